What follows belongs to an exercise in optimizing a design on an open flow for small area and a short achievable clock period; a production flow would make more cautious choices.
RTL that was checked went through simulation tests only; none was proved equivalent to the original.
Runs are listed by start time; runs that overlapped did not see each other's results, and the first one shown may already differ from the original design.
The series may have gaps, and a smaller design here may also do less where the tests do not look.
Only the layout flow was run in runs 9 to 11, 13, 15, 19, 20 and 22; the RTL was not checked for function there.
Power figures rest on the tool's default switching activity, not on a simulated workload. The clock port is modelled as an ideal driver; clocking choices that lean on that would not hold on a real chip.

[design.v]
package store_buffer_pkg;
  localparam int ROB_ENTRIES = 32;
  localparam int ISSUE_WIDTH = 2;
  localparam int SB_ENTRIES  = 8;
  localparam int ROB_IDX_W   = $clog2(ROB_ENTRIES);
endpackage
module store_buffer_fwd_match #(
  parameter  int N  = 8,
  localparam int PW = $clog2(N)
) (
  input  logic [N-1:0]        valid_i,
  input  logic [N-1:0][29:0]  addr_i,
  input  logic [N-1:0][31:0]  data_i,
  input  logic [N-1:0][3:0]   be_i,
  input  logic [N-1:0]        tail_oh_i,
  input  logic [29:0]         ld_waddr_i,
  input  logic [3:0]          ld_be_i,
  output logic                hit_o,
  output logic                stall_o,
  output logic [31:0]         data_o
);
  function automatic logic [N-1:0] younger_mask(int i, int j);
    for (int t = 0; t < N; t++) begin
      younger_mask[t] = ((j - t + N) % N) > ((i - t + N) % N);
    end
  endfunction
  logic [N-1:0]        m;
  logic [N-1:0]        sel;
  logic [N-1:0]        cov;
  logic [N-1:0][N-1:0] younger;
  for (genvar i = 0; i < N; i++) begin : g_age
    for (genvar j = 0; j < N; j++) begin : g_pair
      localparam logic [N-1:0] MASK = younger_mask(i, j);
      assign younger[i][j] = |(tail_oh_i & MASK);
    end
  end
  always_comb begin
    for (int i = 0; i < N; i++) begin
      m[i]   = addr_i[i] == ld_waddr_i;
      cov[i] = (ld_be_i & ~be_i[i]) == 4'b0000;
    end
    for (int i = 0; i < N; i++) begin
      sel[i] = valid_i[i] && m[i] && (m & younger[i]) == '0;
    end
  end
  always_comb begin
    data_o = '0;
    for (int i = 0; i < N; i++) begin
      data_o = data_o | ({32{sel[i]}} & data_i[i]);
    end
  end
  assign hit_o   = |(sel & cov);
  assign stall_o = |(sel & ~cov);
endmodule
module store_buffer #(
  parameter  int SB_ENTRIES = store_buffer_pkg::SB_ENTRIES,
  parameter  int ROB_SIZE   = store_buffer_pkg::ROB_ENTRIES,
  localparam int IDX_BITS   = $clog2(ROB_SIZE)
) (
  input  logic                                clk,
  input  logic                                reset,
  input  logic                                st_wr_en,
  input  logic [IDX_BITS-1:0]                 st_wr_rob_idx,
  input  logic [31:0]                         st_wr_addr,
  input  logic [31:0]                         st_wr_data,
  input  logic [3:0]                          st_wr_be,
  input  logic [store_buffer_pkg::ISSUE_WIDTH-1:0]              commit_valid,
  input  logic [store_buffer_pkg::ISSUE_WIDTH-1:0]              commit_is_store,
  input  logic [store_buffer_pkg::ISSUE_WIDTH-1:0][IDX_BITS-1:0] commit_rob_idx,
  input  logic                                flush_en,
  output logic                                dc_req_valid,
  output logic [31:0]                         dc_req_addr,
  output logic [31:0]                         dc_req_data,
  output logic [3:0]                          dc_req_be,
  input  logic                                dc_req_ready,
  input  logic [31:0]                         ld_fwd_addr,
  input  logic [3:0]                          ld_fwd_be,
  output logic                                ld_fwd_hit,
  output logic                                ld_fwd_stall,
  output logic [31:0]                         ld_fwd_data,
  output logic                                sb_full,
  output logic                                sb_empty,
  output logic                                sb_err
);
  localparam int PW = $clog2(SB_ENTRIES);
  logic [SB_ENTRIES-1:0][IDX_BITS-1:0] rob_q;
  logic [SB_ENTRIES-1:0][29:0]         addr_q;
  logic [SB_ENTRIES-1:0][31:0]         data_q;
  logic [SB_ENTRIES-1:0][3:0]          be_q;
  logic [PW:0] head_q, cmt_q, tail_q;
  logic [PW:0] head_d, cmt_d, tail_d;
  logic        err_q, err_d;
  logic          full, empty, req_v, drain, wr_ok;
  logic          a0, a1;
  logic [PW:0]   avail;
  logic [PW-1:0] cmt1;
  logic [IDX_BITS-1:0] rob_c0, rob_c1, rob_s1;
  logic [SB_ENTRIES-1:0] valid;
  logic [SB_ENTRIES-1:0] head_oh;
  logic unused_lo;
  assign unused_lo = ^{st_wr_addr[1:0], ld_fwd_addr[1:0]};
  assign full  = head_q == {~tail_q[PW], tail_q[PW-1:0]};
  assign empty = tail_q == head_q;
  assign req_v = cmt_q != head_q;
  assign drain = req_v && dc_req_ready;
  assign wr_ok = st_wr_en && !full && !flush_en;
  assign avail = tail_q - cmt_q;
  assign a0 = commit_valid[0] && commit_is_store[0];
  assign a1 = commit_valid[1] && commit_is_store[1];
  assign cmt1   = cmt_q[PW-1:0] + PW'(1);
  assign rob_c0 = rob_q[cmt_q[PW-1:0]];
  assign rob_c1 = rob_q[cmt1];
  assign rob_s1 = a0 ? rob_c1 : rob_c0;
  always_comb begin
    err_d = err_q;
    if (st_wr_en && full) err_d = 1'b1;
    if ((a0 || a1) && avail == '0) err_d = 1'b1;
    if (a0 && a1 && avail == (PW+1)'(1)) err_d = 1'b1;
    if (a0 && rob_c0 != commit_rob_idx[0]) err_d = 1'b1;
    if (a1 && rob_s1 != commit_rob_idx[1]) err_d = 1'b1;
    head_d = head_q + (PW+1)'(drain);
    cmt_d  = cmt_q + (PW+1)'(a0) + (PW+1)'(a1);
    tail_d = flush_en ? cmt_d : tail_q + (PW+1)'(wr_ok);
  end
  always_ff @(posedge clk or posedge reset) begin
    if (reset) begin
      head_q <= '0;
      cmt_q  <= '0;
      tail_q <= '0;
      err_q  <= 1'b0;
    end else begin
      head_q <= head_d;
      cmt_q  <= cmt_d;
      tail_q <= tail_d;
      err_q  <= err_d;
    end
  end
  always_ff @(posedge clk) begin
    for (int i = 0; i < SB_ENTRIES; i++) begin
      if (wr_ok && tail_q[PW-1:0] == PW'(i)) begin
        rob_q[i]  <= st_wr_rob_idx;
        addr_q[i] <= st_wr_addr[31:2];
        data_q[i] <= st_wr_data;
        be_q[i]   <= st_wr_be;
      end
    end
  end
  logic [SB_ENTRIES-1:0] tail_oh, ge_head, lt_tail;
  logic                  wrapped;
  assign wrapped = head_q[PW] != tail_q[PW];
  always_comb begin
    for (int i = 0; i < SB_ENTRIES; i++) begin
      head_oh[i] = head_q[PW-1:0] == i[PW-1:0];
      tail_oh[i] = tail_q[PW-1:0] == i[PW-1:0];
    end
    ge_head[0] = head_oh[0];
    lt_tail[0] = ~tail_oh[0];
    for (int i = 1; i < SB_ENTRIES; i++) begin
      ge_head[i] = ge_head[i-1] | head_oh[i];
      lt_tail[i] = lt_tail[i-1] & ~tail_oh[i];
    end
    valid = wrapped ? (ge_head | lt_tail) : (ge_head & lt_tail);
  end
  always_comb begin
    dc_req_addr = '0;
    dc_req_data = '0;
    dc_req_be   = '0;
    for (int i = 0; i < SB_ENTRIES; i++) begin
      dc_req_addr = dc_req_addr | ({32{head_oh[i]}} & {addr_q[i], 2'b00});
      dc_req_data = dc_req_data | ({32{head_oh[i]}} & data_q[i]);
      dc_req_be   = dc_req_be   | ({4{head_oh[i]}} & be_q[i]);
    end
  end
  assign dc_req_valid = req_v;
  assign sb_full  = full;
  assign sb_empty = empty;
  assign sb_err   = err_q;
  store_buffer_fwd_match #(
    .N (SB_ENTRIES)
  ) u_fwd (
    .valid_i    (valid),
    .addr_i     (addr_q),
    .data_i     (data_q),
    .be_i       (be_q),
    .tail_oh_i  (tail_oh),
    .ld_waddr_i (ld_fwd_addr[31:2]),
    .ld_be_i    (ld_fwd_be),
    .hit_o      (ld_fwd_hit),
    .stall_o    (ld_fwd_stall),
    .data_o     (ld_fwd_data)
  );
endmodule
[run.sh]
#!/bin/bash
# synth_recipe.tcl (not shown) runs the flow's synth.tcl, then flattens the netlist and writes it again
# the make line also repeats each setting of config.mk as NAME=value (left out here)
make -C /OpenROAD-flow-scripts/flow DESIGN_CONFIG=/design/flow/config.mk WORK_HOME=/design/flow/orfs CLKGATE_MAP_FILE= SYNTH_SCRIPT=/design/flow/synth_recipe.tcl finish
[constraint.sdc]
create_clock -name core_clock -period 12.0 [get_ports {clk}]
set_input_delay 2.4000 -clock core_clock [delete_from_list [all_inputs] [get_ports {clk}]]
set_output_delay 2.4000 -clock core_clock [all_outputs]
set_load 0.01 [all_outputs]
[config.mk]
export PLATFORM = sky130hd
export DESIGN_NAME = store_buffer
export DESIGN_NICKNAME = store_buffer
export VERILOG_FILES = /design/flow/design.v
export SDC_FILE = /design/flow/constraint.sdc
export NUM_CORES = 4
export LEC_CHECK = 0
export CAP_MARGIN = 20
export CORE_MARGIN = 2
export CORE_UTILIZATION = 40
export SLEW_MARGIN = 20
==> summary.txt, run 1 <==
Status
  • Status: no timing/DRC/antenna violations

Clock tree
  • Hold bufs inserted after CTS: 0
  • TritonCTS clock tree: built
  • Clock Latency Late Sink: 0.64 ns
  • Number of clock sinks: just under 600
  • Clk root buf: sky130_fd_sc_hd__clkbuf_16
  • Setup bufs post-CTS: 0
  • CTS H-tree lvls: 2
  • Clock transition at path regs: about 0.060 ns
  • Buffers from clock root to sink, at most: 3
  • Post-CTS sizing: 0
  • TritonCTS buffer count: a little under 60

Global route
  • Total Routing Usage GR: 0.271
  • Sum of overflow across all layers after global routing: 0
  • Pin count of the biggest net entering global routing: 60
  • Vias in the first global route: slightly below 20000
  • Antenna violations before repair: 9
  • First-pass GRT wire length: about 140000 um

Synthesis
  • Netlist area before placement: 27400 sq um
  • Cells after Synth: 2007
  • Count of yosys warnings during synthesis: 2
  • Avg Cell Area, Syn: ~14 sq um
  • Post-synth EDFFs: around 570
  • Register bit total from synthesis: slightly below 600
  • Most used flip-flop cell after synthesis: sky130_fd_sc_hd__edfxtp_1
  • Post-synthesis async set-or-reset flop share: 0.0224
  • Number of distinct standard cells referenced by the synthesized netlist: 80
  • Sequential fraction of the synthesis area: 0.634

Route
  • Number of detailed-routing iterations run before antenna repair: 6
  • Total routed wire length on the met1 layer: around 38000 um
  • Met2 wire length: around 45000 um
  • Post-detailed-route wirelength per cell: 31.4 um
  • Starting DRT DRC Count: ~2800
  • Wirelength, routed: around 98000 um
  • Top Layer Used: met5
  • Routed via count divided by cell count: roughly 6.5
  • Number of remaining DRC errors: 0
  • Met3 routed wirelength: roughly 11000 um
  • Vias: ~20000
  • Detail Route Antenna Nets: 0

Job
  • Max-Cap Viols: 0

Timing
  • Total Neg Setup Slack: 0 ns
  • Minimum setup slack in the final design: just under 2 ns
  • Hold Violations, Final: 0
  • Slew of the pin with the lowest slew margin: about 1.2 ns
  • Final period demand of the worst path: between 10 and 15 ns
  • Fin Clk Skew: between 0.02 and 0.03 ns
  • Max Slew Vio Count: 0
  • Endpoints failing setup: 0
  • Post-route fraction of the period consumed by the critical path: 0.835
  • Maximum clock frequency: roughly 0.10 GHz
  • RSZ-0062 raised after global routing: no
  • Worst max-slew margin expressed relative to the limit: 0.223

Worst setup path
  • Worst EP arrival: around 7.6 ns
  • Endpoint required time on the critical path: 9.60 ns
  • Peak per-stage delay on the critical path: ~0.73 ns
  • Crit Path Category: in -> out
  • Cell with the largest stage delay on the worst path: sky130_fd_sc_hd__o311a_1
  • Sort of element at the start of the critical path: input port
  • CP Cell Sequence: clkdlybuf4s50_1 > xor2_1 > nor4_1 > nand4_1 > or2_2 > a221oi_1 > o311a_1 > buf_4 > nor2_1 > a221oi_1 > nand4_1 > clkdlybuf4s50_1
  • Category of the worst setup path capture point: output pin
  • Maximum fanout encountered on the critical timing path: 23

Final layout
  • Layout-stage area growth over the synthesis result: 18.3%
  • Utilization after layout: 0.476
  • Final net count: 2318
  • Total area of multi-input combinational cells: approximately 9500 sq um
  • Share of final-layout standard cells stronger than drive strength 1: 0.0925
  • Count of non-filler cells in the finished layout: around 3100
  • Sequential cell area: around 17000 sq um
  • Final-layout fill cell count: roughly 6000

Die
  • Floorplan core area: between 60000 and 70000 sq um
  • Cell Rows: 96
  • Initial core utilization: 0.402
  • Die width: between 200 and 300 um
  • I/O Pins: 234
  • Area of the die: 70700 sq um
  • Die Span Y: 266 um

Placed design
  • Worst setup timing slack at the placement stage: around 2.1 ns
  • GPL Wtd Cong: roughly 0.97
  • Buffers on Ports: 227
  • DP Wirelength: 59400 um
  • Number of placed instances with taps included: 3000

Pwr
  • Highest ir drop seen on vdd: 0.146 mV
  • Power per standard cell area: approximately 210 nW/um^2
  • Power after layout: between 6 and 7 mW
  • Leak Pwr: roughly 10 nW

Min path
  • Class of the most critical hold timing path: reg -> reg
## report_power, final
group          internal, mW  switching [mW]
logic                 0.992            1.54
registers              2.42           0.132
clock network          1.01           0.791
total                  4.42            2.47
## per-layer routing
| metal | track usage | vias to the layer above |
|---|---|---|
| met2 | 0.430 | 1335 |
| met5 | 0 | - |
| met4 | 0.0925 | 12 |
| met1 | 0.373 | 10200 |
| met3 | 0.0543 | 214 |
| li1 | - | 8454 |
## through the flow
step	hold WS, ns	cell area [sq um]
after global placement	0.538	30600
after CTS	0.552	32500
after floorplan	0.507	27400
after global routing	0.589	32500
after detailed placement	0.542	30600
final	0.554	32500
## state kept, by name (all words and copies together) (netlist names)
| signal | cells |
|---|---|
| cmt_q | 4 |
| err_q | 1 |
| rob_q | 40 |
| data_q | 256 |
| addr_q | 240 |
| head_q | 4 |
| be_q | 32 |
| tail_q | 4 |
## worst max-delay path, delay by kind of cell
kind	cells	cell delay, ns
AO/OA/AOI/OAI	3	1.29
XOR/XNOR	1	0.26
buffers and inverters	3	1.71
AND/OR/NAND/NOR	5	1.95
## logic make-up after synthesis
family	share of synthesized area
flops	0.634
simple gates	0.0905
compound gates	0.131
xor+xnor	0.0861
buf+inv	0.0276
mux	0.0247
fa+ha+maj	0.00593
other cells	0.000137
## path summary, 6_finish.rpt
kind,from,endpoint,slack (ns),depth (start not counted)
setup / recovery,ld_fwd_addr[5],ld_fwd_data[12],1.98,12
hold / removal,cmt_q[3],cmt_q[3],0.55,1
setup reg to reg,head_q[3],rob_q[29],7.43,6
hold reg to reg,cmt_q[3],cmt_q[3],0.55,1
max in group asynchronous,reset,tail_q[2],9.47,2
min in group asynchronous,reset,err_q,2.14,2
## layout by cell type (no fill, tap or decap), types with 5 or more instances in the layout
cell type,netlist,final
sky130_fd_sc_hd__a21oi_1,15,14
sky130_fd_sc_hd__a22oi_1,200,200
sky130_fd_sc_hd__a31oi_1,6,6
sky130_fd_sc_hd__o21ai_0,21,21
sky130_fd_sc_hd__bufinv_16,0,5
sky130_fd_sc_hd__clkinv_2,0,15
sky130_fd_sc_hd__o31a_1,29,29
sky130_fd_sc_hd__nor3_1,11,8
sky130_fd_sc_hd__a211oi_1,8,7
sky130_fd_sc_hd__ha_1,9,9
sky130_fd_sc_hd__buf_4,6,44
sky130_fd_sc_hd__a22o_1,24,24
sky130_fd_sc_hd__nand4_1,168,168
sky130_fd_sc_hd__clkbuf_16,0,59
sky130_fd_sc_hd__o22a_1,5,5
sky130_fd_sc_hd__inv_1,12,12
sky130_fd_sc_hd__mux2_2,14,14
sky130_fd_sc_hd__clkbuf_1,113,9
sky130_fd_sc_hd__clkinvlp_4,0,5
sky130_fd_sc_hd__nor2_4,0,8
sky130_fd_sc_hd__xnor2_1,124,124
sky130_fd_sc_hd__clkinv_1,3,18
sky130_fd_sc_hd__mux2i_1,7,7
sky130_fd_sc_hd__dfrtp_1,13,13
sky130_fd_sc_hd__xor2_1,144,144
sky130_fd_sc_hd__clkdlybuf4s50_1,0,227
sky130_fd_sc_hd__a221oi_1,64,64
sky130_fd_sc_hd__mux4_2,20,20
sky130_fd_sc_hd__edfxtp_1,568,568
sky130_fd_sc_hd__a32oi_1,33,33
sky130_fd_sc_hd__nand3_1,29,29
sky130_fd_sc_hd__nor2_1,75,65
sky130_fd_sc_hd__nor2b_1,5,5
sky130_fd_sc_hd__nor4_1,41,41
sky130_fd_sc_hd__nand2_1,98,98
sky130_fd_sc_hd__o22ai_1,11,10
## Yosys cell counts (7+ instances only)
cell type                  count  share of area
sky130_fd_sc_hd__ha_1          9         0.0041
sky130_fd_sc_hd__a221oi_1     64          0.020
sky130_fd_sc_hd__buf_1         9         0.0012
sky130_fd_sc_hd__mux4_2       20          0.016
sky130_fd_sc_hd__a32oi_1      33          0.011
sky130_fd_sc_hd__a21oi_1      15         0.0027
sky130_fd_sc_hd__inv_1        12         0.0016
sky130_fd_sc_hd__a22oi_1     200          0.055
sky130_fd_sc_hd__xor2_1      144          0.046
sky130_fd_sc_hd__nor3_1       11         0.0020
sky130_fd_sc_hd__mux2_2       14         0.0057
sky130_fd_sc_hd__nor4_1       41         0.0093
sky130_fd_sc_hd__a211oi_1      8         0.0022
sky130_fd_sc_hd__xnor2_1     124          0.040
sky130_fd_sc_hd__mux2i_1       7         0.0026
sky130_fd_sc_hd__o31a_1       29         0.0093
sky130_fd_sc_hd__o22ai_1      11         0.0025
sky130_fd_sc_hd__nand2_1      98          0.013
sky130_fd_sc_hd__nor2_1       75          0.010
sky130_fd_sc_hd__nand3_1      29         0.0053
sky130_fd_sc_hd__nand4_1     168          0.038
sky130_fd_sc_hd__edfxtp_1    568           0.62
sky130_fd_sc_hd__buf_2        29         0.0053
sky130_fd_sc_hd__clkbuf_1    113          0.015
sky130_fd_sc_hd__dfrtp_1      13          0.012
sky130_fd_sc_hd__a22o_1       24         0.0077
sky130_fd_sc_hd__o21ai_0      21         0.0038
## area by class of cell
type                            count  area share
Timing Repair Buffer              271      0.0802
Tap cell                          882      0.0340
Clock inverter                     42      0.0104
Multi-Input combinational cell   1249       0.291
Clock buffer                       68      0.0465
Inverter                           17     0.00197
Antenna cell                        3    0.000231
Sequential cell                   581       0.535
==> run 2: changes to the inputs <==
--- a/config.mk
+++ b/config.mk
@@ -8,4 +8,5 @@
 export CAP_MARGIN = 20
 export CORE_MARGIN = 2
 export CORE_UTILIZATION = 40
+export SETUP_SLACK_MARGIN = 5
 export SLEW_MARGIN = 20
==> run 2 against run 1 <==
Global-route usage grew 2.3 points. Register-to-register slack got worse by 0.36 ns. Die area unchanged. Synthesized cell count unchanged. Routed wire length rose by 10%. Clock power is 9% higher. Design area increased by 9.4%. Area after synthesis did not move. Flip-flop and latch count unchanged. Non-clock buffer count rose by 103. Sequential share of layout area shrank 4.6 points.
==> summary.txt, run 2 <==
Synthesis
  • Post-synth EDFFs: 568 (unchanged)
  • Number of distinct standard cells referenced by the synthesized netlist: 80 (unchanged)
  • Leading cell types by count after synthesis: sky130_fd_sc_hd__edfxtp_1, sky130_fd_sc_hd__a22oi_1, sky130_fd_sc_hd__nand4_1
  • Register bit total from synthesis: 581 (unchanged)
  • Largest area contributor in the synthesized netlist: sky130_fd_sc_hd__edfxtp_1
  • Post-synthesis async set-or-reset flop share: 0.0224 (unchanged)
  • Cells after Synth: 2007 (unchanged)
  • Netlist area before placement: 27400 sq um (unchanged)
  • Area contributors post-synth: sky130_fd_sc_hd__edfxtp_1, sky130_fd_sc_hd__a22oi_1, sky130_fd_sc_hd__xor2_1
  • Most frequently used cell type in the post-synthesis netlist: sky130_fd_sc_hd__edfxtp_1
  • Avg Cell Area, Syn: 13.7 sq um (unchanged)
  • Count of yosys warnings during synthesis: 2 (unchanged)
  • Share of the synthesized area in the top cell type: 0.622 (unchanged)
  • Most used flip-flop cell after synthesis: sky130_fd_sc_hd__edfxtp_1
  • Sequential fraction of the synthesis area: 0.634 (unchanged)

Placed design
  • GPL Wtd Cong: 0.935 (-3.2%)
  • DP Wirelength: 61000 um (+2.7%)
  • Total cell area at the placement stage: 30800 sq um (+0.67%)
  • Buffers on Ports: 227 (unchanged)

Worst setup path
  • Peak per-stage delay on the critical path: 0.39 ns (-0.34 ns)
  • Category of cells accounting for the largest share of critical-path delay: compound AO/OA/AOI/OAI gates
  • CP Cell Sequence: buf_2 > xor2_1 > nor4_2 > nand4_1 > buf_6 > nor2_4 > a211oi_1 > a21oi_1 > nor4b_4 > buf_12 > a221o_1 > a2111o_1 > buf_2
  • Most numerous cell on the critical path: sky130_fd_sc_hd__buf_2
  • CP Buf/Inv Count: 4 (+1)
  • Category of the worst setup path capture point: output pin
  • Crit Path Category: in -> out
  • Maximum fanout encountered on the critical timing path: 34 (+48%)
  • Cell with the largest stage delay on the worst path: sky130_fd_sc_hd__a221o_1
  • Worst EP arrival: 5.49 ns (-2.13 ns)
  • Sort of element at the start of the critical path: input port
  • Endpoint required time on the critical path: 9.60 ns (about the same)

Timing
  • RSZ-0062 raised after global routing: yes
  • Max Slew Vio Count: 0 (unchanged)
  • Hold Violations, Final: 0 (unchanged)
  • Maximum clock frequency: 0.127 GHz (+27%)
  • Slew of the pin with the lowest slew margin: 1.16 ns (-0.00955 ns)
  • Final period demand of the worst path: 7.89 ns (-2.14 ns)
  • Post-route fraction of the period consumed by the critical path: 0.657 (-0.178)
  • Total Neg Setup Slack: 0 ns (unchanged)
  • Fin Clk Skew: 0.0425 ns (+0.0137 ns)
  • Endpoints failing setup: 0 (unchanged)
  • Worst max-slew margin expressed relative to the limit: 0.229 (+0.00637)

Pwr
  • Power per standard cell area: 203 nW/um^2 (-4.4%)
  • Power after layout: 7.20 mW (+4.6%)
  • Leak Pwr: 11.6 nW (+15%)
  • Highest ir drop seen on vdd: 0.149 mV (+1.5%)

Clock tree
  • Clk root buf: sky130_fd_sc_hd__clkbuf_16
  • Hold bufs inserted after CTS: 0 (unchanged)
  • Clock Latency Late Sink: 0.67 ns (+0.03 ns)
  • TritonCTS clock tree: built
  • TritonCTS buffer count: 61 (+3.4%)
  • Buffers from clock root to sink, at most: 3 (unchanged)
  • Number of clock sinks: 581 (unchanged)
  • CTS H-tree lvls: 2 (unchanged)
  • Clock transition at path regs: 0.06 ns (about the same)

Status
  • Status: no timing/DRC/antenna violations

Global route
  • First-pass GRT wire length: 151000 um (+8.3%)
  • Vias in the first global route: 20900 (+5.7%)
  • Sum of overflow across all layers after global routing: 0 (unchanged)
  • Total Routing Usage GR: 0.295 (+0.0234)
  • Pin count of the biggest net entering global routing: 60 (unchanged)
  • Antenna violations before repair: 6 (-3)

Die
  • Floorplan core area: 68200 sq um (unchanged)
  • I/O Pins: 234 (unchanged)
  • Die width: 266 um (unchanged)
  • Initial core utilization: 0.402 (unchanged)
  • Area of the die: 70700 sq um (unchanged)
  • Die Span Y: 266 um (unchanged)
  • Cell Rows: 96 (unchanged)

Route
  • Post-detailed-route wirelength per cell: 33.4 um (+6.6%)
  • Vias: 21200 (+5.1%)
  • Number of detailed-routing iterations run before antenna repair: 6 (unchanged)
  • Starting DRT DRC Count: 2833 (+3.0%)
  • Routed via count divided by cell count: 6.57 (+1.4%)
  • Number of remaining DRC errors: 0 (unchanged)
  • Wirelength, routed: 108000 um (+10%)
  • Detail Route Antenna Nets: 0 (unchanged)

Final layout
  • Final-layout fill cell count: 5587 (-6.6%)
  • Share of final-layout standard cells stronger than drive strength 1: 0.230 (+0.138)
  • Most frequent standard cell in the layout excluding fill and tap cells: sky130_fd_sc_hd__edfxtp_1
  • Register bank with the most flops: data_q
  • Final net count: 2425 (+4.6%)
  • Max FFs per register: 256 (unchanged)
  • Cell area after layout: 35500 sq um (+9.4%)
  • Top library cells by usage in the layout, fill and taps aside: sky130_fd_sc_hd__edfxtp_1, sky130_fd_sc_hd__a22oi_1, sky130_fd_sc_hd__nand4_1
  • Layout-stage area growth over the synthesis result: 29.5%
  • Registers with the most flip-flops: data_q (256), addr_q (240), rob_q (40)

Job
  • Max-Cap Viols: 0 (unchanged)

Min path
  • Class of the most critical hold timing path: reg -> reg
[run 2: where the power goes]
group	leakage, nW	switching [mW]	internal (mW)
logic	5.33	1.64	1.04
registers	5.28	0.131	2.42
clock network	1.00	0.827	1.14
total	11.6	2.60	4.60
[run 2: kinds of logic after synthesis]
group | count (synthesis) | share of synthesized area
AOI/OAI and AO/OA | 459 | 0.131
xor gates and xnor gates | 269 | 0.0861
adders and majority gates | 12 | 0.00593
buffers and inverters | 178 | 0.0276
DFF | 581 | 0.634
muxes | 41 | 0.0247
other | 1 | 0.000137
and+or+nand+nor | 466 | 0.0905
[run 2: repair_timing]
| action | CTS | global route |
|---|---|---|
| cloned | 11 | 7 |
| endpoints found under the setup margin | 34 | 34 |
| hold endpoints to repair | 0 | 0 |
| setup buffers | 72 | 14 |
| pin swaps | 110 | 73 |
| resized for setup | 546 | 61 |
[run 2: final cells by class]
| cell class | count | area [sq um] | share of cell area |
|---|---|---|---|
| Tap cell | 882 | 1100 | 0.0311 |
| Timing Repair Buffer | 374 | 3920 | 0.110 |
| Clock buffer | 77 | 1650 | 0.0464 |
| Sequential cell | 581 | 17400 | 0.489 |
| Multi-Input combinational cell | 1251 | 11000 | 0.309 |
| Clock inverter | 39 | 422 | 0.0119 |
| Inverter | 17 | 63.8 | 0.00180 |
| Antenna cell | 3 | 7.51 | 0.000211 |
[run 2: path summary, 6_finish.rpt]
kind                                        end  slack (ns)  cells past startpoint             from
worst min-delay path                   cmt_q[3]        0.56                      1         cmt_q[3]
min in group asynchronous                 err_q        2.12                      2            reset
worst max-delay path            ld_fwd_data[24]        4.11                     13  ld_fwd_addr[16]
max in group asynchronous              cmt_q[0]        9.51                      2            reset
worst min register to register         cmt_q[3]        0.56                      1         cmt_q[3]
worst max register to register       addr_q[95]        7.07                      6        head_q[3]
[run 2: per-stage QoR]
step | setup slack (ns) | utilization | hold slack [ns] | instances
after floorplan | 4.70 | - | 0.507 | 2008
after global placement | 1.84 | 0.452 | 0.549 | 3001
after detailed placement | 1.82 | 0.452 | 0.565 | 3001
after CTS | 4.09 | 0.511 | 0.574 | 3200
after global routing | 4.00 | 0.521 | 0.597 | 3222
final | 4.11 | 0.521 | 0.563 | 3224
[run 2: worst reg2reg max path, cell delays in order, from the launching register on]
cell,delay (ns)
sky130_fd_sc_hd__dfrtp_1,0.45
sky130_fd_sc_hd__xnor2_1,0.87
sky130_fd_sc_hd__nor2_1,0.27
sky130_fd_sc_hd__nor3b_1,0.75
sky130_fd_sc_hd__nand2_1,0.43
sky130_fd_sc_hd__nor2_4,0.87
sky130_fd_sc_hd__buf_4,0.85
[run 2: layer usage]
layer | vias to the layer above | global-route usage | share of wire
li1 | 8687 | - | -
met2 | 1456 | 0.495 | 0.49
met5 | - | 0 | 0.00057
met1 | 10700 | 0.378 | 0.37
met4 | 8 | 0.114 | 0.045
met3 | 298 | 0.0567 | 0.10
==> run 3: changes to the inputs <==
==> flow/run.sh (new file) <==
#!/bin/bash
# Standard ORFS layout (standard.sh) with tuned port buffers, clock tree and timing repair target.
set -euo pipefail
bash standard.sh BUFFER_PORTS_ARGS=-buffer_cell\ sky130_fd_sc_hd__buf_1 CTS_ARGS=-sink_clustering_enable\ -repair_clock_nets\ -dont_use_dummy_load\ -buf_list\ sky130_fd_sc_hd__clkbuf_8 SETUP_SLACK_MARGIN=6 finish > flow_make.log 2>&1
==> standard.sh (new file) <==
#!/bin/bash
# synth_recipe.tcl (not shown) runs the flow's synth.tcl, then flattens the netlist and writes it again
# the make line also repeats each setting of config.mk as NAME=value (left out here)
make -C /OpenROAD-flow-scripts/flow DESIGN_CONFIG=/design/flow/config.mk WORK_HOME=/design/flow/orfs CLKGATE_MAP_FILE= SYNTH_SCRIPT=/design/flow/synth_recipe.tcl "${@:-finish}"
--- a/config.mk
+++ b/config.mk
@@ -8,5 +8,4 @@
 export CAP_MARGIN = 20
 export CORE_MARGIN = 2
 export CORE_UTILIZATION = 40
-export SETUP_SLACK_MARGIN = 5
 export SLEW_MARGIN = 20
removed: run.sh
==> run 3 against run 2 <==
Total power decreased by 11%. Synthesized cell count unchanged. First-iteration DRC count down 3.6%. Routed wire length is 1.9% lower. Critical path depth decreased by 1. Sequential share of layout area is 2.7 points higher. Count of clock-buffer cells in the layout is 21 higher. Worst setup slack better by 0.058 ns. Largest cell class unchanged. Highest routed layer unchanged.
==> summary.txt, run 3 <==
Route
  • Vias: 21300 (+0.42%)
  • Number of detailed-routing iterations run before antenna repair: 7 (+1)
  • Detail Route Antenna Nets: 0 (unchanged)
  • Wirelength, routed: 106000 um (-1.9%)
  • Post-detailed-route wirelength per cell: 32.9 um (-1.7%)
  • Number of remaining DRC errors: 0 (unchanged)
  • Routed via count divided by cell count: 6.62 (+0.67%)
  • Starting DRT DRC Count: 2731 (-3.6%)

Die
  • Die Span Y: 266 um (unchanged)
  • I/O Pins: 234 (unchanged)
  • Initial core utilization: 0.402 (unchanged)
  • Floorplan core area: 68200 sq um (unchanged)
  • Area of the die: 70700 sq um (unchanged)
  • Cell Rows: 96 (unchanged)
  • Die width: 266 um (unchanged)

Min path
  • Count of cells along the worst hold path: 1 (unchanged)
  • Worst Hold Endpoint: cmt_q[3]
  • Hold Startpoint: cmt_q[3]
  • Class of the most critical hold timing path: reg -> reg

Clock tree
  • Clk root buf: sky130_fd_sc_hd__clkbuf_8
  • Number of clock sinks: 581 (unchanged)
  • Clock transition at path regs: 0.05 ns (about the same)
  • TritonCTS buffer count: 98 (+61%)
  • Buffers from clock root to sink, at most: 3 (unchanged)
  • CTS H-tree lvls: 3 (+1)
  • Clock Latency Late Sink: 0.76 ns (+0.09 ns)
  • TritonCTS clock tree: built

Synthesis
  • Most frequently used cell type in the post-synthesis netlist: sky130_fd_sc_hd__edfxtp_1
  • Simple-gate area share of the yosys netlist: 0.0905 (unchanged)
  • Post-synth EDFFs: 568 (unchanged)
  • Most used flip-flop cell after synthesis: sky130_fd_sc_hd__edfxtp_1
  • Share of the synthesized area in compound gates (AO/OA/AOI/OAI): 0.131 (unchanged)
  • Share of the synthesized area in the top cell type: 0.622 (unchanged)
  • Leading cell types by count after synthesis: sky130_fd_sc_hd__edfxtp_1, sky130_fd_sc_hd__a22oi_1, sky130_fd_sc_hd__nand4_1
  • Largest area contributor in the synthesized netlist: sky130_fd_sc_hd__edfxtp_1
  • Count of yosys warnings during synthesis: 2 (unchanged)
  • Main combinational cell family by area after synthesis: compound AO/OA/AOI/OAI gates
  • Post-synthesis async set-or-reset flop share: 0.0224 (unchanged)
  • Number of distinct standard cells referenced by the synthesized netlist: 80 (unchanged)
  • Xor-xnor portion of the synthesized cell area: 0.0861 (unchanged)
  • Register bit total from synthesis: 581 (unchanged)
  • Adder-cell share of the synthesized area: 0.00593 (unchanged)
  • Netlist area before placement: 27400 sq um (unchanged)
  • Avg Cell Area, Syn: 13.7 sq um (unchanged)
  • Multiplexer share of the synthesized area: 0.0247 (unchanged)
  • Cells after Synth: 2007 (unchanged)
  • Area contributors post-synth: sky130_fd_sc_hd__edfxtp_1, sky130_fd_sc_hd__a22oi_1, sky130_fd_sc_hd__xor2_1
  • Sequential fraction of the synthesis area: 0.634 (unchanged)

Timing
  • Final period demand of the worst path: 7.83 ns (-0.0580 ns)
  • Endpoints failing setup: 0 (unchanged)
  • RSZ-0062 raised after global routing: yes
  • Slew of the pin with the lowest slew margin: 1.21 ns (+0.0529 ns)
  • Total Neg Setup Slack: 0 ns (unchanged)
  • Worst max-slew margin expressed relative to the limit: 0.194 (-0.0353)
  • Post-route fraction of the period consumed by the critical path: 0.652 (-0.00483)
  • Maximum clock frequency: 0.128 GHz (+0.74%)
  • Fin Clk Skew: 0.0988 ns (+0.0563 ns)
  • Max Slew Vio Count: 0 (unchanged)
  • Hold Violations, Final: 0 (unchanged)

Final layout
  • Layout-stage area growth over the synthesis result: 22.8%
  • Most frequent standard cell in the layout excluding fill and tap cells: sky130_fd_sc_hd__edfxtp_1
  • Utilization after layout: 0.494 (-0.0267)
  • Registers with the most flip-flops: data_q (256), addr_q (240), rob_q (40)
  • Share of final-layout standard cells stronger than drive strength 1: 0.231 (+0.00148)
  • Sequential cell area: 17400 sq um (about the same)
  • Final-layout fill cell count: 5811 (+4.0%)
  • Final net count: 2465 (+1.6%)
  • Register bank with the most flops: data_q
  • Total area of multi-input combinational cells: 11000 sq um (+0.14%)
  • Max FFs per register: 256 (unchanged)
  • Top library cells by usage in the layout, fill and taps aside: sky130_fd_sc_hd__edfxtp_1, sky130_fd_sc_hd__a22oi_1, sky130_fd_sc_hd__buf_1

Worst setup path
  • Endpoint required time on the critical path: 9.60 ns (about the same)
  • Endpoint of the worst register-to-register path: addr_q[232]
  • Category of the worst setup path capture point: output pin
  • Sort of element at the start of the critical path: input port
  • Worst EP arrival: 5.43 ns (-0.06 ns)
  • Startpoint of the most critical register-to-register path: head_q[3]
  • Register-to-register setup slack: 7.39 ns (+0.32 ns)
  • Crit Path Category: in -> out
  • Maximum fanout encountered on the critical timing path: 10 (-71%)
  • Worst-case reg-to-reg path depth: 6 (unchanged)

Global route
  • Vias in the first global route: 20900 (-0.043%)
  • Total Routing Usage GR: 0.292 (-0.00260)
  • First-pass GRT wire length: 148000 um (-1.6%)
  • Pin count of the biggest net entering global routing: 60 (unchanged)
  • Sum of overflow across all layers after global routing: 0 (unchanged)
  • Antenna violations before repair: 9 (+3)

Pwr
  • Power per standard cell area: 190 nW/um^2 (-6.2%)
  • Leak Pwr: 10.8 nW (-6.9%)
  • Highest ir drop seen on vdd: 0.131 mV (-12%)

Placed design
  • Buffers on Ports: 227 (unchanged)
  • GPL Wtd Cong: 0.906 (-3.1%)
  • DP Wirelength: 60400 um (-0.93%)

Job
  • Max-Cap Viols: 0 (unchanged)

Status
  • Status: no timing/DRC/antenna violations
[run 3: cell counts after synthesis]
No cell type changed its count.
[run 3: cell families after synthesis]
family,after synthesis
AOI/OAI and AO/OA,459
adders and majority gates,12
buffers and inverters,178
and+or+nand+nor,466
other,1
DFF,581
muxes,41
xor gates and xnor gates,269
[run 3: critical path, cell delays in order]
cell and delay, ns:
sky130_fd_sc_hd__buf_4 0.17, sky130_fd_sc_hd__xor2_1 0.18, sky130_fd_sc_hd__nor4_2 0.47, sky130_fd_sc_hd__nand4_1 0.25, sky130_fd_sc_hd__or2_4 0.34, sky130_fd_sc_hd__a221oi_2 0.30
sky130_fd_sc_hd__o311a_4 0.33, sky130_fd_sc_hd__buf_12 0.17, sky130_fd_sc_hd__nor2_1 0.05, sky130_fd_sc_hd__a221o_1 0.26, sky130_fd_sc_hd__a2111o_1 0.32, sky130_fd_sc_hd__buf_2 0.16
[run 3: metal layers]
| layer | wire [um] | GRT usage | part of all wire |
|---|---|---|---|
| met5 | 36 | 0 | 0.00034 |
| met4 | 5940 | 0.150 | 0.056 |
| met3 | 11500 | 0.0621 | 0.11 |
| met2 | 49700 | 0.467 | 0.47 |
| met1 | 38600 | 0.375 | 0.36 |
[run 3: power by group]
| group | switching [mW] | internal (mW) |
|---|---|---|
| combinational | 1.64 | 0.765 |
| clock | 0.725 | 0.714 |
| sequential | 0.141 | 2.42 |
| total | 2.51 | 3.90 |
[run 3: cell type report]
| class | instances | area share |
|---|---|---|
| Antenna cell | 10 | 0.000743 |
| Clock buffer | 98 | 0.0400 |
| Inverter | 17 | 0.00189 |
| Multi-Input combinational cell | 1255 | 0.326 |
| Sequential cell | 581 | 0.516 |
| Tap cell | 882 | 0.0327 |
| Timing Repair Buffer | 373 | 0.0824 |
[run 3: how the worst max path moves through the flow]
stage | startpoint | to | slack [ns] | cells after the start
after floorplan | ld_fwd_addr[20] | ld_fwd_data[19] | 4.70 | 12
after global placement | ld_fwd_addr[28] | ld_fwd_data[18] | 2.64 | 12
after detailed placement | ld_fwd_addr[23] | ld_fwd_data[18] | 2.66 | 12
after CTS | ld_fwd_addr[4] | ld_fwd_data[24] | 4.31 | 13
after global routing | ld_fwd_addr[9] | ld_fwd_data[22] | 4.16 | 14
final | ld_fwd_addr[25] | ld_fwd_data[24] | 4.17 | 12
[run 3: timing repair]
item	CTS	global route
hold buffers	0	0
resized for setup	320	42
cloned	15	2
endpoints found under the hold margin	0	0
pin swaps	88	46
setup endpoints to repair	98	34
setup buffers	76	15
[run 3: stage by stage]
step | hold WS, ns | power, mW | instance area (sq um) | setup slack, ns | std cells
2_1_floorplan | 0.507 | 3.87 | 27700 | 4.70 | 2008
3_3_place_gp | 0.547 | 4.79 | 29400 | 2.64 | 3000
3_5_place_dp | 0.549 | 4.81 | 29400 | 2.66 | 3000
4_1_cts | 0.557 | 6.38 | 33300 | 4.31 | 3189
5_1_grt | 0.568 | 6.64 | 33700 | 4.16 | 3211
6_report | 0.562 | 6.41 | 33700 | 4.17 | 3216
==> run 4: changes to the inputs <==
==> flow/run.sh (replaced) <==
#!/bin/bash
# Standard ORFS layout (standard.sh) with tuned port buffers, clock tree and timing repair target.
set -euo pipefail
bash standard.sh BUFFER_PORTS_ARGS=-buffer_cell\ sky130_fd_sc_hd__buf_2 CTS_ARGS=-sink_clustering_enable\ -repair_clock_nets\ -dont_use_dummy_load\ -buf_list\ sky130_fd_sc_hd__clkbuf_8 SETUP_SLACK_MARGIN=5 finish > flow_make.log 2>&1
==> run 4 against run 3 <==
Count of clock-buffer cells in the layout rose by 1. Clock skew fell by 0.020 ns. Total power is 0.34% higher. Global-route usage fell by 0.42 points. Die area unchanged. Worst setup slack improved by 0.043 ns. Register-to-register slack worse by 0.13 ns. Clock power is essentially flat. Critical path type unchanged. Synthesized cell count stayed put. Hold slack lost 0.0090 ns.
==> summary.txt, run 4 <==
Clock tree
  • TritonCTS clock tree: built
  • Clk root buf: sky130_fd_sc_hd__clkbuf_8
  • Clock Latency Late Sink: 0.75 ns (about the same)
  • Number of clock sinks: 581 (unchanged)
  • Buffers from clock root to sink, at most: 3 (unchanged)
  • TritonCTS buffer count: 99 (+1.0%)
  • CTS H-tree lvls: 3 (unchanged)
  • Clock transition at path regs: 0.06 ns (about the same)

Final layout
  • Layout-stage area growth over the synthesis result: 22.5%
  • Registers with the most flip-flops: data_q (256), addr_q (240), rob_q (40)
  • Utilization after layout: 0.493 (-0.00134)
  • Final-layout fill cell count: 5789 (-0.38%)
  • Share of final-layout standard cells stronger than drive strength 1: 0.294 (+0.0621)
  • Cell area after layout: 33600 sq um (-0.27%)
  • Sequential cell area: 17400 sq um (unchanged)
  • Register bank with the most flops: data_q
  • Most frequent standard cell in the layout excluding fill and tap cells: sky130_fd_sc_hd__edfxtp_1
  • Final net count: 2440 (-1.0%)
  • Total area of multi-input combinational cells: 10900 sq um (-0.89%)
  • Top library cells by usage in the layout, fill and taps aside: sky130_fd_sc_hd__edfxtp_1, sky130_fd_sc_hd__a22oi_1, sky130_fd_sc_hd__buf_2
  • Max FFs per register: 256 (unchanged)

Synthesis
  • Avg Cell Area, Syn: 13.7 sq um (unchanged)
  • Post-synthesis async set-or-reset flop share: 0.0224 (unchanged)
  • Netlist area before placement: 27400 sq um (unchanged)
  • Largest area contributor in the synthesized netlist: sky130_fd_sc_hd__edfxtp_1
  • Register bit total from synthesis: 581 (unchanged)
  • Leading cell types by count after synthesis: sky130_fd_sc_hd__edfxtp_1, sky130_fd_sc_hd__a22oi_1, sky130_fd_sc_hd__nand4_1
  • Cells after Synth: 2007 (unchanged)
  • Share of the synthesized area in the top cell type: 0.622 (unchanged)
  • Area contributors post-synth: sky130_fd_sc_hd__edfxtp_1, sky130_fd_sc_hd__a22oi_1, sky130_fd_sc_hd__xor2_1
  • Post-synth EDFFs: 568 (unchanged)
  • Most frequently used cell type in the post-synthesis netlist: sky130_fd_sc_hd__edfxtp_1
  • Count of yosys warnings during synthesis: 2 (unchanged)
  • Number of distinct standard cells referenced by the synthesized netlist: 80 (unchanged)
  • Most used flip-flop cell after synthesis: sky130_fd_sc_hd__edfxtp_1
  • Sequential fraction of the synthesis area: 0.634 (unchanged)

Timing
  • Maximum clock frequency: 0.128 GHz (+0.55%)
  • Total Neg Setup Slack: 0 ns (unchanged)
  • Worst max-slew margin expressed relative to the limit: 0.256 (+0.0620)
  • Slew of the pin with the lowest slew margin: 1.12 ns (-0.0930 ns)
  • Hold Violations, Final: 0 (unchanged)
  • Final period demand of the worst path: 7.79 ns (-0.0427 ns)
  • Endpoints failing setup: 0 (unchanged)
  • Max Slew Vio Count: 0 (unchanged)
  • RSZ-0062 raised after global routing: yes
  • Post-route fraction of the period consumed by the critical path: 0.649 (-0.00356)
  • Fin Clk Skew: 0.0792 ns (-0.0195 ns)

Die
  • Initial core utilization: 0.402 (unchanged)
  • Die Span Y: 266 um (unchanged)
  • Die width: 266 um (unchanged)
  • Floorplan core area: 68200 sq um (unchanged)
  • Cell Rows: 96 (unchanged)
  • Area of the die: 70700 sq um (unchanged)
  • I/O Pins: 234 (unchanged)

Global route
  • Total Routing Usage GR: 0.288 (-0.00418)
  • Pin count of the biggest net entering global routing: 61 (+1.7%)
  • First-pass GRT wire length: 146000 um (-1.4%)
  • Sum of overflow across all layers after global routing: 0 (unchanged)
  • Antenna violations before repair: 6 (-3)
  • Vias in the first global route: 20700 (-1.0%)
  • Met3 routing resource usage after global routing: 0.0754 (+0.0133)
  • Grt peak-use layer: met2
  • Global Route met1 Usage: 0.354 (-0.0213)
  • Global-route track usage on met2: 0.471 (+0.00374)

Route
  • Starting DRT DRC Count: 2854 (+4.5%)
  • Detail Route Antenna Nets: 0 (unchanged)
  • Post-detailed-route wirelength per cell: 32.9 um (about the same)
  • Wirelength, routed: 105000 um (-0.89%)
  • Vias: 21000 (-1.4%)
  • Number of detailed-routing iterations run before antenna repair: 6 (-1)
  • Routed via count divided by cell count: 6.58 (-0.58%)
  • Number of remaining DRC errors: 0 (unchanged)

Worst setup path
  • Startpoint of the most critical register-to-register path: head_q[3]
  • Maximum fanout encountered on the critical timing path: 17 (+7)
  • Endpoint of the worst register-to-register path: addr_q[173]
  • Register-to-register setup slack: 7.26 ns (-0.13 ns)
  • Category of the worst setup path capture point: output pin
  • Sort of element at the start of the critical path: input port
  • Crit Path Category: in -> out
  • Worst EP arrival: 5.39 ns (-0.04 ns)
  • Worst-case reg-to-reg path depth: 6 (unchanged)
  • Endpoint required time on the critical path: 9.60 ns (about the same)

Pwr
  • Leak Pwr: 11.2 nW (+3.4%)
  • Power per standard cell area: 191 nW/um^2 (+0.61%)
  • Highest ir drop seen on vdd: 0.123 mV (-6.1%)

Placed design
  • DP Wirelength: 59800 um (-0.98%)
  • GPL Wtd Cong: 0.967 (+6.8%)
  • Total cell area at the placement stage: 29700 sq um (+0.97%)
  • Buffers on Ports: 227 (unchanged)

Status
  • Status: no timing/DRC/antenna violations

Min path
  • Count of cells along the worst hold path: 1 (unchanged)
  • Worst Hold Endpoint: cmt_q[3]
  • Class of the most critical hold timing path: reg -> reg
  • Hold Startpoint: cmt_q[3]

Job
  • Max-Cap Viols: 0 (unchanged)
## run 4: cell types whose count changed in the layout (fill, tap and decap cells not counted), moves of 5 or more
cell / delta
sky130_fd_sc_hd__buf_1: -173
sky130_fd_sc_hd__buf_2: +170
sky130_fd_sc_hd__buf_4: -10
sky130_fd_sc_hd__buf_6: -7
sky130_fd_sc_hd__xor2_1: +5
sky130_fd_sc_hd__xor2_2: -5
## run 4: critical path, stage by stage
cell	delay [ns]
sky130_fd_sc_hd__buf_4	0.18
sky130_fd_sc_hd__xnor2_4	0.19
sky130_fd_sc_hd__or4bb_4	0.57
sky130_fd_sc_hd__nor4_4	0.21
sky130_fd_sc_hd__buf_4	0.19
sky130_fd_sc_hd__and2_4	0.21
sky130_fd_sc_hd__nor2_1	0.08
sky130_fd_sc_hd__a31oi_2	0.19
sky130_fd_sc_hd__nor4b_4	0.11
sky130_fd_sc_hd__buf_12	0.19
sky130_fd_sc_hd__a221o_1	0.36
sky130_fd_sc_hd__a2111o_1	0.29
sky130_fd_sc_hd__buf_4	0.17
## run 4: how the worst max path moves through the flow
| stage | startpoint | end | slack (ns) | cells after the start |
|---|---|---|---|---|
| 6_report | ld_fwd_addr[4] | ld_fwd_data[24] | 4.21 | 13 |
| 3_3_place_gp | ld_fwd_addr[28] | ld_fwd_data[24] | 2.77 | 12 |
| 4_1_cts | ld_fwd_addr[28] | ld_fwd_data[19] | 4.28 | 12 |
| 3_5_place_dp | ld_fwd_addr[28] | ld_fwd_data[19] | 2.73 | 12 |
| 5_1_grt | ld_fwd_addr[27] | ld_fwd_data[16] | 4.17 | 14 |
| 2_1_floorplan | ld_fwd_addr[20] | ld_fwd_data[19] | 4.70 | 12 |
## run 4: metal layers
layer	part of all wire	wire, um
met5	0.00010	11
met4	0.051	5380
met3	0.11	11600
met2	0.48	49900
met1	0.36	37900
## run 4: final cells by class
cell class	instances	area share
Sequential cell	581	0.517
Multi-Input combinational cell	1253	0.324
Timing Repair Buffer	349	0.0826
Clock buffer	99	0.0405
Tap cell	882	0.0328
Inverter	17	0.00190
Antenna cell	7	0.000521
## run 4: logic make-up (layout without fill, tap and decap cells)
family,after synthesis,after routing,share of synthesized area
other cells,1,9,0.000137
fa+ha+maj,12,12,0.00593
simple gates,466,469,0.0905
flops,581,581,0.634
compound gates,459,460,0.131
xor+xnor,269,269,0.0861
mux,41,41,0.0247
buf+inv,178,465,0.0276
## run 4: stage by stage
step           total power [mW]  hold WS, ns  setup WS (ns)  std cells
5_1_grt                    6.65        0.591           4.17       3183
4_1_cts                    6.38        0.552           4.28       3159
3_5_place_dp               4.86        0.544           2.73       3000
3_3_place_gp               4.85        0.538           2.77       3000
6_report                   6.43        0.553           4.21       3188
2_1_floorplan              3.87        0.507           4.70       2008
## run 4: where the power goes
group | switching, mW | leakage [nW] | internal (mW)
combinational | 1.63 | 5.19 | 0.809
clock | 0.724 | 0.712 | 0.721
sequential | 0.121 | 5.28 | 2.42
## run 4: what timing repair did
action | in CTS | in global routing
endpoints found under the hold margin | 0 | 0
setup endpoints to repair | 34 | 34
hold buffers | 0 | 0
cloned | 9 | 3
resized for setup | 199 | 81
setup buffers | 51 | 18
pin swaps | 70 | 52
==> run 5: changes to the inputs <==
--- a/design.v
+++ b/design.v
@@ -28,6 +28,13 @@
   logic [N-1:0]        sel;
   logic [N-1:0]        cov;
   logic [N-1:0][N-1:0] younger;
+  for (genvar i = 0; i < N; i++) begin : g_cmp
+    store_buffer_addr_eq u_eq (
+      .a_i  (addr_i[i]),
+      .b_i  (ld_waddr_i),
+      .eq_o (m[i])
+    );
+  end
   for (genvar i = 0; i < N; i++) begin : g_age
     for (genvar j = 0; j < N; j++) begin : g_pair
       localparam logic [N-1:0] MASK = younger_mask(i, j);
@@ -36,21 +43,44 @@
   end
   always_comb begin
     for (int i = 0; i < N; i++) begin
-      m[i]   = addr_i[i] == ld_waddr_i;
       cov[i] = (ld_be_i & ~be_i[i]) == 4'b0000;
     end
     for (int i = 0; i < N; i++) begin
       sel[i] = valid_i[i] && m[i] && (m & younger[i]) == '0;
     end
   end
+  store_buffer_oh_mux #(
+    .N (N),
+    .W (32)
+  ) u_data_mux (
+    .sel_i  (sel),
+    .data_i (data_i),
+    .data_o (data_o)
+  );
+  assign hit_o   = |(sel & cov);
+  assign stall_o = |(sel & ~cov);
+endmodule
+module store_buffer_addr_eq (
+  input  logic [29:0] a_i,
+  input  logic [29:0] b_i,
+  output logic        eq_o
+);
+  assign eq_o = a_i == b_i;
+endmodule
+module store_buffer_oh_mux #(
+  parameter int N = 8,
+  parameter int W = 32
+) (
+  input  logic [N-1:0]        sel_i,
+  input  logic [N-1:0][W-1:0] data_i,
+  output logic [W-1:0]        data_o
+);
   always_comb begin
     data_o = '0;
     for (int i = 0; i < N; i++) begin
-      data_o = data_o | ({32{sel[i]}} & data_i[i]);
-    end
-  end
-  assign hit_o   = |(sel & cov);
-  assign stall_o = |(sel & ~cov);
+      data_o = data_o | ({W{sel_i[i]}} & data_i[i]);
+    end
+  end
 endmodule
 module store_buffer #(
   parameter  int SB_ENTRIES = store_buffer_pkg::SB_ENTRIES,
@@ -161,16 +191,24 @@
     end
     valid = wrapped ? (ge_head | lt_tail) : (ge_head & lt_tail);
   end
-  always_comb begin
-    dc_req_addr = '0;
-    dc_req_data = '0;
-    dc_req_be   = '0;
+  logic [SB_ENTRIES-1:0][65:0] head_in;
+  logic [65:0]                 head_out;
+  always_comb begin
     for (int i = 0; i < SB_ENTRIES; i++) begin
-      dc_req_addr = dc_req_addr | ({32{head_oh[i]}} & {addr_q[i], 2'b00});
-      dc_req_data = dc_req_data | ({32{head_oh[i]}} & data_q[i]);
-      dc_req_be   = dc_req_be   | ({4{head_oh[i]}} & be_q[i]);
-    end
-  end
+      head_in[i] = {addr_q[i], data_q[i], be_q[i]};
+    end
+  end
+  store_buffer_oh_mux #(
+    .N (SB_ENTRIES),
+    .W (66)
+  ) u_head_mux (
+    .sel_i  (head_oh),
+    .data_i (head_in),
+    .data_o (head_out)
+  );
+  assign dc_req_addr = {head_out[65:36], 2'b00};
+  assign dc_req_data = head_out[35:4];
+  assign dc_req_be   = head_out[3:0];
   assign dc_req_valid = req_v;
   assign sb_full  = full;
   assign sb_empty = empty;
==> flow/run.sh (replaced) <==
#!/bin/bash
# Standard ORFS layout (standard.sh) with tuned port buffers, clock tree and timing repair target.
set -euo pipefail
bash standard.sh BUFFER_PORTS_ARGS=-buffer_cell\ sky130_fd_sc_hd__buf_1 CTS_ARGS=-sink_clustering_enable\ -repair_clock_nets\ -dont_use_dummy_load\ -buf_list\ sky130_fd_sc_hd__clkbuf_16\ -sink_clustering_size\ 30\ -sink_clustering_max_diameter\ 100 SETUP_SLACK_MARGIN=6 finish > flow_make.log 2>&1
--- a/config.mk
+++ b/config.mk
@@ -7,5 +7,7 @@
 export LEC_CHECK = 0
 export CAP_MARGIN = 20
 export CORE_MARGIN = 2
-export CORE_UTILIZATION = 40
+export CORE_UTILIZATION = 70
 export SLEW_MARGIN = 20
+export SYNTH_HIERARCHICAL = 1
+export SYNTH_MINIMUM_KEEP_SIZE = 0
==> run 5 against run 4 <==
Still clean on timing, DRC and antenna. Area after synthesis decreased by 2.7%. Count of clock-buffer cells in the layout shrank 76. Routed wire length down 26%. Flip-flop and latch count is the same. Core utilization grew 32 points. Worst setup slack got worse by 0.18 ns. Sequential power hardly changed. Clock power decreased by 37%. Critical path depth unchanged.
==> summary.txt, run 5 <==
Status
  • Status: no timing/DRC/antenna violations

Worst setup path
  • Sort of element at the start of the critical path: input port
  • Worst EP arrival: 5.57 ns (+0.18 ns)
  • Category of the worst setup path capture point: output pin
  • Maximum fanout encountered on the critical timing path: 34 (+17)
  • Worst-case reg-to-reg path depth: 8 (+2)
  • Crit Path Category: in -> out
  • Endpoint required time on the critical path: 9.60 ns (about the same)

Min path
  • Class of the most critical hold timing path: reg -> reg
  • Count of cells along the worst hold path: 2 (+1)

Final layout
  • Top library cells by usage in the layout, fill and taps aside: sky130_fd_sc_hd__edfxtp_1, sky130_fd_sc_hd__a22oi_1, sky130_fd_sc_hd__buf_1
  • Layout-stage area growth over the synthesis result: 14.1%
  • Share of final-layout standard cells stronger than drive strength 1: 0.185 (-0.108)
  • Max FFs per register: 256 (unchanged)
  • Utilization after layout: 0.811 (+0.318)
  • Final net count: 2168 (-11%)
  • Register bank with the most flops: data_q
  • Most frequent standard cell in the layout excluding fill and tap cells: sky130_fd_sc_hd__edfxtp_1
  • Final-layout fill cell count: 2075 (-64%)
  • Registers with the most flip-flops: data_q (256), addr_q (240), rob_q (40)
  • Count of non-filler cells in the finished layout: 2549 (-20%)

Global route
  • First-pass GRT wire length: 108000 um (-26%)
  • Antenna violations before repair: 8 (+2)
  • Total Routing Usage GR: 0.371 (+0.0828)
  • Pin count of the biggest net entering global routing: 67 (+9.8%)
  • Sum of overflow across all layers after global routing: 0 (unchanged)
  • Vias in the first global route: 18300 (-12%)

Pwr
  • Clock network fraction of design power: 0.167 (-0.058)
  • Proportion of power drawn by flip-flops and latches: 0.469 (+0.073)
  • Combinational Power Share: 0.364 (-0.016)
  • Net switching power: 2.04 mW (-18%)
  • Leak Pwr: 9.47 nW (-15%)
  • Highest ir drop seen on vdd: 0.208 mV (+68%)
  • Power per standard cell area: 180 nW/um^2 (-6.1%)
  • Proportion of total power due to net switching: 0.372 (-0.0133)
  • Internal power consumption: 3.44 mW (-13%)
  • Power after layout: 5.47 mW (-15%)

Synthesis
  • Area contributors post-synth: sky130_fd_sc_hd__edfxtp_1, sky130_fd_sc_hd__a22oi_1, sky130_fd_sc_hd__xor2_1
  • Sequential fraction of the synthesis area: 0.651 (+0.0173)
  • Register bit total from synthesis: 581 (unchanged)
  • Most used flip-flop cell after synthesis: sky130_fd_sc_hd__edfxtp_1
  • Count of yosys warnings during synthesis: 10 (+8)
  • Leading cell types by count after synthesis: sky130_fd_sc_hd__edfxtp_1, sky130_fd_sc_hd__a22oi_1, sky130_fd_sc_hd__xor2_1
  • Avg Cell Area, Syn: 15.0 sq um (+9.5%)
  • Netlist area before placement: 26700 sq um (-2.7%)
  • Share of the synthesized area in the top cell type: 0.639 (+0.0170)
  • Cells after Synth: 1784 (-11%)
  • Post-synth EDFFs: 568 (unchanged)
  • Most frequently used cell type in the post-synthesis netlist: sky130_fd_sc_hd__edfxtp_1
  • Largest area contributor in the synthesized netlist: sky130_fd_sc_hd__edfxtp_1
  • Number of distinct standard cells referenced by the synthesized netlist: 68 (-15%)
  • Post-synthesis async set-or-reset flop share: 0.0224 (unchanged)

Timing
  • Slew of the pin with the lowest slew margin: 1.25 ns (+0.132 ns)
  • Post-route fraction of the period consumed by the critical path: 0.664 (+0.0150)
  • Max Slew Vio Count: 0 (unchanged)
  • Hold Violations, Final: 0 (unchanged)
  • Fin Clk Skew: 0.0599 ns (-0.0194 ns)
  • Endpoints failing setup: 0 (unchanged)
  • Final period demand of the worst path: 7.97 ns (+0.180 ns)
  • Total Neg Setup Slack: 0 ns (unchanged)
  • Worst max-slew margin expressed relative to the limit: 0.167 (-0.0887)
  • RSZ-0062 raised after global routing: yes
  • Maximum clock frequency: 0.126 GHz (-2.3%)
  • Minimum setup slack in the final design: 4.03 ns (-0.180 ns)

Placed design
  • GPL Wtd Cong: 0.923 (-4.5%)
  • DP Wirelength: 42800 um (-28%)
  • Worst setup timing slack at the placement stage: 3.03 ns (+0.307 ns)
  • Buffers on Ports: 227 (unchanged)
  • Number of placed instances with taps included: 2451 (-18%)

Clock tree
  • Number of clock sinks: 581 (unchanged)
  • Hold bufs inserted after CTS: 0 (unchanged)
  • Clock Latency Late Sink: 0.58 ns (-0.17 ns)
  • Clk root buf: sky130_fd_sc_hd__clkbuf_16
  • Buffers from clock root to sink, at most: 3 (unchanged)
  • Clock transition at path regs: 0.12 ns (+0.06 ns)
  • TritonCTS clock tree: built
  • TritonCTS buffer count: 23 (-77%)
  • CTS H-tree lvls: 1 (-2)

Route
  • Starting DRT DRC Count: 2723 (-4.6%)
  • Routed via count divided by cell count: 7.30 (+11%)
  • Number of detailed-routing iterations run before antenna repair: 7 (+1)
  • Number of remaining DRC errors: 0 (unchanged)
  • Wirelength, routed: 77500 um (-26%)
  • Detail Route Antenna Nets: 0 (unchanged)
  • Vias: 18600 (-11%)
  • Post-detailed-route wirelength per cell: 30.4 um (-7.5%)

Job
  • Max-Cap Viols: 0 (unchanged)

Die
  • Cell Rows: 71 (-26%)
  • Floorplan core area: 37600 sq um (-45%)
  • I/O Pins: 234 (unchanged)
  • Initial core utilization: 0.711 (+0.309)
  • Die width: 199 um (-25%)
  • Die Span Y: 199 um (-25%)
  • Area of the die: 39700 sq um (-44%)
[run 5: changes by cell type after synthesis, sizes merged, moves of 24 or more]
cell,delta
nor2,-48
xor2,+26
clkbuf,-97
a32oi,-32
nand2,-84
a221oi,-62
a22oi,+198
buf,+46
nand4,-38
xnor2,-27
o31a,-29
a22o,-24
[run 5: power by group through the flow]
stage / logic, mW / registers, mW / clock network (mW)
after floorplan: 1.33 / 2.54 / 0
after global placement: 1.86 / 2.59 / 0
after detailed placement: 1.89 / 2.60 / 0
after CTS: 1.91 / 2.56 / 0.911
after global routing: 2.10 / 2.58 / 0.973
final: 1.99 / 2.57 / 0.916
[run 5: timing repair]
action,CTS,global route
cloned,6,9
setup buffers,28,21
gates resized for setup,178,112
endpoints found under the setup margin,34,68
pin swaps,36,66
[run 5: logic make-up (layout without fill, tap and decap cells)]
| group | count (synthesis) | after routing | share of synthesized area |
|---|---|---|---|
| muxes | 37 | 37 | 0.0236 |
| xor gates and xnor gates | 268 | 268 | 0.0882 |
| DFF | 581 | 581 | 0.651 |
| buffers and inverters | 125 | 366 | 0.0299 |
| AOI/OAI and AO/OA | 463 | 463 | 0.132 |
| other | 1 | 13 | 0.000140 |
| and+or+nand+nor | 293 | 294 | 0.0678 |
| adders and majority gates | 16 | 16 | 0.00759 |
[run 5: per-layer routing]
metal / share of wire / wire length [um] / vias up / track usage
li1: - / - / 7758 / -
met3: 0.12 / 9450 / 258 / 0.0862
met2: 0.48 / 37300 / 1423 / 0.608
met1: 0.35 / 27300 / 9152 / 0.477
met4: 0.044 / 3430 / 4 / 0.162
met5: 0.00023 / 18 / - / 0
[run 5: final timing paths]
kind	start	endpoint	slack (ns)
hold / removal	err_q	err_q	0.50
hold reg to reg	err_q	err_q	0.50
min in group asynchronous	reset	head_q[3]	1.79
setup reg to reg	head_q[0]	rob_q[29]	8.54
setup / recovery	ld_fwd_addr[5]	ld_fwd_hit	4.03
max in group asynchronous	reset	tail_q[1]	9.88
[run 5: final cells by class]
class / count / area [sq um] / area share
Tap cell: 511 / 639 / 0.0210
Clock buffer: 23 / 576 / 0.0189
Multi-Input combinational cell: 1080 / 9550 / 0.313
Timing Repair Buffer: 328 / 2240 / 0.0734
Sequential cell: 581 / 17400 / 0.571
Antenna cell: 11 / 27.5 / 0.000904
Inverter: 15 / 56.3 / 0.00185
[run 5: modules after synthesis, one instance, submodules excluded, a selection]
module,flops+latches,cells inside
store_buffer,581,756
store_buffer_addr_eq,0,40
[run 5: critical path, stage by stage]
cell and delay, ns:
sky130_fd_sc_hd__buf_4 0.15, sky130_fd_sc_hd__xor2_1 0.19, sky130_fd_sc_hd__nor4_2 0.39, sky130_fd_sc_hd__nand4_1 0.32, sky130_fd_sc_hd__nor4_4 0.34, sky130_fd_sc_hd__buf_6 0.22
sky130_fd_sc_hd__a21oi_1 0.09, sky130_fd_sc_hd__o2111ai_2 0.32, sky130_fd_sc_hd__a221oi_4 0.05, sky130_fd_sc_hd__buf_6 0.23, sky130_fd_sc_hd__a22oi_1 0.23, sky130_fd_sc_hd__nand4_1 0.31
sky130_fd_sc_hd__buf_2 0.25
[run 5: stage by stage]
step | cell area [sq um] | hold slack [ns]
floorplan | 26900 | 0.502
global placement | 28000 | 0.475
detailed placement | 28000 | 0.482
CTS | 29600 | 0.508
global route | 30400 | 0.547
finish | 30500 | 0.503
==> run 6: changes to the inputs <==
==> flow/run.sh (replaced) <==
#!/bin/bash
# Standard ORFS layout (standard.sh) with tuned port buffers, clock tree and timing repair target.
set -euo pipefail
bash standard.sh BUFFER_PORTS_ARGS=-buffer_cell\ sky130_fd_sc_hd__buf_1 CTS_ARGS=-sink_clustering_enable\ -repair_clock_nets\ -dont_use_dummy_load\ -buf_list\ sky130_fd_sc_hd__clkbuf_8 SETUP_SLACK_MARGIN=6 finish > flow_make.log 2>&1
--- a/config.mk
+++ b/config.mk
@@ -7,7 +7,7 @@
 export LEC_CHECK = 0
 export CAP_MARGIN = 20
 export CORE_MARGIN = 2
-export CORE_UTILIZATION = 70
+export CORE_UTILIZATION = 40
 export SLEW_MARGIN = 20
 export SYNTH_HIERARCHICAL = 1
 export SYNTH_MINIMUM_KEEP_SIZE = 0
==> run 6 against run 5 <==
Clock skew up 0.043 ns. Via count down 0.20%. Combinational power up 4%. Routed wire length up 15%. Hold slack better by 0.0086 ns. Critical endpoint is now ld_fwd_data[22]. Largest cell class unchanged. Highest routed layer unchanged.
==> summary.txt, run 6 <==
Status
  • Status: no timing/DRC/antenna violations

Timing
  • Hold Violations, Final: 0 (unchanged)
  • Slew of the pin with the lowest slew margin: 1.15 ns (-0.0981 ns)
  • Final period demand of the worst path: 7.70 ns (-0.263 ns)
  • Worst max-slew margin expressed relative to the limit: 0.232 (+0.0647)
  • RSZ-0062 raised after global routing: yes
  • Minimum setup slack in the final design: 4.30 ns (+0.263 ns)
  • Fin Clk Skew: 0.103 ns (+0.0427 ns)
  • Final Hold Slack: 0.511 ns (+0.00863 ns)
  • Maximum clock frequency: 0.130 GHz (+3.4%)
  • Post-route fraction of the period consumed by the critical path: 0.642 (-0.0219)
  • Total Neg Setup Slack: 0 ns (unchanged)
  • Endpoints failing setup: 0 (unchanged)
  • Max Slew Vio Count: 0 (unchanged)

Placed design
  • Number of placed instances with taps included: 2803 (+14%)
  • Total cell area at the placement stage: 28400 sq um (+1.6%)
  • Buffers on Ports: 227 (unchanged)
  • Worst setup timing slack at the placement stage: 3.10 ns (+0.0657 ns)
  • GPL Wtd Cong: 0.868 (-6.0%)
  • DP Wirelength: 47900 um (+12%)

Global route
  • First-pass GRT wire length: 125000 um (+15%)
  • Vias in the first global route: 19100 (+4.1%)
  • Sum of overflow across all layers after global routing: 0 (unchanged)
  • Antenna violations before repair: 8 (unchanged)
  • Total Routing Usage GR: 0.246 (-0.124)
  • Pin count of the biggest net entering global routing: 51 (-24%)

Route
  • Wirelength, routed: 89300 um (+15%)
  • Starting DRT DRC Count: 1979 (-27%)
  • Number of remaining DRC errors: 0 (unchanged)
  • Detail Route Antenna Nets: 0 (unchanged)
  • Routed via count divided by cell count: 6.24 (-14%)
  • Vias: 18600 (-0.20%)
  • Post-detailed-route wirelength per cell: 30.0 um (-1.1%)
  • Number of detailed-routing iterations run before antenna repair: 6 (-1)

Final layout
  • Utilization after layout: 0.487 (-0.324)
  • Layout-stage area growth over the synthesis result: 20.3%
  • Registers with the most flip-flops: data_q (256), addr_q (240), rob_q (40)
  • Share of final-layout standard cells stronger than drive strength 1: 0.226 (+0.0402)
  • Most frequent standard cell in the layout excluding fill and tap cells: sky130_fd_sc_hd__edfxtp_1
  • Final net count: 2246 (+3.6%)
  • Register bank with the most flops: data_q
  • Top library cells by usage in the layout, fill and taps aside: sky130_fd_sc_hd__edfxtp_1, sky130_fd_sc_hd__a22oi_1, sky130_fd_sc_hd__buf_1
  • Count of non-filler cells in the finished layout: 2972 (+17%)
  • Cell area after layout: 32100 sq um (+5.5%)
  • Max FFs per register: 256 (unchanged)

Synthesis
  • Leading cell types by count after synthesis: sky130_fd_sc_hd__edfxtp_1, sky130_fd_sc_hd__a22oi_1, sky130_fd_sc_hd__xor2_1
  • Avg Cell Area, Syn: 15.0 sq um (unchanged)
  • Number of distinct standard cells referenced by the synthesized netlist: 68 (unchanged)
  • Largest area contributor in the synthesized netlist: sky130_fd_sc_hd__edfxtp_1
  • Multiplexer share of the synthesized area: 0.0236 (unchanged)
  • Share of the synthesized area in compound gates (AO/OA/AOI/OAI): 0.132 (unchanged)
  • Netlist area before placement: 26700 sq um (unchanged)
  • Most frequently used cell type in the post-synthesis netlist: sky130_fd_sc_hd__edfxtp_1
  • Simple-gate area share of the yosys netlist: 0.0678 (unchanged)
  • Area contributors post-synth: sky130_fd_sc_hd__edfxtp_1, sky130_fd_sc_hd__a22oi_1, sky130_fd_sc_hd__xor2_1
  • Most used flip-flop cell after synthesis: sky130_fd_sc_hd__edfxtp_1
  • Adder-cell share of the synthesized area: 0.00759 (unchanged)
  • Post-synth EDFFs: 568 (unchanged)
  • Main combinational cell family by area after synthesis: compound AO/OA/AOI/OAI gates
  • Cells after Synth: 1784 (unchanged)
  • Xor-xnor portion of the synthesized cell area: 0.0882 (unchanged)
  • Post-synthesis async set-or-reset flop share: 0.0224 (unchanged)
  • Count of yosys warnings during synthesis: 10 (unchanged)
  • Register bit total from synthesis: 581 (unchanged)
  • Sequential fraction of the synthesis area: 0.651 (unchanged)
  • Share of the synthesized area in the top cell type: 0.639 (unchanged)

Die
  • Initial core utilization: 0.405 (-0.306)
  • Die Span Y: 262 um (+32%)
  • Die width: 262 um (+32%)
  • I/O Pins: 234 (unchanged)
  • Area of the die: 68900 sq um (+73%)
  • Floorplan core area: 66000 sq um (+76%)
  • Cell Rows: 94 (+32%)

Clock tree
  • Clk root buf: sky130_fd_sc_hd__clkbuf_8
  • Number of clock sinks: 581 (unchanged)
  • CTS H-tree lvls: 3 (+2)
  • Clock Latency Late Sink: 0.74 ns (+0.16 ns)
  • TritonCTS buffer count: 100 (+330%)
  • Buffers from clock root to sink, at most: 3 (unchanged)
  • TritonCTS clock tree: built
  • Clock transition at path regs: 0.05 ns (-0.07 ns)
  • Hold bufs inserted after CTS: 0 (unchanged)

Min path
  • Class of the most critical hold timing path: reg -> reg
  • Hold Startpoint: err_q

Worst setup path
  • Worst EP arrival: 5.30 ns (-0.27 ns)
  • Startpoint of the most critical register-to-register path: head_q[1]
  • Crit Path Category: in -> out
  • Sort of element at the start of the critical path: input port
  • Endpoint required time on the critical path: 9.60 ns (about the same)
  • Startpoint of the most critical setup path: ld_fwd_addr[4]
  • Category of the worst setup path capture point: output pin
  • Maximum fanout encountered on the critical timing path: 8 (-76%)

Pwr
  • Highest ir drop seen on vdd: 0.135 mV (-35%)
  • Power after layout: 6.09 mW (+11%)
  • Leak Pwr: 10.0 nW (+5.7%)
  • Power per standard cell area: 189 nW/um^2 (+5.4%)

Job
  • Max-Cap Viols: 0 (unchanged)
run 6: final cells by class:
type / count / area (sq um)
flip-flops and latches: 581 / 17400
diodes: 3 / 7.51
repair buffers: 328 / 2410
well taps: 864 / 1080
inverters: 15 / 58.8
multi-input cells: 1081 / 9820
clock buffers: 100 / 1380
fillers: 5590 / 33800
run 6: critical path, stage by stage:
cell and delay (ns):
sky130_fd_sc_hd__buf_12 0.13, sky130_fd_sc_hd__xor2_1 0.20, sky130_fd_sc_hd__nor4_2 0.43, sky130_fd_sc_hd__nand4_1 0.33, sky130_fd_sc_hd__nor4_4 0.22, sky130_fd_sc_hd__buf_4 0.18, sky130_fd_sc_hd__buf_6 0.10, sky130_fd_sc_hd__buf_4 0.11
sky130_fd_sc_hd__nand2_1 0.06, sky130_fd_sc_hd__o2111ai_2 0.13, sky130_fd_sc_hd__a2111oi_4 0.08, sky130_fd_sc_hd__buf_6 0.17, sky130_fd_sc_hd__clkbuf_16 0.19, sky130_fd_sc_hd__a22oi_2 0.19, sky130_fd_sc_hd__nand4_1 0.17, sky130_fd_sc_hd__buf_2 0.18
run 6: per-module statistics from Yosys, one instance, submodules excluded, excerpt:
module / cell area (sq um) / flops+latches
store_buffer: 18900 / 581
store_buffer_addr_eq: 330 / 0
run 6: what timing repair did:
action | CTS | global route
gates cloned | 13 | 8
setup endpoints to repair | 70 | 38
pin swaps | 56 | 73
setup buffers | 38 | 7
resized for setup | 200 | 161
run 6: where the power goes:
group          leakage, nW  internal (mW)  switching, mW
logic                 4.01          0.685           1.38
registers             5.28           2.42          0.163
clock network        0.719          0.727          0.709
total                 10.0           3.83           2.25
run 6: worst paths after layout:
path                       slack (ns)              end  cells after the start
setup / recovery                 4.30  ld_fwd_data[22]                     16
hold / removal                   0.51            err_q                      2
setup reg to reg                 7.67      addr_q[234]                      7
hold reg to reg                  0.51            err_q                      2
max in group asynchronous        9.81        tail_q[0]                      2
min in group asynchronous        1.74        tail_q[2]                      2
run 6: routing by layer:
metal  global-route usage  share of wire  vias to the layer above
met3               0.0669          0.096                      209
li1                     -              -                     7901
met4               0.0840          0.033                       10
met1                0.301           0.38                     9412
met5                    0        0.00077                        -
met2                0.422           0.49                     1025
run 6: kinds of logic after synthesis:
logic type / count (synthesis)
buffers and inverters: 125
AND/OR/NAND/NOR: 293
multiplexers: 37
adder cells (fa/ha/maj): 16
XOR/XNOR: 268
flip-flops: 581
other: 1
AO/OA/AOI/OAI: 463
==> run 7: changes to the inputs <==
==> flow/run.sh (replaced) <==
#!/bin/bash
# Standard ORFS layout (standard.sh) with tuned port buffers, clock tree and timing repair target.
set -euo pipefail
bash standard.sh BUFFER_PORTS_ARGS=-buffer_cell\ sky130_fd_sc_hd__buf_1 CTS_ARGS=-sink_clustering_enable\ -repair_clock_nets\ -dont_use_dummy_load\ -buf_list\ sky130_fd_sc_hd__clkbuf_16\ -sink_clustering_size\ 20\ -sink_clustering_max_diameter\ 60 SETUP_SLACK_MARGIN=6 finish > flow_make.log 2>&1
--- a/config.mk
+++ b/config.mk
@@ -7,7 +7,7 @@
 export LEC_CHECK = 0
 export CAP_MARGIN = 20
 export CORE_MARGIN = 2
-export CORE_UTILIZATION = 40
+export CORE_UTILIZATION = 70
 export SLEW_MARGIN = 20
 export SYNTH_HIERARCHICAL = 1
 export SYNTH_MINIMUM_KEEP_SIZE = 0
==> run 7 against run 6 <==
Critical path type unchanged. Total power fell by 3.9%. Combinational power about the same. Critical endpoint is now ld_fwd_stall. Hold slack worse by 0.020 ns. Clock skew decreased by 0.057 ns. Sequential share of layout area rose by 1.7 points. Design area decreased by 3.0%. Still clean. Area after synthesis did not move. First-iteration DRC count is 27% higher. Global-route usage is 13 points higher.
==> summary.txt, run 7 <==
Status
  • Status: no timing/DRC/antenna violations

Synthesis
  • Largest area contributor in the synthesized netlist: sky130_fd_sc_hd__edfxtp_1
  • Post-synth EDFFs: 568 (unchanged)
  • Share of the synthesized area in the top cell type: 0.639 (unchanged)
  • Leading cell types by count after synthesis: sky130_fd_sc_hd__edfxtp_1, sky130_fd_sc_hd__a22oi_1, sky130_fd_sc_hd__xor2_1
  • Avg Cell Area, Syn: 15.0 sq um (unchanged)
  • Area contributors post-synth: sky130_fd_sc_hd__edfxtp_1, sky130_fd_sc_hd__a22oi_1, sky130_fd_sc_hd__xor2_1
  • Register bit total from synthesis: 581 (unchanged)
  • Netlist area before placement: 26700 sq um (unchanged)
  • Most frequently used cell type in the post-synthesis netlist: sky130_fd_sc_hd__edfxtp_1
  • Count of yosys warnings during synthesis: 10 (unchanged)
  • Sequential fraction of the synthesis area: 0.651 (unchanged)
  • Most used flip-flop cell after synthesis: sky130_fd_sc_hd__edfxtp_1
  • Post-synthesis async set-or-reset flop share: 0.0224 (unchanged)
  • Cells after Synth: 1784 (unchanged)
  • Number of distinct standard cells referenced by the synthesized netlist: 68 (unchanged)

Placed design
  • Buffers on Ports: 227 (unchanged)
  • Total cell area at the placement stage: 28000 sq um (-1.5%)
  • GPL Wtd Cong: 0.923 (+6.4%)
  • Worst setup timing slack at the placement stage: 3.03 ns (-0.0657 ns)
  • DP Wirelength: 42800 um (-11%)
  • Number of placed instances with taps included: 2451 (-13%)

Final layout
  • Registers with the most flip-flops: data_q (256), addr_q (240), rob_q (40)
  • Final-layout fill cell count: 1931 (-65%)
  • Cell area after layout: 31200 sq um (-3.0%)
  • Max FFs per register: 256 (unchanged)
  • Final net count: 2191 (-2.4%)
  • Register bank with the most flops: data_q
  • Count of non-filler cells in the finished layout: 2569 (-14%)
  • Share of final-layout standard cells stronger than drive strength 1: 0.206 (-0.0193)
  • Top library cells by usage in the layout, fill and taps aside: sky130_fd_sc_hd__edfxtp_1, sky130_fd_sc_hd__a22oi_1, sky130_fd_sc_hd__buf_1
  • Layout-stage area growth over the synthesis result: 16.7%
  • Most frequent standard cell in the layout excluding fill and tap cells: sky130_fd_sc_hd__edfxtp_1

Clock tree
  • Clk root buf: sky130_fd_sc_hd__clkbuf_16
  • TritonCTS buffer count: 41 (-59%)
  • Clock Latency Late Sink: 0.58 ns (-0.16 ns)
  • Buffers from clock root to sink, at most: 3 (unchanged)
  • Clock transition at path regs: 0.07 ns (+0.02 ns)
  • TritonCTS clock tree: built
  • Number of clock sinks: 581 (unchanged)
  • CTS H-tree lvls: 2 (-1)
  • Hold bufs inserted after CTS: 0 (unchanged)

Die
  • Area of the die: 39700 sq um (-42%)
  • I/O Pins: 234 (unchanged)
  • Die Span Y: 199 um (-24%)
  • Initial core utilization: 0.711 (+0.306)
  • Die width: 199 um (-24%)
  • Cell Rows: 71 (-24%)
  • Floorplan core area: 37600 sq um (-43%)

Pwr
  • Highest ir drop seen on vdd: 0.220 mV (+63%)
  • Net switching power: 2.15 mW (-4.8%)
  • Power per standard cell area: 188 nW/um^2 (-0.92%)
  • Leak Pwr: 9.73 nW (-2.8%)
  • Combinational Power Share: 0.348 (+0.008)
  • Clock network fraction of design power: 0.212 (-0.024)
  • Proportion of power drawn by flip-flops and latches: 0.439 (+0.015)
  • Proportion of total power due to net switching: 0.367 (-0.00358)
  • Internal power consumption: 3.70 mW (-3.4%)

Min path
  • Worst Hold Endpoint: err_q
  • Count of cells along the worst hold path: 2 (unchanged)
  • Class of the most critical hold timing path: reg -> reg
  • Hold Startpoint: err_q

Global route
  • Antenna violations before repair: 9 (+1)
  • Met3 routing resource usage after global routing: 0.0940 (+0.0271)
  • Vias in the first global route: 18600 (-2.3%)
  • First-pass GRT wire length: 109000 um (-13%)
  • Global-route track usage on met2: 0.613 (+0.192)
  • Grt peak-use layer: met2
  • Pin count of the biggest net entering global routing: 67 (+31%)
  • Sum of overflow across all layers after global routing: 0 (unchanged)
  • Total Routing Usage GR: 0.376 (+0.130)
  • Global Route met1 Usage: 0.473 (+0.173)

Route
  • Starting DRT DRC Count: 2508 (+27%)
  • Number of detailed-routing iterations run before antenna repair: 6 (unchanged)
  • Vias: 19000 (+2.3%)
  • Number of remaining DRC errors: 0 (unchanged)
  • Routed via count divided by cell count: 7.39 (+18%)
  • Detail Route Antenna Nets: 0 (unchanged)
  • Post-detailed-route wirelength per cell: 31.1 um (+3.6%)
  • Wirelength, routed: 79900 um (-10%)

Timing
  • Max Slew Vio Count: 0 (unchanged)
  • Hold Violations, Final: 0 (unchanged)
  • Worst max-slew margin expressed relative to the limit: 0.107 (-0.124)
  • Maximum clock frequency: 0.124 GHz (-4.4%)
  • Total Neg Setup Slack: 0 ns (unchanged)
  • Minimum setup slack in the final design: 3.94 ns (-0.354 ns)
  • Post-route fraction of the period consumed by the critical path: 0.671 (+0.0295)
  • Endpoints failing setup: 0 (unchanged)
  • Fin Clk Skew: 0.0458 ns (-0.0568 ns)
  • Final period demand of the worst path: 8.06 ns (+0.354 ns)
  • Slew of the pin with the lowest slew margin: 1.34 ns (+0.186 ns)
  • RSZ-0062 raised after global routing: yes

Worst setup path
  • Endpoint of the worst register-to-register path: data_q[175]
  • Crit Path Category: in -> out
  • Sort of element at the start of the critical path: input port
  • Worst EP arrival: 5.66 ns (+0.36 ns)
  • Maximum fanout encountered on the critical timing path: 8 (unchanged)
  • Register-to-register setup slack: 8.55 ns (+0.88 ns)
  • Startpoint of the most critical register-to-register path: head_q[0]
  • Endpoint required time on the critical path: 9.60 ns (about the same)
  • Category of the worst setup path capture point: output pin
  • Worst-case reg-to-reg path depth: 8 (+1)

Job
  • Max-Cap Viols: 0 (unchanged)
## run 7: layer usage
layer | routed length, um | up-vias | part of all wire
met1 | 26900 | 9331 | 0.34
met3 | 10400 | 317 | 0.13
met4 | 4340 | 4 | 0.054
met2 | 38300 | 1525 | 0.48
met5 | 28 | - | 0.00035
li1 | - | 7800 | -
## run 7: layout make-up
| class | count | area (sq um) | share of cell area |
|---|---|---|---|
| tap | 511 | 639 | 0.0205 |
| antenna | 8 | 20.0 | 0.000642 |
| multi-input combinational | 1081 | 9770 | 0.313 |
| sequential | 581 | 17400 | 0.558 |
| clock buffer | 41 | 1030 | 0.0329 |
| timing repair buffer | 332 | 2280 | 0.0732 |
| inverter | 15 | 56.3 | 0.00181 |
## run 7: worst max-delay path by stage
stage	startpoint	to	slack (ns)	depth (start not counted)
floorplan	ld_fwd_addr[17]	ld_fwd_data[21]	5.25	10
global placement	ld_fwd_addr[8]	ld_fwd_data[8]	2.87	12
detailed placement	ld_fwd_addr[16]	ld_fwd_stall	3.03	12
CTS	ld_fwd_addr[8]	ld_fwd_stall	4.23	13
global route	ld_fwd_addr[5]	ld_fwd_stall	3.99	14
finish	ld_fwd_addr[19]	ld_fwd_stall	3.94	14
## run 7: per-stage QoR
step | power, mW | hold WS, ns | utilization
finish | 5.85 | 0.492 | 0.830
global route | 6.03 | 0.536 | 0.829
CTS | 5.71 | 0.498 | 0.796
detailed placement | 4.49 | 0.482 | 0.744
global placement | 4.44 | 0.475 | 0.744
floorplan | 3.86 | 0.502 | -
## run 7: critical path, stage by stage
cell and delay (ns):
sky130_fd_sc_hd__buf_12 0.13, sky130_fd_sc_hd__xor2_2 0.20, sky130_fd_sc_hd__nor4_4 0.38, sky130_fd_sc_hd__nand4_1 0.32
sky130_fd_sc_hd__nor4_4 0.39, sky130_fd_sc_hd__buf_6 0.20, sky130_fd_sc_hd__nor3_2 0.06, sky130_fd_sc_hd__o211ai_1 0.29
sky130_fd_sc_hd__a2111oi_4 0.09, sky130_fd_sc_hd__buf_6 0.16, sky130_fd_sc_hd__clkbuf_16 0.16, sky130_fd_sc_hd__a221oi_2 0.30
sky130_fd_sc_hd__nand4_1 0.32, sky130_fd_sc_hd__buf_2 0.25
## run 7: cells by family (layout without fill, tap and decap cells)
logic type      count (synthesis)  count (layout)  share of synthesized area
other cells                     1              10                   0.000140
mux                            37              37                     0.0236
compound gates                463             463                      0.132
fa+ha+maj                      16              16                    0.00759
flops                         581             581                      0.651
simple gates                  293             295                     0.0678
xor+xnor                      268             268                     0.0882
buf+inv                       125             388                     0.0299
## run 7: timing repair
| item | CTS | global route |
|---|---|---|
| setup endpoints to repair | 34 | 66 |
| setup buffers | 29 | 26 |
| cloned | 3 | 11 |
| resized for setup | 154 | 183 |
| pin swaps | 30 | 61 |
## run 7: modules after synthesis (local to each module, per instance), excerpt
module	area [sq um]	flip-flops and latches	cells inside	copies in the design
store_buffer	18900	581	756	1
store_buffer_addr_eq	330	0	40	8
## run 7: power by group through the flow
stage	clock (mW)	sequential, mW	combinational, mW
2_1_floorplan	0	2.54	1.33
3_3_place_gp	0	2.59	1.86
3_5_place_dp	0	2.60	1.89
4_1_cts	1.23	2.56	1.92
5_1_grt	1.30	2.59	2.14
6_report	1.24	2.57	2.04
==> run 8: changes to the inputs <==
==> flow/run.sh (replaced) <==
#!/bin/bash
# Standard ORFS layout (standard.sh) with tuned port buffers, clock tree and timing repair target.
set -euo pipefail
bash standard.sh BUFFER_PORTS_ARGS=-buffer_cell\ sky130_fd_sc_hd__buf_1 CTS_ARGS=-sink_clustering_enable\ -repair_clock_nets\ -dont_use_dummy_load\ -buf_list\ sky130_fd_sc_hd__clkbuf_16\ -sink_clustering_size\ 20\ -sink_clustering_max_diameter\ 60 SETUP_SLACK_MARGIN=4.5 finish > flow_make.log 2>&1
==> run 8 against run 7 <==
Clock skew down 0.0059 ns. First-iteration DRC count up 5.3%. Routed wire length down 0.81%. Largest cell class unchanged. Maximum frequency up 3.7%. Global-route usage up 0.75 points. Count of clock-buffer cells in the layout down 3. Non-clock buffer count down 4. Hold slack better by 0.011 ns. Still clean on timing, DRC and antenna. Register-to-register slack worse by 0.61 ns.
==> summary.txt, run 8 <==
Placed design
  • Buffers on Ports: 227 (unchanged)
  • Number of placed instances with taps included: 2451 (unchanged)
  • GPL Wtd Cong: 0.934 (+1.1%)
  • DP Wirelength: 43200 um (+0.86%)
  • Total cell area at the placement stage: 27900 sq um (-0.29%)
  • Worst setup timing slack at the placement stage: 2.61 ns (-0.424 ns)

Synthesis
  • Post-synthesis async set-or-reset flop share: 0.0224 (unchanged)
  • Number of distinct standard cells referenced by the synthesized netlist: 68 (unchanged)
  • Sequential fraction of the synthesis area: 0.651 (unchanged)
  • Leading cell types by count after synthesis: sky130_fd_sc_hd__edfxtp_1, sky130_fd_sc_hd__a22oi_1, sky130_fd_sc_hd__xor2_1
  • Largest area contributor in the synthesized netlist: sky130_fd_sc_hd__edfxtp_1
  • Share of the synthesized area in the top cell type: 0.639 (unchanged)
  • Register bit total from synthesis: 581 (unchanged)
  • Netlist area before placement: 26700 sq um (unchanged)
  • Count of yosys warnings during synthesis: 10 (unchanged)
  • Most used flip-flop cell after synthesis: sky130_fd_sc_hd__edfxtp_1
  • Most frequently used cell type in the post-synthesis netlist: sky130_fd_sc_hd__edfxtp_1
  • Avg Cell Area, Syn: 15.0 sq um (unchanged)
  • Area contributors post-synth: sky130_fd_sc_hd__edfxtp_1, sky130_fd_sc_hd__a22oi_1, sky130_fd_sc_hd__xor2_1
  • Post-synth EDFFs: 568 (unchanged)
  • Cells after Synth: 1784 (unchanged)

Worst setup path
  • CP Cell Sequence: buf_12 > xor2_2 > nor4_4 > nand4_1 > nor4_4 > buf_4 > a21oi_1 > o2111ai_4 > a221oi_4 > buf_6 > buf_12 > a22oi_1 > nand4_1 > buf_2
  • Sort of element at the start of the critical path: input port
  • CP Buf/Inv Count: 5 (unchanged)
  • Cell with the largest stage delay on the worst path: sky130_fd_sc_hd__nor4_4
  • Maximum fanout encountered on the critical timing path: 8 (unchanged)
  • Category of cells accounting for the largest share of critical-path delay: simple AND/OR/NAND/NOR gates
  • Crit Path Category: in -> out
  • Worst EP arrival: 5.37 ns (-0.29 ns)
  • Category of the worst setup path capture point: output pin
  • Endpoint required time on the critical path: 9.60 ns (about the same)
  • Peak per-stage delay on the critical path: 0.42 ns (+0.03 ns)

Die
  • Die width: 199 um (unchanged)
  • Die Span Y: 199 um (unchanged)
  • Floorplan core area: 37600 sq um (unchanged)
  • I/O Pins: 234 (unchanged)
  • Cell Rows: 71 (unchanged)
  • Area of the die: 39700 sq um (unchanged)
  • Initial core utilization: 0.711 (unchanged)

Clock tree
  • TritonCTS buffer count: 38 (-7.3%)
  • Buffers from clock root to sink, at most: 3 (unchanged)
  • TritonCTS clock tree: built
  • Clk root buf: sky130_fd_sc_hd__clkbuf_16
  • Clock transition at path regs: 0.06 ns (about the same)
  • Number of clock sinks: 581 (unchanged)
  • CTS H-tree lvls: 2 (unchanged)
  • Clock Latency Late Sink: 0.59 ns (about the same)
  • Hold bufs inserted after CTS: 0 (unchanged)

Route
  • Wirelength, routed: 79300 um (-0.81%)
  • Vias: 18800 (-0.71%)
  • Detail Route Antenna Nets: 0 (unchanged)
  • Routed via count divided by cell count: 7.37 (-0.20%)
  • Number of detailed-routing iterations run before antenna repair: 6 (unchanged)
  • Starting DRT DRC Count: 2641 (+5.3%)
  • Number of remaining DRC errors: 0 (unchanged)
  • Post-detailed-route wirelength per cell: 31.0 um (-0.31%)

Final layout
  • Register bank with the most flops: data_q
  • Count of non-filler cells in the finished layout: 2556 (-0.51%)
  • Max FFs per register: 256 (unchanged)
  • Utilization after layout: 0.823 (-0.00619)
  • Top library cells by usage in the layout, fill and taps aside: sky130_fd_sc_hd__edfxtp_1, sky130_fd_sc_hd__a22oi_1, sky130_fd_sc_hd__buf_1
  • Registers with the most flip-flops: data_q (256), addr_q (240), rob_q (40)
  • Layout-stage area growth over the synthesis result: 15.8%
  • Cell area after layout: 30900 sq um (-0.75%)
  • Share of final-layout standard cells stronger than drive strength 1: 0.198 (-0.00840)
  • Final net count: 2182 (-0.41%)
  • Most frequent standard cell in the layout excluding fill and tap cells: sky130_fd_sc_hd__edfxtp_1

Timing
  • Total Neg Setup Slack: 0 ns (unchanged)
  • RSZ-0062 raised after global routing: yes
  • Fin Clk Skew: 0.0398 ns (-0.00593 ns)
  • Maximum clock frequency: 0.129 GHz (+3.7%)
  • Max Slew Vio Count: 0 (unchanged)
  • Post-route fraction of the period consumed by the critical path: 0.647 (-0.0242)
  • Endpoints failing setup: 0 (unchanged)
  • Slew of the pin with the lowest slew margin: 1.18 ns (-0.153 ns)
  • Hold Violations, Final: 0 (unchanged)
  • Final period demand of the worst path: 7.77 ns (-0.290 ns)
  • Worst max-slew margin expressed relative to the limit: 0.211 (+0.104)
  • Minimum setup slack in the final design: 4.23 ns (+0.290 ns)

Global route
  • Vias in the first global route: 18500 (-0.46%)
  • First-pass GRT wire length: 111000 um (+1.7%)
  • Sum of overflow across all layers after global routing: 0 (unchanged)
  • Pin count of the biggest net entering global routing: 67 (unchanged)
  • Antenna violations before repair: 6 (-3)
  • Total Routing Usage GR: 0.384 (+0.00749)

Pwr
  • Leak Pwr: 9.65 nW (-0.85%)
  • Power per standard cell area: 186 nW/um^2 (-0.81%)
  • Highest ir drop seen on vdd: 0.181 mV (-18%)

Status
  • Status: no timing/DRC/antenna violations

Min path
  • Class of the most critical hold timing path: reg -> reg

Job
  • Max-Cap Viols: 0 (unchanged)
-- run 8: final timing paths --
check	start	to	slack [ns]	cells past startpoint
setup / recovery	ld_fwd_addr[27]	ld_fwd_data[6]	4.23	14
hold / removal	err_q	err_q	0.50	2
setup reg to reg	head_q[2]	be_q[4]	7.94	8
hold reg to reg	err_q	err_q	0.50	2
max in group asynchronous	reset	head_q[2]	9.82	2
min in group asynchronous	reset	err_q	1.84	2
-- run 8: worst min-delay path, stage by stage, from the launching register on --
cell and delay, ns:
sky130_fd_sc_hd__dfrtp_1 0.34, sky130_fd_sc_hd__a21oi_1 0.05, sky130_fd_sc_hd__nand4_1 0.08
-- run 8: repair_timing --
item | 4_1_cts | 5_1_grt
setup endpoints to repair | 34 | 34
setup buffers | 31 | 15
pin swaps | 35 | 41
cloned | 6 | 11
resized for setup | 204 | 130
hold endpoints to repair | 0 | 0
-- run 8: through the flow --
stage | hold WS (ns) | total power [mW]
global placement | 0.480 | 4.45
global route | 0.569 | 5.95
floorplan | 0.502 | 3.86
detailed placement | 0.487 | 4.49
CTS | 0.503 | 5.67
finish | 0.502 | 5.76
-- run 8: power by group --
| part | switching, mW | internal [mW] | leakage, nW |
|---|---|---|---|
| clock network | 0.620 | 0.562 | 0.468 |
| logic | 1.34 | 0.672 | 3.90 |
| registers | 0.152 | 2.41 | 5.28 |
-- run 8: logic make-up (layout without fill, tap and decap cells) --
group	count (synthesis)	in the layout	share of synthesized area
compound gates	463	463	0.132
xor+xnor	268	268	0.0882
fa+ha+maj	16	16	0.00759
buf+inv	125	381	0.0299
flops	581	581	0.651
mux	37	37	0.0236
other cells	1	6	0.000140
simple gates	293	293	0.0678
-- run 8: Yosys stat by module (local to each module, per instance), a selection --
module / copies in the design / flip-flops and latches / cells inside / area, sq um
store_buffer_addr_eq: 8 / 0 / 40 / 330
store_buffer: 1 / 581 / 756 / 18900
-- run 8: metal layers --
metal | GRT usage | wire length, um
met1 | 0.500 | 27000
met2 | 0.625 | 37600
met3 | 0.0822 | 10400
met4 | 0.178 | 4230
met5 | 0 | 24
-- run 8: final cells by class --
cell class                 count  area, sq um
antenna                        4         10.0
inverter                      15         56.3
clock buffer                  38          951
multi-input combinational   1079         9650
timing repair buffer         328         2260
tap                          511          639
fill                        1944         6640
sequential                   581        17400
==> run 9: changes to the inputs <==
--- a/design.v
+++ b/design.v
@@ -24,15 +24,15 @@
       younger_mask[t] = ((j - t + N) % N) > ((i - t + N) % N);
     end
   endfunction
-  logic [N-1:0]        m;
+  logic [N-1:0]        ne;
   logic [N-1:0]        sel;
   logic [N-1:0]        cov;
   logic [N-1:0][N-1:0] younger;
   for (genvar i = 0; i < N; i++) begin : g_cmp
-    store_buffer_addr_eq u_eq (
+    store_buffer_addr_ne u_ne (
       .a_i  (addr_i[i]),
       .b_i  (ld_waddr_i),
-      .eq_o (m[i])
+      .ne_o (ne[i])
     );
   end
   for (genvar i = 0; i < N; i++) begin : g_age
@@ -45,10 +45,15 @@
     for (int i = 0; i < N; i++) begin
       cov[i] = (ld_be_i & ~be_i[i]) == 4'b0000;
     end
-    for (int i = 0; i < N; i++) begin
-      sel[i] = valid_i[i] && m[i] && (m & younger[i]) == '0;
-    end
-  end
+  end
+  store_buffer_fwd_pick #(
+    .N (N)
+  ) u_pick (
+    .valid_i   (valid_i),
+    .younger_i (younger),
+    .ne_i      (ne),
+    .sel_o     (sel)
+  );
   store_buffer_oh_mux #(
     .N (N),
     .W (32)
@@ -57,15 +62,46 @@
     .data_i (data_i),
     .data_o (data_o)
   );
-  assign hit_o   = |(sel & cov);
-  assign stall_o = |(sel & ~cov);
-endmodule
-module store_buffer_addr_eq (
+  store_buffer_fwd_class #(
+    .N (N)
+  ) u_class (
+    .sel_i   (sel),
+    .cov_i   (cov),
+    .hit_o   (hit_o),
+    .stall_o (stall_o)
+  );
+endmodule
+module store_buffer_addr_ne (
   input  logic [29:0] a_i,
   input  logic [29:0] b_i,
-  output logic        eq_o
-);
-  assign eq_o = a_i == b_i;
+  output logic        ne_o
+);
+  assign ne_o = a_i != b_i;
+endmodule
+module store_buffer_fwd_pick #(
+  parameter int N = 8
+) (
+  input  logic [N-1:0]        valid_i,
+  input  logic [N-1:0][N-1:0] younger_i,
+  input  logic [N-1:0]        ne_i,
+  output logic [N-1:0]        sel_o
+);
+  always_comb begin
+    for (int i = 0; i < N; i++) begin
+      sel_o[i] = valid_i[i] && !ne_i[i] && (~ne_i & younger_i[i]) == '0;
+    end
+  end
+endmodule
+module store_buffer_fwd_class #(
+  parameter int N = 8
+) (
+  input  logic [N-1:0] sel_i,
+  input  logic [N-1:0] cov_i,
+  output logic         hit_o,
+  output logic         stall_o
+);
+  assign hit_o   = |(sel_i & cov_i);
+  assign stall_o = |(sel_i & ~cov_i);
 endmodule
 module store_buffer_oh_mux #(
   parameter int N = 8,
@@ -81,6 +117,42 @@
       data_o = data_o | ({W{sel_i[i]}} & data_i[i]);
     end
   end
+endmodule
+module store_buffer_oh_mux8 #(
+  parameter int W = 32
+) (
+  input  logic [7:0]        sel_i,
+  input  logic [7:0][W-1:0] data_i,
+  output logic [W-1:0]      data_o
+);
+  for (genvar b = 0; b < W; b++) begin : g_bit
+    logic [2:0] part_n;
+    store_buffer_aoi222 u_a (
+      .a0_i (sel_i[0]), .b0_i (data_i[0][b]),
+      .a1_i (sel_i[1]), .b1_i (data_i[1][b]),
+      .a2_i (sel_i[2]), .b2_i (data_i[2][b]),
+      .y_o  (part_n[0])
+    );
+    store_buffer_aoi222 u_b (
+      .a0_i (sel_i[3]), .b0_i (data_i[3][b]),
+      .a1_i (sel_i[4]), .b1_i (data_i[4][b]),
+      .a2_i (sel_i[5]), .b2_i (data_i[5][b]),
+      .y_o  (part_n[1])
+    );
+    assign part_n[2] = ~((sel_i[6] & data_i[6][b]) | (sel_i[7] & data_i[7][b]));
+    assign data_o[b] = ~&part_n;
+  end
+endmodule
+module store_buffer_aoi222 (
+  input  logic a0_i,
+  input  logic b0_i,
+  input  logic a1_i,
+  input  logic b1_i,
+  input  logic a2_i,
+  input  logic b2_i,
+  output logic y_o
+);
+  assign y_o = ~((a0_i & b0_i) | (a1_i & b1_i) | (a2_i & b2_i));
 endmodule
 module store_buffer #(
   parameter  int SB_ENTRIES = store_buffer_pkg::SB_ENTRIES,
@@ -123,8 +195,7 @@
   logic          full, empty, req_v, drain, wr_ok;
   logic          a0, a1;
   logic [PW:0]   avail;
-  logic [PW-1:0] cmt1;
-  logic [IDX_BITS-1:0] rob_c0, rob_c1, rob_s1;
+  logic [IDX_BITS-1:0] rob_c0, rob_s1;
   logic [SB_ENTRIES-1:0] valid;
   logic [SB_ENTRIES-1:0] head_oh;
   logic unused_lo;
@@ -137,10 +208,28 @@
   assign avail = tail_q - cmt_q;
   assign a0 = commit_valid[0] && commit_is_store[0];
   assign a1 = commit_valid[1] && commit_is_store[1];
-  assign cmt1   = cmt_q[PW-1:0] + PW'(1);
-  assign rob_c0 = rob_q[cmt_q[PW-1:0]];
-  assign rob_c1 = rob_q[cmt1];
-  assign rob_s1 = a0 ? rob_c1 : rob_c0;
+  logic [SB_ENTRIES-1:0] cmt_oh, cmt1_oh, chk1_oh;
+  always_comb begin
+    for (int i = 0; i < SB_ENTRIES; i++) begin
+      cmt_oh[i] = cmt_q[PW-1:0] == i[PW-1:0];
+    end
+  end
+  assign cmt1_oh = {cmt_oh[SB_ENTRIES-2:0], cmt_oh[SB_ENTRIES-1]};
+  assign chk1_oh = a0 ? cmt1_oh : cmt_oh;
+  store_buffer_oh_mux8 #(
+    .W (IDX_BITS)
+  ) u_rob0_mux (
+    .sel_i  (cmt_oh),
+    .data_i (rob_q),
+    .data_o (rob_c0)
+  );
+  store_buffer_oh_mux8 #(
+    .W (IDX_BITS)
+  ) u_rob1_mux (
+    .sel_i  (chk1_oh),
+    .data_i (rob_q),
+    .data_o (rob_s1)
+  );
   always_comb begin
     err_d = err_q;
     if (st_wr_en && full) err_d = 1'b1;
@@ -198,8 +287,7 @@
       head_in[i] = {addr_q[i], data_q[i], be_q[i]};
     end
   end
-  store_buffer_oh_mux #(
-    .N (SB_ENTRIES),
+  store_buffer_oh_mux8 #(
     .W (66)
   ) u_head_mux (
     .sel_i  (head_oh),
==> flow/run.sh (replaced) <==
#!/bin/bash
# Standard ORFS layout (standard.sh) with tuned port buffers, clock tree and timing repair target.
set -euo pipefail
bash standard.sh BUFFER_PORTS_ARGS=-buffer_cell\ sky130_fd_sc_hd__buf_1 CTS_ARGS=-sink_clustering_enable\ -repair_clock_nets\ -dont_use_dummy_load\ -buf_list\ sky130_fd_sc_hd__clkbuf_8 SETUP_SLACK_MARGIN=6 finish > flow_make.log 2>&1
--- a/config.mk
+++ b/config.mk
@@ -7,7 +7,7 @@
 export LEC_CHECK = 0
 export CAP_MARGIN = 20
 export CORE_MARGIN = 2
-export CORE_UTILIZATION = 70
+export CORE_UTILIZATION = 40
 export SLEW_MARGIN = 20
 export SYNTH_HIERARCHICAL = 1
 export SYNTH_MINIMUM_KEEP_SIZE = 0
==> run 9 against run 8 <==
Still clean on timing, DRC and antenna. Non-clock buffer count is 1 higher. First-iteration DRC count is 5.8% higher. Count of clock-buffer cells in the layout is 58 higher. Clock power is 19% higher. Synthesized cell count is 1.3% lower. Worst setup slack better by 0.13 ns. Core utilization is 33 points lower. Maximum frequency is 1.7% higher. Critical endpoint is now ld_fwd_stall. Largest cell class unchanged.
==> summary.txt, run 9 <==
Global route
  • Vias in the first global route: 19200 (+3.8%)
  • Antenna violations before repair: 15 (+9)
  • Total Routing Usage GR: 0.247 (-0.136)
  • Pin count of the biggest net entering global routing: 67 (unchanged)
  • First-pass GRT wire length: 124000 um (+12%)
  • Sum of overflow across all layers after global routing: 0 (unchanged)

Synthesis
  • Count of yosys warnings during synthesis: 10 (unchanged)
  • Largest area contributor in the synthesized netlist: sky130_fd_sc_hd__edfxtp_1
  • Netlist area before placement: 26300 sq um (-1.4%)
  • Most frequently used cell type in the post-synthesis netlist: sky130_fd_sc_hd__edfxtp_1
  • Leading cell types by count after synthesis: sky130_fd_sc_hd__edfxtp_1, sky130_fd_sc_hd__xnor2_1, sky130_fd_sc_hd__a22oi_1
  • Share of the synthesized area in the top cell type: 0.648 (+0.00892)
  • Area contributors post-synth: sky130_fd_sc_hd__edfxtp_1, sky130_fd_sc_hd__a222oi_1, sky130_fd_sc_hd__xnor2_1
  • Post-synth EDFFs: 568 (unchanged)
  • Sequential fraction of the synthesis area: 0.660 (+0.00909)
  • Number of distinct standard cells referenced by the synthesized netlist: 51 (-25%)
  • Avg Cell Area, Syn: 15.0 sq um (about the same)
  • Most used flip-flop cell after synthesis: sky130_fd_sc_hd__edfxtp_1
  • Cells after Synth: 1760 (-1.3%)
  • Post-synthesis async set-or-reset flop share: 0.0224 (unchanged)
  • Register bit total from synthesis: 581 (unchanged)

Timing
  • Final period demand of the worst path: 7.64 ns (-0.130 ns)
  • Hold Violations, Final: 0 (unchanged)
  • Maximum clock frequency: 0.131 GHz (+1.7%)
  • Total Neg Setup Slack: 0 ns (unchanged)
  • Worst max-slew margin expressed relative to the limit: 0.245 (+0.0338)
  • Fin Clk Skew: 0.123 ns (+0.0834 ns)
  • Slew of the pin with the lowest slew margin: 1.13 ns (-0.0507 ns)
  • RSZ-0062 raised after global routing: yes
  • Minimum setup slack in the final design: 4.36 ns (+0.130 ns)
  • Endpoints failing setup: 0 (unchanged)
  • Max Slew Vio Count: 0 (unchanged)
  • Post-route fraction of the period consumed by the critical path: 0.636 (-0.0109)

Final layout
  • Max FFs per register: 256 (unchanged)
  • Top library cells by usage in the layout, fill and taps aside: sky130_fd_sc_hd__edfxtp_1, sky130_fd_sc_hd__buf_1, sky130_fd_sc_hd__a222oi_1
  • Layout-stage area growth over the synthesis result: 22.7%
  • Register bank with the most flops: data_q
  • Final net count: 2284 (+4.7%)
  • Registers with the most flip-flops: data_q (256), addr_q (240), rob_q (40)
  • Sequential cell area: 17400 sq um (about the same)
  • Cell area after layout: 32300 sq um (+4.4%)
  • Most frequent standard cell in the layout excluding fill and tap cells: sky130_fd_sc_hd__edfxtp_1
  • Share of final-layout standard cells stronger than drive strength 1: 0.257 (+0.0591)
  • Final-layout fill cell count: 5593 (+190%)
  • Total area of multi-input combinational cells: 9890 sq um (+2.6%)
  • Count of non-filler cells in the finished layout: 3014 (+18%)

Die
  • Area of the die: 67900 sq um (+71%)
  • Floorplan core area: 65500 sq um (+74%)
  • Cell Rows: 94 (+32%)
  • Die width: 261 um (+31%)
  • I/O Pins: 234 (unchanged)
  • Die Span Y: 261 um (+31%)
  • Initial core utilization: 0.402 (-0.309)

Route
  • Post-detailed-route wirelength per cell: 28.5 um (-8.2%)
  • Top Layer Used: met5
  • Vias: 18900 (+0.42%)
  • Routed via count divided by cell count: 6.28 (-15%)
  • Number of remaining DRC errors: 0 (unchanged)
  • Detail Route Antenna Nets: 0 (unchanged)
  • Starting DRT DRC Count: 2794 (+5.8%)
  • Met2 wire length: 41200 um (+9.5%)
  • Wirelength, routed: 85900 um (+8.3%)
  • Met3 routed wirelength: 7280 um (-30%)
  • Total routed wire length on the met1 layer: 34000 um (+26%)
  • Number of detailed-routing iterations run before antenna repair: 10 (+4)

Min path
  • Class of the most critical hold timing path: reg -> reg
  • Hold Startpoint: err_q

Worst setup path
  • Category of the worst setup path capture point: output pin
  • Sort of element at the start of the critical path: input port
  • Worst EP arrival: 5.24 ns (-0.13 ns)
  • Endpoint required time on the critical path: 9.60 ns (about the same)
  • Startpoint of the most critical register-to-register path: head_q[1]
  • Startpoint of the most critical setup path: ld_fwd_addr[10]
  • Crit Path Category: in -> out
  • Maximum fanout encountered on the critical timing path: 8 (unchanged)

Clock tree
  • CTS H-tree lvls: 3 (+1)
  • Number of clock sinks: 581 (unchanged)
  • Clock Latency Late Sink: 0.73 ns (+0.14 ns)
  • TritonCTS buffer count: 96 (+150%)
  • Buffers from clock root to sink, at most: 3 (unchanged)
  • Hold bufs inserted after CTS: 0 (unchanged)
  • TritonCTS clock tree: built
  • Clk root buf: sky130_fd_sc_hd__clkbuf_8
  • Clock transition at path regs: 0.05 ns (about the same)

Pwr
  • Power per standard cell area: 190 nW/um^2 (+2.0%)
  • Highest ir drop seen on vdd: 0.137 mV (-24%)
  • Leak Pwr: 10.4 nW (+7.8%)
  • Power after layout: 6.14 mW (+6.6%)

Job
  • Max-Cap Viols: 0 (unchanged)

Status
  • Status: no timing/DRC/antenna violations

Placed design
  • Worst setup timing slack at the placement stage: 3.12 ns (+0.514 ns)
  • Total cell area at the placement stage: 28900 sq um (+3.5%)
  • DP Wirelength: 48000 um (+11%)
  • Buffers on Ports: 227 (unchanged)
  • Number of placed instances with taps included: 2832 (+16%)
  • GPL Wtd Cong: 0.885 (-5.2%)
==> run 9: cell types whose count changed in the layout (fill, tap and decap cells not counted), moves of 29 or more <==
cell / previous run / this run
sky130_fd_sc_hd__a22oi_2: 69 / 147
sky130_fd_sc_hd__a222oi_1: 0 / 160
sky130_fd_sc_hd__xor2_1: 149 / 89
sky130_fd_sc_hd__clkbuf_8: 0 / 96
sky130_fd_sc_hd__nor2b_1: 3 / 38
sky130_fd_sc_hd__inv_1: 12 / 41
sky130_fd_sc_hd__clkbuf_16: 45 / 3
sky130_fd_sc_hd__nand4_1: 130 / 83
sky130_fd_sc_hd__xnor2_2: 1 / 51
sky130_fd_sc_hd__nand3_1: 16 / 82
sky130_fd_sc_hd__a22oi_1: 329 / 61
==> run 9: report_power, final <==
part           internal (mW)  switching, mW
combinational          0.727           1.42
clock                  0.700          0.704
sequential              2.42          0.166
==> run 9: per-stage QoR <==
| step | hold WS, ns | util |
|---|---|---|
| floorplan | 0.493 | - |
| global placement | 0.486 | 0.441 |
| detailed placement | 0.491 | 0.441 |
| CTS | 0.504 | 0.485 |
| global route | 0.563 | 0.493 |
| finish | 0.500 | 0.493 |
==> run 9: Yosys stat by module, one instance, submodules excluded, a selection <==
module	times used	area, sq um
store_buffer_addr_ne	8	324
store_buffer	1	18500
store_buffer_aoi222	152	10.0
==> run 9: cells by family after synthesis <==
logic type,synth area share
DFF,0.660
AOI/OAI and AO/OA,0.138
and+or+nand+nor,0.0831
xor gates and xnor gates,0.0888
buffers and inverters,0.0215
adders and majority gates,0.00722
other,0.000285
muxes,0.000855
==> run 9: worst paths after layout <==
kind | depth (start not counted) | endpoint | slack [ns]
setup reg to reg | 8 | addr_q[189] | 8.14
max in group asynchronous | 2 | head_q[2] | 9.81
hold reg to reg | 2 | err_q | 0.50
setup / recovery | 13 | ld_fwd_stall | 4.36
min in group asynchronous | 2 | cmt_q[0] | 1.76
hold / removal | 2 | err_q | 0.50
==> run 9: repair_timing <==
item                                    CTS  global route
pin swaps                                72            56
endpoints found under the hold margin     0             0
gates cloned                             13             3
endpoints found under the setup margin   73            34
setup buffers                            51            12
gates resized for setup                 199            85
==> run 9: worst max-delay path, stage by stage <==
cell and delay [ns]:
sky130_fd_sc_hd__buf_12 0.13, sky130_fd_sc_hd__xnor2_2 0.17, sky130_fd_sc_hd__nand4_1 0.22, sky130_fd_sc_hd__nor4_4 0.46, sky130_fd_sc_hd__nand4_1 0.29, sky130_fd_sc_hd__buf_4 0.25
sky130_fd_sc_hd__nor2b_2 0.12, sky130_fd_sc_hd__a2111oi_2 0.09, sky130_fd_sc_hd__and4_4 0.26, sky130_fd_sc_hd__inv_1 0.06, sky130_fd_sc_hd__o22ai_1 0.06, sky130_fd_sc_hd__or4_4 0.56
sky130_fd_sc_hd__buf_6 0.14
==> run 9: cell type report <==
cell class	instances	share of cell area
Multi-Input combinational cell	1088	0.306
Sequential cell	581	0.538
Tap cell	864	0.0335
Timing Repair Buffer	329	0.0751
Clock buffer	96	0.0409
Antenna cell	6	0.000465
Inverter	50	0.00581
==> run 9: routing by layer <==
metal,track usage,vias to the layer above
met5,0,-
met3,0.0453,214
li1,-,8087
met1,0.318,9614
met4,0.107,18
met2,0.411,989
==> run 10: changes to the inputs <==
==> flow/run.sh (replaced) <==
#!/bin/bash
# Standard ORFS layout (standard.sh) with tuned port buffers, clock tree and timing repair target.
set -euo pipefail
bash standard.sh BUFFER_PORTS_ARGS=-buffer_cell\ sky130_fd_sc_hd__buf_1 CTS_ARGS=-sink_clustering_enable\ -repair_clock_nets\ -dont_use_dummy_load\ -buf_list\ sky130_fd_sc_hd__clkbuf_16\ -sink_clustering_size\ 20\ -sink_clustering_max_diameter\ 60 SETUP_SLACK_MARGIN=4.5 finish > flow_make.log 2>&1
--- a/config.mk
+++ b/config.mk
@@ -7,7 +7,7 @@
 export LEC_CHECK = 0
 export CAP_MARGIN = 20
 export CORE_MARGIN = 2
-export CORE_UTILIZATION = 40
+export CORE_UTILIZATION = 70
 export SLEW_MARGIN = 20
 export SYNTH_HIERARCHICAL = 1
 export SYNTH_MINIMUM_KEEP_SIZE = 0
==> run 10 against run 9 <==
Combinational power barely moved. Highest routed layer unchanged. Core utilization up 32 points. Non-clock buffer count down 18. Still clean. Critical path type unchanged. Largest cell class unchanged. Global-route usage rose by 14 points. Critical path depth unchanged. Synthesized cell count unchanged. Clock skew down 0.075 ns.
==> summary.txt, run 10 <==
Die
  • I/O Pins: 234 (unchanged)
  • Initial core utilization: 0.704 (+0.302)
  • Die Span Y: 198 um (-24%)
  • Cell Rows: 71 (-24%)
  • Area of the die: 39200 sq um (-42%)
  • Die width: 198 um (-24%)
  • Floorplan core area: 37400 sq um (-43%)

Synthesis
  • Count of yosys warnings during synthesis: 10 (unchanged)
  • Share of the synthesized area in the top cell type: 0.648 (unchanged)
  • Cells after Synth: 1760 (unchanged)
  • Post-synthesis async set-or-reset flop share: 0.0224 (unchanged)
  • Netlist area before placement: 26300 sq um (unchanged)
  • Avg Cell Area, Syn: 15.0 sq um (unchanged)
  • Post-synth EDFFs: 568 (unchanged)
  • Sequential fraction of the synthesis area: 0.660 (unchanged)
  • Register bit total from synthesis: 581 (unchanged)
  • Area contributors post-synth: sky130_fd_sc_hd__edfxtp_1, sky130_fd_sc_hd__a222oi_1, sky130_fd_sc_hd__xnor2_1
  • Leading cell types by count after synthesis: sky130_fd_sc_hd__edfxtp_1, sky130_fd_sc_hd__xnor2_1, sky130_fd_sc_hd__a22oi_1
  • Most frequently used cell type in the post-synthesis netlist: sky130_fd_sc_hd__edfxtp_1
  • Largest area contributor in the synthesized netlist: sky130_fd_sc_hd__edfxtp_1
  • Most used flip-flop cell after synthesis: sky130_fd_sc_hd__edfxtp_1
  • Number of distinct standard cells referenced by the synthesized netlist: 51 (unchanged)

Pwr
  • Combinational Power Share: 0.361 (+0.012)
  • Power per standard cell area: 193 nW/um^2 (+1.6%)
  • Proportion of total power due to net switching: 0.371 (-0.00208)
  • Net switching power: 2.17 mW (-5.0%)
  • Leak Pwr: 9.76 nW (-6.2%)
  • Clock network fraction of design power: 0.201 (-0.028)
  • Proportion of power drawn by flip-flops and latches: 0.438 (+0.016)
  • Internal power consumption: 3.69 mW (-4.2%)
  • Highest ir drop seen on vdd: 0.141 mV (+2.7%)

Min path
  • Count of cells along the worst hold path: 2 (unchanged)
  • Class of the most critical hold timing path: reg -> reg
  • Hold Startpoint: err_q
  • Worst Hold Endpoint: err_q

Worst setup path
  • Maximum fanout encountered on the critical timing path: 17 (+9)
  • Register-to-register setup slack: 8.15 ns (about the same)
  • Worst-case reg-to-reg path depth: 7 (-1)
  • Worst EP arrival: 5.32 ns (+0.08 ns)
  • Crit Path Category: in -> out
  • Endpoint of the worst register-to-register path: data_q[214]
  • Category of the worst setup path capture point: output pin
  • Startpoint of the most critical register-to-register path: head_q[2]
  • Sort of element at the start of the critical path: input port
  • Startpoint of the most critical setup path: ld_fwd_addr[26]
  • Peak per-stage delay on the critical path: 0.52 ns (-0.04 ns)
  • CP Cell Sequence: buf_8 > xnor2_2 > nand4_1 > nor4_4 > nand4_1 > inv_2 > a222oi_1 > and4_4 > buf_12 > inv_1 > o22ai_2 > or4_1 > buf_2
  • Most numerous cell on the critical path: sky130_fd_sc_hd__nand4_1
  • Endpoint required time on the critical path: 9.60 ns (about the same)
  • Cell with the largest stage delay on the worst path: sky130_fd_sc_hd__or4_1

Clock tree
  • CTS H-tree lvls: 2 (-1)
  • TritonCTS clock tree: built
  • Number of clock sinks: 581 (unchanged)
  • Hold bufs inserted after CTS: 0 (unchanged)
  • Clk root buf: sky130_fd_sc_hd__clkbuf_16
  • TritonCTS buffer count: 38 (-60%)
  • Clock transition at path regs: 0.06 ns (about the same)
  • Buffers from clock root to sink, at most: 3 (unchanged)
  • Clock Latency Late Sink: 0.59 ns (-0.14 ns)

Route
  • Number of remaining DRC errors: 0 (unchanged)
  • Detail Route Antenna Nets: 0 (unchanged)
  • Routed via count divided by cell count: 7.35 (+17%)
  • Vias: 19000 (+0.61%)
  • Number of detailed-routing iterations run before antenna repair: 10 (unchanged)
  • Wirelength, routed: 78800 um (-8.3%)
  • Post-detailed-route wirelength per cell: 30.4 um (+6.8%)
  • Starting DRT DRC Count: 3459 (+24%)

Global route
  • Sum of overflow across all layers after global routing: 0 (unchanged)
  • Vias in the first global route: 18600 (-3.5%)
  • Pin count of the biggest net entering global routing: 67 (unchanged)
  • Total Routing Usage GR: 0.391 (+0.144)
  • First-pass GRT wire length: 112000 um (-9.7%)
  • Antenna violations before repair: 4 (-11)

Timing
  • Maximum clock frequency: 0.130 GHz (-1.1%)
  • Final Hold Slack: 0.498 ns (-0.00179 ns)
  • Minimum setup slack in the final design: 4.28 ns (-0.0827 ns)
  • Worst max-slew margin expressed relative to the limit: 0.211 (-0.0337)
  • Slew of the pin with the lowest slew margin: 1.18 ns (+0.0454 ns)
  • Final period demand of the worst path: 7.72 ns (+0.0827 ns)
  • Fin Clk Skew: 0.0479 ns (-0.0753 ns)
  • Total Neg Setup Slack: 0 ns (unchanged)
  • Endpoints failing setup: 0 (unchanged)
  • Max Slew Vio Count: 0 (unchanged)
  • Hold Violations, Final: 0 (unchanged)
  • Post-route fraction of the period consumed by the critical path: 0.643 (+0.00689)
  • RSZ-0062 raised after global routing: yes

Final layout
  • Top library cells by usage in the layout, fill and taps aside: sky130_fd_sc_hd__edfxtp_1, sky130_fd_sc_hd__buf_1, sky130_fd_sc_hd__a22oi_1, sky130_fd_sc_hd__a222oi_1, sky130_fd_sc_hd__xnor2_1
  • Registers with the most flip-flops: data_q (256), addr_q (240), rob_q (40)
  • Final net count: 2212 (-3.2%)
  • Share of final-layout standard cells stronger than drive strength 1: 0.160 (-0.0968)
  • Cell area after layout: 30400 sq um (-6.0%)
  • Most frequent standard cell in the layout excluding fill and tap cells: sky130_fd_sc_hd__edfxtp_1
  • Layout-stage area growth over the synthesis result: 15.3%
  • Final-layout fill cell count: 2024 (-64%)
  • Max FFs per register: 256 (unchanged)
  • Register bank with the most flops: data_q

Placed design
  • Total cell area at the placement stage: 27800 sq um (-3.8%)
  • Worst setup timing slack at the placement stage: 3.33 ns (+0.211 ns)
  • DP Wirelength: 43200 um (-10%)
  • Buffers on Ports: 227 (unchanged)
  • GPL Wtd Cong: 0.928 (+4.8%)

Status
  • Status: no timing/DRC/antenna violations

Job
  • Max-Cap Viols: 0 (unchanged)
## run 10: changes by cell type in the layout (fill, tap and decap cells not counted), moves of 20 or more
cell	before	now
sky130_fd_sc_hd__a22oi_1	61	160
sky130_fd_sc_hd__a22oi_2	147	48
sky130_fd_sc_hd__clkbuf_8	96	0
sky130_fd_sc_hd__clkbuf_16	3	39
sky130_fd_sc_hd__buf_2	34	14
## run 10: repair_timing
item | 4_1_cts | 5_1_grt
setup buffers | 33 | 24
cloned | 8 | 3
pin swaps | 46 | 50
setup endpoints to repair | 34 | 34
gates resized for setup | 110 | 92
## run 10: routing by layer
layer	global-route usage	up-vias	wire, um
met5	0	-	15
met4	0.187	2	3980
met3	0.0954	278	10100
met2	0.616	1498	36900
met1	0.518	9307	27700
li1	-	7953	-
## run 10: logic make-up (layout without fill, tap and decap cells)
logic type,after synthesis,count (layout),synth area share
compound gates,404,404,0.138
fa+ha+maj,15,15,0.00722
xor+xnor,267,267,0.0888
simple gates,385,394,0.0831
other cells,2,17,0.000285
buf+inv,104,399,0.0215
flops,581,581,0.660
mux,2,2,0.000855
## run 10: how the worst max path moves through the flow
stage	end	cells past startpoint
5_1_grt	ld_fwd_stall	13
4_1_cts	ld_fwd_stall	13
3_3_place_gp	ld_fwd_stall	12
6_report	ld_fwd_stall	13
3_5_place_dp	ld_fwd_stall	12
2_1_floorplan	dc_req_addr[10]	4
## run 10: power groups by stage
| stage | Clock, mW | Combinational [mW] | Sequential, mW |
|---|---|---|---|
| 3_3_place_gp | 0 | 1.93 | 2.59 |
| 4_1_cts | 1.17 | 2.01 | 2.55 |
| 3_5_place_dp | 0 | 1.96 | 2.60 |
| 6_report | 1.18 | 2.12 | 2.57 |
| 5_1_grt | 1.24 | 2.23 | 2.58 |
| 2_1_floorplan | 0 | 1.33 | 2.54 |
## run 10: layout make-up
cell class	instances	area, sq um	share of cell area
Timing Repair Buffer	311	1930	0.0636
Multi-Input combinational cell	1092	9260	0.305
Sequential cell	581	17400	0.572
Antenna cell	7	17.5	0.000577
Tap cell	511	639	0.0210
Inverter	50	195	0.00643
Clock buffer	38	951	0.0313
## run 10: through the flow
step / instances / power, mW / util
after global placement: 2477 / 4.52 / 0.743
after floorplan: 1768 / 3.87 / -
after detailed placement: 2477 / 4.56 / 0.743
final: 2590 / 5.86 / 0.812
after CTS: 2556 / 5.74 / 0.792
after global routing: 2585 / 6.05 / 0.812
## run 10: modules after synthesis, one instance, submodules excluded, excerpt
module	flip-flops and latches	cell area, sq um	cells inside
store_buffer	581	18500	752
store_buffer_addr_ne	0	324	40
store_buffer_aoi222	0	10.0	1
## run 10: worst max-delay path, delay by kind of cell
family	cells	cell delay (ns)
buffers and inverters	5	0.73
and+or+nand+nor	5	1.66
AOI/OAI and AO/OA	2	0.29
xor gates and xnor gates	1	0.22
==> run 11: changes to the inputs <==
--- a/design.v
+++ b/design.v
@@ -54,22 +54,24 @@
     .ne_i      (ne),
     .sel_o     (sel)
   );
+  logic [N-1:0][33:0] fwd_in;
+  logic [33:0]        fwd_out;
+  always_comb begin
+    for (int i = 0; i < N; i++) begin
+      fwd_in[i] = {~cov[i], cov[i], data_i[i]};
+    end
+  end
   store_buffer_oh_mux #(
     .N (N),
-    .W (32)
+    .W (34)
   ) u_data_mux (
     .sel_i  (sel),
-    .data_i (data_i),
-    .data_o (data_o)
-  );
-  store_buffer_fwd_class #(
-    .N (N)
-  ) u_class (
-    .sel_i   (sel),
-    .cov_i   (cov),
-    .hit_o   (hit_o),
-    .stall_o (stall_o)
+    .data_i (fwd_in),
+    .data_o (fwd_out)
   );
+  assign data_o  = fwd_out[31:0];
+  assign hit_o   = fwd_out[32];
+  assign stall_o = fwd_out[33];
 endmodule
 module store_buffer_addr_ne (
   input  logic [29:0] a_i,
@@ -92,17 +94,6 @@
     end
   end
 endmodule
-module store_buffer_fwd_class #(
-  parameter int N = 8
-) (
-  input  logic [N-1:0] sel_i,
-  input  logic [N-1:0] cov_i,
-  output logic         hit_o,
-  output logic         stall_o
-);
-  assign hit_o   = |(sel_i & cov_i);
-  assign stall_o = |(sel_i & ~cov_i);
-endmodule
 module store_buffer_oh_mux #(
   parameter int N = 8,
   parameter int W = 32
==> run 11 against run 10 <==
Design area down 1.4%. Cell count down 0.39%. Hold slack better by 0.018 ns. Area after synthesis up 0.77%. Combinational power about the same. Flip-flop and latch count unchanged. Via count up 0.82%. Count of clock-buffer cells in the layout down 1. Critical path depth up 1. Clock skew down 0.022 ns.
==> summary.txt, run 11 <==
Status
  • Status: no timing/DRC/antenna violations

Timing
  • Fin Clk Skew: 0.0263 ns (-0.0216 ns)
  • Worst max-slew margin expressed relative to the limit: 0.0997 (-0.111)
  • Post-route fraction of the period consumed by the critical path: 0.636 (-0.00677)
  • Hold Violations, Final: 0 (unchanged)
  • RSZ-0062 raised after global routing: yes
  • Max Slew Vio Count: 0 (unchanged)
  • Maximum clock frequency: 0.131 GHz (+1.1%)
  • Slew of the pin with the lowest slew margin: 1.34 ns (+0.158 ns)
  • Final period demand of the worst path: 7.64 ns (-0.0812 ns)
  • Minimum setup slack in the final design: 4.36 ns (+0.0812 ns)
  • Total Neg Setup Slack: 0 ns (unchanged)
  • Endpoints failing setup: 0 (unchanged)

Pwr
  • Leak Pwr: 9.48 nW (-2.8%)
  • Power per standard cell area: 195 nW/um^2 (+1.1%)
  • Highest ir drop seen on vdd: 0.184 mV (+30%)

Clock tree
  • Clock Latency Late Sink: 0.59 ns (about the same)
  • CTS H-tree lvls: 2 (unchanged)
  • Clock transition at path regs: 0.07 ns (about the same)
  • TritonCTS buffer count: 37 (-2.6%)
  • TritonCTS clock tree: built
  • Clk root buf: sky130_fd_sc_hd__clkbuf_16
  • Hold bufs inserted after CTS: 0 (unchanged)
  • Number of clock sinks: 581 (unchanged)
  • Buffers from clock root to sink, at most: 3 (unchanged)

Placed design
  • Total cell area at the placement stage: 27800 sq um (about the same)
  • GPL Wtd Cong: 0.954 (+2.9%)
  • Number of placed instances with taps included: 2472 (-0.20%)
  • Buffers on Ports: 227 (unchanged)
  • DP Wirelength: 43100 um (-0.38%)
  • Worst setup timing slack at the placement stage: 3.47 ns (+0.135 ns)

Global route
  • First-pass GRT wire length: 108000 um (-3.2%)
  • Pin count of the biggest net entering global routing: 67 (unchanged)
  • Sum of overflow across all layers after global routing: 0 (unchanged)
  • Total Routing Usage GR: 0.377 (-0.0140)
  • Vias in the first global route: 18300 (-1.6%)
  • Antenna violations before repair: 6 (+2)

Worst setup path
  • Startpoint of the most critical register-to-register path: head_q[2]
  • Sort of element at the start of the critical path: input port
  • Category of the worst setup path capture point: output pin
  • Register-to-register setup slack: 8.18 ns (+0.03 ns)
  • Crit Path Category: in -> out
  • Maximum fanout encountered on the critical timing path: 17 (unchanged)
  • Worst-case reg-to-reg path depth: 7 (unchanged)
  • Worst EP arrival: 5.24 ns (-0.08 ns)
  • Endpoint of the worst register-to-register path: addr_q[81]
  • Endpoint required time on the critical path: 9.60 ns (about the same)

Final layout
  • Most frequent standard cell in the layout excluding fill and tap cells: sky130_fd_sc_hd__edfxtp_1
  • Top library cells by usage in the layout, fill and taps aside: sky130_fd_sc_hd__edfxtp_1, sky130_fd_sc_hd__buf_1, sky130_fd_sc_hd__a22oi_1
  • Register bank with the most flops: data_q
  • Share of final-layout standard cells stronger than drive strength 1: 0.144 (-0.0161)
  • Final-layout fill cell count: 2171 (+7.3%)
  • Max FFs per register: 256 (unchanged)
  • Total area of multi-input combinational cells: 9130 sq um (-1.4%)
  • Final net count: 2201 (-0.50%)
  • Count of non-filler cells in the finished layout: 2580 (-0.39%)
  • Sequential cell area: 17400 sq um (unchanged)
  • Layout-stage area growth over the synthesis result: 12.9%
  • Registers with the most flip-flops: data_q (256), addr_q (240), rob_q (40)
  • Cell area after layout: 30000 sq um (-1.4%)

Min path
  • Hold Startpoint: err_q
  • Class of the most critical hold timing path: reg -> reg
  • Count of cells along the worst hold path: 2 (unchanged)
  • Worst Hold Endpoint: err_q

Synthesis
  • Post-synth EDFFs: 568 (unchanged)
  • Area contributors post-synth: sky130_fd_sc_hd__edfxtp_1, sky130_fd_sc_hd__a222oi_1, sky130_fd_sc_hd__xnor2_1
  • Share of the synthesized area in the top cell type: 0.643 (-0.00495)
  • Leading cell types by count after synthesis: sky130_fd_sc_hd__edfxtp_1, sky130_fd_sc_hd__xnor2_1, sky130_fd_sc_hd__a22oi_1
  • Most used flip-flop cell after synthesis: sky130_fd_sc_hd__edfxtp_1
  • Netlist area before placement: 26500 sq um (+0.77%)
  • Post-synthesis async set-or-reset flop share: 0.0224 (unchanged)
  • Most frequently used cell type in the post-synthesis netlist: sky130_fd_sc_hd__edfxtp_1
  • Number of distinct standard cells referenced by the synthesized netlist: 50 (-2.0%)
  • Register bit total from synthesis: 581 (unchanged)
  • Count of yosys warnings during synthesis: 10 (unchanged)
  • Cells after Synth: 1763 (+0.17%)
  • Avg Cell Area, Syn: 15.1 sq um (+0.60%)
  • Sequential fraction of the synthesis area: 0.655 (-0.00504)
  • Largest area contributor in the synthesized netlist: sky130_fd_sc_hd__edfxtp_1

Route
  • Wirelength, routed: 79100 um (+0.46%)
  • Number of detailed-routing iterations run before antenna repair: 10 (unchanged)
  • Post-detailed-route wirelength per cell: 30.7 um (+0.85%)
  • Routed via count divided by cell count: 7.44 (+1.2%)
  • Vias: 19200 (+0.82%)
  • Number of remaining DRC errors: 0 (unchanged)
  • Detail Route Antenna Nets: 0 (unchanged)
  • Starting DRT DRC Count: 3578 (+3.4%)

Die
  • Initial core utilization: 0.708 (+0.00374)
  • I/O Pins: 234 (unchanged)
  • Floorplan core area: 37500 sq um (+0.24%)
  • Area of the die: 39500 sq um (+0.75%)
  • Cell Rows: 71 (unchanged)
  • Die Span Y: 199 um (+0.38%)
  • Die width: 199 um (+0.38%)

Job
  • Max-Cap Viols: 0 (unchanged)
run 11: cell types whose count changed in the layout (fill, tap and decap cells not counted), sizes merged, moves of 4 or more:
cell / previous run / this run
a2111oi: 16 / 8
a22oi: 208 / 212
buf: 297 / 285
clkbuf: 51 / 56
inv: 49 / 36
nand2b: 10 / 32
nor2b: 48 / 24
o2111a: 0 / 8
o2111ai: 0 / 8
o22ai: 4 / 0
run 11: critical path, stage by stage:
cell and delay, ns:
sky130_fd_sc_hd__clkbuf_4 0.18, sky130_fd_sc_hd__xnor2_1 0.24, sky130_fd_sc_hd__nand4_1 0.26, sky130_fd_sc_hd__nor4_4 0.36, sky130_fd_sc_hd__nand4_1 0.28, sky130_fd_sc_hd__inv_2 0.19, sky130_fd_sc_hd__buf_4 0.14, sky130_fd_sc_hd__a222oi_1 0.09
sky130_fd_sc_hd__buf_4 0.18, sky130_fd_sc_hd__and4_4 0.20, sky130_fd_sc_hd__buf_12 0.17, sky130_fd_sc_hd__a22oi_1 0.21, sky130_fd_sc_hd__nand4_1 0.16, sky130_fd_sc_hd__buf_1 0.16
run 11: report_power, final:
part / leakage, nW / switching, mW / internal (mW) / total (mW)
Sequential: 5.28 / 0.151 / 2.41 / 2.56
Combinational: 3.74 / 1.42 / 0.697 / 2.12
Clock: 0.456 / 0.612 / 0.548 / 1.16
run 11: what timing repair did:
action / 4_1_cts / 5_1_grt
setup buffers: 15 / 35
pin swaps: 12 / 39
gates cloned: 3 / 9
endpoints found under the setup margin: 34 / 34
resized for setup: 55 / 85
run 11: how the worst max path moves through the flow:
stage,from,end,cells past startpoint
global placement,ld_fwd_addr[11],ld_fwd_data[30],10
CTS,ld_fwd_addr[4],ld_fwd_data[30],10
floorplan,head_q[1],dc_req_addr[10],4
detailed placement,ld_fwd_addr[11],ld_fwd_data[30],10
global route,ld_fwd_addr[22],ld_fwd_data[23],14
finish,ld_fwd_addr[4],ld_fwd_data[16],14
run 11: modules after synthesis (local to each module, per instance), excerpt:
module,cells,copies in the design
store_buffer,752,1
store_buffer_addr_ne,40,8
store_buffer_aoi222,1,152
run 11: cell families after synthesis:
kind of cell / count (synthesis) / synth area share
XOR/XNOR: 267 / 0.0881
buffers and inverters: 99 / 0.0264
AND/OR/NAND/NOR: 385 / 0.0817
other: 2 / 0.000283
flip-flops: 581 / 0.655
adder cells (fa/ha/maj): 15 / 0.00717
AO/OA/AOI/OAI: 412 / 0.141
multiplexers: 2 / 0.000848
run 11: metal layers:
layer	up-vias	GRT usage	wire length, um
met5	-	0	18
met4	2	0.169	3580
met3	288	0.0744	10900
met2	1572	0.592	37100
met1	9367	0.518	27500
li1	7965	-	-
run 11: cell type report:
cell class                      instances  area share
Inverter                               36     0.00459
Tap cell                              511      0.0213
Antenna cell                            8    0.000668
Multi-Input combinational cell       1103       0.305
Clock buffer                           37      0.0309
Timing Repair Buffer                  304      0.0577
Sequential cell                       581       0.580
run 11: metrics by stage:
| stage | utilization | hold WS [ns] | total power [mW] |
|---|---|---|---|
| after floorplan | - | 0.493 | 3.86 |
| after global placement | 0.742 | 0.494 | 4.53 |
| after detailed placement | 0.742 | 0.497 | 4.57 |
| after CTS | 0.775 | 0.517 | 5.72 |
| after global routing | 0.799 | 0.543 | 6.02 |
| final | 0.799 | 0.516 | 5.85 |
==> run 12: changes to the inputs <==
--- a/design.v
+++ b/design.v
@@ -78,7 +78,43 @@
   input  logic [29:0] b_i,
   output logic        ne_o
 );
-  assign ne_o = a_i != b_i;
+  logic [29:0] diff;
+  logic [14:0] eq2;
+  logic [4:0]  ne6;
+  logic        eq18, eq12;
+  assign diff = a_i ^ b_i;
+  for (genvar k = 0; k < 15; k++) begin : g_eq2
+    store_buffer_nor2 u_nor (.a_i (diff[2*k]), .b_i (diff[2*k+1]), .y_o (eq2[k]));
+  end
+  for (genvar k = 0; k < 5; k++) begin : g_ne6
+    store_buffer_nand3 u_nand (.a_i (eq2[3*k]), .b_i (eq2[3*k+1]), .c_i (eq2[3*k+2]), .y_o (ne6[k]));
+  end
+  store_buffer_nor3 u_eq18 (.a_i (ne6[0]), .b_i (ne6[1]), .c_i (ne6[2]), .y_o (eq18));
+  store_buffer_nor2 u_eq12 (.a_i (ne6[3]), .b_i (ne6[4]), .y_o (eq12));
+  assign ne_o = ~(eq18 & eq12);
+endmodule
+module store_buffer_nor2 (
+  input  logic a_i,
+  input  logic b_i,
+  output logic y_o
+);
+  assign y_o = ~(a_i | b_i);
+endmodule
+module store_buffer_nor3 (
+  input  logic a_i,
+  input  logic b_i,
+  input  logic c_i,
+  output logic y_o
+);
+  assign y_o = ~(a_i | b_i | c_i);
+endmodule
+module store_buffer_nand3 (
+  input  logic a_i,
+  input  logic b_i,
+  input  logic c_i,
+  output logic y_o
+);
+  assign y_o = ~(a_i & b_i & c_i);
 endmodule
 module store_buffer_fwd_pick #(
   parameter int N = 8
==> flow/run.sh (replaced) <==
#!/bin/bash
# Standard ORFS layout (standard.sh) with tuned port buffers, clock tree and timing repair target.
set -euo pipefail
bash standard.sh BUFFER_PORTS_ARGS=-buffer_cell\ sky130_fd_sc_hd__buf_1 CTS_ARGS=-sink_clustering_enable\ -repair_clock_nets\ -dont_use_dummy_load\ -buf_list\ sky130_fd_sc_hd__clkbuf_16\ -sink_clustering_size\ 20\ -sink_clustering_max_diameter\ 60 SETUP_SLACK_MARGIN=5.5 finish > flow_make.log 2>&1
==> run 12 against run 11 <==
Die area increased by 1.1%. Critical path type unchanged. Area after synthesis increased by 1.1%. Count of clock-buffer cells in the layout increased by 1. Core utilization increased by 4.0 points. Hold slack improved by 0.035 ns. Maximum frequency increased by 3.0%. Cell count increased by 4.1%. Critical path depth unchanged. Clock power about the same. Non-clock buffer count increased by 15. First-iteration DRC count increased by 3.5%. Routed wire length increased by 7.1%.
==> summary.txt, run 12 <==
Status
  • Status: no timing/DRC/antenna violations

Clock tree
  • Clk root buf: sky130_fd_sc_hd__clkbuf_16
  • Buffers from clock root to sink, at most: 3 (unchanged)
  • Clock transition at path regs: 0.08 ns (about the same)
  • Clock Latency Late Sink: 0.57 ns (-0.02 ns)
  • TritonCTS buffer count: 38 (+2.7%)
  • CTS H-tree lvls: 2 (unchanged)
  • TritonCTS clock tree: built
  • Hold bufs inserted after CTS: 0 (unchanged)
  • Number of clock sinks: 581 (unchanged)

Synthesis
  • Area contributors post-synth: sky130_fd_sc_hd__edfxtp_1, sky130_fd_sc_hd__xor2_1, sky130_fd_sc_hd__a222oi_1
  • Most used flip-flop cell after synthesis: sky130_fd_sc_hd__edfxtp_1
  • Post-synth EDFFs: 568 (unchanged)
  • Netlist area before placement: 26800 sq um (+1.1%)
  • Largest area contributor in the synthesized netlist: sky130_fd_sc_hd__edfxtp_1
  • Leading cell types by count after synthesis: sky130_fd_sc_hd__edfxtp_1, sky130_fd_sc_hd__xor2_1, sky130_fd_sc_hd__a22oi_1
  • Count of yosys warnings during synthesis: 10 (unchanged)
  • Post-synthesis async set-or-reset flop share: 0.0224 (unchanged)
  • Avg Cell Area, Syn: 14.4 sq um (-4.5%)
  • Share of the synthesized area in the top cell type: 0.635 (-0.00719)
  • Cells after Synth: 1867 (+5.9%)
  • Register bit total from synthesis: 581 (unchanged)
  • Most frequently used cell type in the post-synthesis netlist: sky130_fd_sc_hd__edfxtp_1
  • Number of distinct standard cells referenced by the synthesized netlist: 49 (-2.0%)
  • Sequential fraction of the synthesis area: 0.648 (-0.00733)

Min path
  • Count of cells along the worst hold path: 1 (-1)
  • Class of the most critical hold timing path: reg -> reg

Global route
  • Pin count of the biggest net entering global routing: 67 (unchanged)
  • Antenna violations before repair: 4 (-2)
  • First-pass GRT wire length: 115000 um (+6.3%)
  • Total Routing Usage GR: 0.396 (+0.0191)
  • Sum of overflow across all layers after global routing: 0 (unchanged)
  • Vias in the first global route: 19400 (+6.3%)

Worst setup path
  • Endpoint required time on the critical path: 9.60 ns (about the same)
  • Cell with the largest stage delay on the worst path: sky130_fd_sc_hd__a222oi_1
  • Worst-case reg-to-reg path depth: 7 (unchanged)
  • Worst EP arrival: 5.01 ns (-0.23 ns)
  • Sort of element at the start of the critical path: input port
  • Crit Path Category: in -> out
  • Category of the worst setup path capture point: output pin
  • Peak per-stage delay on the critical path: 0.53 ns (+0.17 ns)
  • Maximum fanout encountered on the critical timing path: 17 (unchanged)
  • CP Cell Sequence: buf_6 > xor2_1 > nor2_1 > nand3_1 > nor2_4 > nand2_4 > inv_4 > buf_4 > a222oi_1 > and4_4 > buf_12 > a22oi_1 > nand4_1 > buf_2

Die
  • Cell Rows: 71 (unchanged)
  • Initial core utilization: 0.711 (+0.00296)
  • Floorplan core area: 37800 sq um (+0.71%)
  • Die Span Y: 200 um (+0.55%)
  • Die width: 200 um (+0.55%)
  • Area of the die: 39900 sq um (+1.1%)
  • I/O Pins: 234 (unchanged)

Final layout
  • Share of final-layout standard cells stronger than drive strength 1: 0.218 (+0.0739)
  • Register bank with the most flops: data_q
  • Cell area after layout: 31700 sq um (+5.8%)
  • Most frequent standard cell in the layout excluding fill and tap cells: sky130_fd_sc_hd__edfxtp_1
  • Layout-stage area growth over the synthesis result: 18.1%
  • Final net count: 2310 (+5.0%)
  • Registers with the most flip-flops: data_q (256), addr_q (240), rob_q (40)
  • Max FFs per register: 256 (unchanged)
  • Top library cells by usage in the layout, fill and taps aside: sky130_fd_sc_hd__edfxtp_1, sky130_fd_sc_hd__xor2_1, sky130_fd_sc_hd__buf_1
  • Final-layout fill cell count: 1881 (-13%)

Route
  • Number of detailed-routing iterations run before antenna repair: 14 (+4)
  • Routed via count divided by cell count: 7.47 (+0.42%)
  • Starting DRT DRC Count: 3705 (+3.5%)
  • Number of remaining DRC errors: 0 (unchanged)
  • Post-detailed-route wirelength per cell: 31.5 um (+2.9%)
  • Detail Route Antenna Nets: 0 (unchanged)
  • Vias: 20100 (+4.6%)
  • Wirelength, routed: 84800 um (+7.1%)

Pwr
  • Power per standard cell area: 187 nW/um^2 (-4.2%)
  • Power after layout: 5.92 mW (+1.3%)
  • Highest ir drop seen on vdd: 0.212 mV (+15%)
  • Leak Pwr: 10.5 nW (+11%)

Timing
  • Hold Violations, Final: 0 (unchanged)
  • Minimum setup slack in the final design: 4.59 ns (+0.223 ns)
  • Slew of the pin with the lowest slew margin: 1.19 ns (-0.146 ns)
  • Max Slew Vio Count: 0 (unchanged)
  • Endpoints failing setup: 0 (unchanged)
  • Maximum clock frequency: 0.135 GHz (+3.0%)
  • RSZ-0062 raised after global routing: yes
  • Final period demand of the worst path: 7.41 ns (-0.223 ns)
  • Post-route fraction of the period consumed by the critical path: 0.618 (-0.0186)
  • Total Neg Setup Slack: 0 ns (unchanged)
  • Worst max-slew margin expressed relative to the limit: 0.206 (+0.106)
  • Final Hold Slack: 0.551 ns (+0.0352 ns)
  • Fin Clk Skew: 0.0599 ns (+0.0336 ns)

Placed design
  • GPL Wtd Cong: 0.949 (-0.58%)
  • Buffers on Ports: 227 (unchanged)
  • Total cell area at the placement stage: 28200 sq um (+1.4%)
  • Worst setup timing slack at the placement stage: 3.86 ns (+0.393 ns)
  • DP Wirelength: 43300 um (+0.58%)

Job
  • Max-Cap Viols: 0 (unchanged)
run 12: cell types whose count changed after synthesis:
cell                      previous run  this run
sky130_fd_sc_hd__xor2_1             90       250
sky130_fd_sc_hd__xnor2_1           177        17
sky130_fd_sc_hd__nand3_1            84       124
sky130_fd_sc_hd__nor4_1             24         0
sky130_fd_sc_hd__nand4_1            84        36
sky130_fd_sc_hd__nor3_2              4        12
sky130_fd_sc_hd__nor2_1             39       167
sky130_fd_sc_hd__nor3_1             17         9
sky130_fd_sc_hd__nand2_1            41        49
run 12: critical path, delay by kind of cell:
kind | cells | cell delay [ns]
AO/OA/AOI/OAI | 2 | 0.66
AND/OR/NAND/NOR | 6 | 1.02
buffers and inverters | 5 | 0.71
XOR/XNOR | 1 | 0.18
run 12: Yosys stat by module, one instance, submodules excluded, excerpt:
| module | cells | flops+latches | copies in the design | cell area (sq um) |
|---|---|---|---|---|
| store_buffer | 752 | 581 | 1 | 18500 |
| store_buffer_addr_ne | 31 | 0 | 8 | 267 |
| store_buffer_aoi222 | 1 | 0 | 152 | 10.0 |
| store_buffer_nand3 | 1 | 0 | 40 | 5.00 |
| store_buffer_nor2 | 1 | 0 | 128 | 3.75 |
| store_buffer_nor3 | 1 | 0 | 8 | 10.0 |
run 12: per-layer routing:
metal	wire [um]	part of all wire	GRT usage	vias to the layer above
li1	-	-	-	8143
met1	28500	0.34	0.532	9678
met2	39100	0.46	0.629	1835
met3	12500	0.15	0.0847	416
met4	4570	0.054	0.182	2
met5	11	0.00013	0	-
run 12: cell families (layout without fill, tap and decap cells):
family	count (synthesis)	in the layout	share of synthesized area
DFF	581	581	0.648
buffers and inverters	99	393	0.0261
xor gates and xnor gates	267	267	0.0871
adders and majority gates	15	15	0.00709
muxes	2	2	0.000839
AOI/OAI and AO/OA	412	412	0.139
other	2	16	0.000280
and+or+nand+nor	489	490	0.0920
run 12: timing repair:
action,in CTS,in global routing
endpoints found under the setup margin,34,34
pin swaps,86,71
setup buffers,16,19
cloned,10,14
resized for setup,273,171
run 12: path summary, 6_finish.rpt:
path                                    to       startpoint  slack (ns)
max                        ld_fwd_data[16]  ld_fwd_addr[25]        4.59
min                              head_q[3]        head_q[3]        0.55
max reg2reg                       be_q[23]        head_q[2]        8.50
min reg2reg                      head_q[3]        head_q[3]        0.55
max in group asynchronous         cmt_q[0]            reset        9.79
min in group asynchronous        head_q[1]            reset        1.84
run 12: through the flow:
stage          instances   util
6_report            2687  0.840
5_1_grt             2684  0.839
4_1_cts             2647  0.805
3_5_place_dp        2583  0.746
3_3_place_gp        2582  0.746
2_1_floorplan       1875      -
run 12: power by group:
part | leakage, nW | internal, mW | switching [mW]
combinational | 4.78 | 0.722 | 1.45
sequential | 5.28 | 2.41 | 0.162
clock | 0.468 | 0.563 | 0.613
total | 10.5 | 3.70 | 2.22
run 12: cell type report:
class,instances,area (sq um),area share
Antenna cell,6,15.0,0.000474
Multi-Input combinational cell,1196,10000,0.315
Tap cell,511,639,0.0202
Inverter,36,150,0.00474
Sequential cell,581,17400,0.548
Timing Repair Buffer,319,2560,0.0808
Clock buffer,38,951,0.0300
==> run 13: changes to the inputs <==
--- a/design.v
+++ b/design.v
@@ -25,20 +25,22 @@
     end
   endfunction
   logic [N-1:0]        ne;
+  logic [N-1:0]        eq;
   logic [N-1:0]        sel;
   logic [N-1:0]        cov;
-  logic [N-1:0][N-1:0] younger;
+  logic [N-1:0][N-1:0] not_younger;
   for (genvar i = 0; i < N; i++) begin : g_cmp
     store_buffer_addr_ne u_ne (
       .a_i  (addr_i[i]),
       .b_i  (ld_waddr_i),
-      .ne_o (ne[i])
+      .ne_o (ne[i]),
+      .eq_o (eq[i])
     );
   end
   for (genvar i = 0; i < N; i++) begin : g_age
     for (genvar j = 0; j < N; j++) begin : g_pair
       localparam logic [N-1:0] MASK = younger_mask(i, j);
-      assign younger[i][j] = |(tail_oh_i & MASK);
+      assign not_younger[i][j] = ~|(tail_oh_i & MASK);
     end
   end
   always_comb begin
@@ -50,8 +52,9 @@
     .N (N)
   ) u_pick (
     .valid_i   (valid_i),
-    .younger_i (younger),
+    .not_younger_i (not_younger),
     .ne_i      (ne),
+    .eq_i      (eq),
     .sel_o     (sel)
   );
   logic [N-1:0][33:0] fwd_in;
@@ -76,7 +79,8 @@
 module store_buffer_addr_ne (
   input  logic [29:0] a_i,
   input  logic [29:0] b_i,
-  output logic        ne_o
+  output logic        ne_o,
+  output logic        eq_o
 );
   logic [29:0] diff;
   logic [14:0] eq2;
@@ -92,6 +96,7 @@
   store_buffer_nor3 u_eq18 (.a_i (ne6[0]), .b_i (ne6[1]), .c_i (ne6[2]), .y_o (eq18));
   store_buffer_nor2 u_eq12 (.a_i (ne6[3]), .b_i (ne6[4]), .y_o (eq12));
   assign ne_o = ~(eq18 & eq12);
+  store_buffer_and2 u_eq (.a_i (eq18), .b_i (eq12), .y_o (eq_o));
 endmodule
 module store_buffer_nor2 (
   input  logic a_i,
@@ -120,15 +125,56 @@
   parameter int N = 8
 ) (
   input  logic [N-1:0]        valid_i,
-  input  logic [N-1:0][N-1:0] younger_i,
+  input  logic [N-1:0][N-1:0] not_younger_i,
   input  logic [N-1:0]        ne_i,
+  input  logic [N-1:0]        eq_i,
   output logic [N-1:0]        sel_o
 );
-  always_comb begin
-    for (int i = 0; i < N; i++) begin
-      sel_o[i] = valid_i[i] && !ne_i[i] && (~ne_i & younger_i[i]) == '0;
-    end
-  end
+  for (genvar i = 0; i < N; i++) begin : g_ent
+    localparam int J0 = (i + 1) % N;
+    localparam int J1 = (i + 2) % N;
+    localparam int J2 = (i + 3) % N;
+    localparam int J3 = (i + 4) % N;
+    localparam int J4 = (i + 5) % N;
+    localparam int J5 = (i + 6) % N;
+    localparam int J6 = (i + 7) % N;
+    logic [N-1:0] old;
+    logic [3:0]   blk;
+    logic [1:0]   clr;
+    assign old = not_younger_i[i];
+    store_buffer_oai22 u_b0 (.a0_i (ne_i[J0]), .a1_i (old[J0]), .b0_i (ne_i[J1]), .b1_i (old[J1]), .y_o (blk[0]));
+    store_buffer_oai22 u_b1 (.a0_i (ne_i[J2]), .a1_i (old[J2]), .b0_i (ne_i[J3]), .b1_i (old[J3]), .y_o (blk[1]));
+    store_buffer_oai22 u_b2 (.a0_i (ne_i[J4]), .a1_i (old[J4]), .b0_i (ne_i[J5]), .b1_i (old[J5]), .y_o (blk[2]));
+    store_buffer_oai211 u_b3 (.a0_i (ne_i[J6]), .a1_i (old[J6]), .b_i (eq_i[i]), .c_i (valid_i[i]), .y_o (blk[3]));
+    store_buffer_nor2 u_c0 (.a_i (blk[0]), .b_i (blk[1]), .y_o (clr[0]));
+    store_buffer_nor2 u_c1 (.a_i (blk[2]), .b_i (blk[3]), .y_o (clr[1]));
+    store_buffer_and2 u_sel (.a_i (clr[0]), .b_i (clr[1]), .y_o (sel_o[i]));
+  end
+endmodule
+module store_buffer_oai22 (
+  input  logic a0_i,
+  input  logic a1_i,
+  input  logic b0_i,
+  input  logic b1_i,
+  output logic y_o
+);
+  assign y_o = ~((a0_i | a1_i) & (b0_i | b1_i));
+endmodule
+module store_buffer_oai211 (
+  input  logic a0_i,
+  input  logic a1_i,
+  input  logic b_i,
+  input  logic c_i,
+  output logic y_o
+);
+  assign y_o = ~((a0_i | a1_i) & b_i & c_i);
+endmodule
+module store_buffer_and2 (
+  input  logic a_i,
+  input  logic b_i,
+  output logic y_o
+);
+  assign y_o = a_i & b_i;
 endmodule
 module store_buffer_oh_mux #(
   parameter int N = 8,
==> flow/run.sh (replaced) <==
#!/bin/bash
# Standard ORFS layout (standard.sh) with tuned port buffers, clock tree and timing repair target.
set -euo pipefail
bash standard.sh BUFFER_PORTS_ARGS=-buffer_cell\ sky130_fd_sc_hd__buf_1 CTS_ARGS=-sink_clustering_enable\ -repair_clock_nets\ -dont_use_dummy_load\ -buf_list\ sky130_fd_sc_hd__clkbuf_8\ -sink_clustering_size\ 15\ -sink_clustering_max_diameter\ 50 SETUP_SLACK_MARGIN=4.5 finish > flow_make.log 2>&1
==> run 13 against run 12 <==
Critical path depth is 1 lower. Combinational power is 6% lower. Hold slack worse by 0.047 ns. Global-route usage is 2.5 points lower. Synthesized cell count is 0.43% higher. First-iteration DRC count is 23% lower. Critical endpoint is now ld_fwd_data[30]. Largest power group unchanged.
==> summary.txt, run 13 <==
Timing
  • Max Slew Vio Count: 0 (unchanged)
  • Post-route fraction of the period consumed by the critical path: 0.624 (+0.00650)
  • Total Neg Setup Slack: 0 ns (unchanged)
  • Hold Violations, Final: 0 (unchanged)
  • Maximum clock frequency: 0.133 GHz (-1.0%)
  • Slew of the pin with the lowest slew margin: 1.12 ns (-0.0673 ns)
  • Worst max-slew margin expressed relative to the limit: 0.251 (+0.0457)
  • Endpoints failing setup: 0 (unchanged)
  • Fin Clk Skew: 0.0340 ns (-0.0259 ns)
  • RSZ-0062 raised after global routing: no
  • Final period demand of the worst path: 7.49 ns (+0.0780 ns)

Worst setup path
  • Crit Path Category: in -> out
  • Sort of element at the start of the critical path: input port
  • Worst EP arrival: 5.09 ns (+0.08 ns)
  • Cell with the largest stage delay on the worst path: sky130_fd_sc_hd__nor3_2
  • Endpoint required time on the critical path: 9.60 ns (about the same)
  • Category of the worst setup path capture point: output pin
  • CP Cell Sequence: buf_2 > xor2_1 > nor2_1 > nand3_1 > nor3_2 > nand2_2 > o211ai_2 > nor2_1 > and2_4 > buf_12 > a22oi_1 > nand4_1 > buf_1
  • Maximum fanout encountered on the critical timing path: 10 (-7)
  • Most numerous cell on the critical path: sky130_fd_sc_hd__nor2_1
  • Peak per-stage delay on the critical path: 0.38 ns (-0.15 ns)

Final layout
  • Layout-stage area growth over the synthesis result: 8.25%
  • Final net count: 2265 (-1.9%)
  • Register bank with the most flops: data_q
  • Max FFs per register: 256 (unchanged)
  • Utilization after layout: 0.770 (-0.0697)
  • Top library cells by usage in the layout, fill and taps aside: sky130_fd_sc_hd__edfxtp_1, sky130_fd_sc_hd__xor2_1, sky130_fd_sc_hd__buf_1
  • Most frequent standard cell in the layout excluding fill and tap cells: sky130_fd_sc_hd__edfxtp_1
  • Share of final-layout standard cells stronger than drive strength 1: 0.106 (-0.112)
  • Registers with the most flip-flops: data_q (256), addr_q (240), rob_q (40)

Global route
  • Sum of overflow across all layers after global routing: 0 (unchanged)
  • Pin count of the biggest net entering global routing: 67 (unchanged)
  • First-pass GRT wire length: 109000 um (-5.7%)
  • Antenna violations before repair: 7 (+3)
  • Vias in the first global route: 18800 (-3.3%)
  • Total Routing Usage GR: 0.371 (-0.0247)

Clock tree
  • CTS H-tree lvls: 2 (unchanged)
  • Buffers from clock root to sink, at most: 3 (unchanged)
  • Hold bufs inserted after CTS: 0 (unchanged)
  • Clock transition at path regs: 0.08 ns (about the same)
  • Number of clock sinks: 581 (unchanged)
  • TritonCTS clock tree: built
  • Clock Latency Late Sink: 0.69 ns (+0.12 ns)
  • TritonCTS buffer count: 51 (+34%)
  • Clk root buf: sky130_fd_sc_hd__clkbuf_8

Status
  • Status: no timing/DRC/antenna violations

Die
  • Cell Rows: 71 (unchanged)
  • I/O Pins: 234 (unchanged)
  • Floorplan core area: 37800 sq um (unchanged)
  • Initial core utilization: 0.711 (about the same)
  • Die Span Y: 200 um (about the same)
  • Die width: 200 um (about the same)
  • Area of the die: 39900 sq um (about the same)

Synthesis
  • Netlist area before placement: 26900 sq um (about the same)
  • Avg Cell Area, Syn: 14.3 sq um (-0.38%)
  • Count of yosys warnings during synthesis: 9 (-1)
  • Cells after Synth: 1875 (+0.43%)

Route
  • Starting DRT DRC Count: 2866 (-23%)
  • Wirelength, routed: 75200 um (-11%)
  • Routed via count divided by cell count: 7.19 (-3.8%)
  • Vias: 19000 (-5.4%)
  • Detail Route Antenna Nets: 0 (unchanged)
  • Post-detailed-route wirelength per cell: 28.5 um (-9.7%)
  • Number of remaining DRC errors: 0 (unchanged)
  • Number of detailed-routing iterations run before antenna repair: 8 (-6)

Placed design
  • DP Wirelength: 42900 um (-0.92%)
  • Buffers on Ports: 227 (unchanged)
  • GPL Wtd Cong: 0.919 (-3.2%)

Pwr
  • Leak Pwr: 9.37 nW (-11%)
  • Power per standard cell area: 192 nW/um^2 (+2.7%)
  • Highest ir drop seen on vdd: 0.197 mV (-6.9%)

Min path
  • Class of the most critical hold timing path: reg -> reg

Job
  • Max-Cap Viols: 0 (unchanged)
## run 13: worst max-delay path, delay by kind of cell
| kind | cells | cell delay [ns] |
|---|---|---|
| simple gates | 7 | 1.52 |
| buf+inv | 3 | 0.50 |
| compound gates | 2 | 0.44 |
| xor+xnor | 1 | 0.20 |
## run 13: power by group
| part | leakage (nW) | switching, mW | total (mW) | internal [mW] |
|---|---|---|---|---|
| clock | 0.367 | 0.601 | 0.979 | 0.378 |
| sequential | 5.28 | 0.145 | 2.56 | 2.41 |
| combinational | 3.72 | 1.35 | 2.04 | 0.689 |
## run 13: through the flow
stage          cells  setup WS, ns  total power, mW  cell area (sq um)  hold WS, ns
2_1_floorplan   1876          4.61             3.88              26900        0.493
3_3_place_gp    2571          4.10             4.54              28000        0.477
3_5_place_dp    2571          4.04             4.58              28000        0.486
4_1_cts         2622          4.50             5.53              28800        0.506
5_1_grt         2639          4.50             5.80              29100        0.540
6_report        2642          4.51             5.58              29100        0.504
## run 13: final timing paths
path                                        end  slack, ns  depth (start not counted)             from
worst max-delay path            ld_fwd_data[30]       4.51                         13  ld_fwd_addr[13]
worst min-delay path                      err_q       0.50                          2            err_q
worst max register to register      addr_q[150]       8.20                          7        head_q[2]
worst min register to register            err_q       0.50                          2            err_q
max in group asynchronous             head_q[1]       9.92                          2            reset
min in group asynchronous              cmt_q[0]       1.73                          2            reset
## run 13: final cells by class
cell class	count	area, sq um
Tap cell	511	639
Inverter	33	124
Timing Repair Buffer	262	1270
Multi-Input combinational cell	1198	8930
Fill cell	2327	8690
Antenna cell	6	15.0
Clock buffer	51	702
Sequential cell	581	17400
## run 13: routing by layer
| layer | global-route usage | routed length [um] |
|---|---|---|
| met1 | 0.503 | 27100 |
| met2 | 0.588 | 35500 |
| met3 | 0.0793 | 9890 |
| met4 | 0.165 | 2750 |
| met5 | 0 | 12 |
## run 13: what timing repair did
action / in CTS / in global routing
setup buffers: 0 / 10
endpoints found under the hold margin: 0 / 0
endpoints found under the setup margin: 34 / 34
cloned: 0 / 3
pin swaps: 0 / 5
resized for setup: 26 / 25
==> run 14: changes to the inputs <==
==> design.v: back to that of run 12 <==
==> run 14 against run 13 <==
Count of clock-buffer cells in the layout is the same. Core utilization is essentially flat. Routed wire length shrank 0.17%. Critical path depth is the same. Still clean on timing, DRC and antenna. Register-to-register slack gained 0.10 ns. Largest cell class unchanged.
==> summary.txt, run 14 <==
Status
  • Status: no timing/DRC/antenna violations

Synthesis
  • Largest area contributor in the synthesized netlist: sky130_fd_sc_hd__edfxtp_1
  • Netlist area before placement: 26800 sq um (about the same)
  • Most frequently used cell type in the post-synthesis netlist: sky130_fd_sc_hd__edfxtp_1
  • Number of distinct standard cells referenced by the synthesized netlist: 49
  • Post-synthesis async set-or-reset flop share: 0.0224
  • Register bit total from synthesis: 581
  • Area contributors post-synth: sky130_fd_sc_hd__edfxtp_1, sky130_fd_sc_hd__xor2_1, sky130_fd_sc_hd__a222oi_1
  • Leading cell types by count after synthesis: sky130_fd_sc_hd__edfxtp_1, sky130_fd_sc_hd__xor2_1, sky130_fd_sc_hd__a22oi_1
  • Most used flip-flop cell after synthesis: sky130_fd_sc_hd__edfxtp_1
  • Avg Cell Area, Syn: 14.4 sq um (+0.39%)
  • Cells after Synth: 1867 (-0.43%)
  • Post-synth EDFFs: 568
  • Count of yosys warnings during synthesis: 10 (+1)
  • Share of the synthesized area in the top cell type: 0.635
  • Sequential fraction of the synthesis area: 0.648

Final layout
  • Sequential cell area: 17400 sq um (unchanged)
  • Most frequent standard cell in the layout excluding fill and tap cells: sky130_fd_sc_hd__edfxtp_1
  • Register bank with the most flops: data_q
  • Utilization after layout: 0.770 (about the same)
  • Final-layout fill cell count: 2373 (+2.0%)
  • Share of final-layout standard cells stronger than drive strength 1: 0.100 (-0.00588)
  • Final net count: 2270 (+0.22%)
  • Total area of multi-input combinational cells: 8930 sq um (about the same)
  • Layout-stage area growth over the synthesis result: 8.33% (about the same)
  • Top library cells by usage in the layout, fill and taps aside: sky130_fd_sc_hd__edfxtp_1, sky130_fd_sc_hd__xor2_1, sky130_fd_sc_hd__buf_1
  • Registers with the most flip-flops: data_q (256), addr_q (240), rob_q (40)
  • Max FFs per register: 256 (unchanged)

Clock tree
  • Clk root buf: sky130_fd_sc_hd__clkbuf_8
  • Clock transition at path regs: 0.09 ns (about the same)
  • Number of clock sinks: 581 (unchanged)
  • Buffers from clock root to sink, at most: 3 (unchanged)
  • CTS H-tree lvls: 2 (unchanged)
  • TritonCTS clock tree: built
  • Clock Latency Late Sink: 0.68 ns (about the same)
  • TritonCTS buffer count: 51 (unchanged)

Die
  • I/O Pins: 234 (unchanged)
  • Initial core utilization: 0.711 (about the same)
  • Floorplan core area: 37800 sq um (unchanged)
  • Die Span Y: 200 um (about the same)
  • Die width: 200 um (about the same)
  • Area of the die: 39900 sq um (about the same)
  • Cell Rows: 71 (unchanged)

Global route
  • First-pass GRT wire length: 108000 um (-0.40%)
  • Sum of overflow across all layers after global routing: 0 (unchanged)
  • Total Routing Usage GR: 0.370 (-0.000929)
  • Pin count of the biggest net entering global routing: 67 (unchanged)
  • Antenna violations before repair: 4 (-3)
  • Vias in the first global route: 18800 (-0.19%)

Pwr
  • Clock network fraction of design power: 0.175 (about the same)
  • Power per standard cell area: 192 nW/um^2 (+0.21%)
  • Combinational Power Share: 0.367 (about the same)
  • Highest ir drop seen on vdd: 0.194 mV (-1.6%)
  • Net switching power: 2.12 mW (+0.79%)
  • Internal power consumption: 3.48 mW (-0.10%)
  • Proportion of power drawn by flip-flops and latches: 0.458 (about the same)
  • Proportion of total power due to net switching: 0.378 (+0.00209)
  • Leak Pwr: 9.47 nW (+1.1%)

Route
  • Number of detailed-routing iterations run before antenna repair: 7 (-1)
  • Wirelength, routed: 75100 um (-0.17%)
  • Number of remaining DRC errors: 0 (unchanged)
  • Routed via count divided by cell count: 7.17 (-0.19%)
  • Post-detailed-route wirelength per cell: 28.4 um (-0.36%)
  • Starting DRT DRC Count: 3025 (+5.5%)
  • Detail Route Antenna Nets: 0 (unchanged)
  • Vias: 19000 (unchanged)

Placed design
  • Buffers on Ports: 227 (unchanged)
  • GPL Wtd Cong: 0.921 (+0.26%)
  • DP Wirelength: 43200 um (+0.72%)

Worst setup path
  • Endpoint required time on the critical path: 9.60 ns (about the same)
  • Maximum fanout encountered on the critical timing path: 34 (+24)
  • Crit Path Category: in -> out
  • Sort of element at the start of the critical path: input port
  • Worst EP arrival: 5.04 ns (-0.05 ns)
  • Category of the worst setup path capture point: output pin

Timing
  • RSZ-0062 raised after global routing: no
  • Max Slew Vio Count: 0 (unchanged)
  • Total Neg Setup Slack: 0 ns (unchanged)
  • Hold Violations, Final: 0 (unchanged)
  • Fin Clk Skew: 0.0731 ns (+0.0392 ns)
  • Post-route fraction of the period consumed by the critical path: 0.620 (-0.00443)
  • Maximum clock frequency: 0.134 GHz (+0.71%)
  • Worst max-slew margin expressed relative to the limit: 0.230 (-0.0210)
  • Slew of the pin with the lowest slew margin: 1.15 ns (+0.0314 ns)
  • Endpoints failing setup: 0 (unchanged)
  • Final period demand of the worst path: 7.44 ns (-0.0532 ns)

Min path
  • Class of the most critical hold timing path: reg -> reg

Job
  • Max-Cap Viols: 0 (unchanged)
[run 14: modules after synthesis, one instance, submodules excluded, a selection]
module                copies in the design  cell area (sq um)  flip-flops and latches  cells
store_buffer_nor2                      128               3.75                       0      1
store_buffer_aoi222                    152               10.0                       0      1
store_buffer_nor3                        8               10.0                       0      1
store_buffer                             1              18500                     581    752
store_buffer_addr_ne                     8                267                       0     31
store_buffer_nand3                      40               5.00                       0      1
[run 14: worst paths after layout]
| path | end | cells past startpoint | from | slack, ns |
|---|---|---|---|---|
| min | head_q[3] | 1 | head_q[3] | 0.56 |
| max reg2reg | rob_q[18] | 7 | head_q[2] | 8.30 |
| min reg2reg | head_q[3] | 1 | head_q[3] | 0.56 |
| max | ld_fwd_data[19] | 13 | ld_fwd_addr[12] | 4.56 |
| max in group asynchronous | tail_q[3] | 2 | reset | 9.88 |
| min in group asynchronous | err_q | 2 | reset | 1.75 |
[run 14: stage by stage]
stage	cells	cell area (sq um)	hold WS (ns)	total power, mW	setup slack, ns
floorplan	1875	26900	0.493	3.86	4.63
global placement	2585	28200	0.530	4.54	4.02
detailed placement	2585	28200	0.547	4.58	3.94
CTS	2640	29000	0.566	5.53	4.51
global route	2643	29100	0.596	5.79	4.51
finish	2647	29100	0.561	5.59	4.56
[run 14: timing repair]
item	4_1_cts	5_1_grt
pin swaps	3	1
endpoints found under the hold margin	0	0
setup buffers	3	0
cloned	1	1
hold buffers	0	0
setup endpoints to repair	34	34
resized for setup	40	25
[run 14: cells by family after synthesis]
family                   after synthesis  share of synthesized area
XOR/XNOR                             267                     0.0871
flip-flops                           581                      0.648
other                                  2                   0.000280
buffers and inverters                 99                     0.0261
AND/OR/NAND/NOR                      489                     0.0920
adder cells (fa/ha/maj)               15                    0.00709
AO/OA/AOI/OAI                        412                      0.139
multiplexers                           2                   0.000839
[run 14: final cells by class]
cell class,count,share of cell area
diodes,6,0.000516
clock buffers,51,0.0241
flip-flops and latches,581,0.598
repair buffers,266,0.0438
multi-input cells,1196,0.307
inverters,36,0.00465
well taps,511,0.0220
[run 14: worst max-delay path, stage by stage]
cell,delay (ns)
sky130_fd_sc_hd__buf_2,0.21
sky130_fd_sc_hd__xor2_1,0.23
sky130_fd_sc_hd__nor2_1,0.09
sky130_fd_sc_hd__nand3_1,0.15
sky130_fd_sc_hd__nor3_2,0.06
sky130_fd_sc_hd__nand2_1,0.15
sky130_fd_sc_hd__inv_1,0.18
sky130_fd_sc_hd__a2111oi_0,0.43
sky130_fd_sc_hd__and4_1,0.27
sky130_fd_sc_hd__buf_8,0.30
sky130_fd_sc_hd__a22oi_1,0.17
sky130_fd_sc_hd__nand4_1,0.15
sky130_fd_sc_hd__buf_1,0.21
[run 14: metal layers]
| layer | global-route usage | vias to the layer above | share of wire |
|---|---|---|---|
| met2 | 0.593 | 1468 | 0.47 |
| li1 | - | 8052 | - |
| met1 | 0.495 | 9212 | 0.36 |
| met3 | 0.0696 | 248 | 0.13 |
| met5 | 0 | - | 0.00039 |
| met4 | 0.182 | 4 | 0.042 |
[run 14: power by group through the flow]
| stage | Combinational, mW | Sequential (mW) | Clock [mW] |
|---|---|---|---|
| finish | 2.05 | 2.56 | 0.979 |
| CTS | 2.00 | 2.56 | 0.980 |
| global route | 2.16 | 2.58 | 1.05 |
| floorplan | 1.32 | 2.54 | 0 |
| global placement | 1.95 | 2.59 | 0 |
| detailed placement | 1.98 | 2.60 | 0 |
==> run 15: changes to the inputs <==
==> design.v: back to that of run 13 <==
==> flow/run.sh (replaced) <==
#!/bin/bash
# Standard ORFS layout (standard.sh) with tuned port buffers, clock tree and timing repair target.
set -euo pipefail
bash standard.sh BUFFER_PORTS_ARGS=-buffer_cell\ sky130_fd_sc_hd__buf_1 CTS_ARGS=-sink_clustering_enable\ -repair_clock_nets\ -dont_use_dummy_load\ -buf_list\ sky130_fd_sc_hd__clkbuf_8\ -sink_clustering_size\ 15\ -sink_clustering_max_diameter\ 50 SETUP_SLACK_MARGIN=5.0 finish > flow_make.log 2>&1
==> run 15 against run 14 <==
Routed wire length grew 4.8%. Critical path type unchanged. Cell count rose by 0.53%. Total power increased by 0.66%. Largest power group unchanged. Clock power decreased by 0.7%. First-iteration DRC count rose by 2.6%. Non-clock buffer count increased by 17. Clock skew fell by 0.030 ns.
==> summary.txt, run 15 <==
Status
  • Status: no timing/DRC/antenna violations

Clock tree
  • Number of clock sinks: 581 (unchanged)
  • CTS H-tree lvls: 2 (unchanged)
  • Clk root buf: sky130_fd_sc_hd__clkbuf_8
  • TritonCTS buffer count: 49 (-3.9%)
  • Clock Latency Late Sink: 0.69 ns (about the same)
  • Clock transition at path regs: 0.08 ns (about the same)
  • Buffers from clock root to sink, at most: 3 (unchanged)
  • TritonCTS clock tree: built

Final layout
  • Final-layout fill cell count: 2095 (-12%)
  • Layout-stage area growth over the synthesis result: 13.1%
  • Register bank with the most flops: data_q
  • Max FFs per register: 256 (unchanged)
  • Most frequent standard cell in the layout excluding fill and tap cells: sky130_fd_sc_hd__edfxtp_1
  • Final net count: 2281 (+0.48%)
  • Utilization after layout: 0.804 (+0.0340)
  • Registers with the most flip-flops: data_q (256), addr_q (240), rob_q (40)
  • Share of final-layout standard cells stronger than drive strength 1: 0.189 (+0.0887)
  • Top library cells by usage in the layout, fill and taps aside: sky130_fd_sc_hd__edfxtp_1, sky130_fd_sc_hd__xor2_1, sky130_fd_sc_hd__buf_1

Timing
  • Max Slew Vio Count: 0 (unchanged)
  • Post-route fraction of the period consumed by the critical path: 0.601 (-0.0187)
  • Endpoints failing setup: 0 (unchanged)
  • Total Neg Setup Slack: 0 ns (unchanged)
  • Worst max-slew margin expressed relative to the limit: 0.205 (-0.0249)
  • Minimum setup slack in the final design: 4.79 ns (+0.224 ns)
  • Final Hold Slack: 0.506 ns (-0.0552 ns)
  • RSZ-0062 raised after global routing: yes
  • Fin Clk Skew: 0.0429 ns (-0.0302 ns)
  • Hold Violations, Final: 0 (unchanged)
  • Maximum clock frequency: 0.139 GHz (+3.1%)
  • Slew of the pin with the lowest slew margin: 1.19 ns (+0.0345 ns)
  • Final period demand of the worst path: 7.21 ns (-0.224 ns)

Global route
  • Pin count of the biggest net entering global routing: 67 (unchanged)
  • Total Routing Usage GR: 0.380 (+0.00983)
  • Antenna violations before repair: 7 (+3)
  • First-pass GRT wire length: 111000 um (+2.4%)
  • Sum of overflow across all layers after global routing: 0 (unchanged)
  • Vias in the first global route: 19000 (+1.2%)

Pwr
  • Power per standard cell area: 185 nW/um^2 (-3.6%)
  • Highest ir drop seen on vdd: 0.170 mV (-12%)
  • Leak Pwr: 10.0 nW (+5.6%)
  • Power after layout: 5.63 mW (+0.66%)

Synthesis
  • Count of yosys warnings during synthesis: 9 (-1)
  • Netlist area before placement: 26900 sq um (about the same)
  • Cells after Synth: 1875 (+0.43%)
  • Avg Cell Area, Syn: 14.3 sq um (-0.38%)

Die
  • Die width: 200 um (about the same)
  • Die Span Y: 200 um (about the same)
  • Initial core utilization: 0.711 (about the same)
  • Cell Rows: 71 (unchanged)
  • I/O Pins: 234 (unchanged)
  • Floorplan core area: 37800 sq um (unchanged)
  • Area of the die: 39900 sq um (about the same)

Route
  • Number of remaining DRC errors: 0 (unchanged)
  • Vias: 19400 (+2.1%)
  • Routed via count divided by cell count: 7.28 (+1.5%)
  • Starting DRT DRC Count: 3103 (+2.6%)
  • Number of detailed-routing iterations run before antenna repair: 10 (+3)
  • Post-detailed-route wirelength per cell: 29.6 um (+4.2%)
  • Detail Route Antenna Nets: 0 (unchanged)
  • Wirelength, routed: 78700 um (+4.8%)

Worst setup path
  • Endpoint required time on the critical path: 9.60 ns (about the same)
  • Crit Path Category: in -> out
  • Category of the worst setup path capture point: output pin
  • Maximum fanout encountered on the critical timing path: 8 (-76%)
  • Sort of element at the start of the critical path: input port
  • Worst-case reg-to-reg path depth: 7 (unchanged)
  • Worst EP arrival: 4.81 ns (-0.23 ns)
  • Register-to-register setup slack: 9.04 ns (+0.74 ns)

Placed design
  • GPL Wtd Cong: 0.912 (-1.0%)
  • Worst setup timing slack at the placement stage: 4.20 ns (+0.251 ns)
  • DP Wirelength: 43400 um (+0.33%)
  • Buffers on Ports: 227 (unchanged)

Min path
  • Count of cells along the worst hold path: 2 (+1)
  • Class of the most critical hold timing path: reg -> reg

Job
  • Max-Cap Viols: 0 (unchanged)
[run 15: cell types whose count changed in the layout (fill, tap and decap cells not counted), moves of 10 or more]
cell                      before  now
sky130_fd_sc_hd__a22oi_1     173   94
sky130_fd_sc_hd__buf_6         1   15
sky130_fd_sc_hd__nand3_2       0   15
sky130_fd_sc_hd__and2_1        3   13
sky130_fd_sc_hd__a22oi_2      39  118
sky130_fd_sc_hd__nand2_1      46   20
sky130_fd_sc_hd__buf_1       194  165
sky130_fd_sc_hd__o22ai_1       0   15
sky130_fd_sc_hd__nor2b_1      24    0
sky130_fd_sc_hd__nand3_1     124  106
sky130_fd_sc_hd__nor2_2        2   19
[run 15: per-stage QoR]
step                      std cells  instance area, sq um
after CTS                      2644                 29700
after global routing           2655                 30300
final                          2661                 30400
after global placement         2583                 28100
after floorplan                1876                 26900
after detailed placement       2583                 28100
[run 15: what timing repair did]
item | in CTS | in global routing
pin swaps | 50 | 40
gates resized for setup | 207 | 105
setup buffers | 5 | 1
setup endpoints to repair | 34 | 34
hold buffers | 0 | 0
cloned | 7 | 7
[run 15: worst max-delay path, cell delays in order]
cell	delay, ns
sky130_fd_sc_hd__buf_4	0.16
sky130_fd_sc_hd__xor2_1	0.18
sky130_fd_sc_hd__nor2_1	0.15
sky130_fd_sc_hd__nand3_2	0.12
sky130_fd_sc_hd__nor3_4	0.32
sky130_fd_sc_hd__nand2_4	0.14
sky130_fd_sc_hd__buf_6	0.14
sky130_fd_sc_hd__o22ai_2	0.09
sky130_fd_sc_hd__nor2_1	0.06
sky130_fd_sc_hd__and2_4	0.22
sky130_fd_sc_hd__buf_12	0.17
sky130_fd_sc_hd__a22oi_2	0.21
sky130_fd_sc_hd__nand4_1	0.23
sky130_fd_sc_hd__buf_2	0.21
[run 15: routing by layer]
metal  up-vias  part of all wire  track usage
met5         -           0.00017            0
met4         2             0.039        0.173
met3       239              0.14       0.0927
met2      1560              0.47        0.604
met1      9485              0.35        0.503
li1       8091                 -            -
[run 15: path summary, 6_finish.rpt]
| path | from | end |
|---|---|---|
| min | err_q | err_q |
| max in group asynchronous | reset | cmt_q[2] |
| min in group asynchronous | reset | head_q[1] |
| max | ld_fwd_addr[7] | ld_fwd_hit |
| max reg2reg | head_q[2] | addr_q[32] |
| min reg2reg | err_q | err_q |
[run 15: layout make-up]
type	instances	area, sq um	share of cell area
clock buffer	49	674	0.0222
timing repair buffer	283	1860	0.0612
inverter	33	124	0.00408
tap	511	639	0.0211
sequential	581	17400	0.572
antenna	9	22.5	0.000742
multi-input combinational	1195	9660	0.318
[run 15: where the power goes]
part	total (mW)	switching (mW)	internal, mW	leakage (nW)
logic	2.09	1.39	0.701	4.37
clock network	0.972	0.608	0.364	0.352
registers	2.57	0.157	2.41	5.28
total	5.63	2.15	3.48	10.0
==> run 16: changes to the inputs <==
--- a/design.v
+++ b/design.v
@@ -26,7 +26,7 @@
   endfunction
   logic [N-1:0]        ne;
   logic [N-1:0]        eq;
-  logic [N-1:0]        sel;
+  logic [N-1:0]        sel_lo, sel_hi;
   logic [N-1:0]        cov;
   logic [N-1:0][N-1:0] not_younger;
   for (genvar i = 0; i < N; i++) begin : g_cmp
@@ -55,22 +55,32 @@
     .not_younger_i (not_younger),
     .ne_i      (ne),
     .eq_i      (eq),
-    .sel_o     (sel)
+    .sel_lo_o  (sel_lo),
+    .sel_hi_o  (sel_hi)
   );
-  logic [N-1:0][33:0] fwd_in;
+  logic [N-1:0][16:0] fwd_lo_in, fwd_hi_in;
   logic [33:0]        fwd_out;
   always_comb begin
     for (int i = 0; i < N; i++) begin
-      fwd_in[i] = {~cov[i], cov[i], data_i[i]};
+      fwd_lo_in[i] = {cov[i], data_i[i][15:0]};
+      fwd_hi_in[i] = {~cov[i], data_i[i][31:16]};
     end
   end
   store_buffer_oh_mux #(
     .N (N),
-    .W (34)
-  ) u_data_mux (
-    .sel_i  (sel),
-    .data_i (fwd_in),
-    .data_o (fwd_out)
+    .W (17)
+  ) u_lo_mux (
+    .sel_i  (sel_lo),
+    .data_i (fwd_lo_in),
+    .data_o ({fwd_out[32], fwd_out[15:0]})
+  );
+  store_buffer_oh_mux #(
+    .N (N),
+    .W (17)
+  ) u_hi_mux (
+    .sel_i  (sel_hi),
+    .data_i (fwd_hi_in),
+    .data_o ({fwd_out[33], fwd_out[31:16]})
   );
   assign data_o  = fwd_out[31:0];
   assign hit_o   = fwd_out[32];
@@ -128,7 +138,8 @@
   input  logic [N-1:0][N-1:0] not_younger_i,
   input  logic [N-1:0]        ne_i,
   input  logic [N-1:0]        eq_i,
-  output logic [N-1:0]        sel_o
+  output logic [N-1:0]        sel_lo_o,
+  output logic [N-1:0]        sel_hi_o
 );
   for (genvar i = 0; i < N; i++) begin : g_ent
     localparam int J0 = (i + 1) % N;
@@ -148,7 +159,8 @@
     store_buffer_oai211 u_b3 (.a0_i (ne_i[J6]), .a1_i (old[J6]), .b_i (eq_i[i]), .c_i (valid_i[i]), .y_o (blk[3]));
     store_buffer_nor2 u_c0 (.a_i (blk[0]), .b_i (blk[1]), .y_o (clr[0]));
     store_buffer_nor2 u_c1 (.a_i (blk[2]), .b_i (blk[3]), .y_o (clr[1]));
-    store_buffer_and2 u_sel (.a_i (clr[0]), .b_i (clr[1]), .y_o (sel_o[i]));
+    store_buffer_and2 u_sel_lo (.a_i (clr[0]), .b_i (clr[1]), .y_o (sel_lo_o[i]));
+    store_buffer_and2 u_sel_hi (.a_i (clr[0]), .b_i (clr[1]), .y_o (sel_hi_o[i]));
   end
 endmodule
 module store_buffer_oai22 (
==> run 16 against run 15 <==
Still clean. Sequential share of layout area grew 0.57 points. Sequential power barely moved. Combinational power hardly changed. Routed wire length is 2.8% lower. Largest cell class unchanged.
==> summary.txt, run 16 <==
Placed design
  • Buffers on Ports: 227 (unchanged)
  • Number of placed instances with taps included: 2582 (-0.039%)
  • DP Wirelength: 43600 um (+0.61%)
  • GPL Wtd Cong: 0.926 (+1.5%)

Status
  • Status: no timing/DRC/antenna violations

Final layout
  • Registers with the most flip-flops: data_q (256), addr_q (240), rob_q (40)
  • Top library cells by usage in the layout, fill and taps aside: sky130_fd_sc_hd__edfxtp_1, sky130_fd_sc_hd__xor2_1, sky130_fd_sc_hd__buf_1
  • Share of final-layout standard cells stronger than drive strength 1: 0.171 (-0.0177)
  • Max FFs per register: 256 (unchanged)
  • Final net count: 2286 (+0.22%)
  • Layout-stage area growth over the synthesis result: 11.8%
  • Count of non-filler cells in the finished layout: 2661 (unchanged)
  • Final-layout fill cell count: 2176 (+3.9%)
  • Most frequent standard cell in the layout excluding fill and tap cells: sky130_fd_sc_hd__edfxtp_1
  • Register bank with the most flops: data_q

Route
  • Starting DRT DRC Count: 3114 (+0.35%)
  • Number of detailed-routing iterations run before antenna repair: 9 (-1)
  • Number of remaining DRC errors: 0 (unchanged)
  • Detail Route Antenna Nets: 0 (unchanged)
  • Vias: 19200 (-0.93%)
  • Routed via count divided by cell count: 7.21 (-0.93%)
  • Post-detailed-route wirelength per cell: 28.7 um (-2.8%)
  • Wirelength, routed: 76500 um (-2.8%)

Die
  • I/O Pins: 234 (unchanged)
  • Cell Rows: 71 (unchanged)
  • Floorplan core area: 37800 sq um (unchanged)
  • Initial core utilization: 0.712 (+0.00119)
  • Area of the die: 40000 sq um (+0.17%)
  • Die Span Y: 200 um (about the same)
  • Die width: 200 um (about the same)

Global route
  • Sum of overflow across all layers after global routing: 0 (unchanged)
  • Vias in the first global route: 18900 (-0.19%)
  • Pin count of the biggest net entering global routing: 67 (unchanged)
  • First-pass GRT wire length: 110000 um (-0.50%)
  • Total Routing Usage GR: 0.375 (-0.00495)
  • Antenna violations before repair: 3 (-4)

Timing
  • Endpoints failing setup: 0 (unchanged)
  • Maximum clock frequency: 0.139 GHz (+0.60%)
  • Final Hold Slack: 0.494 ns (-0.0116 ns)
  • Worst max-slew margin expressed relative to the limit: 0.241 (+0.0355)
  • RSZ-0062 raised after global routing: yes
  • Post-route fraction of the period consumed by the critical path: 0.598 (-0.00357)
  • Total Neg Setup Slack: 0 ns (unchanged)
  • Fin Clk Skew: 0.0856 ns (+0.0427 ns)
  • Max Slew Vio Count: 0 (unchanged)
  • Hold Violations, Final: 0 (unchanged)
  • Final period demand of the worst path: 7.17 ns (-0.0429 ns)
  • Slew of the pin with the lowest slew margin: 1.14 ns (-0.0504 ns)

Pwr
  • Highest ir drop seen on vdd: 0.148 mV (-13%)
  • Power per standard cell area: 188 nW/um^2 (+1.2%)
  • Leak Pwr: 9.91 nW (-0.92%)

Clock tree
  • Clock Latency Late Sink: 0.69 ns (about the same)
  • Clock transition at path regs: 0.07 ns (about the same)
  • Number of clock sinks: 581 (unchanged)
  • Clk root buf: sky130_fd_sc_hd__clkbuf_8
  • Hold bufs inserted after CTS: 0 (unchanged)
  • TritonCTS buffer count: 49 (unchanged)
  • Buffers from clock root to sink, at most: 3 (unchanged)
  • CTS H-tree lvls: 2 (unchanged)
  • TritonCTS clock tree: built

Worst setup path
  • Maximum fanout encountered on the critical timing path: 9 (+1)
  • Crit Path Category: in -> out
  • Worst EP arrival: 4.77 ns (-0.04 ns)
  • Sort of element at the start of the critical path: input port
  • Endpoint required time on the critical path: 9.60 ns (about the same)
  • Category of the worst setup path capture point: output pin

Job
  • Max-Cap Viols: 0 (unchanged)

Min path
  • Class of the most critical hold timing path: reg -> reg

Synthesis
  • Avg Cell Area, Syn: 14.3 sq um (-0.26%)
  • Count of yosys warnings during synthesis: 9 (unchanged)
  • Netlist area before placement: 26900 sq um (+0.17%)
  • Cells after Synth: 1883 (+0.43%)
==> run 16: timing repair <==
item,in CTS,in global routing
cloned,3,7
setup buffers,13,1
setup endpoints to repair,34,34
pin swaps,39,67
resized for setup,160,127
==> run 16: final cells by class <==
cell class	count	area, sq um	area share
Sequential cell	581	17400	0.578
Multi-Input combinational cell	1212	9720	0.323
Clock buffer	49	674	0.0224
Timing Repair Buffer	271	1510	0.0502
Tap cell	511	639	0.0213
Antenna cell	4	10.0	0.000333
Inverter	33	124	0.00412
==> run 16: critical path: stages <==
cell	delay, ns
sky130_fd_sc_hd__buf_4	0.16
sky130_fd_sc_hd__xor2_1	0.18
sky130_fd_sc_hd__nor2_1	0.22
sky130_fd_sc_hd__nand3_2	0.17
sky130_fd_sc_hd__nor3_4	0.23
sky130_fd_sc_hd__nand2_4	0.14
sky130_fd_sc_hd__o211ai_2	0.28
sky130_fd_sc_hd__nor2_4	0.14
sky130_fd_sc_hd__and2_4	0.25
sky130_fd_sc_hd__a22oi_1	0.25
sky130_fd_sc_hd__nand4_1	0.16
sky130_fd_sc_hd__buf_2	0.17
==> run 16: worst paths after layout <==
kind / to / cells after the start / slack (ns) / startpoint
worst max-delay path: ld_fwd_data[15] / 12 / 4.83 / ld_fwd_addr[2]
worst min-delay path: err_q / 2 / 0.49 / err_q
worst max register to register: data_q[95] / 7 / 8.59 / head_q[2]
worst min register to register: err_q / 2 / 0.49 / err_q
max in group asynchronous: cmt_q[0] / 2 / 9.87 / reset
min in group asynchronous: head_q[2] / 2 / 1.77 / reset
==> run 16: per-stage QoR <==
stage	util	setup slack, ns	area, sq um	total power, mW
global placement	0.745	4.18	28100	4.56
CTS	0.780	4.93	29500	5.55
global route	0.796	4.84	30100	5.86
detailed placement	0.745	4.10	28100	4.59
floorplan	-	5.60	26900	3.88
finish	0.796	4.83	30100	5.64
==> run 16: layer usage <==
layer  vias to the layer above  part of all wire  track usage
met1                      9362              0.35        0.496
met2                      1503              0.48        0.611
met3                       228              0.13       0.0822
li1                       8104                 -            -
met5                         -                 0            0
met4                         0             0.040        0.155
==> run 16: power breakdown <==
part	internal, mW	switching [mW]
Clock	0.364	0.598
Sequential	2.41	0.152
Combinational	0.712	1.40
Total	3.49	2.15
==> run 17: changes to the inputs <==
--- a/config.mk
+++ b/config.mk
@@ -7,7 +7,7 @@
 export LEC_CHECK = 0
 export CAP_MARGIN = 20
 export CORE_MARGIN = 2
-export CORE_UTILIZATION = 70
+export CORE_UTILIZATION = 80
 export SLEW_MARGIN = 20
 export SYNTH_HIERARCHICAL = 1
 export SYNTH_MINIMUM_KEEP_SIZE = 0
==> run 17 against run 16 <==
Global-route usage rose by 4.4 points. First-iteration DRC count rose by 44%. Sequential power barely moved. Critical path depth rose by 1. Cell count fell by 1.7%. Synthesized cell count did not move. Critical endpoint is now ld_fwd_data[2]. Flip-flop and latch count did not move.
==> summary.txt, run 17 <==
Clock tree
  • Hold bufs inserted after CTS: 0 (unchanged)
  • Buffers from clock root to sink, at most: 3 (unchanged)
  • Number of clock sinks: 581 (unchanged)
  • TritonCTS clock tree: built
  • Clk root buf: sky130_fd_sc_hd__clkbuf_8
  • Clock Latency Late Sink: 0.66 ns (-0.03 ns)
  • CTS H-tree lvls: 2 (unchanged)
  • TritonCTS buffer count: 47 (-4.1%)
  • Clock transition at path regs: 0.07 ns (about the same)

Worst setup path
  • CP Cell Sequence: buf_12 > xor2_1 > nor2_1 > nand3_2 > nor3_4 > nand2_4 > o22ai_1 > nor2_1 > and2_4 > buf_12 > a22oi_1 > nand4_1 > buf_2
  • Category of the worst setup path capture point: output pin
  • Maximum fanout encountered on the critical timing path: 8 (-1)
  • Cell with the largest stage delay on the worst path: sky130_fd_sc_hd__a22oi_1
  • Crit Path Category: in -> out
  • Sort of element at the start of the critical path: input port
  • Endpoint required time on the critical path: 9.60 ns (about the same)
  • Peak per-stage delay on the critical path: 0.34 ns (+0.06 ns)
  • Worst EP arrival: 5.05 ns (+0.28 ns)

Final layout
  • Registers with the most flip-flops: data_q (256), addr_q (240), rob_q (40)
  • Top library cells by usage in the layout, fill and taps aside: sky130_fd_sc_hd__edfxtp_1, sky130_fd_sc_hd__xor2_1, sky130_fd_sc_hd__buf_1
  • Final net count: 2305 (+0.83%)
  • Utilization after layout: 0.918 (+0.122)
  • Most frequent standard cell in the layout excluding fill and tap cells: sky130_fd_sc_hd__edfxtp_1
  • Layout-stage area growth over the synthesis result: 13.6%
  • Register bank with the most flops: data_q
  • Share of final-layout standard cells stronger than drive strength 1: 0.203 (+0.0318)
  • Max FFs per register: 256 (unchanged)

Min path
  • Class of the most critical hold timing path: reg -> reg

Timing
  • Hold Violations, Final: 0 (unchanged)
  • Endpoints failing setup: 0 (unchanged)
  • Total Neg Setup Slack: 0 ns (unchanged)
  • Final period demand of the worst path: 7.45 ns (+0.279 ns)
  • RSZ-0062 raised after global routing: yes
  • Maximum clock frequency: 0.134 GHz (-3.7%)
  • Fin Clk Skew: 0.0873 ns (+0.00170 ns)
  • Max Slew Vio Count: 0 (unchanged)
  • Slew of the pin with the lowest slew margin: 1.11 ns (-0.0244 ns)
  • Worst max-slew margin expressed relative to the limit: 0.257 (+0.0163)
  • Post-route fraction of the period consumed by the critical path: 0.621 (+0.0233)

Synthesis
  • Netlist area before placement: 26900 sq um (unchanged)
  • Count of yosys warnings during synthesis: 9 (unchanged)
  • Cells after Synth: 1883 (unchanged)
  • Avg Cell Area, Syn: 14.3 sq um (unchanged)

Global route
  • Global-route track usage on met2: 0.682 (+0.0712)
  • Total Routing Usage GR: 0.419 (+0.0440)
  • Antenna violations before repair: 4 (+1)
  • Sum of overflow across all layers after global routing: 0 (unchanged)
  • Vias in the first global route: 19800 (+4.4%)
  • Met3 routing resource usage after global routing: 0.0944 (+0.0122)
  • Global Route met1 Usage: 0.531 (+0.0349)
  • Grt peak-use layer: met2
  • First-pass GRT wire length: 111000 um (+0.68%)
  • Pin count of the biggest net entering global routing: 67 (unchanged)

Die
  • Die Span Y: 187 um (-6.3%)
  • Cell Rows: 67 (-5.6%)
  • Initial core utilization: 0.808 (+0.0958)
  • Die width: 187 um (-6.3%)
  • Area of the die: 35100 sq um (-12%)
  • Floorplan core area: 33300 sq um (-12%)
  • I/O Pins: 234 (unchanged)

Route
  • Detail Route Antenna Nets: 0 (unchanged)
  • Wirelength, routed: 85100 um (+11%)
  • Routed via count divided by cell count: 8.03 (+11%)
  • Number of remaining DRC errors: 0 (unchanged)
  • Starting DRT DRC Count: 4472 (+44%)
  • Vias: 21000 (+9.4%)
  • Post-detailed-route wirelength per cell: 32.5 um (+13%)
  • Number of detailed-routing iterations run before antenna repair: 13 (+4)

Status
  • Status: no timing/DRC/antenna violations

Placed design
  • DP Wirelength: 44500 um (+2.0%)
  • GPL Wtd Cong: 0.928 (+0.27%)
  • Buffers on Ports: 227 (unchanged)

Pwr
  • Leak Pwr: 10.1 nW (+1.8%)
  • Highest ir drop seen on vdd: 0.165 mV (+11%)
  • Power per standard cell area: 188 nW/um^2 (about the same)

Job
  • Max-Cap Viols: 0 (unchanged)
## run 17: report_power, final
group	total [mW]	leakage, nW	internal [mW]	switching (mW)
Clock	0.960	0.338	0.350	0.609
Sequential	2.58	5.28	2.41	0.168
Combinational	2.19	4.47	0.708	1.48
## run 17: timing repair
action	in CTS	in global routing
pin swaps	20	92
setup buffers	10	29
endpoints found under the setup margin	34	34
gates cloned	0	7
resized for setup	121	257
## run 17: critical path, delay by kind of cell
| family | cells | cell delay (ns) |
|---|---|---|
| buf+inv | 3 | 0.47 |
| compound gates | 2 | 0.56 |
| xor+xnor | 1 | 0.17 |
| simple gates | 7 | 1.43 |
## run 17: area by class of cell
class / instances / area [sq um]
Antenna cell: 3 / 7.51
Clock buffer: 47 / 647
Fill cell: 1118 / 2720
Inverter: 33 / 124
Multi-Input combinational cell: 1207 / 9960
Sequential cell: 581 / 17400
Tap cell: 448 / 561
Timing Repair Buffer: 297 / 1890
## run 17: worst paths after layout
path / startpoint / to / slack [ns] / cells past startpoint
min in group asynchronous: reset / tail_q[0] / 1.78 / 2
hold reg to reg: err_q / err_q / 0.52 / 2
max in group asynchronous: reset / tail_q[2] / 9.84 / 2
setup reg to reg: head_q[2] / rob_q[34] / 8.08 / 7
hold / removal: err_q / err_q / 0.52 / 2
setup / recovery: ld_fwd_addr[4] / ld_fwd_data[2] / 4.55 / 13
## run 17: stage by stage
stage	instances	hold slack, ns	area [sq um]	setup WS (ns)	power, mW
after CTS	2577	0.518	29100	4.98	5.49
final	2616	0.522	30600	4.55	5.73
after global routing	2616	0.550	30600	4.61	5.87
after global placement	2520	0.488	28100	4.28	4.52
after floorplan	1884	0.493	26900	5.60	3.88
after detailed placement	2520	0.502	28100	4.10	4.58
## run 17: per-layer routing
metal,vias up,wire length (um)
li1,8146,-
met1,9751,25300
met2,2472,39200
met3,626,14000
met4,0,6590
met5,-,0
==> run 18: changes to the inputs <==
==> flow/run.sh (replaced) <==
#!/bin/bash
# Standard ORFS layout (standard.sh) with tuned port buffers, clock tree and timing repair target.
set -euo pipefail
bash standard.sh BUFFER_PORTS_ARGS=-buffer_cell\ sky130_fd_sc_hd__buf_1 CTS_ARGS=-sink_clustering_enable\ -repair_clock_nets\ -dont_use_dummy_load\ -buf_list\ sky130_fd_sc_hd__clkbuf_8\ -sink_clustering_size\ 15\ -sink_clustering_max_diameter\ 50 SETUP_SLACK_MARGIN=4.75 finish > flow_make.log 2>&1
--- a/config.mk
+++ b/config.mk
@@ -7,7 +7,7 @@
 export LEC_CHECK = 0
 export CAP_MARGIN = 20
 export CORE_MARGIN = 2
-export CORE_UTILIZATION = 80
+export CORE_UTILIZATION = 70
 export SLEW_MARGIN = 20
 export SYNTH_HIERARCHICAL = 1
 export SYNTH_MINIMUM_KEEP_SIZE = 0
==> run 18 against run 17 <==
Highest routed layer is now met5. Flip-flop and latch count is the same. Via count is 9.7% lower. Count of clock-buffer cells in the layout up 2. Worst setup slack improved by 0.23 ns. Total power shrank 2.8%. Sequential power hardly changed. Maximum frequency grew 3.2%. Global-route usage fell by 5.1 points. Clock power down 0.4%. Design area is 4.3% lower. Cell count grew 1.2%. Synthesized cell count did not move.
==> summary.txt, run 18 <==
Status
  • Status: no timing/DRC/antenna violations

Placed design
  • Buffers on Ports: 227 (unchanged)
  • GPL Wtd Cong: 0.926 (-0.27%)
  • Number of placed instances with taps included: 2582 (+2.5%)
  • DP Wirelength: 43600 um (-2.0%)

Clock tree
  • Hold bufs inserted after CTS: 0 (unchanged)
  • Clk root buf: sky130_fd_sc_hd__clkbuf_8
  • TritonCTS clock tree: built
  • Clock Latency Late Sink: 0.68 ns (+0.02 ns)
  • Clock transition at path regs: 0.07 ns (about the same)
  • Number of clock sinks: 581 (unchanged)
  • Buffers from clock root to sink, at most: 3 (unchanged)
  • CTS H-tree lvls: 2 (unchanged)
  • TritonCTS buffer count: 49 (+4.3%)

Job
  • Max-Cap Viols: 0 (unchanged)

Final layout
  • Max FFs per register: 256 (unchanged)
  • Register bank with the most flops: data_q
  • Registers with the most flip-flops: data_q (256), addr_q (240), rob_q (40)
  • Layout-stage area growth over the synthesis result: 8.74%
  • Count of non-filler cells in the finished layout: 2648 (+1.2%)
  • Most frequent standard cell in the layout excluding fill and tap cells: sky130_fd_sc_hd__edfxtp_1
  • Final net count: 2273 (-1.4%)
  • Top library cells by usage in the layout, fill and taps aside: sky130_fd_sc_hd__edfxtp_1, sky130_fd_sc_hd__xor2_1, sky130_fd_sc_hd__buf_1
  • Share of final-layout standard cells stronger than drive strength 1: 0.118 (-0.0856)

Timing
  • Max Slew Vio Count: 0 (unchanged)
  • Total Neg Setup Slack: 0 ns (unchanged)
  • Fin Clk Skew: 0.0789 ns (-0.00848 ns)
  • Hold Violations, Final: 0 (unchanged)
  • Slew of the pin with the lowest slew margin: 1.11 ns (-0.00385 ns)
  • Final Hold Slack: 0.494 ns (-0.0274 ns)
  • Maximum clock frequency: 0.138 GHz (+3.2%)
  • RSZ-0062 raised after global routing: no
  • Endpoints failing setup: 0 (unchanged)
  • Post-route fraction of the period consumed by the critical path: 0.602 (-0.0190)
  • Final period demand of the worst path: 7.22 ns (-0.228 ns)
  • Worst max-slew margin expressed relative to the limit: 0.260 (+0.00257)

Die
  • Floorplan core area: 37800 sq um (+13%)
  • I/O Pins: 234 (unchanged)
  • Area of the die: 40000 sq um (+14%)
  • Die width: 200 um (+6.8%)
  • Die Span Y: 200 um (+6.8%)
  • Cell Rows: 71 (+6.0%)
  • Initial core utilization: 0.712 (-0.0958)

Pwr
  • Leak Pwr: 9.55 nW (-5.3%)
  • Power per standard cell area: 191 nW/um^2 (+1.6%)
  • Highest ir drop seen on vdd: 0.142 mV (-14%)

Route
  • Wirelength, routed: 74100 um (-13%)
  • Vias: 19000 (-9.7%)
  • Number of remaining DRC errors: 0 (unchanged)
  • Routed via count divided by cell count: 7.16 (-11%)
  • Detail Route Antenna Nets: 0 (unchanged)
  • Number of detailed-routing iterations run before antenna repair: 10 (-3)
  • Post-detailed-route wirelength per cell: 28.0 um (-14%)
  • Starting DRT DRC Count: 3178 (-29%)

Global route
  • Total Routing Usage GR: 0.369 (-0.0507)
  • Met3 routing resource usage after global routing: 0.0827 (-0.0117)
  • Antenna violations before repair: 6 (+2)
  • Global Route met1 Usage: 0.485 (-0.0456)
  • Pin count of the biggest net entering global routing: 67 (unchanged)
  • Global-route track usage on met2: 0.604 (-0.0784)
  • Grt peak-use layer: met2
  • Sum of overflow across all layers after global routing: 0 (unchanged)
  • First-pass GRT wire length: 108000 um (-2.3%)
  • Vias in the first global route: 18700 (-5.3%)

Worst setup path
  • Crit Path Category: in -> out
  • Worst EP arrival: 4.82 ns (-0.23 ns)
  • Maximum fanout encountered on the critical timing path: 17 (+9)
  • Category of the worst setup path capture point: output pin
  • Sort of element at the start of the critical path: input port
  • Endpoint required time on the critical path: 9.60 ns (about the same)

Synthesis
  • Count of yosys warnings during synthesis: 9 (unchanged)
  • Avg Cell Area, Syn: 14.3 sq um (unchanged)
  • Cells after Synth: 1883 (unchanged)
  • Netlist area before placement: 26900 sq um (unchanged)

Min path
  • Class of the most critical hold timing path: reg -> reg
-- run 18: worst paths after layout --
| check | from | endpoint | slack (ns) | cells past startpoint |
|---|---|---|---|---|
| max | ld_fwd_addr[7] | ld_fwd_data[30] | 4.78 | 12 |
| min | err_q | err_q | 0.49 | 2 |
| min in group asynchronous | reset | head_q[2] | 1.77 | 2 |
| max in group asynchronous | reset | cmt_q[0] | 9.87 | 2 |
| min reg2reg | err_q | err_q | 0.49 | 2 |
| max reg2reg | head_q[2] | data_q[95] | 8.61 | 7 |
-- run 18: layer usage --
layer | up-vias | share of wire
met5 | - | 0.00046
met3 | 200 | 0.13
met1 | 9239 | 0.36
met2 | 1441 | 0.48
li1 | 8077 | -
met4 | 6 | 0.033
-- run 18: final cells by class --
| class | count | area, sq um |
|---|---|---|
| inverters | 33 | 124 |
| multi-input cells | 1204 | 9130 |
| flip-flops and latches | 581 | 17400 |
| fillers | 2279 | 8510 |
| well taps | 511 | 639 |
| repair buffers | 266 | 1280 |
| diodes | 4 | 10.0 |
| clock buffers | 49 | 674 |
-- run 18: per-stage QoR --
step	power (mW)	util	cell area, sq um	setup slack [ns]
global placement	4.56	0.745	28100	4.18
floorplan	3.88	-	26900	5.60
finish	5.57	0.775	29200	4.78
detailed placement	4.59	0.745	28100	4.10
global route	5.81	0.775	29200	4.69
CTS	5.52	0.766	28900	4.73
-- run 18: critical path: stages --
cell	delay (ns)
sky130_fd_sc_hd__buf_2	0.18
sky130_fd_sc_hd__xor2_1	0.18
sky130_fd_sc_hd__nor2_1	0.17
sky130_fd_sc_hd__nand3_1	0.23
sky130_fd_sc_hd__nor3_4	0.30
sky130_fd_sc_hd__and2_1	0.18
sky130_fd_sc_hd__o211ai_2	0.10
sky130_fd_sc_hd__nor2_1	0.20
sky130_fd_sc_hd__and2_4	0.38
sky130_fd_sc_hd__a22oi_1	0.15
sky130_fd_sc_hd__nand4_1	0.14
sky130_fd_sc_hd__buf_1	0.19
-- run 18: timing repair --
item / CTS / global route
setup buffers: 0 / 10
resized for setup: 63 / 34
endpoints found under the setup margin: 34 / 34
pin swaps: 0 / 11
gates cloned: 0 / 1
-- run 18: power by group --
part           switching, mW  internal (mW)
registers              0.150           2.41
clock network          0.592          0.364
logic                   1.35          0.700
==> run 19: changes to the inputs <==
--- a/design.v
+++ b/design.v
@@ -25,16 +25,14 @@
     end
   endfunction
   logic [N-1:0]        ne;
-  logic [N-1:0]        eq;
-  logic [N-1:0]        sel_lo, sel_hi;
+  logic [3:0][N-1:0]   sel;
   logic [N-1:0]        cov;
   logic [N-1:0][N-1:0] not_younger;
   for (genvar i = 0; i < N; i++) begin : g_cmp
     store_buffer_addr_ne u_ne (
       .a_i  (addr_i[i]),
       .b_i  (ld_waddr_i),
-      .ne_o (ne[i]),
-      .eq_o (eq[i])
+      .ne_o (ne[i])
     );
   end
   for (genvar i = 0; i < N; i++) begin : g_age
@@ -54,34 +52,35 @@
     .valid_i   (valid_i),
     .not_younger_i (not_younger),
     .ne_i      (ne),
-    .eq_i      (eq),
-    .sel_lo_o  (sel_lo),
-    .sel_hi_o  (sel_hi)
+    .sel_o     (sel)
   );
-  logic [N-1:0][16:0] fwd_lo_in, fwd_hi_in;
-  logic [33:0]        fwd_out;
+  logic [N-1:0][35:0] fwd_in;
+  logic [35:0]        fwd_out;
   always_comb begin
     for (int i = 0; i < N; i++) begin
-      fwd_lo_in[i] = {cov[i], data_i[i][15:0]};
-      fwd_hi_in[i] = {~cov[i], data_i[i][31:16]};
+      fwd_in[i] = {2'b00, ~cov[i], cov[i], data_i[i]};
     end
   end
-  store_buffer_oh_mux #(
-    .N (N),
-    .W (17)
-  ) u_lo_mux (
-    .sel_i  (sel_lo),
-    .data_i (fwd_lo_in),
-    .data_o ({fwd_out[32], fwd_out[15:0]})
-  );
-  store_buffer_oh_mux #(
-    .N (N),
-    .W (17)
-  ) u_hi_mux (
-    .sel_i  (sel_hi),
-    .data_i (fwd_hi_in),
-    .data_o ({fwd_out[33], fwd_out[31:16]})
-  );
+  logic [3:0][N-1:0][8:0] slice_in;
+  always_comb begin
+    for (int q = 0; q < 4; q++) begin
+      for (int i = 0; i < N; i++) begin
+        slice_in[q][i] = fwd_in[i][9*q +: 9];
+      end
+    end
+  end
+  for (genvar q = 0; q < 4; q++) begin : g_slice
+    store_buffer_oh_mux #(
+      .N (N),
+      .W (9)
+    ) u_mux (
+      .sel_i  (sel[q]),
+      .data_i (slice_in[q]),
+      .data_o (fwd_out[9*q +: 9])
+    );
+  end
+  logic unused_pad;
+  assign unused_pad = ^fwd_out[35:34];
   assign data_o  = fwd_out[31:0];
   assign hit_o   = fwd_out[32];
   assign stall_o = fwd_out[33];
@@ -89,8 +88,7 @@
 module store_buffer_addr_ne (
   input  logic [29:0] a_i,
   input  logic [29:0] b_i,
-  output logic        ne_o,
-  output logic        eq_o
+  output logic        ne_o
 );
   logic [29:0] diff;
   logic [14:0] eq2;
@@ -106,7 +104,6 @@
   store_buffer_nor3 u_eq18 (.a_i (ne6[0]), .b_i (ne6[1]), .c_i (ne6[2]), .y_o (eq18));
   store_buffer_nor2 u_eq12 (.a_i (ne6[3]), .b_i (ne6[4]), .y_o (eq12));
   assign ne_o = ~(eq18 & eq12);
-  store_buffer_and2 u_eq (.a_i (eq18), .b_i (eq12), .y_o (eq_o));
 endmodule
 module store_buffer_nor2 (
   input  logic a_i,
@@ -137,9 +134,7 @@
   input  logic [N-1:0]        valid_i,
   input  logic [N-1:0][N-1:0] not_younger_i,
   input  logic [N-1:0]        ne_i,
-  input  logic [N-1:0]        eq_i,
-  output logic [N-1:0]        sel_lo_o,
-  output logic [N-1:0]        sel_hi_o
+  output logic [3:0][N-1:0]   sel_o
 );
   for (genvar i = 0; i < N; i++) begin : g_ent
     localparam int J0 = (i + 1) % N;
@@ -156,30 +151,30 @@
     store_buffer_oai22 u_b0 (.a0_i (ne_i[J0]), .a1_i (old[J0]), .b0_i (ne_i[J1]), .b1_i (old[J1]), .y_o (blk[0]));
     store_buffer_oai22 u_b1 (.a0_i (ne_i[J2]), .a1_i (old[J2]), .b0_i (ne_i[J3]), .b1_i (old[J3]), .y_o (blk[1]));
     store_buffer_oai22 u_b2 (.a0_i (ne_i[J4]), .a1_i (old[J4]), .b0_i (ne_i[J5]), .b1_i (old[J5]), .y_o (blk[2]));
-    store_buffer_oai211 u_b3 (.a0_i (ne_i[J6]), .a1_i (old[J6]), .b_i (eq_i[i]), .c_i (valid_i[i]), .y_o (blk[3]));
+    store_buffer_oai21 u_b3 (.a0_i (ne_i[J6]), .a1_i (old[J6]), .b_i (valid_i[i]), .y_o (blk[3]));
     store_buffer_nor2 u_c0 (.a_i (blk[0]), .b_i (blk[1]), .y_o (clr[0]));
-    store_buffer_nor2 u_c1 (.a_i (blk[2]), .b_i (blk[3]), .y_o (clr[1]));
-    store_buffer_and2 u_sel_lo (.a_i (clr[0]), .b_i (clr[1]), .y_o (sel_lo_o[i]));
-    store_buffer_and2 u_sel_hi (.a_i (clr[0]), .b_i (clr[1]), .y_o (sel_hi_o[i]));
+    store_buffer_nor3 u_c1 (.a_i (blk[2]), .b_i (blk[3]), .c_i (ne_i[i]), .y_o (clr[1]));
+    for (genvar q = 0; q < 4; q++) begin : g_copy
+      store_buffer_and2 u_sel (.a_i (clr[0]), .b_i (clr[1]), .y_o (sel_o[q][i]));
+    end
   end
 endmodule
-module store_buffer_oai22 (
+module store_buffer_oai21 (
   input  logic a0_i,
   input  logic a1_i,
-  input  logic b0_i,
-  input  logic b1_i,
+  input  logic b_i,
   output logic y_o
 );
-  assign y_o = ~((a0_i | a1_i) & (b0_i | b1_i));
+  assign y_o = ~((a0_i | a1_i) & b_i);
 endmodule
-module store_buffer_oai211 (
+module store_buffer_oai22 (
   input  logic a0_i,
   input  logic a1_i,
-  input  logic b_i,
-  input  logic c_i,
+  input  logic b0_i,
+  input  logic b1_i,
   output logic y_o
 );
-  assign y_o = ~((a0_i | a1_i) & b_i & c_i);
+  assign y_o = ~((a0_i | a1_i) & (b0_i | b1_i));
 endmodule
 module store_buffer_and2 (
   input  logic a_i,
==> run 19 against run 18 <==
Die area is 0.18% higher. Count of clock-buffer cells in the layout is 2 higher. Non-clock buffer count is 13 lower. First-iteration DRC count is 5.6% lower. Flip-flop and latch count stayed put. Core utilization is 0.29 points lower. Clock skew is 0.0079 ns higher. Global-route usage is 0.29 points lower. Critical endpoint is now ld_fwd_data[13]. Largest power group unchanged.
==> summary.txt, run 19 <==
Route
  • Wirelength, routed: 74600 um (+0.67%)
  • Starting DRT DRC Count: 3000 (-5.6%)
  • Number of remaining DRC errors: 0 (unchanged)
  • Post-detailed-route wirelength per cell: 28.2 um (+0.78%)
  • Routed via count divided by cell count: 7.20 (+0.56%)
  • Detail Route Antenna Nets: 0 (unchanged)
  • Number of detailed-routing iterations run before antenna repair: 10 (unchanged)
  • Vias: 19000 (+0.44%)

Pwr
  • Highest ir drop seen on vdd: 0.143 mV (+0.92%)
  • Leak Pwr: 9.37 nW (-1.9%)
  • Power per standard cell area: 193 nW/um^2 (+1.1%)

Clock tree
  • CTS H-tree lvls: 2 (unchanged)
  • Number of clock sinks: 581 (unchanged)
  • Clock Latency Late Sink: 0.70 ns (+0.02 ns)
  • Clk root buf: sky130_fd_sc_hd__clkbuf_8
  • TritonCTS buffer count: 51 (+4.1%)
  • Clock transition at path regs: 0.04 ns (-0.03 ns)
  • Hold bufs inserted after CTS: 0 (unchanged)
  • TritonCTS clock tree: built
  • Buffers from clock root to sink, at most: 3 (unchanged)

Synthesis
  • Netlist area before placement: 26900 sq um (+0.19%)
  • Cells after Synth: 1891 (+0.42%)
  • Count of yosys warnings during synthesis: 9 (unchanged)
  • Avg Cell Area, Syn: 14.3 sq um (-0.24%)

Min path
  • Hold Startpoint: head_q[3]
  • Class of the most critical hold timing path: reg -> reg
  • Count of cells along the worst hold path: 1 (-1)
  • Worst Hold Endpoint: head_q[3]

Worst setup path
  • Category of the worst setup path capture point: output pin
  • Endpoint required time on the critical path: 9.60 ns (about the same)
  • Cell with the largest stage delay on the worst path: sky130_fd_sc_hd__nor2_1
  • CP Cell Sequence: buf_2 > xor2_1 > nor2_1 > nand3_1 > nor2_1 > nand2_4 > o22ai_1 > nor2_1 > and2_2 > a22oi_1 > nand4_1 > buf_1
  • Peak per-stage delay on the critical path: 0.38 ns (about the same)
  • Startpoint of the most critical register-to-register path: head_q[2]
  • Endpoint of the worst register-to-register path: addr_q[144]
  • Most numerous cell on the critical path: sky130_fd_sc_hd__nor2_1
  • Worst-case reg-to-reg path depth: 7 (unchanged)
  • Worst EP arrival: 4.97 ns (+0.15 ns)
  • Register-to-register setup slack: 8.15 ns (-0.46 ns)
  • Sort of element at the start of the critical path: input port
  • Crit Path Category: in -> out
  • Maximum fanout encountered on the critical timing path: 9 (-8)

Final layout
  • Most frequent standard cell in the layout excluding fill and tap cells: sky130_fd_sc_hd__edfxtp_1
  • Cell area after layout: 29100 sq um (-0.38%)
  • Share of final-layout standard cells stronger than drive strength 1: 0.122 (+0.00398)
  • Final net count: 2269 (-0.18%)
  • Max FFs per register: 256 (unchanged)
  • Register bank with the most flops: data_q
  • Registers with the most flip-flops: data_q (256), addr_q (240), rob_q (40)
  • Layout-stage area growth over the synthesis result: 8.12%
  • Top library cells by usage in the layout, fill and taps aside: sky130_fd_sc_hd__edfxtp_1, sky130_fd_sc_hd__xor2_1, sky130_fd_sc_hd__buf_1

Status
  • Status: no timing/DRC/antenna violations

Timing
  • Total Neg Setup Slack: 0 ns (unchanged)
  • RSZ-0062 raised after global routing: yes
  • Maximum clock frequency: 0.136 GHz (-1.9%)
  • Endpoints failing setup: 0 (unchanged)
  • Post-route fraction of the period consumed by the critical path: 0.614 (+0.0118)
  • Hold Violations, Final: 0 (unchanged)
  • Max Slew Vio Count: 0 (unchanged)
  • Slew of the pin with the lowest slew margin: 1.16 ns (+0.0466 ns)
  • Fin Clk Skew: 0.0868 ns (+0.00792 ns)
  • Final period demand of the worst path: 7.37 ns (+0.142 ns)
  • Worst max-slew margin expressed relative to the limit: 0.229 (-0.0311)

Die
  • I/O Pins: 234 (unchanged)
  • Area of the die: 40100 sq um (+0.18%)
  • Initial core utilization: 0.714 (+0.00133)
  • Floorplan core area: 37800 sq um (unchanged)
  • Die width: 200 um (about the same)
  • Die Span Y: 200 um (about the same)
  • Cell Rows: 71 (unchanged)

Global route
  • Sum of overflow across all layers after global routing: 0 (unchanged)
  • Vias in the first global route: 18900 (+0.78%)
  • First-pass GRT wire length: 110000 um (+1.9%)
  • Antenna violations before repair: 7 (+1)
  • Total Routing Usage GR: 0.366 (-0.00287)
  • Pin count of the biggest net entering global routing: 68 (+1.5%)

Placed design
  • Total cell area at the placement stage: 28200 sq um (+0.22%)
  • DP Wirelength: 45200 um (+3.6%)
  • GPL Wtd Cong: 0.940 (+1.6%)
  • Buffers on Ports: 227 (unchanged)

Job
  • Max-Cap Viols: 0 (unchanged)
-- run 19: area by class of cell --
| type | count | area (sq um) |
|---|---|---|
| repair buffers | 253 | 1110 |
| clock buffers | 51 | 702 |
| diodes | 5 | 12.5 |
| well taps | 511 | 639 |
| flip-flops and latches | 581 | 17400 |
| inverters | 33 | 124 |
| fillers | 2308 | 8620 |
| multi-input cells | 1211 | 9170 |
-- run 19: how the worst max path moves through the flow --
stage / from / cells past startpoint / to
after floorplan: flush_en / 5 / addr_q[100]
after global placement: ld_fwd_addr[12] / 11 / ld_fwd_data[0]
after detailed placement: ld_fwd_addr[23] / 11 / ld_fwd_data[9]
after CTS: ld_fwd_addr[13] / 12 / ld_fwd_data[15]
after global routing: ld_fwd_addr[23] / 12 / ld_fwd_data[5]
final: ld_fwd_addr[23] / 12 / ld_fwd_data[13]
-- run 19: where the power goes --
group	total, mW	switching [mW]	internal, mW
Combinational	2.07	1.37	0.700
Clock	0.978	0.601	0.378
Sequential	2.56	0.151	2.41
-- run 19: what timing repair did --
item | 4_1_cts | 5_1_grt
setup buffers | 0 | 0
pin swaps | 0 | 6
endpoints found under the setup margin | 34 | 34
gates resized for setup | 64 | 37
endpoints found under the hold margin | 0 | 0
-- run 19: routing by layer --
metal / up-vias / GRT usage / wire length, um
li1: 8082 / - / -
met1: 9205 / 0.484 / 26500
met2: 1522 / 0.591 / 35500
met3: 234 / 0.0727 / 9440
met4: 4 / 0.170 / 3070
met5: - / 0 / 29
-- run 19: critical path, delay by kind of cell --
| kind | cells | cell delay (ns) |
|---|---|---|
| compound gates | 2 | 0.43 |
| xor+xnor | 1 | 0.20 |
| buf+inv | 2 | 0.34 |
| simple gates | 7 | 1.59 |
-- run 19: stage by stage --
step	power [mW]	setup slack, ns	cells	utilization	hold slack (ns)
2_1_floorplan	3.89	5.62	1892	-	0.493
3_3_place_gp	4.56	4.40	2587	0.747	0.508
3_5_place_dp	4.60	4.34	2587	0.747	0.532
4_1_cts	5.55	4.75	2638	0.768	0.542
5_1_grt	5.83	4.72	2643	0.772	0.564
6_report	5.61	4.63	2645	0.772	0.550
==> run 20: changes to the inputs <==
==> flow/run.sh (replaced) <==
#!/bin/bash
# Standard ORFS layout (standard.sh) with tuned port buffers, clock tree and timing repair target.
set -euo pipefail
bash standard.sh BUFFER_PORTS_ARGS=-buffer_cell\ sky130_fd_sc_hd__buf_1 CTS_ARGS=-sink_clustering_enable\ -repair_clock_nets\ -dont_use_dummy_load\ -buf_list\ sky130_fd_sc_hd__clkbuf_8\ -sink_clustering_size\ 15\ -sink_clustering_max_diameter\ 50 SETUP_SLACK_MARGIN=5.0 finish > flow_make.log 2>&1
==> run 20 against run 19 <==
Still clean. Global-route usage increased by 0.055 points. Sequential power barely moved. Register-to-register slack gained 0.02 ns. Area after synthesis did not move. Die area is the same. Design area is 3.2% higher. Critical endpoint is now ld_fwd_data[0]. Highest routed layer unchanged.
==> summary.txt, run 20 <==
Worst setup path
  • Endpoint required time on the critical path: 9.60 ns (about the same)
  • Sort of element at the start of the critical path: input port
  • Worst EP arrival: 4.71 ns (-0.26 ns)
  • Worst-case reg-to-reg path depth: 7 (unchanged)
  • Crit Path Category: in -> out
  • Category of the worst setup path capture point: output pin
  • Maximum fanout encountered on the critical timing path: 9 (unchanged)

Timing
  • RSZ-0062 raised after global routing: yes
  • Slew of the pin with the lowest slew margin: 1.18 ns (+0.0265 ns)
  • Post-route fraction of the period consumed by the critical path: 0.593 (-0.0213)
  • Worst max-slew margin expressed relative to the limit: 0.211 (-0.0177)
  • Fin Clk Skew: 0.0653 ns (-0.0214 ns)
  • Endpoints failing setup: 0 (unchanged)
  • Total Neg Setup Slack: 0 ns (unchanged)
  • Minimum setup slack in the final design: 4.89 ns (+0.255 ns)
  • Max Slew Vio Count: 0 (unchanged)
  • Final period demand of the worst path: 7.11 ns (-0.255 ns)
  • Hold Violations, Final: 0 (unchanged)
  • Maximum clock frequency: 0.141 GHz (+3.6%)

Final layout
  • Layout-stage area growth over the synthesis result: 11.6%
  • Top library cells by usage in the layout, fill and taps aside: sky130_fd_sc_hd__edfxtp_1, sky130_fd_sc_hd__xor2_1, sky130_fd_sc_hd__buf_1
  • Final net count: 2282 (+0.57%)
  • Registers with the most flip-flops: data_q (256), addr_q (240), rob_q (40)
  • Cell area after layout: 30100 sq um (+3.2%)
  • Count of non-filler cells in the finished layout: 2658 (+0.49%)
  • Most frequent standard cell in the layout excluding fill and tap cells: sky130_fd_sc_hd__edfxtp_1
  • Register bank with the most flops: data_q
  • Max FFs per register: 256 (unchanged)
  • Share of final-layout standard cells stronger than drive strength 1: 0.173 (+0.0511)

Die
  • Area of the die: 40100 sq um (unchanged)
  • Die Span Y: 200 um (unchanged)
  • Die width: 200 um (unchanged)
  • I/O Pins: 234 (unchanged)
  • Cell Rows: 71 (unchanged)
  • Initial core utilization: 0.714 (unchanged)
  • Floorplan core area: 37800 sq um (unchanged)

Route
  • Number of remaining DRC errors: 0 (unchanged)
  • Routed via count divided by cell count: 7.28 (+1.1%)
  • Vias: 19300 (+1.6%)
  • Post-detailed-route wirelength per cell: 28.7 um (+2.0%)
  • Number of detailed-routing iterations run before antenna repair: 9 (-1)
  • Detail Route Antenna Nets: 0 (unchanged)
  • Starting DRT DRC Count: 3301 (+10%)
  • Wirelength, routed: 76400 um (+2.5%)

Clock tree
  • Clock transition at path regs: 0.04 ns (about the same)
  • Buffers from clock root to sink, at most: 3 (unchanged)
  • Number of clock sinks: 581 (unchanged)
  • TritonCTS buffer count: 51 (unchanged)
  • Hold bufs inserted after CTS: 0 (unchanged)
  • Clk root buf: sky130_fd_sc_hd__clkbuf_8
  • CTS H-tree lvls: 2 (unchanged)
  • Clock Latency Late Sink: 0.68 ns (-0.02 ns)
  • TritonCTS clock tree: built

Global route
  • Global Route met1 Usage: 0.487 (+0.00369)
  • Met3 routing resource usage after global routing: 0.0690 (-0.00374)
  • Pin count of the biggest net entering global routing: 68 (unchanged)
  • Antenna violations before repair: 6 (-1)
  • First-pass GRT wire length: 111000 um (+0.20%)
  • Global-route track usage on met2: 0.593 (+0.00198)
  • Total Routing Usage GR: 0.366 (+0.000546)
  • Sum of overflow across all layers after global routing: 0 (unchanged)
  • Vias in the first global route: 18900 (+0.13%)
  • Grt peak-use layer: met2

Placed design
  • Number of placed instances with taps included: 2587 (unchanged)
  • Worst setup timing slack at the placement stage: 4.34 ns (unchanged)
  • Buffers on Ports: 227 (unchanged)
  • DP Wirelength: 45200 um (unchanged)
  • GPL Wtd Cong: 0.940 (unchanged)
  • Total cell area at the placement stage: 28200 sq um (unchanged)

Synthesis
  • Count of yosys warnings during synthesis: 9 (unchanged)
  • Avg Cell Area, Syn: 14.3 sq um (unchanged)
  • Cells after Synth: 1891 (unchanged)
  • Netlist area before placement: 26900 sq um (unchanged)

Min path
  • Class of the most critical hold timing path: reg -> reg
  • Count of cells along the worst hold path: 1 (unchanged)

Status
  • Status: no timing/DRC/antenna violations

Pwr
  • Power per standard cell area: 189 nW/um^2 (-1.6%)
  • Leak Pwr: 9.80 nW (+4.6%)
  • Highest ir drop seen on vdd: 0.144 mV (+0.15%)

Job
  • Max-Cap Viols: 0 (unchanged)
run 20: cell type report:
cell class / instances / area, sq um
multi-input combinational: 1220 / 9870
clock buffer: 51 / 702
sequential: 581 / 17400
inverter: 33 / 124
fill: 2176 / 7680
timing repair buffer: 257 / 1340
antenna: 5 / 12.5
tap: 511 / 639
run 20: repair_timing:
item                                   in CTS  in global routing
pin swaps                                  10                 48
endpoints found under the hold margin       0                  0
cloned                                      0                  9
setup buffers                               1                  3
gates resized for setup                   114                218
setup endpoints to repair                  34                 34
run 20: per-layer routing:
metal,vias to the layer above,share of wire
li1,8103,-
met1,9379,0.35
met2,1610,0.47
met3,248,0.13
met4,4,0.042
met5,-,0.00038
run 20: final timing paths:
path	start	endpoint	slack, ns
worst min-delay path	head_q[3]	head_q[3]	0.54
max in group asynchronous	reset	head_q[2]	9.88
min in group asynchronous	reset	err_q	1.71
worst max register to register	head_q[2]	addr_q[144]	8.17
worst min register to register	head_q[3]	head_q[3]	0.54
worst max-delay path	ld_fwd_addr[17]	ld_fwd_data[0]	4.89
run 20: where the power goes:
group	internal [mW]	switching [mW]
clock	0.378	0.599
combinational	0.722	1.43
sequential	2.41	0.153
run 20: critical path: stages:
cell and delay, ns:
sky130_fd_sc_hd__buf_6 0.12, sky130_fd_sc_hd__xor2_1 0.17, sky130_fd_sc_hd__nor2_1 0.19, sky130_fd_sc_hd__nand3_1 0.21
sky130_fd_sc_hd__nor3_4 0.22, sky130_fd_sc_hd__nand2_4 0.18, sky130_fd_sc_hd__nor3_4 0.41, sky130_fd_sc_hd__and2_4 0.34
sky130_fd_sc_hd__a22oi_1 0.09, sky130_fd_sc_hd__nand4_1 0.15, sky130_fd_sc_hd__buf_1 0.20
run 20: per-stage QoR:
step / util / hold slack (ns) / power, mW
global route: 0.796 / 0.564 / 5.92
CTS: 0.770 / 0.542 / 5.56
global placement: 0.747 / 0.508 / 4.56
finish: 0.796 / 0.545 / 5.70
detailed placement: 0.747 / 0.532 / 4.60
floorplan: - / 0.493 / 3.89
==> run 21: changes to the inputs <==
==> design.v: back to that of run 16 <==
==> flow/run.sh (replaced) <==
#!/bin/bash
# Standard ORFS layout (standard.sh) with tuned port buffers, clock tree and timing repair target.
set -euo pipefail
bash standard.sh BUFFER_PORTS_ARGS=-buffer_cell\ sky130_fd_sc_hd__buf_1 CTS_ARGS=-sink_clustering_enable\ -repair_clock_nets\ -dont_use_dummy_load\ -buf_list\ sky130_fd_sc_hd__clkbuf_8\ -sink_clustering_size\ 15\ -sink_clustering_max_diameter\ 50 SETUP_SLACK_MARGIN=4.6 finish > flow_make.log 2>&1
==> run 21 against run 20 <==
Cell count decreased by 0.90%. Sequential power about the same. Register-to-register slack improved by 0.40 ns. Combinational power decreased by 5%. Worst setup slack got worse by 0.26 ns. Count of clock-buffer cells in the layout decreased by 2. Die area decreased by 0.18%. Area after synthesis decreased by 0.19%. Largest power group unchanged.
==> summary.txt, run 21 <==
Route
  • Starting DRT DRC Count: 2834 (-14%)
  • Number of detailed-routing iterations run before antenna repair: 12 (+3)
  • Number of remaining DRC errors: 0 (unchanged)
  • Wirelength, routed: 74000 um (-3.1%)
  • Vias: 18900 (-2.1%)
  • Detail Route Antenna Nets: 0 (unchanged)
  • Post-detailed-route wirelength per cell: 28.1 um (-2.2%)
  • Routed via count divided by cell count: 7.19 (-1.2%)

Final layout
  • Max FFs per register: 256 (unchanged)
  • Registers with the most flip-flops: data_q (256), addr_q (240), rob_q (40)
  • Count of non-filler cells in the finished layout: 2634 (-0.90%)
  • Final-layout fill cell count: 2334 (+7.3%)
  • Layout-stage area growth over the synthesis result: 7.49%
  • Most frequent standard cell in the layout excluding fill and tap cells: sky130_fd_sc_hd__edfxtp_1
  • Utilization after layout: 0.766 (-0.0307)
  • Final net count: 2261 (-0.92%)
  • Register bank with the most flops: data_q
  • Share of final-layout standard cells stronger than drive strength 1: 0.105 (-0.0676)
  • Top library cells by usage in the layout, fill and taps aside: sky130_fd_sc_hd__edfxtp_1, sky130_fd_sc_hd__xor2_1, sky130_fd_sc_hd__buf_1

Timing
  • Maximum clock frequency: 0.136 GHz (-3.5%)
  • Endpoints failing setup: 0 (unchanged)
  • Worst max-slew margin expressed relative to the limit: 0.245 (+0.0344)
  • Final period demand of the worst path: 7.37 ns (+0.255 ns)
  • Max Slew Vio Count: 0 (unchanged)
  • Fin Clk Skew: 0.0426 ns (-0.0227 ns)
  • Slew of the pin with the lowest slew margin: 1.13 ns (-0.0542 ns)
  • Total Neg Setup Slack: 0 ns (unchanged)
  • Hold Violations, Final: 0 (unchanged)
  • RSZ-0062 raised after global routing: no
  • Post-route fraction of the period consumed by the critical path: 0.614 (+0.0213)

Clock tree
  • Setup bufs post-CTS: 0 (-1)
  • Buffers from clock root to sink, at most: 3 (unchanged)
  • TritonCTS clock tree: built
  • Hold bufs inserted after CTS: 0 (unchanged)
  • Clk root buf: sky130_fd_sc_hd__clkbuf_8
  • Post-CTS sizing: 43 (-62%)
  • Clock Latency Late Sink: 0.64 ns (-0.04 ns)
  • Number of clock sinks: 581 (unchanged)
  • CTS H-tree lvls: 2 (unchanged)
  • TritonCTS buffer count: 49 (-3.9%)
  • Clock transition at path regs: 0.07 ns (+0.03 ns)

Job
  • Max-Cap Viols: 0 (unchanged)

Placed design
  • Buffers on Ports: 227 (unchanged)
  • GPL Wtd Cong: 0.909 (-3.3%)
  • Number of placed instances with taps included: 2582 (-0.19%)
  • DP Wirelength: 44300 um (-2.1%)

Worst setup path
  • Maximum fanout encountered on the critical timing path: 17 (+8)
  • Sort of element at the start of the critical path: input port
  • Worst-case reg-to-reg path depth: 7 (unchanged)
  • Startpoint of the most critical register-to-register path: head_q[2]
  • Category of the worst setup path capture point: output pin
  • Endpoint required time on the critical path: 9.60 ns (about the same)
  • Register-to-register setup slack: 8.57 ns (+0.40 ns)
  • Crit Path Category: in -> out
  • Worst EP arrival: 4.97 ns (+0.26 ns)
  • Endpoint of the worst register-to-register path: addr_q[194]

Global route
  • Antenna violations before repair: 6 (unchanged)
  • Pin count of the biggest net entering global routing: 67 (-1.5%)
  • Sum of overflow across all layers after global routing: 0 (unchanged)
  • First-pass GRT wire length: 109000 um (-2.0%)
  • Total Routing Usage GR: 0.370 (+0.00379)
  • Vias in the first global route: 18600 (-1.7%)

Min path
  • Worst Hold Endpoint: err_q
  • Hold Startpoint: err_q
  • Class of the most critical hold timing path: reg -> reg
  • Count of cells along the worst hold path: 2 (+1)

Die
  • Die Span Y: 200 um (about the same)
  • Floorplan core area: 37800 sq um (unchanged)
  • Die width: 200 um (about the same)
  • I/O Pins: 234 (unchanged)
  • Initial core utilization: 0.712 (-0.00133)
  • Cell Rows: 71 (unchanged)
  • Area of the die: 40000 sq um (-0.18%)

Pwr
  • Power per standard cell area: 192 nW/um^2 (+1.4%)
  • Highest ir drop seen on vdd: 0.138 mV (-3.9%)
  • Leak Pwr: 9.30 nW (-5.1%)

Synthesis
  • Avg Cell Area, Syn: 14.3 sq um (+0.24%)
  • Cells after Synth: 1883 (-0.42%)
  • Netlist area before placement: 26900 sq um (-0.19%)
  • Count of yosys warnings during synthesis: 9 (unchanged)

Status
  • Status: no timing/DRC/antenna violations
-- run 21: metrics by stage --
step,power [mW],hold WS [ns],worst slack [ns],area (sq um)
4_1_cts,5.52,0.500,4.60,28800
2_1_floorplan,3.88,0.493,4.62,26900
3_3_place_gp,4.55,0.468,4.20,28100
3_5_place_dp,4.59,0.485,4.13,28100
5_1_grt,5.79,0.544,4.62,28900
6_report,5.55,0.514,4.63,28900
-- run 21: layout make-up --
type                    instances  area (sq um)  share of cell area
clock buffers                  49           674              0.0233
well taps                     511           639              0.0221
inverters                      33           124             0.00428
multi-input cells            1203          8980               0.310
repair buffers                255          1110              0.0385
diodes                          2          5.00            0.000173
flip-flops and latches        581         17400               0.601
-- run 21: worst max-delay path: stages --
cell                      delay, ns
sky130_fd_sc_hd__buf_2         0.18
sky130_fd_sc_hd__xor2_1        0.20
sky130_fd_sc_hd__nor2_1        0.17
sky130_fd_sc_hd__nand3_1       0.17
sky130_fd_sc_hd__nor3_2        0.28
sky130_fd_sc_hd__nand2_1       0.24
sky130_fd_sc_hd__o22ai_1       0.23
sky130_fd_sc_hd__nor2_1        0.07
sky130_fd_sc_hd__and2_2        0.36
sky130_fd_sc_hd__a22oi_1       0.29
sky130_fd_sc_hd__nand4_1       0.19
sky130_fd_sc_hd__buf_1         0.17
-- run 21: worst max path at each step --
stage / end / cells past startpoint / slack (ns) / start
2_1_floorplan: dc_req_addr[10] / 4 / 4.62 / head_q[1]
3_5_place_dp: ld_fwd_data[29] / 12 / 4.13 / ld_fwd_addr[2]
6_report: ld_fwd_data[29] / 12 / 4.63 / ld_fwd_addr[9]
4_1_cts: ld_fwd_data[29] / 12 / 4.60 / ld_fwd_addr[18]
3_3_place_gp: ld_fwd_stall / 12 / 4.20 / ld_fwd_addr[26]
5_1_grt: ld_fwd_stall / 12 / 4.62 / ld_fwd_addr[10]
-- run 21: routing by layer --
metal  track usage  vias up  wire length (um)
li1              -     8051                 -
met1         0.483     9253             25900
met2         0.609     1372             36100
met3        0.0766      256              9140
met4         0.160        6              2920
met5             0        -                32
-- run 21: power by group --
group	internal [mW]	switching, mW
Clock	0.364	0.587
Combinational	0.686	1.36
Sequential	2.41	0.146
Total	3.46	2.09
==> run 22: changes to the inputs <==
==> design.v: back to that of run 19 <==
==> flow/run.sh (replaced) <==
#!/bin/bash
# Standard ORFS layout (standard.sh) with tuned port buffers, clock tree and timing repair target.
set -euo pipefail
bash standard.sh BUFFER_PORTS_ARGS=-buffer_cell\ sky130_fd_sc_hd__buf_1 CTS_ARGS=-sink_clustering_enable\ -repair_clock_nets\ -dont_use_dummy_load\ -buf_list\ sky130_fd_sc_hd__clkbuf_8\ -sink_clustering_size\ 15\ -sink_clustering_max_diameter\ 50 SETUP_SLACK_MARGIN=5.25 finish > flow_make.log 2>&1
==> run 22 against run 21 <==
Still clean on timing, DRC and antenna. Clock power up 2.9%. Clock skew is 0.021 ns higher. Area after synthesis up 0.19%. Count of clock-buffer cells in the layout rose by 2. Sequential share of layout area shrank 3.0 points. Combinational power up 7%. Register-to-register slack got worse by 0.35 ns. Total power up 3.2%. Critical endpoint is now ld_fwd_data[12].
==> summary.txt, run 22 <==
Worst setup path
  • Endpoint of the worst register-to-register path: addr_q[135]
  • Sort of element at the start of the critical path: input port
  • Worst EP arrival: 4.66 ns (-0.31 ns)
  • CP Buf/Inv Count: 2 (unchanged)
  • Crit Path Category: in -> out
  • CP Cell Sequence: buf_8 > xor2_1 > nor2_2 > nand3_2 > nor3_4 > nand2_8 > o22ai_4 > nor2_4 > and2_4 > a22oi_2 > nand4_1 > buf_2
  • Category of cells accounting for the largest share of critical-path delay: simple AND/OR/NAND/NOR gates
  • Worst-case reg-to-reg path depth: 7 (unchanged)
  • Startpoint of the most critical register-to-register path: head_q[2]
  • Register-to-register setup slack: 8.22 ns (-0.35 ns)
  • Peak per-stage delay on the critical path: 0.35 ns (about the same)
  • Endpoint required time on the critical path: 9.60 ns (about the same)
  • Maximum fanout encountered on the critical timing path: 8 (-9)
  • Cell with the largest stage delay on the worst path: sky130_fd_sc_hd__nor3_4
  • Category of the worst setup path capture point: output pin

Route
  • Post-detailed-route wirelength per cell: 28.9 um (+2.9%)
  • Number of detailed-routing iterations run before antenna repair: 8 (-4)
  • Starting DRT DRC Count: 3061 (+8.0%)
  • Detail Route Antenna Nets: 0 (unchanged)
  • Vias: 19400 (+2.7%)
  • Number of remaining DRC errors: 0 (unchanged)
  • Routed via count divided by cell count: 7.29 (+1.4%)
  • Wirelength, routed: 77200 um (+4.3%)

Timing
  • Total Neg Setup Slack: 0 ns (unchanged)
  • Final Hold Slack: 0.542 ns (+0.0272 ns)
  • Hold Violations, Final: 0 (unchanged)
  • Fin Clk Skew: 0.0638 ns (+0.0211 ns)
  • Slew of the pin with the lowest slew margin: 1.17 ns (+0.0386 ns)
  • Endpoints failing setup: 0 (unchanged)
  • RSZ-0062 raised after global routing: yes
  • Minimum setup slack in the final design: 4.94 ns (+0.303 ns)
  • Max Slew Vio Count: 0 (unchanged)
  • Post-route fraction of the period consumed by the critical path: 0.589 (-0.0253)
  • Worst max-slew margin expressed relative to the limit: 0.221 (-0.0239)
  • Final period demand of the worst path: 7.06 ns (-0.303 ns)
  • Maximum clock frequency: 0.142 GHz (+4.3%)

Die
  • Floorplan core area: 37800 sq um (unchanged)
  • I/O Pins: 234 (unchanged)
  • Initial core utilization: 0.714 (+0.00133)
  • Die width: 200 um (about the same)
  • Area of the die: 40100 sq um (+0.18%)
  • Die Span Y: 200 um (about the same)
  • Cell Rows: 71 (unchanged)

Final layout
  • Utilization after layout: 0.805 (+0.0396)
  • Total area of multi-input combinational cells: 10100 sq um (+13%)
  • Registers with the most flip-flops: data_q (256), addr_q (240), rob_q (40)
  • Final net count: 2294 (+1.5%)
  • Layout-stage area growth over the synthesis result: 12.8%
  • Top library cells by usage in the layout, fill and taps aside: sky130_fd_sc_hd__edfxtp_1, sky130_fd_sc_hd__xor2_1, sky130_fd_sc_hd__buf_1
  • Most frequent standard cell in the layout excluding fill and tap cells: sky130_fd_sc_hd__edfxtp_1
  • Max FFs per register: 256 (unchanged)
  • Final-layout fill cell count: 2104 (-9.9%)
  • Register bank with the most flops: data_q
  • Sequential cell area: 17400 sq um (unchanged)
  • Share of final-layout standard cells stronger than drive strength 1: 0.200 (+0.0945)

Min path
  • Worst Hold Endpoint: head_q[3]
  • Hold Startpoint: head_q[3]
  • Count of cells along the worst hold path: 1 (-1)
  • Class of the most critical hold timing path: reg -> reg

Placed design
  • Buffers on Ports: 227 (unchanged)
  • GPL Wtd Cong: 0.940 (+3.4%)
  • Worst setup timing slack at the placement stage: 4.34 ns (+0.214 ns)
  • DP Wirelength: 45200 um (+2.1%)

Global route
  • Vias in the first global route: 19200 (+3.4%)
  • Total Routing Usage GR: 0.373 (+0.00263)
  • Antenna violations before repair: 4 (-2)
  • Pin count of the biggest net entering global routing: 68 (+1.5%)
  • Sum of overflow across all layers after global routing: 0 (unchanged)
  • First-pass GRT wire length: 112000 um (+3.5%)

Pwr
  • Highest ir drop seen on vdd: 0.152 mV (+9.9%)
  • Leak Pwr: 9.91 nW (+6.5%)
  • Power per standard cell area: 188 nW/um^2 (-1.9%)

Clock tree
  • Clock transition at path regs: 0.04 ns (-0.03 ns)
  • TritonCTS buffer count: 51 (+4.1%)
  • TritonCTS clock tree: built
  • Number of clock sinks: 581 (unchanged)
  • Hold bufs inserted after CTS: 0 (unchanged)
  • CTS H-tree lvls: 2 (unchanged)
  • Buffers from clock root to sink, at most: 3 (unchanged)
  • Clock Latency Late Sink: 0.68 ns (+0.04 ns)
  • Clk root buf: sky130_fd_sc_hd__clkbuf_8

Status
  • Status: no timing/DRC/antenna violations

Synthesis
  • Cells after Synth: 1891 (+0.42%)
  • Netlist area before placement: 26900 sq um (+0.19%)
  • Avg Cell Area, Syn: 14.3 sq um (-0.24%)
  • Count of yosys warnings during synthesis: 9 (unchanged)

Job
  • Max-Cap Viols: 0 (unchanged)
## run 22: timing repair
action	CTS	global route
endpoints found under the setup margin	34	34
hold endpoints to repair	0	0
gates cloned	6	5
gates resized for setup	242	143
setup buffers	4	10
pin swaps	52	56
## run 22: worst register-to-register path, stage by stage (launching register included)
cell,delay (ns)
sky130_fd_sc_hd__dfrtp_1,0.85
sky130_fd_sc_hd__xnor2_1,0.20
sky130_fd_sc_hd__and4_4,0.24
sky130_fd_sc_hd__or2_4,0.30
sky130_fd_sc_hd__inv_2,0.10
sky130_fd_sc_hd__nand2_2,0.12
sky130_fd_sc_hd__nor2_4,0.72
sky130_fd_sc_hd__buf_4,0.83
## run 22: through the flow
step / power (mW) / cell area, sq um / instances
floorplan: 3.89 / 27000 / 1892
finish: 5.73 / 30400 / 2668
CTS: 5.61 / 29700 / 2648
global route: 5.94 / 30400 / 2666
global placement: 4.56 / 28200 / 2587
detailed placement: 4.60 / 28200 / 2587
## run 22: cell type report
| class | instances | share of cell area |
|---|---|---|
| multi-input combinational | 1222 | 0.333 |
| inverter | 33 | 0.00407 |
| clock buffer | 51 | 0.0231 |
| antenna | 3 | 0.000247 |
| sequential | 581 | 0.572 |
| tap | 511 | 0.0210 |
| timing repair buffer | 267 | 0.0473 |
## run 22: where the power goes
part           switching, mW  total [mW]  internal, mW  leakage [nW]
Clock                  0.601       0.979         0.378         0.367
Combinational           1.46        2.18         0.727          4.26
Sequential             0.154        2.57          2.41          5.28
Total                   2.21        5.73          3.52          9.91
## run 22: how the worst max path moves through the flow
stage,start,to,slack [ns],cells after the start
after detailed placement,ld_fwd_addr[23],ld_fwd_data[9],4.34,11
after CTS,ld_fwd_addr[12],ld_fwd_data[0],5.04,11
after floorplan,flush_en,addr_q[100],5.62,5
after global routing,ld_fwd_addr[9],ld_fwd_data[31],4.94,12
final,ld_fwd_addr[13],ld_fwd_data[12],4.94,12
after global placement,ld_fwd_addr[12],ld_fwd_data[0],4.40,11
## run 22: per-layer routing
| layer | share of wire | track usage | vias to the layer above |
|---|---|---|---|
| met5 | 0.00036 | 0 | - |
| met4 | 0.045 | 0.177 | 4 |
| met3 | 0.13 | 0.0755 | 257 |
| met2 | 0.47 | 0.597 | 1598 |
| met1 | 0.35 | 0.495 | 9458 |
| li1 | - | - | 8126 |

## afterwards: timing with drivers on the ports
In the flow no input, the clock included, has a driving cell. The finished layouts below were timed again as built, in two steps. Step 1, drivers: a clkbuf_16 drives clk and a buf_2 each remaining input, both assumed. Step 2, shift: input delay + t, output delay - t, t = (earliest + latest rising clock arrival at the registers) / 2. This alone moves slack from input paths to output paths. Three values: no drivers, after step 1, after step 2; two values: the first two.
| run | t, ns | setup slack, ns | worst setup path after step 2 |
|---|---|---|---|
| run 1 | 0.687 | 1.978 / 1.951 / 1.951 | input to output |
| run 2 | 0.716 | 4.113 / 4.034 / 4.034 | input to output |
| run 3 | 0.765 | 4.171 / 4.134 / 4.134 | input to output |
| run 4 | 0.757 | 4.214 / 4.155 / 4.155 | input to output |
| run 5 | 0.603 | 4.034 / 3.996 / 3.996 | input to output |
| run 6 | 0.747 | 4.297 / 4.233 / 4.233 | input to output |
| run 7 | 0.615 | 3.944 / 3.890 / 3.890 | input to output |
| run 8 | 0.627 | 4.233 / 4.175 / 4.175 | input to output |
| run 9 | 0.724 | 4.364 / 4.303 / 4.303 | input to output |
| run 10 | 0.623 | 4.281 / 4.222 / 4.222 | input to output |
| run 11 | 0.627 | 4.362 / 4.340 / 4.340 | input to output |
| run 12 | 0.597 | 4.586 / 4.499 / 4.499 | input to output |
| run 13 | 0.720 | 4.508 / 4.490 / 4.490 | input to output |
| run 14 | 0.692 | 4.561 / 4.525 / 4.525 | input to output |
| run 15 | 0.713 | 4.785 / 4.723 / 4.723 | input to output |
| run 16 | 0.702 | 4.828 / 4.775 / 4.775 | input to output |
| run 17 | 0.671 | 4.549 / 4.464 / 4.464 | input to output |
| run 18 | 0.698 | 4.777 / 4.741 / 4.741 | input to output |
| run 19 | 0.711 | 4.634 / 4.616 / 4.616 | input to output |
| run 20 | 0.705 | 4.890 / 4.843 / 4.843 | input to output |
| run 21 | 0.680 | 4.634 / 4.592 / 4.592 | input to output |
| run 22 | 0.706 | 4.938 / 4.862 / 4.862 | input to output |
After both steps every run listed still meets setup and hold. The setup slack of run 12, which loses most, moves by -0.087 ns with the drivers and by -0.087 ns with both steps.
